What follows belongs to an exercise in optimizing a design on an open flow for small area; a production flow would make more cautious choices. Where RTL was checked, it was by simulation tests only, not by an equivalence proof against the original. The runs stand in the order in which they began. Some may have run side by side, so a run need not build on the results above it, and the first need not be the original design. The series may have gaps, and a smaller design here may also do less where the tests do not look. Function not checked in runs 2 and 8: the RTL went through the layout flow alone.

## flow/config.mk

```make
export PLATFORM = sky130hd
export DESIGN_NAME = fir_filter
export DESIGN_NICKNAME = fir_filter
export VERILOG_FILES = /design/flow/design.v
export SDC_FILE = /design/flow/constraint.sdc
export NUM_CORES = 4
export LEC_CHECK = 0
export CAP_MARGIN = 20
export CORE_MARGIN = 2
export CORE_UTILIZATION = 40
export PLACE_DENSITY = 0.6
export SLEW_MARGIN = 20
```

## flow/constraint.sdc

```tcl
create_clock -name core_clock -period 8.0 [get_ports {clk}]
set_input_delay 1.6000 -clock core_clock [delete_from_list [all_inputs] [get_ports {clk}]]
set_output_delay 1.6000 -clock core_clock [all_outputs]
set_load 0.01 [all_outputs]
```

## flow/design.v

```verilog
package fir_pkg;
    localparam int NUM_TAPS = 10;
    localparam int SAMPLE_W = 9;
    localparam int COEF_W = 9;
    localparam int PRODUCT_W = SAMPLE_W + COEF_W;
    localparam int SUM_W = 21;
    typedef logic signed [SAMPLE_W-1:0] sample_t;
    typedef logic signed [COEF_W-1:0] coef_t;
    typedef logic signed [PRODUCT_W-1:0] product_t;
    typedef logic signed [SUM_W-1:0] sum_t;
    typedef logic [NUM_TAPS-1:0][SAMPLE_W-1:0] tap_window_t;
    typedef logic [NUM_TAPS-1:0][COEF_W-1:0] coef_set_t;
    typedef logic [NUM_TAPS-1:0][PRODUCT_W-1:0] product_set_t;
    typedef struct packed {
        logic                                valid;
        logic [NUM_TAPS-1:0][SAMPLE_W-1:0]   taps;
    } window_stage_t;
    typedef struct packed {
        logic                                valid;
        logic [NUM_TAPS-1:0][PRODUCT_W-1:0]  prod;
    } product_stage_t;
endpackage
package wb_pkg;
    localparam int WB_ADR_W = 4;
    localparam int WB_DAT_W = 16;
    typedef struct packed {
        logic                cyc;
        logic                stb;
        logic                we;
        logic [WB_ADR_W-1:0] adr;
        logic [WB_DAT_W-1:0] dat_w;
    } wb_req_t;
    typedef struct packed {
        logic                ack;
        logic [WB_DAT_W-1:0] dat_r;
    } wb_rsp_t;
endpackage
`timescale 1ns/100ps
module coef_bank (
    input  logic               clk,
    input  logic               rst_n,
    input  wb_pkg::wb_req_t    wb_req,
    output wb_pkg::wb_rsp_t    wb_rsp,
    output logic [fir_pkg::NUM_TAPS-1:0][fir_pkg::COEF_W-1:0] coef_set
);
    logic                req_new;
    logic                addr_hit;
    logic                wr_en;
    fir_pkg::coef_t               rd_coef;
    logic [wb_pkg::WB_DAT_W-1:0] rd_data;
    assign req_new = wb_req.cyc && wb_req.stb && !wb_rsp.ack;
    assign addr_hit = (wb_req.adr < wb_pkg::WB_ADR_W'(fir_pkg::NUM_TAPS));
    assign wr_en = req_new && wb_req.we && addr_hit;
    always_comb begin
        rd_coef = '0;
        if (addr_hit) begin
            rd_coef = coef_set[wb_req.adr];
        end
    end
    assign rd_data = {{(wb_pkg::WB_DAT_W - fir_pkg::COEF_W){rd_coef[fir_pkg::COEF_W-1]}}, rd_coef};
    always_ff @(posedge clk or negedge rst_n) begin
        if (!rst_n) begin
            wb_rsp <= '0;
        end else begin
            wb_rsp.ack <= req_new;
            if (req_new) begin
                wb_rsp.dat_r <= rd_data;
            end
        end
    end
    always_ff @(posedge clk or negedge rst_n) begin
        if (!rst_n) begin
            coef_set <= '0;
        end else if (wr_en) begin
            coef_set[wb_req.adr] <= wb_req.dat_w[fir_pkg::COEF_W-1:0];
        end
    end
endmodule
`timescale 1ns/100ps
module tap_delay_line (
    input  logic                   clk,
    input  logic                   rst_n,
    input  fir_pkg::sample_t       sample,
    input  logic                   sample_valid,
    output fir_pkg::window_stage_t window
);
    logic [fir_pkg::NUM_TAPS-1:0][fir_pkg::SAMPLE_W-1:0] taps_q;
    logic        valid_q;
    always_ff @(posedge clk or negedge rst_n) begin
        if (!rst_n) begin
            taps_q <= '0;
        end else if (sample_valid) begin
            taps_q[0] <= sample;
            for (int i = 1; i < fir_pkg::NUM_TAPS; i++) begin
                taps_q[i] <= taps_q[i-1];
            end
        end
    end
    always_ff @(posedge clk or negedge rst_n) begin
        if (!rst_n) begin
            valid_q <= 1'b0;
        end else begin
            valid_q <= sample_valid;
        end
    end
    assign window.valid = valid_q;
    assign window.taps = taps_q;
endmodule
`timescale 1ns/100ps
module tap_multiply (
    input  logic                    clk,
    input  logic                    rst_n,
    input  fir_pkg::window_stage_t  window,
    input  logic [fir_pkg::NUM_TAPS-1:0][fir_pkg::COEF_W-1:0] coef_set,
    output fir_pkg::product_stage_t products
);
    logic [fir_pkg::NUM_TAPS-1:0][fir_pkg::PRODUCT_W-1:0] prod_d;
    always_comb begin
        for (int i = 0; i < fir_pkg::NUM_TAPS; i++) begin
            prod_d[i] = fir_pkg::product_t'($signed(window.taps[i]))
                      * fir_pkg::product_t'($signed(coef_set[i]));
        end
    end
    always_ff @(posedge clk or negedge rst_n) begin
        if (!rst_n) begin
            products <= '0;
        end else begin
            products.valid <= window.valid;
            if (window.valid) begin
                products.prod <= prod_d;
            end
        end
    end
endmodule
`timescale 1ns/100ps
module tap_sum (
    input  logic                    clk,
    input  logic                    rst_n,
    input  fir_pkg::product_stage_t products,
    output fir_pkg::sum_t           out,
    output logic                    out_valid
);
    fir_pkg::sum_t sum_d;
    always_comb begin
        sum_d = '0;
        for (int i = 0; i < fir_pkg::NUM_TAPS; i++) begin
            sum_d = sum_d + fir_pkg::sum_t'($signed(products.prod[i]));
        end
    end
    always_ff @(posedge clk or negedge rst_n) begin
        if (!rst_n) begin
            out <= '0;
        end else if (products.valid) begin
            out <= sum_d;
        end
    end
    always_ff @(posedge clk or negedge rst_n) begin
        if (!rst_n) begin
            out_valid <= 1'b0;
        end else begin
            out_valid <= products.valid;
        end
    end
endmodule
`timescale 1ns/100ps
module fir_filter_top (
    input  logic             clk,
    input  logic             rst_n,
    input  wb_pkg::wb_req_t  wb_req,
    output wb_pkg::wb_rsp_t  wb_rsp,
    input  fir_pkg::sample_t sample,
    input  logic             sample_valid,
    output fir_pkg::sum_t    out,
    output logic             out_valid
);
    logic [fir_pkg::NUM_TAPS-1:0][fir_pkg::COEF_W-1:0] coef_set;
    fir_pkg::window_stage_t  window;
    fir_pkg::product_stage_t products;
    coef_bank coef_bank_i (
        .clk      (clk),
        .rst_n    (rst_n),
        .wb_req   (wb_req),
        .wb_rsp   (wb_rsp),
        .coef_set (coef_set)
    );
    tap_delay_line tap_delay_line_i (
        .clk          (clk),
        .rst_n        (rst_n),
        .sample       (sample),
        .sample_valid (sample_valid),
        .window       (window)
    );
    tap_multiply tap_multiply_i (
        .clk      (clk),
        .rst_n    (rst_n),
        .window   (window),
        .coef_set (coef_set),
        .products (products)
    );
    tap_sum tap_sum_i (
        .clk       (clk),
        .rst_n     (rst_n),
        .products  (products),
        .out       (out),
        .out_valid (out_valid)
    );
endmodule
`timescale 1ns/100ps
module fir_filter (
    input  logic        clk,
    input  logic        rst_n,
    input  logic        wb_cyc,
    input  logic        wb_stb,
    input  logic        wb_we,
    input  logic [3:0]  wb_adr,
    input  logic [15:0] wb_dat_w,
    output logic        wb_ack,
    output logic [15:0] wb_dat_r,
    input  logic [8:0]  sample,
    input  logic        sample_valid,
    output logic [20:0] out,
    output logic        out_valid
);
    wb_pkg::wb_req_t wb_req;
    wb_pkg::wb_rsp_t wb_rsp;
    assign wb_req.cyc   = wb_cyc;
    assign wb_req.stb   = wb_stb;
    assign wb_req.we    = wb_we;
    assign wb_req.adr   = wb_adr;
    assign wb_req.dat_w = wb_dat_w;
    assign wb_ack   = wb_rsp.ack;
    assign wb_dat_r = wb_rsp.dat_r;
    fir_filter_top fir_filter_top_i (
        .clk          (clk),
        .rst_n        (rst_n),
        .wb_req       (wb_req),
        .wb_rsp       (wb_rsp),
        .sample       (sample),
        .sample_valid (sample_valid),
        .out          (out),
        .out_valid    (out_valid)
    );
endmodule
```

## flow/run.sh

```bash
#!/bin/bash
# synth_recipe.tcl (not shown) runs the flow's synth.tcl, then flattens the netlist and writes it again
# the make line also repeats each setting of config.mk as NAME=value (left out here)
make -C /OpenROAD-flow-scripts/flow DESIGN_CONFIG=/design/flow/config.mk WORK_HOME=/design/flow/orfs CLKGATE_MAP_FILE= SYNTH_SCRIPT=/design/flow/synth_recipe.tcl finish
```

==> results of run 1 <==
## state kept, by name (all words and copies together), names as in the netlist
register and cells:
fir_filter_top_i.tap_multiply_i.products 181, fir_filter_top_i.coef_bank_i.coef_set 90, fir_filter_top_i.tap_delay_line_i.taps_q 90, fir_filter_top_i.tap_sum_i.out 21
fir_filter_top_i.coef_bank_i.wb_rsp 10, fir_filter_top_i.tap_delay_line_i.valid_q 1, fir_filter_top_i.tap_sum_i.out_valid 1
## metal layers
metal	wire, um	up-vias
met4	2590	6
met5	39	-
met1	58800	17700
li1	-	15700
met2	59500	772
met3	7820	148
## through the flow
stage	std cells	instance area, um2	hold slack [ns]	utilization [%]	setup WS (ns)
final	6692	54300	0.486	43.2	2.45
after global routing	6690	54300	0.526	43.2	2.19
after CTS	6690	54300	0.491	43.2	2.43
after detailed placement	6598	52600	0.477	41.8	2.46
after global placement	6598	52600	0.476	41.8	2.47
after floorplan	5124	50800	0.352	-	2.89
## layout make-up
type	count	share of cell area (%)
flip-flops and latches	394	18.1
multi-input cells	3455	66.4
clock buffers	68	2.61
repair buffers	82	1.46
inverters	1017	7.02
well taps	1650	3.80
diodes	2	0.00921
clock inverters	24	0.546
## kinds of logic (layout without fill, tap and decap cells)
kind of cell | count (synthesis) | in the layout
buf+inv | 1275 | 1191
other cells | 0 | 2
fa+ha+maj | 1254 | 1254
compound gates | 525 | 525
xor+xnor | 155 | 155
flops | 394 | 394
simple gates | 1294 | 1294
mux | 227 | 227
## worst max-delay path: stages, from the launching register on
cell and delay [ns]:
dfrtp_1 0.77, nand2_1 0.21, fa_1 0.76, fa_1 0.49, fa_1 0.46, fa_1 0.49, inv_1 0.04, ha_1 0.27
ha_1 0.38, a21o_1 0.24, or4_1 0.45, o211a_1 0.25, a2111oi_2 0.31, xnor2_1 0.16, a21oi_1 0.08
## placed cells by master, fill, tap and decap left out, drive strengths merged, types with 34 or more instances in the layout
cell type,count
inv,1020
fa,846
nand2,572
ha,408
dfrtp,394
and2,325
mux2,184
o21ai,173
xnor2,120
a21oi,91
nand2b,89
nor2,81
clkbuf,68
clkdlybuf4s50,63
nand3,50
a21o,42
xor2,35
nor3,34
## path summary, 6_finish.rpt
kind                       slack (ns)                                            end                                           from
setup / recovery                 2.45  fir_filter_top_i.tap_multiply_i.products[161]      fir_filter_top_i.coef_bank_i.coef_set[76]
hold / removal                   0.49  fir_filter_top_i.tap_multiply_i.products[171]  fir_filter_top_i.tap_multiply_i.products[171]
setup reg to reg                 2.45  fir_filter_top_i.tap_multiply_i.products[161]      fir_filter_top_i.coef_bank_i.coef_set[76]
hold reg to reg                  0.49  fir_filter_top_i.tap_multiply_i.products[171]  fir_filter_top_i.tap_multiply_i.products[171]
max in group asynchronous        5.53   fir_filter_top_i.tap_multiply_i.products[67]                                          rst_n
min in group asynchronous        1.02    fir_filter_top_i.tap_delay_line_i.taps_q[3]                                          rst_n
==> flow_metrics.tcl, run 1 <==
set metrics [dict create \
    synth_mux_area_share_pct 5.44 \
    cap_violations 0 \
    multiInputGateArea_um2 36100 \
    routed-via-count 34400 \
    track_usage_pct 20.3 \
    synth_comb_area_leader "adder cells" \
    initial_utilization_pct 40.3 \
    dieWidth_um 360 \
    clk_latency_ns 0.65 \
    synth_warnings 4 \
    grt_most_used_layer "met2" \
    use_met3_pct 3.38 \
    io_pins 74 \
    hold_depth 1 \
    path_clk_slew_ns 0.06 \
    numCtsBuffers 50 \
    cts.repair.resized 0 \
    ys.flop_type "dfrtp_1" \
    syn-num-nets 6413 \
    synth_top_area_share_pct 33.3 \
    synthSimpleGateAreaFrac_pct 12.8 \
    fmax_ghz 0.180 \
    ys_async_sr_fraction_pct 100 \
    final.period_utilization_pct 69.3 \
    postSynthCellCount 5124 \
    routed_wl_um 129000 \
    layout_min_cycle_time_ns 5.55 \
    cts_max_level 2 \
    cts_setup_buffers 0 \
    required_ns 8.48 \
    seq_area_frac_synth_pct 19.4 \
    end_kind "flip-flop" \
    synth_area_um2 50800 \
    start_kind "flip-flop" \
    status "finished clean" \
    ys_seq_elements 394 \
    synth_area_per_cell_um2 9.91 \
    arrival_ns 6.03 \
    critical_path.max_fanout 11 \
    synth_most_common_cell "inv_1" \
    synthAdderAreaFrac_pct 43.4 \
    grt-ovfl-total 0 \
    yosys-top-cells-count "inv_1, fa_1, nand2_1" \
    antenna_left 0 \
    fillers 12200 \
    dr.pass1.iters 5 \
    cts.sinks 394 \
    wl_per_cell_um 19.2 \
    regArea_um2 9860 \
    drive_gt1_share_pct 6.31 \
    drc 0 \
    grt_pass1_vias 35900 \
    skew_ns 0.0326 \
    dieArea_um2 130000 \
    cts-root-buf "clkbuf_16" \
    avgViaCountPerCell 5.13 \
    synth-compound-area-share_pct 6.75 \
    setup-tns-final_ns 0 \
    clockBufferDepth 3 \
    synth-xor-area-share_pct 2.67 \
    fp-row-count 130 \
    cts_tree "done" \
    die_h_um 360 \
    ff2ff_path_depth 14 \
    critPathKind "flip-flop to flip-flop" \
    synth.distinct_cells 79 \
    grt_max_degree 125 \
    hold_path_class "flip-flop to flip-flop" \
    finalMaxSlewViolations 0 \
    io_buffers 66 \
    core_area_um2 126000 \
    finalSetupViolCount 0 \
    area_growth_pct 6.99 \
    grt_pass1_wl_um 206000 \
    drtIter0Drc 2309 \
    nets 6289 \
    antenna_found_initial 5 \
    met2_usage_pct 32.7 \
    rsz0062_at_grt "false" \
    use_met1_pct 28.8 \
    worst_pin_slew_ns 0.985 \
    holdBufCountCts 0 \
    synth_top_area_cell "fa_1" \
    hold_viol 0 \
    gp_congestion 0.892 \
    maxSlewHeadroom_pct 34.3 \
    hpwl_um 105000 \
    synth_edf_count 0 \
    synth_area_leaders "fa_1, dfrtp_1, ha_1" \
]
Power of run 1 is not shown: default switching activity piles up to over one toggle a cycle in this logic, so the estimate is an artifact.
## Run 2: large edit since run 1, in outline
flow/design.v: 243 -> 2309 lines; modules unchanged: 0
  fir_filter: edited, 35 -> 2260 lines, shown in part
  fir_fa: new, 4 lines
  fir_ha: new, 4 lines
  fir_sel: new, 3 lines
  removed: coef_bank, tap_delay_line, tap_multiply, tap_sum, fir_filter_top
  code outside the modules changed too, not shown
==> module fir_filter, changes in run 2, first 54 of 2268 lines <==
@@ -13,23 +13,2248 @@
     output logic [20:0] out,
     output logic        out_valid
 );
-    wb_pkg::wb_req_t wb_req;
-    wb_pkg::wb_rsp_t wb_rsp;
-    assign wb_req.cyc   = wb_cyc;
-    assign wb_req.stb   = wb_stb;
-    assign wb_req.we    = wb_we;
-    assign wb_req.adr   = wb_adr;
-    assign wb_req.dat_w = wb_dat_w;
-    assign wb_ack   = wb_rsp.ack;
-    assign wb_dat_r = wb_rsp.dat_r;
-    fir_filter_top fir_filter_top_i (
-        .clk          (clk),
-        .rst_n        (rst_n),
-        .wb_req       (wb_req),
-        .wb_rsp       (wb_rsp),
-        .sample       (sample),
-        .sample_valid (sample_valid),
-        .out          (out),
-        .out_valid    (out_valid)
-    );
+    logic [8:0] c0, c1, c2, c3, c4, c5, c6, c7, c8, c9;
+    logic [8:0] x0, x1, x2, x3, x4, x5, x6, x7, x8, x9;
+    logic [3:0] radr_q;
+    logic       v1, v2;
+    logic [8:0] rd;
+    wire req_new = wb_cyc & wb_stb & ~wb_ack;
+    wire wr = req_new & wb_we;
+    always_ff @(posedge clk or negedge rst_n)
+        if (!rst_n) wb_ack <= 1'b0;
+        else        wb_ack <= req_new;
+    always_ff @(posedge clk) radr_q <= wb_adr;
+    always_comb begin
+        case (radr_q)
+            4'd0: rd = c0;
+            4'd1: rd = c1;
+            4'd2: rd = c2;
+            4'd3: rd = c3;
+            4'd4: rd = c4;
+            4'd5: rd = c5;
+            4'd6: rd = c6;
+            4'd7: rd = c7;
+            4'd8: rd = c8;
+            4'd9: rd = c9;
+            default: rd = 9'd0;
+        endcase
+    end
+    assign wb_dat_r = {{7{rd[8]}}, rd};
+    always_ff @(posedge clk or negedge rst_n) begin
+        if (!rst_n) begin
+            c0 <= '0; c1 <= '0; c2 <= '0; c3 <= '0; c4 <= '0;
+            c5 <= '0; c6 <= '0; c7 <= '0; c8 <= '0; c9 <= '0;
==> module fir_fa as of run 2 <==
module fir_fa (input logic a, b, c, output logic s, co);
    assign s = a ^ b ^ c;
    assign co = (a & b) | (a & c) | (b & c);
endmodule
==> module fir_ha as of run 2 <==
module fir_ha (input logic a, b, output logic s, co);
    assign s = a ^ b;
    assign co = a & b;
endmodule
==> module fir_sel as of run 2 <==
module fir_sel (input logic d1, d2, d3, a, b, s, output logic q);
    assign q = ~((d1 & a) | (d2 & b) | (d3 & s));
endmodule
--- a/flow/config.mk
+++ b/flow/config.mk
@@ -10,3 +10,5 @@
 export CORE_UTILIZATION = 40
 export PLACE_DENSITY = 0.6
 export SLEW_MARGIN = 20
+export SYNTH_HIERARCHICAL = 1
+export SYNTH_MINIMUM_KEEP_SIZE = 0
==> run 2 against run 1 <==
  * Now fails the layout checks on negative setup slack
  * Clock skew down 0.015 ns
  * First-iteration DRC count increased by 150%
  * Synthesized cell count down 65%
  * Highest routed layer unchanged
==> flow_metrics.tcl, run 2 <==
set metrics [dict create \
    path_clk_slew_ns 0.06 \
    ys_seq_elements 238 \
    worst_pin_slew_ns 1.05 \
    area_growth_pct 28.4 \
    min_from "r1_1" \
    failed_checks "negative setup slack" \
    holdBufCountCts 0 \
    finish.utilization_pct 51.9 \
    postSynthCellCount 1805 \
    multiInputGateArea_um2 18500 \
    wl_per_cell_um 40.8 \
    clockBufferDepth 3 \
    grt_pass1_wl_um 177000 \
    setup-tns-final_ns -0.828 \
    synth_most_common_cell "fa_1" \
    end_kind "flip-flop" \
    nets 2907 \
    largest_reg_flops 21 \
    hpwl_um 103000 \
    dieWidth_um 251 \
    regArea_um2 5700 \
    io_buffers 66 \
    grt-ovfl-total 0 \
    instances_no_fill 3187 \
    dpl.cell_count 3116 \
    io_pins 74 \
    synth_area_um2 24400 \
    setup_slack_ns -0.360 \
    antenna_left 0 \
    finalMaxSlewViolations 0 \
    cts.sinks 238 \
    yosys-top-cells-count "fa_1, a222oi_1, mux2_2" \
    grt_max_degree 115 \
    initial_utilization_pct 40.4 \
    ys.flop_type "dfrtp_1" \
    layout_min_cycle_time_ns 8.36 \
    layout.cells.most_common_list "buf_4, a222oi_1, fa_1" \
    cts_tree "done" \
    status "finished with violations" \
    routed-via-count 22600 \
    hold_path_class "flip-flop to flip-flop" \
    final.period_utilization_pct 105 \
    track_usage_pct 41.1 \
    fillers 5385 \
    routed_wl_um 130000 \
    die_h_um 251 \
    drc 0 \
    cts-root-buf "clkbuf_16" \
    skew_ns 0.0180 \
    synth_area_leaders "fa_1, dfrtp_1, a222oi_1" \
    antenna_cells 0 \
    finalSetupViolCount 6 \
    layout_commonest_cell "buf_4" \
    critPathKind "flip-flop to flip-flop" \
    seq_area_frac_synth_pct 23.3 \
    synth_top_area_cell "fa_1" \
    rsz0062_at_grt "true" \
    synth_edf_count 0 \
    hold_viol 0 \
    dieArea_um2 63000 \
    cap_violations 0 \
    core_area_um2 60400 \
    syn-num-nets 2330 \
    numCtsBuffers 29 \
    regMostFlops "out" \
    required_ns 8.49 \
    r2r-start "c6[0]" \
    ys_async_sr_fraction_pct 77.3 \
    clk_latency_ns 0.63 \
    synth_warnings 7 \
    synth_area_per_cell_um2 13.5 \
    preCtsSetupSlack_ns -0.633 \
    cts_max_level 1 \
    maxSlewHeadroom_pct 29.7 \
    antenna_found_initial 1 \
    drtIter0Drc 5747 \
    fp-row-count 90 \
    grt_pass1_vias 23000 \
    avgViaCountPerCell 7.08 \
    critical_path.max_fanout 3 \
    drive_gt1_share_pct 39.8 \
    synth.distinct_cells 47 \
    crit_start "c6[0]" \
    dr.pass1.iters 13 \
    fmax_ghz 0.120 \
    synth_top_area_share_pct 38.4 \
    arrival_ns 8.85 \
    gp_congestion 1.03 \
    start_kind "flip-flop" \
]
-- run 2: critical path, stage by stage, from the launching register on --
cell and delay, ns:
dfrtp_2 0.43, ha_4 0.17, fa_2 0.36, fa_2 0.35
fa_2 0.35, fa_2 0.34, fa_2 0.38, fa_2 0.46
buf_4 0.17, a222oi_1 0.72, fa_1 0.57, fa_2 0.36
fa_2 0.37, fa_2 0.47, fa_2 0.36, fa_2 0.40
fa_2 0.38, fa_1 0.46, fa_2 0.35, fa_2 0.35
fa_1 0.44
-- run 2: metal layers --
metal	GRT usage (%)	share of wire (%)
met3	7.88	11
met1	51.3	35
met2	63.0	44
met4	32.3	9.7
met5	0	0.0077
-- run 2: final cells by class --
class | instances | area share (%)
clock buffers | 44 | 2.59
clock inverters | 10 | 0.244
inverters | 127 | 1.52
multi-input cells | 1396 | 59.2
flip-flops and latches | 238 | 18.2
well taps | 782 | 3.12
repair buffers | 590 | 15.1
-- run 2: worst paths after layout --
check | to | slack [ns] | depth (start not counted)
worst max-delay path | r1_26 | -0.36 | 20
worst min-delay path | out[1] | 0.35 | 1
worst max register to register | r1_26 | -0.36 | 20
worst min register to register | out[1] | 0.35 | 1
max in group asynchronous | x5[7] | 5.33 | 3
min in group asynchronous | x9[1] | 0.90 | 1
-- run 2: through the flow --
stage / hold slack, ns / instance area [um2]
finish: 0.354 / 31300
detailed placement: 0.342 / 29900
global placement: 0.333 / 29900
floorplan: 0.331 / 24600
CTS: 0.356 / 31200
global route: 0.373 / 31300
-- run 2: Yosys stat by module, one instance, submodules excluded --
module | cell area [um2] | cells
fir_fa | 20.0 | 1
fir_filter | 10400 | 876
fir_ha | 12.5 | 1
fir_sel | 10.0 | 1
-- run 2: what timing repair did --
action / CTS / global route
setup endpoints to repair: 16 / 14
setup buffers: 12 / 4
resized for setup: 114 / 32
pin swaps: 97 / 70
-- run 2: cells by family (layout without fill, tap and decap cells) --
logic type / count (synthesis) / count (layout) / share of synthesized area [%]
compound gates: 495 / 495 / 19.8
xor+xnor: 10 / 10 / 0.359
fa+ha+maj: 490 / 490 / 39.5
buf+inv: 171 / 771 / 2.80
flops: 238 / 238 / 23.3
mux: 196 / 196 / 9.00
simple gates: 205 / 205 / 5.22
Power of run 2 is left out for the same reason.
==> inputs of run 3 (changes only) <==
--- a/flow/design.v
+++ b/flow/design.v
@@ -1342,7 +1342,7 @@
     wire n776, n777;
     fir_fa u_n776 (.a(q636), .b(n767), .c(n770), .s(n776), .co(n777));
     wire n778, n779;
-    fir_fa u_n778 (.a(n769), .b(n772), .c(n774), .s(n778), .co(n779));
+    fir_fa u_n778 (.a(n772), .b(n774), .c(n769), .s(n778), .co(n779));
     wire n780, n781;
     fir_fa u_n780 (.a(q51), .b(q204), .c(q357), .s(n780), .co(n781));
     wire n782, n783;
@@ -1352,15 +1352,15 @@
     wire n786, n787;
     fir_fa u_n786 (.a(q650), .b(n771), .c(n780), .s(n786), .co(n787));
     wire n788, n789;
-    fir_fa u_n788 (.a(q25), .b(q178), .c(q331), .s(n788), .co(n789));
+    fir_fa u_n788 (.a(n773), .b(n775), .c(q25), .s(n788), .co(n789));
     wire n790, n791;
-    fir_fa u_n790 (.a(q484), .b(q637), .c(n773), .s(n790), .co(n791));
+    fir_fa u_n790 (.a(q178), .b(q331), .c(q484), .s(n790), .co(n791));
     wire n792, n793;
-    fir_fa u_n792 (.a(n775), .b(n777), .c(n782), .s(n792), .co(n793));
+    fir_fa u_n792 (.a(q637), .b(n782), .c(n784), .s(n792), .co(n793));
     wire n794, n795;
-    fir_fa u_n794 (.a(n784), .b(n786), .c(n779), .s(n794), .co(n795));
+    fir_fa u_n794 (.a(n777), .b(n786), .c(n788), .s(n794), .co(n795));
     wire n796, n797;
-    fir_fa u_n796 (.a(n788), .b(n790), .c(n792), .s(n796), .co(n797));
+    fir_fa u_n796 (.a(n790), .b(n779), .c(n792), .s(n796), .co(n797));
     wire n798, n799;
     fir_fa u_n798 (.a(q65), .b(q218), .c(q371), .s(n798), .co(n799));
     wire n800, n801;
@@ -1370,13 +1370,13 @@
     wire n804, n805;
     fir_fa u_n804 (.a(q664), .b(n781), .c(n798), .s(n804), .co(n805));
     wire n806, n807;
-    fir_fa u_n806 (.a(q39), .b(q192), .c(q345), .s(n806), .co(n807));
+    fir_fa u_n806 (.a(n783), .b(n785), .c(q39), .s(n806), .co(n807));
     wire n808, n809;
-    fir_fa u_n808 (.a(q498), .b(q651), .c(n783), .s(n808), .co(n809));
+    fir_fa u_n808 (.a(q192), .b(q345), .c(q498), .s(n808), .co(n809));
     wire n810, n811;
-    fir_fa u_n810 (.a(n785), .b(n787), .c(n800), .s(n810), .co(n811));
+    fir_fa u_n810 (.a(q651), .b(n800), .c(n802), .s(n810), .co(n811));
     wire n812, n813;
-    fir_fa u_n812 (.a(n802), .b(n804), .c(q26), .s(n812), .co(n813));
+    fir_fa u_n812 (.a(n787), .b(n804), .c(q26), .s(n812), .co(n813));
     wire n814, n815;
     fir_fa u_n814 (.a(q179), .b(q332), .c(q485), .s(n814), .co(n815));
     wire n816, n817;
@@ -1384,9 +1384,9 @@
     wire n818, n819;
     fir_fa u_n818 (.a(n793), .b(n806), .c(n808), .s(n818), .co(n819));
     wire n820, n821;
-    fir_fa u_n820 (.a(n810), .b(n795), .c(n812), .s(n820), .co(n821));
+    fir_fa u_n820 (.a(n810), .b(n812), .c(n814), .s(n820), .co(n821));
     wire n822, n823;
-    fir_fa u_n822 (.a(n814), .b(n816), .c(n797), .s(n822), .co(n823));
+    fir_fa u_n822 (.a(n795), .b(n816), .c(n797), .s(n822), .co(n823));
     wire n824, n825;
     fir_fa u_n824 (.a(n818), .b(n820), .c(n822), .s(n824), .co(n825));
     wire n826, n827;
@@ -1398,13 +1398,13 @@
     wire n832, n833;
     fir_fa u_n832 (.a(q678), .b(n799), .c(n826), .s(n832), .co(n833));
     wire n834, n835;
-    fir_fa u_n834 (.a(q53), .b(q206), .c(q359), .s(n834), .co(n835));
+    fir_fa u_n834 (.a(n801), .b(n803), .c(q53), .s(n834), .co(n835));
     wire n836, n837;
-    fir_fa u_n836 (.a(q512), .b(q665), .c(n801), .s(n836), .co(n837));
+    fir_fa u_n836 (.a(q206), .b(q359), .c(q512), .s(n836), .co(n837));
     wire n838, n839;
-    fir_fa u_n838 (.a(n803), .b(n805), .c(n828), .s(n838), .co(n839));
+    fir_fa u_n838 (.a(q665), .b(n828), .c(n830), .s(n838), .co(n839));
     wire n840, n841;
-    fir_fa u_n840 (.a(n830), .b(n832), .c(q40), .s(n840), .co(n841));
+    fir_fa u_n840 (.a(n805), .b(n832), .c(q40), .s(n840), .co(n841));
     wire n842, n843;
     fir_fa u_n842 (.a(q193), .b(q346), .c(q499), .s(n842), .co(n843));
     wire n844, n845;
@@ -1412,13 +1412,13 @@
     wire n846, n847;
     fir_fa u_n846 (.a(n811), .b(n834), .c(n836), .s(n846), .co(n847));
     wire n848, n849;
-    fir_fa u_n848 (.a(n838), .b(q27), .c(q180), .s(n848), .co(n849));
+    fir_fa u_n848 (.a(n838), .b(n813), .c(n815), .s(n848), .co(n849));
     wire n850, n851;
-    fir_fa u_n850 (.a(q333), .b(q486), .c(q639), .s(n850), .co(n851));
+    fir_fa u_n850 (.a(q27), .b(q180), .c(q333), .s(n850), .co(n851));
     wire n852, n853;
-    fir_fa u_n852 (.a(n813), .b(n815), .c(n817), .s(n852), .co(n853));
+    fir_fa u_n852 (.a(q486), .b(q639), .c(n817), .s(n852), .co(n853));
     wire n854, n855;
-    fir_fa u_n854 (.a(n819), .b(n840), .c(n842), .s(n854), .co(n855));
+    fir_fa u_n854 (.a(n840), .b(n842), .c(n819), .s(n854), .co(n855));
     wire n856, n857;
     fir_fa u_n856 (.a(n844), .b(n846), .c(n821), .s(n856), .co(n857));
     wire n858, n859;
@@ -1436,13 +1436,13 @@
     wire n870, n871;
     fir_fa u_n870 (.a(q692), .b(n827), .c(n864), .s(n870), .co(n871));
     wire n872, n873;
-    fir_fa u_n872 (.a(q67), .b(q220), .c(q373), .s(n872), .co(n873));
+    fir_fa u_n872 (.a(n829), .b(n831), .c(q67), .s(n872), .co(n873));
     wire n874, n875;
-    fir_fa u_n874 (.a(q526), .b(q679), .c(n829), .s(n874), .co(n875));
+    fir_fa u_n874 (.a(q220), .b(q373), .c(q526), .s(n874), .co(n875));
     wire n876, n877;
-    fir_fa u_n876 (.a(n831), .b(n833), .c(n866), .s(n876), .co(n877));
+    fir_fa u_n876 (.a(q679), .b(n866), .c(n868), .s(n876), .co(n877));
     wire n878, n879;
-    fir_fa u_n878 (.a(n868), .b(n870), .c(q54), .s(n878), .co(n879));
+    fir_fa u_n878 (.a(n833), .b(n870), .c(q54), .s(n878), .co(n879));
     wire n880, n881;
     fir_fa u_n880 (.a(q207), .b(q360), .c(q513), .s(n880), .co(n881));
     wire n882, n883;
@@ -1450,13 +1450,13 @@
     wire n884, n885;
     fir_fa u_n884 (.a(n839), .b(n872), .c(n874), .s(n884), .co(n885));
     wire n886, n887;
-    fir_fa u_n886 (.a(n876), .b(q41), .c(q194), .s(n886), .co(n887));
+    fir_fa u_n886 (.a(n876), .b(n841), .c(n843), .s(n886), .co(n887));
     wire n888, n889;
-    fir_fa u_n888 (.a(q347), .b(q500), .c(q653), .s(n888), .co(n889));
+    fir_fa u_n888 (.a(q41), .b(q194), .c(q347), .s(n888), .co(n889));
     wire n890, n891;
-    fir_fa u_n890 (.a(n841), .b(n843), .c(n845), .s(n890), .co(n891));
+    fir_fa u_n890 (.a(q500), .b(q653), .c(n845), .s(n890), .co(n891));
     wire n892, n893;
-    fir_fa u_n892 (.a(n847), .b(n878), .c(n880), .s(n892), .co(n893));
+    fir_fa u_n892 (.a(n878), .b(n880), .c(n847), .s(n892), .co(n893));
     wire n894, n895;
     fir_fa u_n894 (.a(n882), .b(n884), .c(q28), .s(n894), .co(n895));
     wire n896, n897;
@@ -1468,11 +1468,11 @@
     wire n902, n903;
     fir_fa u_n902 (.a(n888), .b(n890), .c(n892), .s(n902), .co(n903));
     wire n904, n905;
-    fir_fa u_n904 (.a(n857), .b(n859), .c(n894), .s(n904), .co(n905));
+    fir_fa u_n904 (.a(n857), .b(n894), .c(n896), .s(n904), .co(n905));
     wire n906, n907;
-    fir_fa u_n906 (.a(n896), .b(n898), .c(n900), .s(n906), .co(n907));
+    fir_fa u_n906 (.a(n859), .b(n898), .c(n900), .s(n906), .co(n907));
     wire n908, n909;
-    fir_fa u_n908 (.a(n902), .b(n861), .c(n904), .s(n908), .co(n909));
+    fir_fa u_n908 (.a(n902), .b(n904), .c(n861), .s(n908), .co(n909));
     wire n910, n911;
     fir_fa u_n910 (.a(n906), .b(n863), .c(n908), .s(n910), .co(n911));
     wire n912, n913;
@@ -1484,13 +1484,13 @@
     wire n918, n919;
     fir_fa u_n918 (.a(q706), .b(n865), .c(n912), .s(n918), .co(n919));
     wire n920, n921;
-    fir_fa u_n920 (.a(q81), .b(q234), .c(q387), .s(n920), .co(n921));
+    fir_fa u_n920 (.a(n867), .b(n869), .c(q81), .s(n920), .co(n921));
     wire n922, n923;
-    fir_fa u_n922 (.a(q540), .b(q693), .c(n867), .s(n922), .co(n923));
+    fir_fa u_n922 (.a(q234), .b(q387), .c(q540), .s(n922), .co(n923));
     wire n924, n925;
-    fir_fa u_n924 (.a(n869), .b(n871), .c(n914), .s(n924), .co(n925));
+    fir_fa u_n924 (.a(q693), .b(n914), .c(n916), .s(n924), .co(n925));
     wire n926, n927;
-    fir_fa u_n926 (.a(n916), .b(n918), .c(q68), .s(n926), .co(n927));
+    fir_fa u_n926 (.a(n871), .b(n918), .c(q68), .s(n926), .co(n927));
     wire n928, n929;
     fir_fa u_n928 (.a(q221), .b(q374), .c(q527), .s(n928), .co(n929));
     wire n930, n931;
@@ -1498,13 +1498,13 @@
     wire n932, n933;
     fir_fa u_n932 (.a(n877), .b(n920), .c(n922), .s(n932), .co(n933));
     wire n934, n935;
-    fir_fa u_n934 (.a(n924), .b(q55), .c(q208), .s(n934), .co(n935));
+    fir_fa u_n934 (.a(n924), .b(n879), .c(n881), .s(n934), .co(n935));
     wire n936, n937;
-    fir_fa u_n936 (.a(q361), .b(q514), .c(q667), .s(n936), .co(n937));
+    fir_fa u_n936 (.a(q55), .b(q208), .c(q361), .s(n936), .co(n937));
     wire n938, n939;
-    fir_fa u_n938 (.a(n879), .b(n881), .c(n883), .s(n938), .co(n939));
+    fir_fa u_n938 (.a(q514), .b(q667), .c(n883), .s(n938), .co(n939));
     wire n940, n941;
-    fir_fa u_n940 (.a(n885), .b(n926), .c(n928), .s(n940), .co(n941));
+    fir_fa u_n940 (.a(n926), .b(n928), .c(n885), .s(n940), .co(n941));
     wire n942, n943;
     fir_fa u_n942 (.a(n930), .b(n932), .c(q42), .s(n942), .co(n943));
     wire n944, n945;
@@ -1520,15 +1520,15 @@
     wire n954, n955;
     fir_fa u_n954 (.a(q488), .b(q641), .c(n895), .s(n954), .co(n955));
     wire n956, n957;
-    fir_fa u_n956 (.a(n897), .b(n899), .c(n901), .s(n956), .co(n957));
+    fir_fa u_n956 (.a(n897), .b(n899), .c(n942), .s(n956), .co(n957));
     wire n958, n959;
-    fir_fa u_n958 (.a(n942), .b(n944), .c(n946), .s(n958), .co(n959));
+    fir_fa u_n958 (.a(n944), .b(n901), .c(n946), .s(n958), .co(n959));
     wire n960, n961;
-    fir_fa u_n960 (.a(n903), .b(n948), .c(n950), .s(n960), .co(n961));
+    fir_fa u_n960 (.a(n948), .b(n903), .c(n950), .s(n960), .co(n961));
     wire n962, n963;
     fir_fa u_n962 (.a(n905), .b(n952), .c(n954), .s(n962), .co(n963));
     wire n964, n965;
-    fir_fa u_n964 (.a(n907), .b(n956), .c(n958), .s(n964), .co(n965));
+    fir_fa u_n964 (.a(n956), .b(n907), .c(n958), .s(n964), .co(n965));
     wire n966, n967;
     fir_fa u_n966 (.a(n960), .b(n962), .c(n909), .s(n966), .co(n967));
     wire n968, n969;
@@ -1542,13 +1542,13 @@
     wire n976, n977;
     fir_fa u_n976 (.a(q720), .b(n913), .c(n970), .s(n976), .co(n977));
     wire n978, n979;
-    fir_fa u_n978 (.a(q95), .b(q248), .c(q401), .s(n978), .co(n979));
+    fir_fa u_n978 (.a(n915), .b(n917), .c(q95), .s(n978), .co(n979));
     wire n980, n981;
-    fir_fa u_n980 (.a(q554), .b(q707), .c(n915), .s(n980), .co(n981));
+    fir_fa u_n980 (.a(q248), .b(q401), .c(q554), .s(n980), .co(n981));
     wire n982, n983;
-    fir_fa u_n982 (.a(n917), .b(n919), .c(n972), .s(n982), .co(n983));
+    fir_fa u_n982 (.a(q707), .b(n972), .c(n974), .s(n982), .co(n983));
     wire n984, n985;
-    fir_fa u_n984 (.a(n974), .b(n976), .c(q82), .s(n984), .co(n985));
+    fir_fa u_n984 (.a(n919), .b(n976), .c(q82), .s(n984), .co(n985));
     wire n986, n987;
     fir_fa u_n986 (.a(q235), .b(q388), .c(q541), .s(n986), .co(n987));
     wire n988, n989;
@@ -1556,13 +1556,13 @@
     wire n990, n991;
     fir_fa u_n990 (.a(n925), .b(n978), .c(n980), .s(n990), .co(n991));
     wire n992, n993;
-    fir_fa u_n992 (.a(n982), .b(q69), .c(q222), .s(n992), .co(n993));
+    fir_fa u_n992 (.a(n982), .b(n927), .c(n929), .s(n992), .co(n993));
     wire n994, n995;
-    fir_fa u_n994 (.a(q375), .b(q528), .c(q681), .s(n994), .co(n995));
+    fir_fa u_n994 (.a(q69), .b(q222), .c(q375), .s(n994), .co(n995));
     wire n996, n997;
-    fir_fa u_n996 (.a(n927), .b(n929), .c(n931), .s(n996), .co(n997));
+    fir_fa u_n996 (.a(q528), .b(q681), .c(n931), .s(n996), .co(n997));
     wire n998, n999;
-    fir_fa u_n998 (.a(n933), .b(n984), .c(n986), .s(n998), .co(n999));
+    fir_fa u_n998 (.a(n984), .b(n986), .c(n933), .s(n998), .co(n999));
     wire n1000, n1001;
     fir_fa u_n1000 (.a(n988), .b(n990), .c(q56), .s(n1000), .co(n1001));
     wire n1002, n1003;
@@ -1578,23 +1578,23 @@
     wire n1012, n1013;
     fir_fa u_n1012 (.a(q502), .b(q655), .c(n943), .s(n1012), .co(n1013));
     wire n1014, n1015;
-    fir_fa u_n1014 (.a(n945), .b(n947), .c(n949), .s(n1014), .co(n1015));
+    fir_fa u_n1014 (.a(n945), .b(n947), .c(n1000), .s(n1014), .co(n1015));
     wire n1016, n1017;
-    fir_fa u_n1016 (.a(n1000), .b(n1002), .c(n1004), .s(n1016), .co(n1017));
+    fir_fa u_n1016 (.a(n1002), .b(n949), .c(n1004), .s(n1016), .co(n1017));
     wire n1018, n1019;
-    fir_fa u_n1018 (.a(n951), .b(n1006), .c(n1008), .s(n1018), .co(n1019));
+    fir_fa u_n1018 (.a(n1006), .b(n951), .c(n1008), .s(n1018), .co(n1019));
     wire n1020, n1021;
     fir_fa u_n1020 (.a(q30), .b(q183), .c(q336), .s(n1020), .co(n1021));
     wire n1022, n1023;
     fir_fa u_n1022 (.a(q489), .b(q642), .c(n953), .s(n1022), .co(n1023));
     wire n1024, n1025;
-    fir_fa u_n1024 (.a(n955), .b(n957), .c(n959), .s(n1024), .co(n1025));
+    fir_fa u_n1024 (.a(n955), .b(n957), .c(n1010), .s(n1024), .co(n1025));
     wire n1026, n1027;
-    fir_fa u_n1026 (.a(n1010), .b(n1012), .c(n1014), .s(n1026), .co(n1027));
+    fir_fa u_n1026 (.a(n1012), .b(n959), .c(n1014), .s(n1026), .co(n1027));
     wire n1028, n1029;
     fir_fa u_n1028 (.a(n1016), .b(n961), .c(n1018), .s(n1028), .co(n1029));
     wire n1030, n1031;
-    fir_fa u_n1030 (.a(n963), .b(n1020), .c(n1022), .s(n1030), .co(n1031));
+    fir_fa u_n1030 (.a(n1020), .b(n963), .c(n1022), .s(n1030), .co(n1031));
     wire n1032, n1033;
     fir_fa u_n1032 (.a(n1024), .b(n965), .c(n1026), .s(n1032), .co(n1033));
     wire n1034, n1035;
@@ -1606,17 +1606,17 @@
     wire n1040, n1041;
     fir_fa u_n1040 (.a(q442), .b(q595), .c(q748), .s(n1040), .co(n1041));
     wire n1042, n1043;
-    fir_fa u_n1042 (.a(n1038), .b(q122), .c(q275), .s(n1042), .co(n1043));
+    fir_fa u_n1042 (.a(q122), .b(q275), .c(q428), .s(n1042), .co(n1043));
     wire n1044, n1045;
-    fir_fa u_n1044 (.a(q428), .b(q581), .c(q734), .s(n1044), .co(n1045));
+    fir_fa u_n1044 (.a(q581), .b(q734), .c(n971), .s(n1044), .co(n1045));
     wire n1046, n1047;
-    fir_fa u_n1046 (.a(n971), .b(n1040), .c(q109), .s(n1046), .co(n1047));
+    fir_fa u_n1046 (.a(n1038), .b(n1040), .c(n973), .s(n1046), .co(n1047));
     wire n1048, n1049;
-    fir_fa u_n1048 (.a(q262), .b(q415), .c(q568), .s(n1048), .co(n1049));
+    fir_fa u_n1048 (.a(n975), .b(q109), .c(q262), .s(n1048), .co(n1049));
     wire n1050, n1051;
-    fir_fa u_n1050 (.a(q721), .b(n973), .c(n975), .s(n1050), .co(n1051));
+    fir_fa u_n1050 (.a(q415), .b(q568), .c(q721), .s(n1050), .co(n1051));
     wire n1052, n1053;
-    fir_fa u_n1052 (.a(n977), .b(n1042), .c(n1044), .s(n1052), .co(n1053));
+    fir_fa u_n1052 (.a(n1042), .b(n977), .c(n1044), .s(n1052), .co(n1053));
     wire n1054, n1055;
     fir_fa u_n1054 (.a(q96), .b(q249), .c(q402), .s(n1054), .co(n1055));
     wire n1056, n1057;
@@ -1626,13 +1626,13 @@
     wire n1060, n1061;
     fir_fa u_n1060 (.a(n1048), .b(n1050), .c(n1052), .s(n1060), .co(n1061));
     wire n1062, n1063;
-    fir_fa u_n1062 (.a(q83), .b(q236), .c(q389), .s(n1062), .co(n1063));
+    fir_fa u_n1062 (.a(n985), .b(n987), .c(q83), .s(n1062), .co(n1063));
     wire n1064, n1065;
-    fir_fa u_n1064 (.a(q542), .b(q695), .c(n985), .s(n1064), .co(n1065));
+    fir_fa u_n1064 (.a(q236), .b(q389), .c(q542), .s(n1064), .co(n1065));
     wire n1066, n1067;
-    fir_fa u_n1066 (.a(n987), .b(n989), .c(n991), .s(n1066), .co(n1067));
+    fir_fa u_n1066 (.a(q695), .b(n989), .c(n1054), .s(n1066), .co(n1067));
     wire n1068, n1069;
-    fir_fa u_n1068 (.a(n1054), .b(n1056), .c(n1058), .s(n1068), .co(n1069));
+    fir_fa u_n1068 (.a(n991), .b(n1056), .c(n1058), .s(n1068), .co(n1069));
     wire n1070, n1071;
     fir_fa u_n1070 (.a(n1060), .b(q70), .c(q223), .s(n1070), .co(n1071));
     wire n1072, n1073;
@@ -1648,35 +1648,35 @@
     wire n1082, n1083;
     fir_fa u_n1082 (.a(q669), .b(n1001), .c(n1003), .s(n1082), .co(n1083));
     wire n1084, n1085;
-    fir_fa u_n1084 (.a(n1005), .b(n1007), .c(n1070), .s(n1084), .co(n1085));
+    fir_fa u_n1084 (.a(n1005), .b(n1070), .c(n1072), .s(n1084), .co(n1085));
     wire n1086, n1087;
-    fir_fa u_n1086 (.a(n1072), .b(n1074), .c(n1009), .s(n1086), .co(n1087));
+    fir_fa u_n1086 (.a(n1007), .b(n1074), .c(n1076), .s(n1086), .co(n1087));
     wire n1088, n1089;
-    fir_fa u_n1088 (.a(n1076), .b(q44), .c(q197), .s(n1088), .co(n1089));
+    fir_fa u_n1088 (.a(n1009), .b(q44), .c(q197), .s(n1088), .co(n1089));
     wire n1090, n1091;
     fir_fa u_n1090 (.a(q350), .b(q503), .c(q656), .s(n1090), .co(n1091));
     wire n1092, n1093;
     fir_fa u_n1092 (.a(n1011), .b(n1013), .c(n1015), .s(n1092), .co(n1093));
     wire n1094, n1095;
-    fir_fa u_n1094 (.a(n1017), .b(n1078), .c(n1080), .s(n1094), .co(n1095));
+    fir_fa u_n1094 (.a(n1078), .b(n1080), .c(n1082), .s(n1094), .co(n1095));
     wire n1096, n1097;
-    fir_fa u_n1096 (.a(n1082), .b(n1084), .c(n1086), .s(n1096), .co(n1097));
+    fir_fa u_n1096 (.a(n1017), .b(n1084), .c(n1086), .s(n1096), .co(n1097));
     wire n1098, n1099;
     fir_fa u_n1098 (.a(n1019), .b(q31), .c(q184), .s(n1098), .co(n1099));
     wire n1100, n1101;
     fir_fa u_n1100 (.a(q337), .b(q490), .c(q643), .s(n1100), .co(n1101));
     wire n1102, n1103;
-    fir_fa u_n1102 (.a(n1021), .b(n1023), .c(n1025), .s(n1102), .co(n1103));
+    fir_fa u_n1102 (.a(n1021), .b(n1023), .c(n1088), .s(n1102), .co(n1103));
     wire n1104, n1105;
-    fir_fa u_n1104 (.a(n1088), .b(n1090), .c(n1092), .s(n1104), .co(n1105));
+    fir_fa u_n1104 (.a(n1090), .b(n1025), .c(n1027), .s(n1104), .co(n1105));
     wire n1106, n1107;
-    fir_fa u_n1106 (.a(n1094), .b(n1027), .c(n1096), .s(n1106), .co(n1107));
+    fir_fa u_n1106 (.a(n1092), .b(n1094), .c(n1096), .s(n1106), .co(n1107));
     wire n1108, n1109;
-    fir_fa u_n1108 (.a(n1029), .b(n1031), .c(n1098), .s(n1108), .co(n1109));
+    fir_fa u_n1108 (.a(n1029), .b(n1098), .c(n1100), .s(n1108), .co(n1109));
     wire n1110, n1111;
-    fir_fa u_n1110 (.a(n1100), .b(n1102), .c(n1104), .s(n1110), .co(n1111));
+    fir_fa u_n1110 (.a(n1031), .b(n1102), .c(n1033), .s(n1110), .co(n1111));
     wire n1112, n1113;
-    fir_fa u_n1112 (.a(n1033), .b(n1106), .c(n1108), .s(n1112), .co(n1113));
+    fir_fa u_n1112 (.a(n1104), .b(n1106), .c(n1108), .s(n1112), .co(n1113));
     wire n1114, n1115;
     fir_fa u_n1114 (.a(n1035), .b(n1110), .c(n1112), .s(n1114), .co(n1115));
     wire n1116, n1117;
@@ -1684,11 +1684,11 @@
     wire n1118, n1119;
     fir_fa u_n1118 (.a(q291), .b(q444), .c(q597), .s(n1118), .co(n1119));
     wire n1120, n1121;
-    fir_fa u_n1120 (.a(q750), .b(n1041), .c(n1116), .s(n1120), .co(n1121));
+    fir_fa u_n1120 (.a(q750), .b(n1041), .c(n1043), .s(n1120), .co(n1121));
     wire n1122, n1123;
-    fir_fa u_n1122 (.a(q123), .b(q276), .c(q429), .s(n1122), .co(n1123));
+    fir_fa u_n1122 (.a(n1116), .b(q123), .c(q276), .s(n1122), .co(n1123));
     wire n1124, n1125;
-    fir_fa u_n1124 (.a(q582), .b(q735), .c(n1043), .s(n1124), .co(n1125));
+    fir_fa u_n1124 (.a(q429), .b(q582), .c(q735), .s(n1124), .co(n1125));
     wire n1126, n1127;
     fir_fa u_n1126 (.a(n1045), .b(n1118), .c(q110), .s(n1126), .co(n1127));
     wire n1128, n1129;
@@ -1696,17 +1696,17 @@
     wire n1130, n1131;
     fir_fa u_n1130 (.a(q722), .b(n1047), .c(n1049), .s(n1130), .co(n1131));
     wire n1132, n1133;
-    fir_fa u_n1132 (.a(n1051), .b(n1120), .c(n1053), .s(n1132), .co(n1133));
+    fir_fa u_n1132 (.a(n1051), .b(n1120), .c(n1122), .s(n1132), .co(n1133));
     wire n1134, n1135;
-    fir_fa u_n1134 (.a(n1122), .b(n1124), .c(q97), .s(n1134), .co(n1135));
+    fir_fa u_n1134 (.a(n1124), .b(n1053), .c(n1055), .s(n1134), .co(n1135));
     wire n1136, n1137;
-    fir_fa u_n1136 (.a(q250), .b(q403), .c(q556), .s(n1136), .co(n1137));
+    fir_fa u_n1136 (.a(q97), .b(q250), .c(q403), .s(n1136), .co(n1137));
     wire n1138, n1139;
-    fir_fa u_n1138 (.a(q709), .b(n1055), .c(n1057), .s(n1138), .co(n1139));
+    fir_fa u_n1138 (.a(q556), .b(q709), .c(n1057), .s(n1138), .co(n1139));
     wire n1140, n1141;
-    fir_fa u_n1140 (.a(n1059), .b(n1126), .c(n1128), .s(n1140), .co(n1141));
+    fir_fa u_n1140 (.a(n1126), .b(n1128), .c(n1059), .s(n1140), .co(n1141));
     wire n1142, n1143;
-    fir_fa u_n1142 (.a(n1130), .b(n1061), .c(n1132), .s(n1142), .co(n1143));
+    fir_fa u_n1142 (.a(n1130), .b(n1132), .c(n1061), .s(n1142), .co(n1143));
     wire n1144, n1145;
     fir_fa u_n1144 (.a(q84), .b(q237), .c(q390), .s(n1144), .co(n1145));
     wire n1146, n1147;
@@ -1722,7 +1722,7 @@
     wire n1156, n1157;
     fir_fa u_n1156 (.a(q683), .b(n1071), .c(n1073), .s(n1156), .co(n1157));
     wire n1158, n1159;
-    fir_fa u_n1158 (.a(n1075), .b(n1077), .c(n1144), .s(n1158), .co(n1159));
+    fir_fa u_n1158 (.a(n1075), .b(n1144), .c(n1077), .s(n1158), .co(n1159));
     wire n1160, n1161;
     fir_fa u_n1160 (.a(n1146), .b(n1148), .c(n1150), .s(n1160), .co(n1161));
     wire n1162, n1163;
@@ -1740,9 +1740,9 @@
     wire n1174, n1175;
     fir_fa u_n1174 (.a(q504), .b(q657), .c(n1089), .s(n1174), .co(n1175));
     wire n1176, n1177;
-    fir_fa u_n1176 (.a(n1091), .b(n1093), .c(n1095), .s(n1176), .co(n1177));
+    fir_fa u_n1176 (.a(n1091), .b(n1162), .c(n1093), .s(n1176), .co(n1177));
     wire n1178, n1179;
-    fir_fa u_n1178 (.a(n1162), .b(n1164), .c(n1166), .s(n1178), .co(n1179));
+    fir_fa u_n1178 (.a(n1095), .b(n1164), .c(n1166), .s(n1178), .co(n1179));
     wire n1180, n1181;
     fir_fa u_n1180 (.a(n1168), .b(n1097), .c(n1170), .s(n1180), .co(n1181));
     wire n1182, n1183;
@@ -1762,538 +1762,589 @@
     wire n1196, n1197;
     fir_fa u_n1196 (.a(n1190), .b(n1113), .c(n1192), .s(n1196), .co(n1197));
     wire n1198, n1199;
-    fir_fa u_n1198 (.a(n1194), .b(n1115), .c(n1196), .s(n1198), .co(n1199));
+    fir_ha u_n1198 (.a(n1117), .b(n1119), .s(n1198), .co(n1199));
     wire n1200, n1201;
-    fir_ha u_n1200 (.a(n1117), .b(q140), .s(n1200), .co(n1201));
+    fir_fa u_n1200 (.a(q140), .b(q293), .c(q446), .s(n1200), .co(n1201));
     wire n1202, n1203;
-    fir_fa u_n1202 (.a(q293), .b(q446), .c(q599), .s(n1202), .co(n1203));
+    fir_fa u_n1202 (.a(q599), .b(q752), .c(q124), .s(n1202), .co(n1203));
     wire n1204, n1205;
-    fir_fa u_n1204 (.a(q752), .b(n1119), .c(n1121), .s(n1204), .co(n1205));
+    fir_fa u_n1204 (.a(q277), .b(q430), .c(q583), .s(n1204), .co(n1205));
     wire n1206, n1207;
-    fir_fa u_n1206 (.a(n1200), .b(q124), .c(q277), .s(n1206), .co(n1207));
+    fir_fa u_n1206 (.a(q736), .b(n1121), .c(n1198), .s(n1206), .co(n1207));
     wire n1208, n1209;
-    fir_fa u_n1208 (.a(q430), .b(q583), .c(q736), .s(n1208), .co(n1209));
+    fir_fa u_n1208 (.a(n1123), .b(n1125), .c(n1200), .s(n1208), .co(n1209));
     wire n1210, n1211;
-    fir_fa u_n1210 (.a(n1123), .b(n1125), .c(n1202), .s(n1210), .co(n1211));
+    fir_fa u_n1210 (.a(n1127), .b(n1129), .c(q111), .s(n1210), .co(n1211));
     wire n1212, n1213;
-    fir_fa u_n1212 (.a(q111), .b(q264), .c(q417), .s(n1212), .co(n1213));
+    fir_fa u_n1212 (.a(q264), .b(q417), .c(q570), .s(n1212), .co(n1213));
     wire n1214, n1215;
-    fir_fa u_n1214 (.a(q570), .b(q723), .c(n1127), .s(n1214), .co(n1215));
+    fir_fa u_n1214 (.a(q723), .b(n1131), .c(n1202), .s(n1214), .co(n1215));
     wire n1216, n1217;
-    fir_fa u_n1216 (.a(n1129), .b(n1131), .c(n1204), .s(n1216), .co(n1217));
+    fir_fa u_n1216 (.a(n1204), .b(n1206), .c(n1133), .s(n1216), .co(n1217));
     wire n1218, n1219;
-    fir_fa u_n1218 (.a(n1133), .b(n1206), .c(n1208), .s(n1218), .co(n1219));
+    fir_fa u_n1218 (.a(n1208), .b(q98), .c(q251), .s(n1218), .co(n1219));
     wire n1220, n1221;
-    fir_fa u_n1220 (.a(n1210), .b(q98), .c(q251), .s(n1220), .co(n1221));
+    fir_fa u_n1220 (.a(q404), .b(q557), .c(q710), .s(n1220), .co(n1221));
     wire n1222, n1223;
-    fir_fa u_n1222 (.a(q404), .b(q557), .c(q710), .s(n1222), .co(n1223));
+    fir_fa u_n1222 (.a(n1135), .b(n1137), .c(n1139), .s(n1222), .co(n1223));
     wire n1224, n1225;
-    fir_fa u_n1224 (.a(n1135), .b(n1137), .c(n1139), .s(n1224), .co(n1225));
+    fir_fa u_n1224 (.a(n1141), .b(n1210), .c(n1212), .s(n1224), .co(n1225));
     wire n1226, n1227;
-    fir_fa u_n1226 (.a(n1141), .b(n1212), .c(n1214), .s(n1226), .co(n1227));
+    fir_fa u_n1226 (.a(n1214), .b(n1216), .c(n1143), .s(n1226), .co(n1227));
     wire n1228, n1229;
-    fir_fa u_n1228 (.a(n1216), .b(n1143), .c(n1218), .s(n1228), .co(n1229));
+    fir_fa u_n1228 (.a(q85), .b(q238), .c(q391), .s(n1228), .co(n1229));
     wire n1230, n1231;
-    fir_fa u_n1230 (.a(q85), .b(q238), .c(q391), .s(n1230), .co(n1231));
+    fir_fa u_n1230 (.a(q544), .b(q697), .c(n1145), .s(n1230), .co(n1231));
     wire n1232, n1233;
-    fir_fa u_n1232 (.a(q544), .b(q697), .c(n1145), .s(n1232), .co(n1233));
+    fir_fa u_n1232 (.a(n1147), .b(n1218), .c(n1220), .s(n1232), .co(n1233));
     wire n1234, n1235;
-    fir_fa u_n1234 (.a(n1147), .b(n1149), .c(n1220), .s(n1234), .co(n1235));
+    fir_fa u_n1234 (.a(n1149), .b(n1222), .c(n1151), .s(n1234), .co(n1235));
     wire n1236, n1237;
-    fir_fa u_n1236 (.a(n1222), .b(n1224), .c(n1151), .s(n1236), .co(n1237));
+    fir_fa u_n1236 (.a(n1224), .b(n1226), .c(q72), .s(n1236), .co(n1237));
     wire n1238, n1239;
-    fir_fa u_n1238 (.a(n1226), .b(n1228), .c(q72), .s(n1238), .co(n1239));
+    fir_fa u_n1238 (.a(q225), .b(q378), .c(q531), .s(n1238), .co(n1239));
     wire n1240, n1241;
-    fir_fa u_n1240 (.a(q225), .b(q378), .c(q531), .s(n1240), .co(n1241));
+    fir_fa u_n1240 (.a(q684), .b(n1153), .c(n1155), .s(n1240), .co(n1241));
     wire n1242, n1243;
-    fir_fa u_n1242 (.a(q684), .b(n1153), .c(n1155), .s(n1242), .co(n1243));
+    fir_fa u_n1242 (.a(n1157), .b(n1228), .c(n1230), .s(n1242), .co(n1243));
     wire n1244, n1245;
-    fir_fa u_n1244 (.a(n1157), .b(n1159), .c(n1230), .s(n1244), .co(n1245));
+    fir_fa u_n1244 (.a(n1159), .b(n1232), .c(n1234), .s(n1244), .co(n1245));
     wire n1246, n1247;
-    fir_fa u_n1246 (.a(n1232), .b(n1234), .c(n1236), .s(n1246), .co(n1247));
+    fir_fa u_n1246 (.a(n1161), .b(q59), .c(q212), .s(n1246), .co(n1247));
     wire n1248, n1249;
-    fir_fa u_n1248 (.a(n1161), .b(q59), .c(q212), .s(n1248), .co(n1249));
+    fir_fa u_n1248 (.a(q365), .b(q518), .c(q671), .s(n1248), .co(n1249));
     wire n1250, n1251;
-    fir_fa u_n1250 (.a(q365), .b(q518), .c(q671), .s(n1250), .co(n1251));
+    fir_fa u_n1250 (.a(n1163), .b(n1165), .c(n1236), .s(n1250), .co(n1251));
     wire n1252, n1253;
-    fir_fa u_n1252 (.a(n1163), .b(n1165), .c(n1167), .s(n1252), .co(n1253));
+    fir_fa u_n1252 (.a(n1238), .b(n1167), .c(n1169), .s(n1252), .co(n1253));
     wire n1254, n1255;
-    fir_fa u_n1254 (.a(n1169), .b(n1238), .c(n1240), .s(n1254), .co(n1255));
+    fir_fa u_n1254 (.a(n1240), .b(n1242), .c(n1244), .s(n1254), .co(n1255));
     wire n1256, n1257;
-    fir_fa u_n1256 (.a(n1242), .b(n1244), .c(n1246), .s(n1256), .co(n1257));
+    fir_fa u_n1256 (.a(n1171), .b(n1173), .c(n1175), .s(n1256), .co(n1257));
     wire n1258, n1259;
-    fir_fa u_n1258 (.a(n1171), .b(n1173), .c(n1175), .s(n1258), .co(n1259));
+    fir_fa u_n1258 (.a(n1246), .b(n1248), .c(n1177), .s(n1258), .co(n1259));
     wire n1260, n1261;
-    fir_fa u_n1260 (.a(n1177), .b(n1248), .c(n1250), .s(n1260), .co(n1261));
+    fir_fa u_n1260 (.a(q47), .b(q200), .c(q353), .s(n1260), .co(n1261));
     wire n1262, n1263;
-    fir_fa u_n1262 (.a(q47), .b(q200), .c(q353), .s(n1262), .co(n1263));
+    fir_fa u_n1262 (.a(q506), .b(q659), .c(n1250), .s(n1262), .co(n1263));
     wire n1264, n1265;
-    fir_fa u_n1264 (.a(q506), .b(q659), .c(n1179), .s(n1264), .co(n1265));
+    fir_fa u_n1264 (.a(n1179), .b(n1252), .c(n1254), .s(n1264), .co(n1265));
     wire n1266, n1267;
-    fir_fa u_n1266 (.a(n1252), .b(n1254), .c(n1256), .s(n1266), .co(n1267));
+    fir_fa u_n1266 (.a(n1181), .b(n1183), .c(n1256), .s(n1266), .co(n1267));
     wire n1268, n1269;
-    fir_fa u_n1268 (.a(n1181), .b(n1183), .c(n1258), .s(n1268), .co(n1269));
+    fir_fa u_n1268 (.a(n1185), .b(n1187), .c(n1189), .s(n1268), .co(n1269));
     wire n1270, n1271;
-    fir_fa u_n1270 (.a(n1185), .b(n1187), .c(n1189), .s(n1270), .co(n1271));
+    fir_fa u_n1270 (.a(n1258), .b(n1260), .c(n1262), .s(n1270), .co(n1271));
     wire n1272, n1273;
-    fir_fa u_n1272 (.a(n1260), .b(n1262), .c(n1264), .s(n1272), .co(n1273));
+    fir_fa u_n1272 (.a(n1264), .b(n1191), .c(n1266), .s(n1272), .co(n1273));
     wire n1274, n1275;
-    fir_fa u_n1274 (.a(n1266), .b(n1191), .c(n1268), .s(n1274), .co(n1275));
+    fir_fa u_n1274 (.a(n1193), .b(n1195), .c(n1268), .s(n1274), .co(n1275));
     wire n1276, n1277;
-    fir_fa u_n1276 (.a(n1193), .b(n1195), .c(n1270), .s(n1276), .co(n1277));
+    fir_ha u_n1276 (.a(n1199), .b(q142), .s(n1276), .co(n1277));
     wire n1278, n1279;
-    fir_fa u_n1278 (.a(n1272), .b(n1274), .c(n1197), .s(n1278), .co(n1279));
+    fir_fa u_n1278 (.a(q295), .b(q448), .c(q601), .s(n1278), .co(n1279));
     wire n1280, n1281;
-    fir_fa u_n1280 (.a(n1276), .b(n1199), .c(n1278), .s(n1280), .co(n1281));
+    fir_fa u_n1280 (.a(q754), .b(n1201), .c(n1203), .s(n1280), .co(n1281));
     wire n1282, n1283;
-    fir_ha u_n1282 (.a(n1201), .b(q142), .s(n1282), .co(n1283));
+    fir_fa u_n1282 (.a(n1205), .b(n1207), .c(n1276), .s(n1282), .co(n1283));
     wire n1284, n1285;
-    fir_fa u_n1284 (.a(q295), .b(q448), .c(q601), .s(n1284), .co(n1285));
+    fir_fa u_n1284 (.a(q125), .b(q278), .c(q431), .s(n1284), .co(n1285));
     wire n1286, n1287;
-    fir_fa u_n1286 (.a(q754), .b(n1203), .c(n1205), .s(n1286), .co(n1287));
+    fir_fa u_n1286 (.a(q584), .b(q737), .c(n1278), .s(n1286), .co(n1287));
     wire n1288, n1289;
-    fir_fa u_n1288 (.a(n1282), .b(q125), .c(q278), .s(n1288), .co(n1289));
+    fir_fa u_n1288 (.a(n1209), .b(q112), .c(q265), .s(n1288), .co(n1289));
     wire n1290, n1291;
-    fir_fa u_n1290 (.a(q431), .b(q584), .c(q737), .s(n1290), .co(n1291));
+    fir_fa u_n1290 (.a(q418), .b(q571), .c(q724), .s(n1290), .co(n1291));
     wire n1292, n1293;
-    fir_fa u_n1292 (.a(n1207), .b(n1209), .c(n1211), .s(n1292), .co(n1293));
+    fir_fa u_n1292 (.a(n1211), .b(n1213), .c(n1215), .s(n1292), .co(n1293));
     wire n1294, n1295;
-    fir_fa u_n1294 (.a(n1284), .b(q112), .c(q265), .s(n1294), .co(n1295));
+    fir_fa u_n1294 (.a(n1217), .b(n1280), .c(n1282), .s(n1294), .co(n1295));
     wire n1296, n1297;
-    fir_fa u_n1296 (.a(q418), .b(q571), .c(q724), .s(n1296), .co(n1297));
+    fir_fa u_n1296 (.a(n1284), .b(n1286), .c(q99), .s(n1296), .co(n1297));
     wire n1298, n1299;
-    fir_fa u_n1298 (.a(n1213), .b(n1215), .c(n1217), .s(n1298), .co(n1299));
+    fir_fa u_n1298 (.a(q252), .b(q405), .c(q558), .s(n1298), .co(n1299));
     wire n1300, n1301;
-    fir_fa u_n1300 (.a(n1286), .b(n1219), .c(n1288), .s(n1300), .co(n1301));
+    fir_fa u_n1300 (.a(q711), .b(n1219), .c(n1221), .s(n1300), .co(n1301));
     wire n1302, n1303;
-    fir_fa u_n1302 (.a(n1290), .b(n1292), .c(q99), .s(n1302), .co(n1303));
+    fir_fa u_n1302 (.a(n1223), .b(n1288), .c(n1290), .s(n1302), .co(n1303));
     wire n1304, n1305;
-    fir_fa u_n1304 (.a(q252), .b(q405), .c(q558), .s(n1304), .co(n1305));
+    fir_fa u_n1304 (.a(n1225), .b(n1292), .c(n1294), .s(n1304), .co(n1305));
     wire n1306, n1307;
-    fir_fa u_n1306 (.a(q711), .b(n1221), .c(n1223), .s(n1306), .co(n1307));
+    fir_fa u_n1306 (.a(n1227), .b(q86), .c(q239), .s(n1306), .co(n1307));
     wire n1308, n1309;
-    fir_fa u_n1308 (.a(n1225), .b(n1227), .c(n1294), .s(n1308), .co(n1309));
+    fir_fa u_n1308 (.a(q392), .b(q545), .c(q698), .s(n1308), .co(n1309));
     wire n1310, n1311;
-    fir_fa u_n1310 (.a(n1296), .b(n1298), .c(n1229), .s(n1310), .co(n1311));
+    fir_fa u_n1310 (.a(n1229), .b(n1231), .c(n1233), .s(n1310), .co(n1311));
     wire n1312, n1313;
-    fir_fa u_n1312 (.a(n1300), .b(q86), .c(q239), .s(n1312), .co(n1313));
+    fir_fa u_n1312 (.a(n1296), .b(n1298), .c(n1300), .s(n1312), .co(n1313));
     wire n1314, n1315;
-    fir_fa u_n1314 (.a(q392), .b(q545), .c(q698), .s(n1314), .co(n1315));
+    fir_fa u_n1314 (.a(n1302), .b(n1235), .c(n1304), .s(n1314), .co(n1315));
     wire n1316, n1317;
-    fir_fa u_n1316 (.a(n1231), .b(n1233), .c(n1235), .s(n1316), .co(n1317));
+    fir_fa u_n1316 (.a(q73), .b(q226), .c(q379), .s(n1316), .co(n1317));
     wire n1318, n1319;
-    fir_fa u_n1318 (.a(n1302), .b(n1304), .c(n1306), .s(n1318), .co(n1319));
+    fir_fa u_n1318 (.a(q532), .b(q685), .c(n1237), .s(n1318), .co(n1319));
     wire n1320, n1321;
-    fir_fa u_n1320 (.a(n1237), .b(n1308), .c(n1310), .s(n1320), .co(n1321));
+    fir_fa u_n1320 (.a(n1239), .b(n1241), .c(n1306), .s(n1320), .co(n1321));
     wire n1322, n1323;
-    fir_fa u_n1322 (.a(q73), .b(q226), .c(q379), .s(n1322), .co(n1323));
+    fir_fa u_n1322 (.a(n1308), .b(n1243), .c(n1310), .s(n1322), .co(n1323));
     wire n1324, n1325;
-    fir_fa u_n1324 (.a(q532), .b(q685), .c(n1239), .s(n1324), .co(n1325));
+    fir_fa u_n1324 (.a(n1312), .b(n1245), .c(n1314), .s(n1324), .co(n1325));
     wire n1326, n1327;
-    fir_fa u_n1326 (.a(n1241), .b(n1243), .c(n1245), .s(n1326), .co(n1327));
+    fir_fa u_n1326 (.a(n1247), .b(n1249), .c(n1251), .s(n1326), .co(n1327));
     wire n1328, n1329;
-    fir_fa u_n1328 (.a(n1312), .b(n1314), .c(n1316), .s(n1328), .co(n1329));
+    fir_fa u_n1328 (.a(n1316), .b(n1318), .c(n1253), .s(n1328), .co(n1329));
     wire n1330, n1331;
-    fir_fa u_n1330 (.a(n1318), .b(n1247), .c(n1320), .s(n1330), .co(n1331));
+    fir_fa u_n1330 (.a(q61), .b(q214), .c(q367), .s(n1330), .co(n1331));
     wire n1332, n1333;
-    fir_fa u_n1332 (.a(n1249), .b(n1251), .c(n1253), .s(n1332), .co(n1333));
+    fir_fa u_n1332 (.a(q520), .b(q673), .c(n1320), .s(n1332), .co(n1333));
     wire n1334, n1335;
-    fir_fa u_n1334 (.a(n1255), .b(n1322), .c(n1324), .s(n1334), .co(n1335));
+    fir_fa u_n1334 (.a(n1322), .b(n1255), .c(n1324), .s(n1334), .co(n1335));
     wire n1336, n1337;
-    fir_fa u_n1336 (.a(q61), .b(q214), .c(q367), .s(n1336), .co(n1337));
+    fir_fa u_n1336 (.a(n1257), .b(n1259), .c(n1261), .s(n1336), .co(n1337));
     wire n1338, n1339;
-    fir_fa u_n1338 (.a(q520), .b(q673), .c(n1326), .s(n1338), .co(n1339));
+    fir_fa u_n1338 (.a(n1263), .b(n1326), .c(n1328), .s(n1338), .co(n1339));
     wire n1340, n1341;
-    fir_fa u_n1340 (.a(n1328), .b(n1257), .c(n1330), .s(n1340), .co(n1341));
+    fir_fa u_n1340 (.a(n1330), .b(n1332), .c(n1265), .s(n1340), .co(n1341));
     wire n1342, n1343;
-    fir_fa u_n1342 (.a(n1259), .b(n1261), .c(n1263), .s(n1342), .co(n1343));
+    fir_fa u_n1342 (.a(n1334), .b(n1267), .c(n1269), .s(n1342), .co(n1343));
     wire n1344, n1345;
-    fir_fa u_n1344 (.a(n1265), .b(n1332), .c(n1334), .s(n1344), .co(n1345));
+    fir_fa u_n1344 (.a(n1336), .b(n1271), .c(n1338), .s(n1344), .co(n1345));
     wire n1346, n1347;
-    fir_fa u_n1346 (.a(n1336), .b(n1338), .c(n1267), .s(n1346), .co(n1347));
+    fir_fa u_n1346 (.a(n1277), .b(n1279), .c(q144), .s(n1346), .co(n1347));
     wire n1348, n1349;
-    fir_fa u_n1348 (.a(n1340), .b(n1269), .c(n1271), .s(n1348), .co(n1349));
+    fir_fa u_n1348 (.a(q297), .b(q450), .c(q603), .s(n1348), .co(n1349));
     wire n1350, n1351;
-    fir_fa u_n1350 (.a(n1342), .b(n1273), .c(n1344), .s(n1350), .co(n1351));
+    fir_fa u_n1350 (.a(q756), .b(q126), .c(q279), .s(n1350), .co(n1351));
     wire n1352, n1353;
-    fir_fa u_n1352 (.a(n1346), .b(n1275), .c(n1277), .s(n1352), .co(n1353));
+    fir_fa u_n1352 (.a(q432), .b(q585), .c(q738), .s(n1352), .co(n1353));
     wire n1354, n1355;
-    fir_fa u_n1354 (.a(n1348), .b(n1350), .c(n1279), .s(n1354), .co(n1355));
+    fir_fa u_n1354 (.a(n1281), .b(n1283), .c(n1285), .s(n1354), .co(n1355));
     wire n1356, n1357;
-    fir_fa u_n1356 (.a(n1352), .b(n1281), .c(n1354), .s(n1356), .co(n1357));
+    fir_fa u_n1356 (.a(n1287), .b(n1346), .c(n1348), .s(n1356), .co(n1357));
     wire n1358, n1359;
-    fir_fa u_n1358 (.a(n1283), .b(q144), .c(q297), .s(n1358), .co(n1359));
+    fir_fa u_n1358 (.a(q113), .b(q266), .c(q419), .s(n1358), .co(n1359));
     wire n1360, n1361;
-    fir_fa u_n1360 (.a(q450), .b(q603), .c(q756), .s(n1360), .co(n1361));
+    fir_fa u_n1360 (.a(q572), .b(q725), .c(n1289), .s(n1360), .co(n1361));
     wire n1362, n1363;
-    fir_fa u_n1362 (.a(n1285), .b(n1287), .c(q126), .s(n1362), .co(n1363));
+    fir_fa u_n1362 (.a(n1291), .b(n1293), .c(n1350), .s(n1362), .co(n1363));
     wire n1364, n1365;
-    fir_fa u_n1364 (.a(q279), .b(q432), .c(q585), .s(n1364), .co(n1365));
+    fir_fa u_n1364 (.a(n1352), .b(n1295), .c(n1354), .s(n1364), .co(n1365));
     wire n1366, n1367;
-    fir_fa u_n1366 (.a(q738), .b(n1289), .c(n1291), .s(n1366), .co(n1367));
+    fir_fa u_n1366 (.a(n1356), .b(q100), .c(q253), .s(n1366), .co(n1367));
     wire n1368, n1369;
-    fir_fa u_n1368 (.a(n1293), .b(n1358), .c(n1360), .s(n1368), .co(n1369));
+    fir_fa u_n1368 (.a(q406), .b(q559), .c(q712), .s(n1368), .co(n1369));
     wire n1370, n1371;
-    fir_fa u_n1370 (.a(q113), .b(q266), .c(q419), .s(n1370), .co(n1371));
+    fir_fa u_n1370 (.a(n1297), .b(n1299), .c(n1301), .s(n1370), .co(n1371));
     wire n1372, n1373;
-    fir_fa u_n1372 (.a(q572), .b(q725), .c(n1295), .s(n1372), .co(n1373));
+    fir_fa u_n1372 (.a(n1303), .b(n1358), .c(n1360), .s(n1372), .co(n1373));
     wire n1374, n1375;
-    fir_fa u_n1374 (.a(n1297), .b(n1299), .c(n1301), .s(n1374), .co(n1375));
+    fir_fa u_n1374 (.a(n1362), .b(n1305), .c(n1364), .s(n1374), .co(n1375));
     wire n1376, n1377;
-    fir_fa u_n1376 (.a(n1362), .b(n1364), .c(n1366), .s(n1376), .co(n1377));
+    fir_fa u_n1376 (.a(q87), .b(q240), .c(q393), .s(n1376), .co(n1377));
     wire n1378, n1379;
-    fir_fa u_n1378 (.a(n1368), .b(q100), .c(q253), .s(n1378), .co(n1379));
+    fir_fa u_n1378 (.a(q546), .b(q699), .c(n1307), .s(n1378), .co(n1379));
     wire n1380, n1381;
-    fir_fa u_n1380 (.a(q406), .b(q559), .c(q712), .s(n1380), .co(n1381));
+    fir_fa u_n1380 (.a(n1309), .b(n1366), .c(n1368), .s(n1380), .co(n1381));
     wire n1382, n1383;
-    fir_fa u_n1382 (.a(n1303), .b(n1305), .c(n1307), .s(n1382), .co(n1383));
+    fir_fa u_n1382 (.a(n1311), .b(n1313), .c(n1370), .s(n1382), .co(n1383));
     wire n1384, n1385;
-    fir_fa u_n1384 (.a(n1309), .b(n1370), .c(n1372), .s(n1384), .co(n1385));
+    fir_fa u_n1384 (.a(n1372), .b(n1315), .c(n1374), .s(n1384), .co(n1385));
     wire n1386, n1387;
-    fir_fa u_n1386 (.a(n1311), .b(n1374), .c(n1376), .s(n1386), .co(n1387));
+    fir_fa u_n1386 (.a(n1317), .b(n1319), .c(n1321), .s(n1386), .co(n1387));
     wire n1388, n1389;
-    fir_fa u_n1388 (.a(q87), .b(q240), .c(q393), .s(n1388), .co(n1389));
+    fir_fa u_n1388 (.a(n1376), .b(n1378), .c(q75), .s(n1388), .co(n1389));
     wire n1390, n1391;
-    fir_fa u_n1390 (.a(q546), .b(q699), .c(n1313), .s(n1390), .co(n1391));
+    fir_fa u_n1390 (.a(q228), .b(q381), .c(q534), .s(n1390), .co(n1391));
     wire n1392, n1393;
-    fir_fa u_n1392 (.a(n1315), .b(n1317), .c(n1319), .s(n1392), .co(n1393));
+    fir_fa u_n1392 (.a(q687), .b(n1380), .c(n1323), .s(n1392), .co(n1393));
     wire n1394, n1395;
-    fir_fa u_n1394 (.a(n1378), .b(n1380), .c(n1382), .s(n1394), .co(n1395));
+    fir_fa u_n1394 (.a(n1382), .b(n1325), .c(n1384), .s(n1394), .co(n1395));
     wire n1396, n1397;
-    fir_fa u_n1396 (.a(n1384), .b(n1321), .c(n1386), .s(n1396), .co(n1397));
+    fir_fa u_n1396 (.a(n1327), .b(n1329), .c(n1331), .s(n1396), .co(n1397));
     wire n1398, n1399;
-    fir_fa u_n1398 (.a(n1323), .b(n1325), .c(n1327), .s(n1398), .co(n1399));
+    fir_fa u_n1398 (.a(n1333), .b(n1386), .c(n1388), .s(n1398), .co(n1399));
     wire n1400, n1401;
-    fir_fa u_n1400 (.a(n1388), .b(n1390), .c(q75), .s(n1400), .co(n1401));
+    fir_fa u_n1400 (.a(n1390), .b(n1392), .c(n1335), .s(n1400), .co(n1401));
     wire n1402, n1403;
-    fir_fa u_n1402 (.a(q228), .b(q381), .c(q534), .s(n1402), .co(n1403));
+    fir_fa u_n1402 (.a(n1394), .b(n1337), .c(n1339), .s(n1402), .co(n1403));
     wire n1404, n1405;
-    fir_fa u_n1404 (.a(q687), .b(n1329), .c(n1392), .s(n1404), .co(n1405));
+    fir_fa u_n1404 (.a(n1396), .b(n1398), .c(n1341), .s(n1404), .co(n1405));
     wire n1406, n1407;
-    fir_fa u_n1406 (.a(n1394), .b(n1331), .c(n1396), .s(n1406), .co(n1407));
+    fir_fa u_n1406 (.a(q146), .b(q299), .c(q452), .s(n1406), .co(n1407));
     wire n1408, n1409;
-    fir_fa u_n1408 (.a(n1333), .b(n1335), .c(n1337), .s(n1408), .co(n1409));
+    fir_fa u_n1408 (.a(q605), .b(q758), .c(n1347), .s(n1408), .co(n1409));
     wire n1410, n1411;
-    fir_fa u_n1410 (.a(n1339), .b(n1398), .c(n1400), .s(n1410), .co(n1411));
+    fir_fa u_n1410 (.a(n1349), .b(q127), .c(q280), .s(n1410), .co(n1411));
     wire n1412, n1413;
-    fir_fa u_n1412 (.a(n1402), .b(n1404), .c(n1341), .s(n1412), .co(n1413));
+    fir_fa u_n1412 (.a(q433), .b(q586), .c(q739), .s(n1412), .co(n1413));
     wire n1414, n1415;
-    fir_fa u_n1414 (.a(n1406), .b(n1343), .c(n1345), .s(n1414), .co(n1415));
+    fir_fa u_n1414 (.a(n1351), .b(n1353), .c(n1355), .s(n1414), .co(n1415));
     wire n1416, n1417;
-    fir_fa u_n1416 (.a(n1408), .b(n1410), .c(n1347), .s(n1416), .co(n1417));
+    fir_fa u_n1416 (.a(n1406), .b(n1408), .c(n1357), .s(n1416), .co(n1417));
     wire n1418, n1419;
-    fir_fa u_n1418 (.a(n1412), .b(n1349), .c(n1351), .s(n1418), .co(n1419));
+    fir_fa u_n1418 (.a(q114), .b(q267), .c(q420), .s(n1418), .co(n1419));
     wire n1420, n1421;
-    fir_fa u_n1420 (.a(n1414), .b(n1416), .c(n1353), .s(n1420), .co(n1421));
+    fir_fa u_n1420 (.a(q573), .b(q726), .c(n1359), .s(n1420), .co(n1421));
     wire n1422, n1423;
-    fir_fa u_n1422 (.a(n1418), .b(n1355), .c(n1420), .s(n1422), .co(n1423));
+    fir_fa u_n1422 (.a(n1361), .b(n1363), .c(n1410), .s(n1422), .co(n1423));
     wire n1424, n1425;
-    fir_fa u_n1424 (.a(q146), .b(q299), .c(q452), .s(n1424), .co(n1425));
+    fir_fa u_n1424 (.a(n1412), .b(n1414), .c(n1365), .s(n1424), .co(n1425));
     wire n1426, n1427;
-    fir_fa u_n1426 (.a(q605), .b(q758), .c(n1359), .s(n1426), .co(n1427));
+    fir_fa u_n1426 (.a(n1416), .b(q101), .c(q254), .s(n1426), .co(n1427));
     wire n1428, n1429;
-    fir_fa u_n1428 (.a(n1361), .b(q127), .c(q280), .s(n1428), .co(n1429));
+    fir_fa u_n1428 (.a(q407), .b(q560), .c(q713), .s(n1428), .co(n1429));
     wire n1430, n1431;
-    fir_fa u_n1430 (.a(q433), .b(q586), .c(q739), .s(n1430), .co(n1431));
+    fir_fa u_n1430 (.a(n1367), .b(n1369), .c(n1371), .s(n1430), .co(n1431));
     wire n1432, n1433;
-    fir_fa u_n1432 (.a(n1363), .b(n1365), .c(n1367), .s(n1432), .co(n1433));
+    fir_fa u_n1432 (.a(n1418), .b(n1373), .c(n1420), .s(n1432), .co(n1433));
     wire n1434, n1435;
-    fir_fa u_n1434 (.a(n1369), .b(n1424), .c(n1426), .s(n1434), .co(n1435));
+    fir_fa u_n1434 (.a(n1422), .b(n1375), .c(n1424), .s(n1434), .co(n1435));
     wire n1436, n1437;
-    fir_fa u_n1436 (.a(q114), .b(q267), .c(q420), .s(n1436), .co(n1437));
+    fir_fa u_n1436 (.a(n1377), .b(n1379), .c(n1381), .s(n1436), .co(n1437));
     wire n1438, n1439;
-    fir_fa u_n1438 (.a(q573), .b(q726), .c(n1371), .s(n1438), .co(n1439));
+    fir_fa u_n1438 (.a(n1426), .b(n1428), .c(n1383), .s(n1438), .co(n1439));
     wire n1440, n1441;
-    fir_fa u_n1440 (.a(n1373), .b(n1375), .c(n1377), .s(n1440), .co(n1441));
+    fir_fa u_n1440 (.a(n1430), .b(q89), .c(q242), .s(n1440), .co(n1441));
     wire n1442, n1443;
-    fir_fa u_n1442 (.a(n1428), .b(n1430), .c(n1432), .s(n1442), .co(n1443));
+    fir_fa u_n1442 (.a(q395), .b(q548), .c(q701), .s(n1442), .co(n1443));
     wire n1444, n1445;
-    fir_fa u_n1444 (.a(n1434), .b(q101), .c(q254), .s(n1444), .co(n1445));
+    fir_fa u_n1444 (.a(n1432), .b(n1385), .c(n1434), .s(n1444), .co(n1445));
     wire n1446, n1447;
-    fir_fa u_n1446 (.a(q407), .b(q560), .c(q713), .s(n1446), .co(n1447));
+    fir_fa u_n1446 (.a(n1387), .b(n1389), .c(n1391), .s(n1446), .co(n1447));
     wire n1448, n1449;
-    fir_fa u_n1448 (.a(n1379), .b(n1381), .c(n1383), .s(n1448), .co(n1449));
+    fir_fa u_n1448 (.a(n1436), .b(n1393), .c(n1438), .s(n1448), .co(n1449));
     wire n1450, n1451;
-    fir_fa u_n1450 (.a(n1385), .b(n1436), .c(n1438), .s(n1450), .co(n1451));
+    fir_fa u_n1450 (.a(n1440), .b(n1442), .c(n1395), .s(n1450), .co(n1451));
     wire n1452, n1453;
-    fir_fa u_n1452 (.a(n1440), .b(n1442), .c(n1387), .s(n1452), .co(n1453));
+    fir_fa u_n1452 (.a(n1444), .b(n1397), .c(n1399), .s(n1452), .co(n1453));
     wire n1454, n1455;
-    fir_fa u_n1454 (.a(n1389), .b(n1391), .c(n1393), .s(n1454), .co(n1455));
+    fir_fa u_n1454 (.a(n1446), .b(n1448), .c(n1401), .s(n1454), .co(n1455));
     wire n1456, n1457;
-    fir_fa u_n1456 (.a(n1395), .b(n1444), .c(n1446), .s(n1456), .co(n1457));
+    fir_fa u_n1456 (.a(q148), .b(q301), .c(q454), .s(n1456), .co(n1457));
     wire n1458, n1459;
-    fir_fa u_n1458 (.a(n1448), .b(q89), .c(q242), .s(n1458), .co(n1459));
+    fir_fa u_n1458 (.a(q607), .b(q760), .c(n1407), .s(n1458), .co(n1459));
     wire n1460, n1461;
-    fir_fa u_n1460 (.a(q395), .b(q548), .c(q701), .s(n1460), .co(n1461));
+    fir_fa u_n1460 (.a(n1409), .b(q128), .c(q281), .s(n1460), .co(n1461));
     wire n1462, n1463;
-    fir_fa u_n1462 (.a(n1450), .b(n1397), .c(n1452), .s(n1462), .co(n1463));
+    fir_fa u_n1462 (.a(q434), .b(q587), .c(q740), .s(n1462), .co(n1463));
     wire n1464, n1465;
-    fir_fa u_n1464 (.a(n1399), .b(n1401), .c(n1403), .s(n1464), .co(n1465));
+    fir_fa u_n1464 (.a(n1411), .b(n1413), .c(n1415), .s(n1464), .co(n1465));
     wire n1466, n1467;
-    fir_fa u_n1466 (.a(n1405), .b(n1454), .c(n1456), .s(n1466), .co(n1467));
+    fir_fa u_n1466 (.a(n1456), .b(n1458), .c(n1417), .s(n1466), .co(n1467));
     wire n1468, n1469;
-    fir_fa u_n1468 (.a(n1458), .b(n1460), .c(n1407), .s(n1468), .co(n1469));
+    fir_fa u_n1468 (.a(q115), .b(q268), .c(q421), .s(n1468), .co(n1469));
     wire n1470, n1471;
-    fir_fa u_n1470 (.a(n1462), .b(n1409), .c(n1411), .s(n1470), .co(n1471));
+    fir_fa u_n1470 (.a(q574), .b(q727), .c(n1419), .s(n1470), .co(n1471));
     wire n1472, n1473;
-    fir_fa u_n1472 (.a(n1464), .b(n1466), .c(n1413), .s(n1472), .co(n1473));
+    fir_fa u_n1472 (.a(n1421), .b(n1460), .c(n1462), .s(n1472), .co(n1473));
     wire n1474, n1475;
-    fir_fa u_n1474 (.a(n1468), .b(n1415), .c(n1470), .s(n1474), .co(n1475));
+    fir_fa u_n1474 (.a(n1423), .b(n1464), .c(n1425), .s(n1474), .co(n1475));
     wire n1476, n1477;
-    fir_fa u_n1476 (.a(n1417), .b(n1472), .c(n1419), .s(n1476), .co(n1477));
+    fir_fa u_n1476 (.a(n1466), .b(n1427), .c(n1429), .s(n1476), .co(n1477));
     wire n1478, n1479;
-    fir_fa u_n1478 (.a(n1474), .b(n1421), .c(n1476), .s(n1478), .co(n1479));
+    fir_fa u_n1478 (.a(n1431), .b(n1468), .c(n1470), .s(n1478), .co(n1479));
     wire n1480, n1481;
-    fir_fa u_n1480 (.a(q148), .b(q301), .c(q454), .s(n1480), .co(n1481));
+    fir_fa u_n1480 (.a(n1433), .b(q103), .c(q256), .s(n1480), .co(n1481));
     wire n1482, n1483;
-    fir_fa u_n1482 (.a(q607), .b(q760), .c(n1425), .s(n1482), .co(n1483));
+    fir_fa u_n1482 (.a(q409), .b(q562), .c(q715), .s(n1482), .co(n1483));
     wire n1484, n1485;
-    fir_fa u_n1484 (.a(n1427), .b(q128), .c(q281), .s(n1484), .co(n1485));
+    fir_fa u_n1484 (.a(n1472), .b(n1435), .c(n1474), .s(n1484), .co(n1485));
     wire n1486, n1487;
-    fir_fa u_n1486 (.a(q434), .b(q587), .c(q740), .s(n1486), .co(n1487));
+    fir_fa u_n1486 (.a(n1437), .b(n1476), .c(n1439), .s(n1486), .co(n1487));
     wire n1488, n1489;
-    fir_fa u_n1488 (.a(n1429), .b(n1431), .c(n1433), .s(n1488), .co(n1489));
+    fir_fa u_n1488 (.a(n1441), .b(n1443), .c(n1478), .s(n1488), .co(n1489));
     wire n1490, n1491;
-    fir_fa u_n1490 (.a(n1435), .b(n1480), .c(n1482), .s(n1490), .co(n1491));
+    fir_fa u_n1490 (.a(n1480), .b(n1482), .c(n1445), .s(n1490), .co(n1491));
     wire n1492, n1493;
-    fir_fa u_n1492 (.a(q115), .b(q268), .c(q421), .s(n1492), .co(n1493));
+    fir_fa u_n1492 (.a(n1484), .b(n1447), .c(n1449), .s(n1492), .co(n1493));
     wire n1494, n1495;
-    fir_fa u_n1494 (.a(q574), .b(q727), .c(n1437), .s(n1494), .co(n1495));
+    fir_fa u_n1494 (.a(n1486), .b(n1488), .c(n1451), .s(n1494), .co(n1495));
     wire n1496, n1497;
-    fir_fa u_n1496 (.a(n1439), .b(n1441), .c(n1443), .s(n1496), .co(n1497));
+    fir_fa u_n1496 (.a(q150), .b(q303), .c(q456), .s(n1496), .co(n1497));
     wire n1498, n1499;
-    fir_fa u_n1498 (.a(n1484), .b(n1486), .c(n1488), .s(n1498), .co(n1499));
+    fir_fa u_n1498 (.a(q609), .b(q762), .c(n1457), .s(n1498), .co(n1499));
     wire n1500, n1501;
-    fir_fa u_n1500 (.a(n1490), .b(n1445), .c(n1447), .s(n1500), .co(n1501));
+    fir_fa u_n1500 (.a(n1459), .b(q129), .c(q282), .s(n1500), .co(n1501));
     wire n1502, n1503;
-    fir_fa u_n1502 (.a(n1449), .b(n1451), .c(n1492), .s(n1502), .co(n1503));
+    fir_fa u_n1502 (.a(q435), .b(q588), .c(q741), .s(n1502), .co(n1503));
     wire n1504, n1505;
-    fir_fa u_n1504 (.a(n1494), .b(q103), .c(q256), .s(n1504), .co(n1505));
+    fir_fa u_n1504 (.a(n1461), .b(n1463), .c(n1465), .s(n1504), .co(n1505));
     wire n1506, n1507;
-    fir_fa u_n1506 (.a(q409), .b(q562), .c(q715), .s(n1506), .co(n1507));
+    fir_fa u_n1506 (.a(n1496), .b(n1498), .c(n1467), .s(n1506), .co(n1507));
     wire n1508, n1509;
-    fir_fa u_n1508 (.a(n1496), .b(n1498), .c(n1453), .s(n1508), .co(n1509));
+    fir_fa u_n1508 (.a(n1469), .b(n1471), .c(n1473), .s(n1508), .co(n1509));
     wire n1510, n1511;
-    fir_fa u_n1510 (.a(n1455), .b(n1457), .c(n1500), .s(n1510), .co(n1511));
+    fir_fa u_n1510 (.a(n1500), .b(n1502), .c(n1504), .s(n1510), .co(n1511));
     wire n1512, n1513;
-    fir_fa u_n1512 (.a(n1459), .b(n1461), .c(n1502), .s(n1512), .co(n1513));
+    fir_fa u_n1512 (.a(n1475), .b(q117), .c(q270), .s(n1512), .co(n1513));
     wire n1514, n1515;
-    fir_fa u_n1514 (.a(n1504), .b(n1506), .c(n1463), .s(n1514), .co(n1515));
+    fir_fa u_n1514 (.a(q423), .b(q576), .c(q729), .s(n1514), .co(n1515));
     wire n1516, n1517;
-    fir_fa u_n1516 (.a(n1508), .b(n1465), .c(n1467), .s(n1516), .co(n1517));
+    fir_fa u_n1516 (.a(n1506), .b(n1477), .c(n1479), .s(n1516), .co(n1517));
     wire n1518, n1519;
-    fir_fa u_n1518 (.a(n1510), .b(n1512), .c(n1469), .s(n1518), .co(n1519));
+    fir_fa u_n1518 (.a(n1481), .b(n1483), .c(n1508), .s(n1518), .co(n1519));
     wire n1520, n1521;
-    fir_fa u_n1520 (.a(n1514), .b(n1471), .c(n1516), .s(n1520), .co(n1521));
+    fir_fa u_n1520 (.a(n1510), .b(n1485), .c(n1512), .s(n1520), .co(n1521));
     wire n1522, n1523;
-    fir_fa u_n1522 (.a(n1473), .b(n1518), .c(n1475), .s(n1522), .co(n1523));
+    fir_fa u_n1522 (.a(n1514), .b(n1487), .c(n1489), .s(n1522), .co(n1523));
     wire n1524, n1525;
-    fir_fa u_n1524 (.a(n1520), .b(n1477), .c(n1522), .s(n1524), .co(n1525));
+    fir_fa u_n1524 (.a(n1516), .b(n1518), .c(n1491), .s(n1524), .co(n1525));
     wire n1526, n1527;
-    fir_fa u_n1526 (.a(q150), .b(q303), .c(q456), .s(n1526), .co(n1527));
+    fir_fa u_n1526 (.a(q152), .b(q305), .c(q458), .s(n1526), .co(n1527));
     wire n1528, n1529;
-    fir_fa u_n1528 (.a(q609), .b(q762), .c(n1481), .s(n1528), .co(n1529));
+    fir_fa u_n1528 (.a(q611), .b(q764), .c(n1497), .s(n1528), .co(n1529));
     wire n1530, n1531;
-    fir_fa u_n1530 (.a(n1483), .b(q129), .c(q282), .s(n1530), .co(n1531));
+    fir_fa u_n1530 (.a(n1499), .b(n1501), .c(n1503), .s(n1530), .co(n1531));
     wire n1532, n1533;
-    fir_fa u_n1532 (.a(q435), .b(q588), .c(q741), .s(n1532), .co(n1533));
+    fir_fa u_n1532 (.a(n1505), .b(q131), .c(q284), .s(n1532), .co(n1533));
     wire n1534, n1535;
-    fir_fa u_n1534 (.a(n1485), .b(n1487), .c(n1489), .s(n1534), .co(n1535));
+    fir_fa u_n1534 (.a(q437), .b(q590), .c(q743), .s(n1534), .co(n1535));
     wire n1536, n1537;
-    fir_fa u_n1536 (.a(n1491), .b(n1526), .c(n1528), .s(n1536), .co(n1537));
+    fir_fa u_n1536 (.a(n1526), .b(n1528), .c(n1507), .s(n1536), .co(n1537));
     wire n1538, n1539;
-    fir_fa u_n1538 (.a(n1493), .b(n1495), .c(n1497), .s(n1538), .co(n1539));
+    fir_fa u_n1538 (.a(n1509), .b(n1530), .c(n1511), .s(n1538), .co(n1539));
     wire n1540, n1541;
-    fir_fa u_n1540 (.a(n1499), .b(n1530), .c(n1532), .s(n1540), .co(n1541));
+    fir_fa u_n1540 (.a(n1513), .b(n1515), .c(n1532), .s(n1540), .co(n1541));
     wire n1542, n1543;
-    fir_fa u_n1542 (.a(n1534), .b(q117), .c(q270), .s(n1542), .co(n1543));
+    fir_fa u_n1542 (.a(n1534), .b(n1536), .c(n1517), .s(n1542), .co(n1543));
     wire n1544, n1545;
-    fir_fa u_n1544 (.a(q423), .b(q576), .c(q729), .s(n1544), .co(n1545));
+    fir_fa u_n1544 (.a(n1519), .b(n1538), .c(n1521), .s(n1544), .co(n1545));
     wire n1546, n1547;
-    fir_fa u_n1546 (.a(n1536), .b(n1501), .c(n1503), .s(n1546), .co(n1547));
+    fir_fa u_n1546 (.a(n1540), .b(n1523), .c(n1542), .s(n1546), .co(n1547));
     wire n1548, n1549;
-    fir_fa u_n1548 (.a(n1505), .b(n1507), .c(n1538), .s(n1548), .co(n1549));
+    fir_fa u_n1548 (.a(q153), .b(q306), .c(q459), .s(n1548), .co(n1549));
     wire n1550, n1551;
-    fir_fa u_n1550 (.a(n1540), .b(n1509), .c(n1542), .s(n1550), .co(n1551));
+    fir_fa u_n1550 (.a(q612), .b(q765), .c(n1527), .s(n1550), .co(n1551));
     wire n1552, n1553;
-    fir_fa u_n1552 (.a(n1544), .b(n1511), .c(n1513), .s(n1552), .co(n1553));
+    fir_fa u_n1552 (.a(n1529), .b(n1531), .c(n1548), .s(n1552), .co(n1553));
     wire n1554, n1555;
-    fir_fa u_n1554 (.a(n1546), .b(n1548), .c(n1515), .s(n1554), .co(n1555));
+    fir_fa u_n1554 (.a(n1533), .b(n1535), .c(n1550), .s(n1554), .co(n1555));
     wire n1556, n1557;
-    fir_fa u_n1556 (.a(n1550), .b(n1517), .c(n1552), .s(n1556), .co(n1557));
+    fir_fa u_n1556 (.a(n1537), .b(n1539), .c(n1552), .s(n1556), .co(n1557));
     wire n1558, n1559;
-    fir_fa u_n1558 (.a(n1519), .b(n1554), .c(n1521), .s(n1558), .co(n1559));
+    fir_fa u_n1558 (.a(n1541), .b(n1554), .c(n1543), .s(n1558), .co(n1559));
     wire n1560, n1561;
-    fir_fa u_n1560 (.a(n1556), .b(n1523), .c(n1558), .s(n1560), .co(n1561));
+    fir_ha u_n1560 (.a(n1549), .b(n1551), .s(n1560), .co(n1561));
     wire n1562, n1563;
-    fir_fa u_n1562 (.a(q152), .b(q305), .c(q458), .s(n1562), .co(n1563));
+    fir_fa u_n1562 (.a(n1560), .b(n1553), .c(n1555), .s(n1562), .co(n1563));
     wire n1564, n1565;
-    fir_fa u_n1564 (.a(q611), .b(q764), .c(n1527), .s(n1564), .co(n1565));
+    assign n1564 = ~(n776 ^ n778);
+    assign n1565 = n776 | n778;
     wire n1566, n1567;
-    fir_fa u_n1566 (.a(n1529), .b(n1531), .c(n1533), .s(n1566), .co(n1567));
+    fir_fa u_n1566 (.a(n794), .b(n796), .c(n1565), .s(n1566), .co(n1567));
     wire n1568, n1569;
-    fir_fa u_n1568 (.a(n1535), .b(q131), .c(q284), .s(n1568), .co(n1569));
+    assign n1568 = ~(n824 ^ n1567);
+    assign n1569 = n824 | n1567;
     wire n1570, n1571;
-    fir_fa u_n1570 (.a(q437), .b(q590), .c(q743), .s(n1570), .co(n1571));
+    assign n1570 = ~(n862 ^ n1569);
+    assign n1571 = n862 | n1569;
     wire n1572, n1573;
-    fir_fa u_n1572 (.a(n1537), .b(n1562), .c(n1564), .s(n1572), .co(n1573));
+    assign n1572 = ~(n910 ^ n1571);
+    assign n1573 = n910 | n1571;
     wire n1574, n1575;
-    fir_fa u_n1574 (.a(n1539), .b(n1541), .c(n1566), .s(n1574), .co(n1575));
+    assign n1574 = ~(n968 ^ n1573);
+    assign n1575 = n968 | n1573;
     wire n1576, n1577;
-    fir_fa u_n1576 (.a(n1543), .b(n1545), .c(n1568), .s(n1576), .co(n1577));
+    assign n1576 = ~(n1036 ^ n1575);
+    assign n1577 = n1036 | n1575;
     wire n1578, n1579;
-    fir_fa u_n1578 (.a(n1570), .b(n1572), .c(n1547), .s(n1578), .co(n1579));
+    fir_fa u_n1578 (.a(n1037), .b(n1114), .c(n1577), .s(n1578), .co(n1579));
+    logic r1_0;
+    logic r1_1;
+    logic r1_2;
+    logic r1_3;
+    logic r1_4;
+    logic r1_5;
+    logic r1_6;
+    logic r1_7;
+    logic r1_8;
+    logic r1_9;
+    logic r1_10;
+    logic r1_11;
+    logic r1_12;
+    logic r1_13;
+    logic r1_14;
+    logic r1_15;
+    logic r1_16;
+    logic r1_17;
+    logic r1_18;
+    logic r1_19;
+    logic r1_20;
+    logic r1_21;
+    logic r1_22;
+    logic r1_23;
+    logic r1_24;
+    logic r1_25;
+    logic r1_26;
+    logic r1_27;
+    logic r1_28;
+    logic r1_29;
+    logic r1_30;
+    logic r1_31;
+    logic r1_32;
+    logic r1_33;
+    logic r1_34;
+    logic r1_35;
+    logic r1_36;
+    logic r1_37;
+    logic r1_38;
+    logic r1_39;
+    logic r1_40;
+    logic r1_41;
+    logic r1_42;
+    logic r1_43;
+    logic r1_44;
+    logic r1_45;
+    logic r1_46;
+    logic r1_47;
+    logic r1_48;
+    logic r1_49;
+    logic r1_50;
+    logic r1_51;
+    logic r1_52;
+    logic r1_53;
+    logic r1_54;
+    always_ff @(posedge clk) begin
+        r1_0 <= n768;
+        r1_1 <= n1564;
+        r1_2 <= n1566;
+        r1_3 <= n1568;
+        r1_4 <= n1570;
+        r1_5 <= n1572;
+        r1_6 <= n1574;
+        r1_7 <= n1576;
+        r1_8 <= n1037;
+        r1_9 <= n1114;
+        r1_10 <= n1577;
+        r1_11 <= n1194;
+        r1_12 <= n1115;
+        r1_13 <= n1196;
+        r1_14 <= n1270;
+        r1_15 <= n1272;
+        r1_16 <= n1197;
+        r1_17 <= n1274;
+        r1_18 <= n1340;
+        r1_19 <= n1273;
+        r1_20 <= n1275;
+        r1_21 <= n1342;
+        r1_22 <= n1344;
+        r1_23 <= n1400;
+        r1_24 <= n1343;
+        r1_25 <= n1345;
+        r1_26 <= n1402;
+        r1_27 <= n1404;
+        r1_28 <= n1450;
+        r1_29 <= n1403;
+        r1_30 <= n1452;
+        r1_31 <= n1405;
+        r1_32 <= n1454;
+        r1_33 <= n1490;
+        r1_34 <= n1453;
+        r1_35 <= n1492;
+        r1_36 <= n1455;
+        r1_37 <= n1494;
+        r1_38 <= n1520;
+        r1_39 <= n1493;
+        r1_40 <= n1522;
+        r1_41 <= n1495;
+        r1_42 <= n1524;
+        r1_43 <= n1525;
+        r1_44 <= n1544;
+        r1_45 <= n1546;
+        r1_46 <= n1545;
+        r1_47 <= n1556;
+        r1_48 <= n1547;
+        r1_49 <= n1558;
+        r1_50 <= n1557;
+        r1_51 <= n1562;
+        r1_52 <= n1559;
+        r1_53 <= n1561;
+        r1_54 <= n1563;
+    end
     wire n1580, n1581;
-    fir_fa u_n1580 (.a(n1549), .b(n1574), .c(n1551), .s(n1580), .co(n1581));
+    fir_fa u_n1580 (.a(r1_8), .b(r1_9), .c(r1_10), .s(n1580), .co(n1581));
     wire n1582, n1583;
-    fir_fa u_n1582 (.a(n1576), .b(n1553), .c(n1578), .s(n1582), .co(n1583));
+    fir_fa u_n1582 (.a(r1_11), .b(r1_12), .c(r1_13), .s(n1582), .co(n1583));
     wire n1584, n1585;
-    fir_fa u_n1584 (.a(n1555), .b(n1580), .c(n1557), .s(n1584), .co(n1585));
+    fir_fa u_n1584 (.a(r1_14), .b(r1_15), .c(r1_16), .s(n1584), .co(n1585));
     wire n1586, n1587;
-    fir_fa u_n1586 (.a(n1582), .b(n1559), .c(n1584), .s(n1586), .co(n1587));
+    fir_fa u_n1586 (.a(r1_17), .b(n1583), .c(n1584), .s(n1586), .co(n1587));
     wire n1588, n1589;
-    fir_fa u_n1588 (.a(q153), .b(q306), .c(q459), .s(n1588), .co(n1589));
+    fir_fa u_n1588 (.a(r1_18), .b(r1_19), .c(r1_20), .s(n1588), .co(n1589));
     wire n1590, n1591;
-    fir_fa u_n1590 (.a(q612), .b(q765), .c(n1563), .s(n1590), .co(n1591));
+    fir_fa u_n1590 (.a(r1_21), .b(r1_22), .c(n1585), .s(n1590), .co(n1591));
     wire n1592, n1593;
-    fir_fa u_n1592 (.a(n1565), .b(n1567), .c(n1588), .s(n1592), .co(n1593));
+    fir_fa u_n1592 (.a(n1588), .b(n1587), .c(n1590), .s(n1592), .co(n1593));
     wire n1594, n1595;
-    fir_fa u_n1594 (.a(n1569), .b(n1571), .c(n1573), .s(n1594), .co(n1595));
+    fir_fa u_n1594 (.a(r1_23), .b(r1_24), .c(r1_25), .s(n1594), .co(n1595));
     wire n1596, n1597;
-    fir_fa u_n1596 (.a(n1590), .b(n1575), .c(n1592), .s(n1596), .co(n1597));
+    fir_fa u_n1596 (.a(r1_26), .b(r1_27), .c(n1589), .s(n1596), .co(n1597));
     wire n1598, n1599;
-    fir_fa u_n1598 (.a(n1577), .b(n1594), .c(n1579), .s(n1598), .co(n1599));
+    fir_fa u_n1598 (.a(n1594), .b(n1591), .c(n1596), .s(n1598), .co(n1599));
     wire n1600, n1601;
-    fir_fa u_n1600 (.a(n1581), .b(n1596), .c(n1583), .s(n1600), .co(n1601));
+    fir_fa u_n1600 (.a(r1_28), .b(r1_29), .c(r1_30), .s(n1600), .co(n1601));
     wire n1602, n1603;
-    fir_fa u_n1602 (.a(n1598), .b(n1585), .c(n1600), .s(n1602), .co(n1603));
+    fir_fa u_n1602 (.a(r1_31), .b(r1_32), .c(n1595), .s(n1602), .co(n1603));
     wire n1604, n1605;
-    fir_ha u_n1604 (.a(n1589), .b(n1591), .s(n1604), .co(n1605));
+    fir_fa u_n1604 (.a(n1600), .b(n1597), .c(n1602), .s(n1604), .co(n1605));
     wire n1606, n1607;
-    fir_fa u_n1606 (.a(n1604), .b(n1593), .c(n1595), .s(n1606), .co(n1607));
+    fir_fa u_n1606 (.a(r1_33), .b(r1_34), .c(r1_35), .s(n1606), .co(n1607));
     wire n1608, n1609;
-    fir_fa u_n1608 (.a(n1597), .b(n1606), .c(n1599), .s(n1608), .co(n1609));
+    fir_fa u_n1608 (.a(r1_36), .b(r1_37), .c(n1601), .s(n1608), .co(n1609));
     wire n1610, n1611;
-    fir_fa u_n1610 (.a(n1601), .b(n1608), .c(n1603), .s(n1610), .co(n1611));
+    fir_fa u_n1610 (.a(n1606), .b(n1603), .c(n1608), .s(n1610), .co(n1611));
     wire n1612, n1613;
-    fir_ha u_n1612 (.a(n1605), .b(n1607), .s(n1612), .co(n1613));
+    fir_fa u_n1612 (.a(r1_38), .b(r1_39), .c(r1_40), .s(n1612), .co(n1613));
     wire n1614, n1615;
-    fir_fa u_n1614 (.a(n1612), .b(n1609), .c(n1611), .s(n1614), .co(n1615));
+    fir_fa u_n1614 (.a(r1_41), .b(r1_42), .c(n1607), .s(n1614), .co(n1615));
     wire n1616, n1617;
-    assign n1616 = ~(n776 ^ n778);
-    assign n1617 = n776 | n778;
+    fir_fa u_n1616 (.a(n1612), .b(n1609), .c(n1614), .s(n1616), .co(n1617));
     wire n1618, n1619;
-    fir_fa u_n1618 (.a(n794), .b(n796), .c(n1617), .s(n1618), .co(n1619));
+    fir_fa u_n1618 (.a(r1_43), .b(r1_44), .c(r1_45), .s(n1618), .co(n1619));
     wire n1620, n1621;
-    assign n1620 = ~(n824 ^ n1619);
-    assign n1621 = n824 | n1619;
+    fir_fa u_n1620 (.a(n1613), .b(n1618), .c(n1615), .s(n1620), .co(n1621));
     wire n1622, n1623;
-    assign n1622 = ~(n862 ^ n1621);
-    assign n1623 = n862 | n1621;
+    fir_fa u_n1622 (.a(r1_46), .b(r1_47), .c(r1_48), .s(n1622), .co(n1623));
     wire n1624, n1625;
-    assign n1624 = ~(n910 ^ n1623);
-    assign n1625 = n910 | n1623;
+    fir_fa u_n1624 (.a(r1_49), .b(n1619), .c(n1622), .s(n1624), .co(n1625));
     wire n1626, n1627;
-    assign n1626 = ~(n968 ^ n1625);
-    assign n1627 = n968 | n1625;
+    fir_fa u_n1626 (.a(r1_50), .b(r1_51), .c(r1_52), .s(n1626), .co(n1627));
     wire n1628, n1629;
-    assign n1628 = ~(n1036 ^ n1627);
-    assign n1629 = n1036 | n1627;
+    fir_fa u_n1628 (.a(n1623), .b(n1626), .c(n1625), .s(n1628), .co(n1629));
     wire n1630, n1631;
-    fir_fa u_n1630 (.a(n1037), .b(n1114), .c(n1629), .s(n1630), .co(n1631));
+    fir_ha u_n1630 (.a(r1_53), .b(r1_54), .s(n1630), .co(n1631));
     wire n1632, n1633;
-    assign n1632 = ~(n1198 ^ n1631);
-    assign n1633 = n1198 | n1631;
+    fir_fa u_n1632 (.a(n1630), .b(n1627), .c(n1629), .s(n1632), .co(n1633));
     wire n1634, n1635;
+    assign n1634 = ~(n1581 ^ n1582);
+    assign n1635 = n1581 | n1582;
     wire n1636, n1637;
+    assign n1636 = ~(n1586 ^ n1635);
+    assign n1637 = n1586 | n1635;
     wire n1638, n1639;
+    assign n1638 = ~(n1592 ^ n1637);
+    assign n1639 = n1592 | n1637;
     wire n1640, n1641;
+    fir_fa u_n1640 (.a(n1593), .b(n1598), .c(n1639), .s(n1640), .co(n1641));
     wire n1642, n1643;
+    fir_fa u_n1642 (.a(n1599), .b(n1604), .c(n1641), .s(n1642), .co(n1643));
     wire n1644, n1645;
+    fir_fa u_n1644 (.a(n1605), .b(n1610), .c(n1643), .s(n1644), .co(n1645));
     wire n1646, n1647;
+    fir_fa u_n1646 (.a(n1611), .b(n1616), .c(n1645), .s(n1646), .co(n1647));
     wire n1648, n1649;
+    fir_fa u_n1648 (.a(n1617), .b(n1620), .c(n1647), .s(n1648), .co(n1649));
     wire n1650, n1651;
+    fir_fa u_n1650 (.a(n1621), .b(n1624), .c(n1649), .s(n1650), .co(n1651));
     wire n1652, n1653;
+    assign n1652 = ~(n1628 ^ n1651);
+    assign n1653 = n1628 | n1651;
     wire n1654, n1655;
+    assign n1654 = ~(n1632 ^ n1653);
+    assign n1655 = n1632 | n1653;
     wire n1656, n1657;
-    logic r1_0;
-    logic r1_1;
-    logic r1_2;
-    logic r1_3;
-    logic r1_4;
-    logic r1_5;
-    logic r1_6;
-    logic r1_7;
-    logic r1_8;
-    logic r1_9;
-    logic r1_10;
-    logic r1_11;
-    logic r1_12;
-    logic r1_13;
-    logic r1_14;
-    logic r1_15;
-    logic r1_16;
-    logic r1_17;
-    logic r1_18;
-    logic r1_19;
-    logic r1_20;
-    logic r1_21;
-    logic r1_22;
-    logic r1_23;
-    logic r1_24;
-    logic r1_25;
-    logic r1_26;
-    logic r1_27;
-    logic r1_28;
-    always_ff @(posedge clk) begin
-        r1_0 <= n768;
-        r1_1 <= n1616;
-        r1_2 <= n1618;
-        r1_3 <= n1620;
-        r1_4 <= n1622;
-        r1_5 <= n1624;
-        r1_6 <= n1626;
-        r1_7 <= n1628;
-        r1_8 <= n1630;
-        r1_9 <= n1198;
-        r1_10 <= n1631;
-        r1_11 <= n1280;
-        r1_12 <= n1356;
-        r1_13 <= n1357;
-        r1_14 <= n1422;
-        r1_15 <= n1423;
-        r1_16 <= n1478;
-        r1_17 <= n1479;
-        r1_18 <= n1524;
-        r1_19 <= n1525;
-        r1_20 <= n1560;
-        r1_21 <= n1561;
-        r1_22 <= n1586;
-        r1_23 <= n1587;
-        r1_24 <= n1602;
-        r1_25 <= n1610;
-        r1_26 <= n1614;
-        r1_27 <= n1613;
-        r1_28 <= n1615;
-    end
-    assign n1634 = ~(r1_9 ^ r1_10);
-    assign n1635 = r1_9 | r1_10;
-    assign n1636 = ~(r1_11 ^ n1635);
-    assign n1637 = r1_11 | n1635;
-    assign n1638 = ~(r1_12 ^ n1637);
-    assign n1639 = r1_12 | n1637;
-    fir_fa u_n1640 (.a(r1_13), .b(r1_14), .c(n1639), .s(n1640), .co(n1641));
-    fir_fa u_n1642 (.a(r1_15), .b(r1_16), .c(n1641), .s(n1642), .co(n1643));
-    fir_fa u_n1644 (.a(r1_17), .b(r1_18), .c(n1643), .s(n1644), .co(n1645));
-    fir_fa u_n1646 (.a(r1_19), .b(r1_20), .c(n1645), .s(n1646), .co(n1647));
-    fir_fa u_n1648 (.a(r1_21), .b(r1_22), .c(n1647), .s(n1648), .co(n1649));
-    fir_fa u_n1650 (.a(r1_23), .b(r1_24), .c(n1649), .s(n1650), .co(n1651));
-    assign n1652 = ~(r1_25 ^ n1651);
-    assign n1653 = r1_25 | n1651;
-    assign n1654 = ~(r1_26 ^ n1653);
-    assign n1655 = r1_26 | n1653;
-    fir_fa u_n1656 (.a(r1_27), .b(r1_28), .c(n1655), .s(n1656), .co(n1657));
-    wire [20:0] sum_q = {n1656, n1654, n1652, n1650, n1648, n1646, n1644, n1642, n1640, n1638, n1636, n1634, r1_8, r1_7, r1_6, r1_5, r1_4, r1_3, r1_2, r1_1, r1_0};
+    fir_fa u_n1656 (.a(n1631), .b(n1633), .c(n1655), .s(n1656), .co(n1657));
+    wire [20:0] sum_q = {n1656, n1654, n1652, n1650, n1648, n1646, n1644, n1642, n1640, n1638, n1636, n1634, n1580, r1_7, r1_6, r1_5, r1_4, r1_3, r1_2, r1_1, r1_0};
     always_ff @(posedge clk) out <= ~sum_q;
 endmodule
 module fir_fa (input logic a, b, c, output logic s, co);
--- a/flow/config.mk
+++ b/flow/config.mk
@@ -7,8 +7,9 @@
 export LEC_CHECK = 0
 export CAP_MARGIN = 20
 export CORE_MARGIN = 2
-export CORE_UTILIZATION = 40
-export PLACE_DENSITY = 0.6
+export CORE_UTILIZATION = 55
+export GPL_TIMING_DRIVEN = 0
+export PLACE_DENSITY = 0.7
 export SLEW_MARGIN = 20
 export SYNTH_HIERARCHICAL = 1
 export SYNTH_MINIMUM_KEEP_SIZE = 0
==> run 3 against run 2 <==
  * The run now finishes clean
  * Final cell count fell by 20%
  * Die area fell by 25%
  * Clock skew fell by 0.0037 ns
  * Wire length fell by 26%
  * Critical path type unchanged
  * Critical endpoint is now r1_45
==> flow_metrics.tcl, run 3 <==
set metrics [dict create \
    nets 2445 \
    antenna_left 0 \
    clk_latency_ns 0.60 \
    critical_path.max_fanout 12 \
    cts-root-buf "clkbuf_16" \
    cts_setup_buffers 0 \
    dieWidth_um 217 \
    wl_per_cell_um 38.0 \
    grt-ovfl-total 0 \
    postSynthCellCount 1831 \
    dr.pass1.iters 17 \
    numCtsBuffers 29 \
    finish.utilization_pct 60.7 \
    finalSetupViolCount 0 \
    synth_area_leaders "fa_1, dfrtp_1, a222oi_1" \
    cts.repair.resized 0 \
    avgViaCountPerCell 8.10 \
    synth_edf_count 0 \
    fillers 3575 \
    end_kind "flip-flop" \
    slowest_stage "fa_1" \
    ys_seq_elements 264 \
    setup_slack_ns 0.154 \
    rsz0062_at_grt "false" \
    dpl.cell_count 2489 \
    gp_congestion 1.02 \
    fmax_ghz 0.127 \
    cts_tree "done" \
    area_growth_pct 9.54 \
    synth.distinct_cells 49 \
    cts_max_level 1 \
    final.period_utilization_pct 98.1 \
    cap_violations 0 \
    cpMostUsedCell "fa_1" \
    regMostFlops "out" \
    antenna_found_initial 0 \
    fp-row-count 78 \
    synth_most_common_cell "fa_1" \
    crit_path_cell_trace "ha_1, fa_1, fa_1, fa_1, fa_1, fa_1, fa_1, a222oi_1, fa_1, fa_1, fa_1, fa_1, fa_1, fa_1, fa_1" \
    clockBufferDepth 3 \
    routed-via-count 20600 \
    layout_commonest_cell "fa_1" \
    hpwl_um 78100 \
    ys.flop_type "dfrtp_1" \
    drtIter0Drc 5228 \
    initial_utilization_pct 55.4 \
    instances_no_fill 2543 \
    synth_area_per_cell_um2 13.6 \
    skew_ns 0.0142 \
    worst_pin_slew_ns 1.30 \
    io_pins 74 \
    hold_viol 0 \
    synth_top_area_share_pct 37.5 \
    drc 0 \
    synth_top_area_cell "fa_1" \
    synth_warnings 7 \
    maxSlewHeadroom_pct 13.2 \
    core_area_um2 45100 \
    cts.sinks 264 \
    path_clk_slew_ns 0.06 \
    finalMaxSlewViolations 0 \
    routed_wl_um 96600 \
    die_h_um 217 \
    io_buffers 57 \
    max_stage_delay_ns 1.02 \
    grt_pass1_vias 21900 \
    grt_pass1_wl_um 142000 \
    multiInputGateArea_um2 18100 \
    holdBufCountCts 0 \
    seq_area_frac_synth_pct 24.8 \
    status "finished clean" \
    preCtsSetupSlack_ns 0.394 \
    ys_async_sr_fraction_pct 69.7 \
    start_kind "flip-flop" \
    synth_area_um2 25000 \
    regArea_um2 6210 \
    drive_gt1_share_pct 13.6 \
    arrival_ns 8.32 \
    layout.cells.most_common_list "fa_1, a222oi_1, dfrtp_1" \
    largest_reg_flops 21 \
    yosys-top-cells-count "fa_1, a222oi_1, dfrtp_1" \
    layout_min_cycle_time_ns 7.85 \
    antenna_cells 0 \
    grt_max_degree 94 \
    critPathKind "flip-flop to flip-flop" \
    track_usage_pct 41.5 \
    syn-num-nets 2356 \
    dieArea_um2 47100 \
    required_ns 8.47 \
    hold_path_class "flip-flop to flip-flop" \
]
[run 3: cell count changes after synthesis, moves of 2 or more]
cell     before  now
nor3_4        1    3
mux2_2      186  177
nand4_1       3    1
mux2_4        0    9
nor2_1       13   11
dfxtp_1      54   80
[run 3: layout make-up]
| type | instances | share of cell area (%) |
|---|---|---|
| clock inverters | 8 | 0.229 |
| clock buffers | 46 | 3.41 |
| well taps | 600 | 2.74 |
| plain buffers | 46 | 0.796 |
| inverters | 128 | 1.76 |
| multi-input cells | 1393 | 66.2 |
| flip-flops and latches | 264 | 22.7 |
| repair buffers | 58 | 2.20 |
[run 3: metrics by stage]
step / area (um2) / hold WS, ns / setup TNS (ns)
after floorplan: 25000 / 0.331 / 0
final: 27400 / 0.359 / 0
after CTS: 27300 / 0.359 / 0
after detailed placement: 26300 / 0.346 / 0
after global placement: 26300 / 0.332 / -340.08
after global routing: 27400 / 0.370 / 0
[run 3: metal layers]
layer / part of all wire [%] / GRT usage [%] / wire length [um] / vias up
met5: 0 / 0 / 0 / -
met4: 6.6 / 21.5 / 6370 / 0
met3: 12 / 7.88 / 11700 / 476
met2: 46 / 67.8 / 44900 / 1910
met1: 35 / 52.9 / 33700 / 10500
li1: - / - / - / 7736
[run 3: worst paths after layout]
check | from | endpoint | depth (start not counted) | slack, ns
setup reg to reg | c6[0] | r1_45 | 15 | 0.15
hold reg to reg | r1_6 | out[6] | 1 | 0.36
min in group asynchronous | rst_n | wb_ack | 1 | 0.99
hold / removal | r1_6 | out[6] | 1 | 0.36
max in group asynchronous | rst_n | x9[1] | 2 | 6.10
setup / recovery | c6[0] | r1_45 | 15 | 0.15
[run 3: worst max-delay path, delay by kind of cell (launching register included)]
| kind | cells | cell delay, ns |
|---|---|---|
| compound gates | 1 | 0.24 |
| fa+ha+maj | 14 | 6.81 |
| flops | 1 | 0.65 |
[run 3: modules after synthesis, one instance, submodules excluded]
| module | cells inside | times used | flip-flops and latches |
|---|---|---|---|
| fir_filter | 902 | 1 | 264 |
| fir_fa | 1 | 468 | 0 |
| fir_ha | 1 | 11 | 0 |
| fir_sel | 1 | 450 | 0 |
[run 3: cells by family after synthesis]
logic type / synth area share, %
AO/OA/AOI/OAI: 19.3
adder cells (fa/ha/maj): 38.6
flip-flops: 24.8
AND/OR/NAND/NOR: 5.16
multiplexers: 8.92
buffers and inverters: 2.80
XOR/XNOR: 0.351
Power of run 3 is left out for the same reason.
==> inputs of run 4 (changes only) <==
--- a/flow/config.mk
+++ b/flow/config.mk
@@ -8,6 +8,9 @@
 export CAP_MARGIN = 20
 export CORE_MARGIN = 2
 export CORE_UTILIZATION = 55
+export CTS_BUF_LIST = sky130_fd_sc_hd__clkbuf_16
+export CTS_CLUSTER_DIAMETER = 100
+export CTS_CLUSTER_SIZE = 25
 export GPL_TIMING_DRIVEN = 0
 export PLACE_DENSITY = 0.7
 export SLEW_MARGIN = 20
==> run 4 against run 3 <==
  * Still clean
  * Die area unchanged
  * First-iteration DRC count decreased by 7.9%
  * Cell area decreased by 2.0%
  * Register-to-register slack improved by 0.02 ns
  * Clock skew increased by 0.020 ns
  * Synthesized cell count unchanged
  * Worst hold slack improved by 0.0072 ns
  * Final cell count decreased by 1.1%
  * Wire length decreased by 0.41%
  * Largest cell class unchanged
  * Highest routed layer unchanged
==> flow_metrics.tcl, run 4 <==
set metrics [dict create \
    dieWidth_um 217 \
    max_stage_delay_ns 1.02 \
    instances_no_fill 2515 \
    synth_warnings 7 \
    ff2ff_path_depth 15 \
    grt_max_degree 94 \
    nets 2431 \
    stdcell_area_um2 26800 \
    maxSlewHeadroom_pct 9.94 \
    antenna_left 0 \
    cap_violations 0 \
    synth_top_area_share_pct 37.5 \
    fmax_ghz 0.128 \
    fp-row-count 78 \
    cts_tree "done" \
    fillers 3677 \
    io_buffers 57 \
    start_kind "flip-flop" \
    cpMostUsedCell "fa_1" \
    slowest_stage "fa_1" \
    clockBufferDepth 3 \
    synth_edf_count 0 \
    cts.sinks 264 \
    min_from "r1_6" \
    hpwl_um 78100 \
    syn-num-nets 2356 \
    synth_area_per_cell_um2 13.6 \
    hold_path_end "out[6]" \
    numCtsBuffers 15 \
    status "finished clean" \
    grt_pass1_wl_um 141000 \
    drc 0 \
    arrival_ns 8.24 \
    path_clk_slew_ns 0.10 \
    r2r-start "c6[0]" \
    grt-ovfl-total 0 \
    dpl_cell_area_um2 26300 \
    avgViaCountPerCell 8.18 \
    critPathKind "flip-flop to flip-flop" \
    io_pins 74 \
    antenna_found_initial 0 \
    layout.cells.most_common_list "fa_1, a222oi_1, dfrtp_1" \
    crit_path_cell_trace "ha_1, fa_1, fa_1, fa_1, fa_1, fa_1, fa_1, a222oi_1, fa_1, fa_1, fa_1, fa_1, fa_1, fa_1, fa_1" \
    seq_area_frac_synth_pct 24.8 \
    skew_ns 0.0340 \
    synth.distinct_cells 49 \
    track_usage_pct 41.3 \
    routed_wl_um 96200 \
    rsz0062_at_grt "false" \
    hold_depth 1 \
    hold_viol 0 \
    ys_seq_elements 264 \
    gp_congestion 1.02 \
    finalSetupViolCount 0 \
    dpl.cell_count 2489 \
    end_kind "flip-flop" \
    yosys-top-cells-count "fa_1, a222oi_1, dfrtp_1" \
    r2r-end "r1_45" \
    drive_gt1_share_pct 12.5 \
    final.period_utilization_pct 97.9 \
    regMostFlops "out" \
    routed-via-count 20600 \
    largest_reg_flops 21 \
    core_area_um2 45100 \
    wl_per_cell_um 38.3 \
    drtIter0Drc 4816 \
    synth_top_area_cell "fa_1" \
    initial_utilization_pct 55.4 \
    synth_area_leaders "fa_1, dfrtp_1, a222oi_1" \
    holdBufCountCts 0 \
    antenna_cells 0 \
    synth_most_common_cell "fa_1" \
    cts.repair.resized 0 \
    die_h_um 217 \
    required_ns 8.42 \
    finalMaxSlewViolations 0 \
    worst_pin_slew_ns 1.35 \
    critical_path.max_fanout 12 \
    clk_latency_ns 0.56 \
    cts_setup_buffers 0 \
    ys.flop_type "dfrtp_1" \
    ys_async_sr_fraction_pct 69.7 \
    area_growth_pct 7.36 \
    postSynthCellCount 1831 \
    cts-root-buf "clkbuf_16" \
    grt_pass1_vias 21600 \
    dieArea_um2 47100 \
    cts_max_level 1 \
    layout_min_cycle_time_ns 7.83 \
    layout_commonest_cell "fa_1" \
    hold_path_class "flip-flop to flip-flop" \
    dr.pass1.iters 17 \
    synth_area_um2 25000 \
    r2r_setup_slack_ns 0.17 \
]
[run 4: layer usage]
layer,global-route usage (%),wire (um)
met1,52.5,33600
met2,67.4,45200
met3,8.04,11500
met4,21.7,5950
met5,0,0
[run 4: area by class of cell]
cell class / count / area, um2 / share of cell area (%)
sequential: 264 / 6210 / 23.1
tap: 600 / 751 / 2.80
clock buffer: 15 / 375 / 1.40
multi-input combinational: 1393 / 18100 / 67.5
buffer: 46 / 218 / 0.812
clock inverter: 11 / 75.1 / 0.280
timing repair buffer: 58 / 603 / 2.25
inverter: 128 / 480 / 1.79
[run 4: cell families after synthesis]
logic type / Yosys count / share of synthesized area, %
AOI/OAI and AO/OA: 495 / 19.3
xor gates and xnor gates: 10 / 0.351
adders and majority gates: 490 / 38.6
buffers and inverters: 174 / 2.80
DFF: 264 / 24.8
muxes: 196 / 8.92
and+or+nand+nor: 202 / 5.16
[run 4: Yosys stat by module, one instance, submodules excluded]
| module | flip-flops and latches | copies in the design | cell area, um2 |
|---|---|---|---|
| fir_filter | 264 | 1 | 11000 |
| fir_fa | 0 | 468 | 20.0 |
| fir_ha | 0 | 11 | 12.5 |
| fir_sel | 0 | 450 | 10.0 |
[run 4: how the worst max path moves through the flow]
stage	from	slack, ns	cells past startpoint	endpoint
6_report	c6[0]	0.17	15	r1_45
2_1_floorplan	c0[0]	1.38	15	r1_45
4_1_cts	c6[0]	0.37	15	r1_45
3_5_place_dp	c6[0]	0.39	15	r1_45
5_1_grt	c6[0]	0.14	15	r1_45
3_3_place_gp	rst_n	-1.87	1	x9[1]
[run 4: through the flow]
stage                     utilization, %  TNS [ns]  hold slack [ns]  setup WS, ns
after detailed placement            58.4         0            0.346         0.394
after global routing                59.5         0            0.379         0.139
after floorplan                        -         0            0.331          1.38
after global placement              58.3   -340.08            0.332         -1.87
after CTS                           59.4         0            0.369         0.373
final                               59.5         0            0.366         0.171
[run 4: critical path: cells and delay by family, from the launching register on]
kind,cells,cell delay (ns)
flops,1,0.67
fa+ha+maj,14,6.76
compound gates,1,0.23
Power of run 4 is left out for the same reason.
==> inputs of run 5 (changes only) <==
--- a/flow/config.mk
+++ b/flow/config.mk
@@ -8,9 +8,9 @@
 export CAP_MARGIN = 20
 export CORE_MARGIN = 2
 export CORE_UTILIZATION = 55
-export CTS_BUF_LIST = sky130_fd_sc_hd__clkbuf_16
-export CTS_CLUSTER_DIAMETER = 100
-export CTS_CLUSTER_SIZE = 25
+export CTS_BUF_LIST = sky130_fd_sc_hd__clkbuf_8
+export CTS_CLUSTER_DIAMETER = 60
+export CTS_CLUSTER_SIZE = 12
 export GPL_TIMING_DRIVEN = 0
 export PLACE_DENSITY = 0.7
 export SLEW_MARGIN = 20
==> run 5 against run 4 <==
  * Global-route usage is essentially flat
  * Non-clock buffer count is the same
  * Wire length is essentially flat
  * First-iteration DRC count grew 7.7%
  * Core utilization grew 0.25 points
  * Clock skew shrank 0.0054 ns
  * Via count is essentially flat
  * Area after synthesis is the same
  * Critical endpoint unchanged
  * Still clean
  * Largest cell class unchanged
  * Setup slack gained 0.013 ns
  * Synthesized cell count is the same
  * Critical path type unchanged
==> flow_metrics.tcl, run 5 <==
set metrics [dict create \
    cts_setup_buffers 0 \
    slowest_stage "fa_1" \
    wl_per_cell_um 37.9 \
    drc 0 \
    io_buffers 57 \
    cts-root-buf "clkbuf_8" \
    layout_commonest_cell "fa_1" \
    rsz0062_at_grt "false" \
    hpwl_um 78100 \
    cts.repair.resized 0 \
    ys.flop_type "dfrtp_1" \
    dpl_cell_area_um2 26300 \
    max_stage_delay_ns 1.01 \
    holdBufCountCts 0 \
    finalMaxSlewViolations 0 \
    cts_tree "done" \
    skew_ns 0.0285 \
    finalSetupViolCount 0 \
    layout.cells.most_common_list "fa_1, a222oi_1, dfrtp_1" \
    preCtsSetupSlack_ns 0.394 \
    synth_edf_count 0 \
    seq_area_frac_synth_pct 24.8 \
    cts.sinks 264 \
    yosys-top-cells-count "fa_1, a222oi_1, dfrtp_1" \
    status "finished clean" \
    largest_reg_flops 21 \
    drtIter0Drc 5189 \
    grt_pass1_wl_um 141000 \
    dieWidth_um 217 \
    ff2ff_path_depth 15 \
    path_clk_slew_ns 0.08 \
    finish.utilization_pct 59.7 \
    antenna_found_initial 0 \
    worst_pin_slew_ns 1.32 \
    regMostFlops "out" \
    io_pins 74 \
    core_area_um2 45100 \
    hold_depth 1 \
    hold_viol 0 \
    maxSlewHeadroom_pct 12.0 \
    required_ns 8.53 \
    clockBufferDepth 3 \
    synth.distinct_cells 49 \
    ys_async_sr_fraction_pct 69.7 \
    layout_min_cycle_time_ns 7.82 \
    path_depth 15 \
    fp-row-count 78 \
    cap_violations 0 \
    cpMostUsedCell "fa_1" \
    grt_pass1_vias 21700 \
    avgViaCountPerCell 8.10 \
    synth_area_leaders "fa_1, dfrtp_1, a222oi_1" \
    critical_path.max_fanout 12 \
    area_growth_pct 7.82 \
    postSynthCellCount 1831 \
    routed_wl_um 96200 \
    cts_max_level 1 \
    end_kind "flip-flop" \
    clk_latency_ns 0.65 \
    stdcell_area_um2 26900 \
    routed-via-count 20600 \
    grt_max_degree 94 \
    synth_top_area_share_pct 37.5 \
    die_h_um 217 \
    dieArea_um2 47100 \
    synth_area_per_cell_um2 13.6 \
    start_kind "flip-flop" \
    final.period_utilization_pct 97.7 \
    crit_buf_inv 0 \
    dr.pass1.iters 14 \
    grt-ovfl-total 0 \
    fmax_ghz 0.128 \
    drive_gt1_share_pct 13.2 \
    initial_utilization_pct 55.4 \
    gp_congestion 1.02 \
    critPathKind "flip-flop to flip-flop" \
    hold_path_class "flip-flop to flip-flop" \
    synth_area_um2 25000 \
    track_usage_pct 41.3 \
    setup_slack_ns 0.184 \
    crit_path_cell_trace "ha_1, fa_1, fa_1, fa_1, fa_1, fa_1, fa_1, a222oi_1, fa_1, fa_1, fa_1, fa_1, fa_1, fa_1, fa_1" \
    arrival_ns 8.34 \
    synth_top_area_cell "fa_1" \
    cp_top_family "adder cells" \
    synth_warnings 7 \
    synth_most_common_cell "fa_1" \
    antenna_left 0 \
    syn-num-nets 2356 \
    numCtsBuffers 28 \
    ys_seq_elements 264 \
    hold-worst-slack_ns 0.365 \
    nets 2444 \
]
[run 5: logic make-up (layout without fill, tap and decap cells)]
| group | after synthesis | after routing | share of synthesized area, % |
|---|---|---|---|
| buffers and inverters | 174 | 282 | 2.80 |
| other | 0 | 1 | 0 |
| AO/OA/AOI/OAI | 495 | 495 | 19.3 |
| flip-flops | 264 | 264 | 24.8 |
| multiplexers | 196 | 196 | 8.92 |
| XOR/XNOR | 10 | 10 | 0.351 |
| adder cells (fa/ha/maj) | 490 | 490 | 38.6 |
| AND/OR/NAND/NOR | 202 | 202 | 5.16 |
[run 5: metrics by stage]
stage          TNS [ns]  cells
3_5_place_dp          0   2489
5_1_grt               0   2539
6_report              0   2540
4_1_cts               0   2539
3_3_place_gp    -340.08   2488
2_1_floorplan         0   1831
[run 5: layer usage]
metal | vias up | track usage [%] | wire [um]
met5 | - | 0 | 0
met2 | 1850 | 67.3 | 45000
li1 | 7723 | - | -
met4 | 0 | 21.3 | 5970
met3 | 440 | 7.94 | 11600
met1 | 10600 | 52.7 | 33700
[run 5: layout make-up]
cell class	instances	area (um2)
diodes	1	2.50
plain buffers	46	218
clock buffers	30	413
clock inverters	20	149
fillers	3664	18200
inverters	128	480
multi-input cells	1393	18100
flip-flops and latches	264	6210
well taps	600	751
repair buffers	58	603
[run 5: final timing paths]
| path | from | to | slack, ns |
|---|---|---|---|
| worst max-delay path | c6[0] | r1_45 | 0.18 |
| worst min-delay path | r1_6 | out[6] | 0.36 |
| worst max register to register | c6[0] | r1_45 | 0.18 |
| worst min register to register | r1_6 | out[6] | 0.36 |
| max in group asynchronous | rst_n | x9[2] | 6.14 |
| min in group asynchronous | rst_n | c4[1] | 0.93 |
[run 5: per-module statistics from Yosys (local to each module, per instance)]
module / flip-flops and latches / cell area (um2) / copies in the design / cells
fir_filter: 264 / 11000 / 1 / 902
fir_fa: 0 / 20.0 / 468 / 1
fir_ha: 0 / 12.5 / 11 / 1
fir_sel: 0 / 10.0 / 450 / 1
Power of run 5 is left out for the same reason.
==> inputs of run 6 (changes only) <==
==> flow/flow/run.sh (new file) <==
#!/bin/bash
# The standard layout, with every port buffered by the smallest buffer cell
# instead of the one buffer_ports picks by default.
set -o pipefail
cp standard.sh standard.sh.txt
export BUFFER_PORTS_ARGS="-buffer_cell sky130_fd_sc_hd__buf_1"
bash standard.sh > standard.log 2>&1
==> flow/standard.sh (new file) <==
#!/bin/bash
# synth_recipe.tcl (not shown) runs the flow's synth.tcl, then flattens the netlist and writes it again
# the make line also repeats each setting of config.mk as NAME=value (left out here)
make -C /OpenROAD-flow-scripts/flow DESIGN_CONFIG=/design/flow/config.mk WORK_HOME=/design/flow/orfs CLKGATE_MAP_FILE= SYNTH_SCRIPT=/design/flow/synth_recipe.tcl "${@:-finish}"
removed: flow/run.sh
==> run 6 against run 5 <==
  * Still clean
  * Via count up 0.22%
  * Sequential cell count unchanged
  * Non-clock buffer count up 4
  * Critical path type unchanged
  * Critical endpoint unchanged
  * Largest cell class unchanged
==> flow_metrics.tcl, run 6 <==
set metrics [dict create \
    nets 2446 \
    critical_path.max_fanout 12 \
    io_buffers 57 \
    drtIter0Drc 5270 \
    gp_congestion 1.02 \
    holdBufCountCts 0 \
    area_growth_pct 6.24 \
    synth_top_area_cell "fa_1" \
    drive_gt1_share_pct 13.0 \
    synth_top_area_share_pct 37.5 \
    start_kind "flip-flop" \
    hold_path_class "flip-flop to flip-flop" \
    clk_latency_ns 0.63 \
    synth_area_leaders "fa_1, dfrtp_1, a222oi_1" \
    fillers 3670 \
    stdcell_area_um2 26500 \
    critPathKind "flip-flop to flip-flop" \
    cts_setup_buffers 0 \
    synth_edf_count 0 \
    antenna_cells 0 \
    finish.utilization_pct 58.9 \
    core_area_um2 45100 \
    postSynthCellCount 1831 \
    routed_wl_um 96700 \
    hold_viol 0 \
    dpl_cell_area_um2 26100 \
    regMostFlops "out" \
    path_clk_slew_ns 0.08 \
    synth_most_common_cell "fa_1" \
    worst_pin_slew_ns 1.17 \
    die_h_um 217 \
    finalMaxSlewViolations 0 \
    grt_max_degree 36 \
    required_ns 8.51 \
    dr.pass1.iters 19 \
    largest_reg_flops 21 \
    yosys-top-cells-count "fa_1, a222oi_1, dfrtp_1" \
    maxSlewHeadroom_pct 22.1 \
    multiInputGateArea_um2 18100 \
    dieArea_um2 47100 \
    layout_commonest_cell "fa_1" \
    syn-num-nets 2356 \
    status "finished clean" \
    fp-row-count 78 \
    layout.cells.most_common_list "fa_1, a222oi_1, dfrtp_1" \
    synth_area_per_cell_um2 13.6 \
    end_kind "flip-flop" \
    numCtsBuffers 26 \
    setup-tns-final_ns 0 \
    ys_seq_elements 264 \
    grt-ovfl-total 0 \
    antenna_found_initial 0 \
    clockBufferDepth 3 \
    finalSetupViolCount 0 \
    initial_utilization_pct 55.4 \
    cap_violations 0 \
    cts.sinks 264 \
    skew_ns 0.0149 \
    hpwl_um 78400 \
    avgViaCountPerCell 8.13 \
    final.period_utilization_pct 96.4 \
    regArea_um2 6210 \
    rsz0062_at_grt "false" \
    seq_area_frac_synth_pct 24.8 \
    grt_pass1_wl_um 142000 \
    cts_tree "done" \
    synth_warnings 7 \
    io_pins 74 \
    fmax_ghz 0.130 \
    ys_async_sr_fraction_pct 69.7 \
    synth.distinct_cells 49 \
    cts-root-buf "clkbuf_8" \
    hold-worst-slack_ns 0.358 \
    dieWidth_um 217 \
    grt_pass1_vias 22000 \
    arrival_ns 8.22 \
    routed-via-count 20600 \
    wl_per_cell_um 38.1 \
    antenna_left 0 \
    ys.flop_type "dfrtp_1" \
    cts_max_level 1 \
    cts.repair.resized 0 \
    track_usage_pct 41.4 \
    drc 0 \
    synth_area_um2 25000 \
    layout_min_cycle_time_ns 7.71 \
]
==> run 6: cell counts after synthesis <==
No cell type changed its count.
==> run 6: worst max-delay path, stage by stage, from the launching register on <==
cell      delay [ns]
dfrtp_1         0.64
ha_1            0.35
fa_1            0.40
fa_1            0.40
fa_1            0.42
fa_1            0.42
fa_1            0.46
fa_1            1.05
a222oi_1        0.24
fa_1            0.45
fa_1            0.46
fa_1            0.48
fa_1            0.49
fa_1            0.46
fa_1            0.41
fa_1            0.47
==> run 6: metal layers <==
| layer | GRT usage [%] | vias to the layer above | part of all wire (%) | wire length, um |
|---|---|---|---|---|
| met1 | 51.5 | 10600 | 35 | 33300 |
| met2 | 67.3 | 1879 | 47 | 45200 |
| li1 | - | 7721 | - | - |
| met4 | 23.1 | 0 | 6.3 | 6120 |
| met5 | 0 | - | 0 | 0 |
| met3 | 9.18 | 445 | 12 | 12000 |
==> run 6: area by class of cell <==
class	count	area share [%]
clock buffer	27	1.40
inverter	128	1.81
sequential	264	23.4
tap	600	2.83
buffer	46	0.820
clock inverter	17	0.372
timing repair buffer	62	1.19
multi-input combinational	1393	68.2
==> run 6: worst paths after layout <==
check | slack, ns | from | depth (start not counted) | to
max in group asynchronous | 5.91 | rst_n | 4 | x9[0]
min reg2reg | 0.36 | r1_5 | 1 | out[5]
min | 0.36 | r1_5 | 1 | out[5]
max | 0.29 | c6[0] | 15 | r1_45
max reg2reg | 0.29 | c6[0] | 15 | r1_45
min in group asynchronous | 1.00 | rst_n | 1 | c3[0]
==> run 6: modules after synthesis (local to each module, per instance) <==
module / cells / cell area [um2]
fir_fa: 1 / 20.0
fir_filter: 902 / 11000
fir_ha: 1 / 12.5
fir_sel: 1 / 10.0
==> run 6: through the flow <==
step	cells	setup WS [ns]
6_report	2537	0.288
5_1_grt	2537	0.240
4_1_cts	2537	0.469
3_5_place_dp	2493	0.472
3_3_place_gp	2488	-2.93
2_1_floorplan	1831	1.38
==> run 6: logic make-up (layout without fill, tap and decap cells) <==
logic type | count (synthesis) | after routing | share of synthesized area [%]
compound gates | 495 | 495 | 19.3
fa+ha+maj | 490 | 490 | 38.6
flops | 264 | 264 | 24.8
simple gates | 202 | 202 | 5.16
mux | 196 | 196 | 8.92
buf+inv | 174 | 280 | 2.80
xor+xnor | 10 | 10 | 0.351
Power of run 6 is left out for the same reason.
==> inputs of run 7 (changes only) <==
--- a/flow/design.v
+++ b/flow/design.v
@@ -2216,48 +2216,48 @@
         r1_8 <= n1037;
         r1_9 <= n1114;
         r1_10 <= n1577;
-        r1_11 <= n1194;
-        r1_12 <= n1115;
+        r1_11 <= n1115;
+        r1_12 <= n1194;
         r1_13 <= n1196;
-        r1_14 <= n1270;
-        r1_15 <= n1272;
-        r1_16 <= n1197;
+        r1_14 <= n1197;
+        r1_15 <= n1270;
+        r1_16 <= n1272;
         r1_17 <= n1274;
-        r1_18 <= n1340;
-        r1_19 <= n1273;
-        r1_20 <= n1275;
+        r1_18 <= n1273;
+        r1_19 <= n1275;
+        r1_20 <= n1340;
         r1_21 <= n1342;
         r1_22 <= n1344;
-        r1_23 <= n1400;
-        r1_24 <= n1343;
-        r1_25 <= n1345;
+        r1_23 <= n1343;
+        r1_24 <= n1345;
+        r1_25 <= n1400;
         r1_26 <= n1402;
         r1_27 <= n1404;
-        r1_28 <= n1450;
-        r1_29 <= n1403;
-        r1_30 <= n1452;
-        r1_31 <= n1405;
+        r1_28 <= n1403;
+        r1_29 <= n1405;
+        r1_30 <= n1450;
+        r1_31 <= n1452;
         r1_32 <= n1454;
-        r1_33 <= n1490;
-        r1_34 <= n1453;
-        r1_35 <= n1492;
-        r1_36 <= n1455;
+        r1_33 <= n1453;
+        r1_34 <= n1455;
+        r1_35 <= n1490;
+        r1_36 <= n1492;
         r1_37 <= n1494;
-        r1_38 <= n1520;
-        r1_39 <= n1493;
-        r1_40 <= n1522;
-        r1_41 <= n1495;
+        r1_38 <= n1493;
+        r1_39 <= n1495;
+        r1_40 <= n1520;
+        r1_41 <= n1522;
         r1_42 <= n1524;
         r1_43 <= n1525;
         r1_44 <= n1544;
         r1_45 <= n1546;
         r1_46 <= n1545;
-        r1_47 <= n1556;
-        r1_48 <= n1547;
+        r1_47 <= n1547;
+        r1_48 <= n1556;
         r1_49 <= n1558;
         r1_50 <= n1557;
-        r1_51 <= n1562;
-        r1_52 <= n1559;
+        r1_51 <= n1559;
+        r1_52 <= n1562;
         r1_53 <= n1561;
         r1_54 <= n1563;
     end
==> flow/config.mk (replaced) <==
export PLATFORM = sky130hd
export DESIGN_NAME = fir_filter
export DESIGN_NICKNAME = fir_filter
export VERILOG_FILES = /design/flow/design.v
export SDC_FILE = /design/flow/constraint.sdc
export NUM_CORES = 4
export LEC_CHECK = 0
export CAP_MARGIN = 20
export CORE_MARGIN = 2
export CORE_UTILIZATION = 50
export CTS_BUF_LIST = sky130_fd_sc_hd__clkbuf_16
export CTS_CLUSTER_DIAMETER = 100
export CTS_CLUSTER_SIZE = 25
export GPL_TIMING_DRIVEN = 0
export PLACE_DENSITY = 0.65
export SETUP_SLACK_MARGIN = 0.2
export SLEW_MARGIN = 20
export SYNTH_HIERARCHICAL = 1
export SYNTH_MINIMUM_KEEP_SIZE = 0
==> run 7 against run 6 <==
  * Register-to-register slack about the same
  * Still clean
  * Synthesized cell count unchanged
  * First-iteration DRC count down 4.3%
  * Global-route usage is 1.2 points lower
  * Clock skew up 0.0099 ns
  * Critical endpoint unchanged
  * Core utilization shrank 4.6 points
==> flow_metrics.tcl, run 7 <==
set metrics [dict create \
    synth-xor-area-share_pct 0.351 \
    finalSetupViolCount 0 \
    synth_most_common_cell "fa_1" \
    dieWidth_um 228 \
    grt_pass1_vias 21500 \
    antenna_left 0 \
    crit_start "c2[0]" \
    layout.cells.most_common_list "fa_1, a222oi_1, dfrtp_1" \
    area_growth_pct 6.75 \
    required_ns 8.43 \
    synth_area_per_cell_um2 13.6 \
    avgViaCountPerCell 7.80 \
    rsz0062_at_grt "false" \
    synthSimpleGateAreaFrac_pct 5.16 \
    synth-compound-area-share_pct 19.3 \
    syn-num-nets 2356 \
    status "finished clean" \
    critPathKind "flip-flop to flip-flop" \
    dr.pass1.iters 14 \
    cts_max_level 1 \
    layout_commonest_cell "fa_1" \
    nets 2438 \
    layout_min_cycle_time_ns 7.71 \
    antenna_cells 0 \
    postSynthCellCount 1831 \
    synth.distinct_cells 49 \
    synth_edf_count 0 \
    cts-root-buf "clkbuf_16" \
    worst_pin_slew_ns 1.20 \
    ff2ff_path_depth 15 \
    grt_pass1_wl_um 147000 \
    gp_congestion 1.04 \
    routed-via-count 20200 \
    ys_async_sr_fraction_pct 69.7 \
    critical_path.max_fanout 12 \
    routed_wl_um 101000 \
    hold_viol 0 \
    synth_area_leaders "fa_1, dfrtp_1, a222oi_1" \
    cts.sinks 264 \
    synth_warnings 7 \
    io_pins 74 \
    fmax_ghz 0.130 \
    seq_area_frac_synth_pct 24.8 \
    synth_mux_area_share_pct 8.92 \
    regMostFlops "out" \
    synth_top_area_share_pct 37.5 \
    ys.flop_type "dfrtp_1" \
    die_h_um 228 \
    end_kind "flip-flop" \
    antenna_found_initial 0 \
    cap_violations 0 \
    track_usage_pct 40.1 \
    final.period_utilization_pct 96.4 \
    path_clk_slew_ns 0.09 \
    fp-row-count 81 \
    ys_seq_elements 264 \
    core_area_um2 49200 \
    drc 0 \
    dieArea_um2 51800 \
    synth_top_area_cell "fa_1" \
    preCtsSetupSlack_ns 0.319 \
    finalMaxSlewViolations 0 \
    grt-ovfl-total 0 \
    synth_area_um2 25000 \
    stdcell_area_um2 26700 \
    skew_ns 0.0248 \
    clockBufferDepth 3 \
    maxSlewHeadroom_pct 20.0 \
    largest_reg_flops 21 \
    initial_utilization_pct 50.8 \
    arrival_ns 8.13 \
    grt_max_degree 36 \
    synth_comb_area_leader "adder cells" \
    wl_per_cell_um 39.1 \
    drive_gt1_share_pct 13.1 \
    yosys-top-cells-count "fa_1, a222oi_1, dfrtp_1" \
    hold_path_class "flip-flop to flip-flop" \
    hold_depth 1 \
    setup_slack_ns 0.291 \
    cts_tree "done" \
    fillers 4198 \
    io_buffers 57 \
    start_kind "flip-flop" \
    min_from "r1_7" \
    holdBufCountCts 0 \
    numCtsBuffers 15 \
    synthAdderAreaFrac_pct 38.6 \
    hpwl_um 81700 \
    cts.repair.resized 0 \
    r2r-start "c2[0]" \
    cts_setup_buffers 0 \
    dpl_cell_area_um2 26200 \
    hold-worst-slack_ns 0.359 \
    clk_latency_ns 0.55 \
    setup-tns-final_ns 0 \
    drtIter0Drc 5041 \
]
-- run 7: cell count changes in the layout (fill, tap and decap cells not counted), moves of 2 or more --
| cell | delta |
|---|---|
| clkbuf_16 | +15 |
| clkbuf_8 | -27 |
| fa_1 | -2 |
| fa_2 | +2 |
| inv_1 | -9 |
| inv_8 | +2 |
| xnor2_1 | -2 |
| xnor2_2 | +2 |
-- run 7: final timing paths --
| path | slack (ns) | to |
|---|---|---|
| min in group asynchronous | 0.91 | c8[2] |
| min | 0.36 | out[7] |
| min reg2reg | 0.36 | out[7] |
| max reg2reg | 0.29 | r1_45 |
| max | 0.29 | r1_45 |
| max in group asynchronous | 6.14 | x9[2] |
-- run 7: routing by layer --
layer | wire length, um | track usage [%]
met4 | 5970 | 20.9
met3 | 11400 | 7.43
met5 | 0 | 0
met2 | 47800 | 65.9
met1 | 35900 | 50.8
-- run 7: final cells by class --
class / count / area (um2) / area share (%)
flip-flops and latches: 264 / 6210 / 23.3
clock inverters: 11 / 73.8 / 0.277
repair buffers: 65 / 362 / 1.36
plain buffers: 46 / 218 / 0.817
multi-input cells: 1393 / 18100 / 67.9
clock buffers: 15 / 375 / 1.41
inverters: 128 / 480 / 1.80
well taps: 664 / 831 / 3.12
-- run 7: Yosys stat by module, one instance, submodules excluded --
module | cells inside | area, um2 | times used
fir_fa | 1 | 20.0 | 468
fir_sel | 1 | 10.0 | 450
fir_ha | 1 | 12.5 | 11
fir_filter | 902 | 11000 | 1
-- run 7: cell families after synthesis --
kind of cell               count (synthesis)
AOI/OAI and AO/OA                        495
xor gates and xnor gates                  10
adders and majority gates                490
buffers and inverters                    174
DFF                                      264
muxes                                    196
and+or+nand+nor                          202
-- run 7: through the flow --
| step | std cells | utilization [%] |
|---|---|---|
| finish | 2586 | 54.2 |
| global placement | 2552 | 52.9 |
| floorplan | 1831 | - |
| global route | 2586 | 54.2 |
| CTS | 2585 | 54.2 |
| detailed placement | 2559 | 53.3 |
-- run 7: worst max-delay path, stage by stage (launching register included) --
cell	delay, ns
dfrtp_1	0.62
ha_1	0.34
fa_1	0.40
fa_1	0.41
fa_1	0.43
fa_1	0.42
fa_1	0.42
fa_1	0.99
a222oi_1	0.24
fa_1	0.51
fa_1	0.47
fa_1	0.49
fa_1	0.49
fa_1	0.46
fa_1	0.43
fa_1	0.46
Power of run 7 is left out for the same reason.
==> inputs of run 8 (changes only) <==
--- a/flow/design.v
+++ b/flow/design.v
@@ -1762,393 +1762,412 @@
     wire n1196, n1197;
     fir_fa u_n1196 (.a(n1190), .b(n1113), .c(n1192), .s(n1196), .co(n1197));
     wire n1198, n1199;
-    fir_ha u_n1198 (.a(n1117), .b(n1119), .s(n1198), .co(n1199));
+    fir_fa u_n1198 (.a(n1194), .b(n1115), .c(n1196), .s(n1198), .co(n1199));
     wire n1200, n1201;
-    fir_fa u_n1200 (.a(q140), .b(q293), .c(q446), .s(n1200), .co(n1201));
+    fir_ha u_n1200 (.a(n1117), .b(n1119), .s(n1200), .co(n1201));
     wire n1202, n1203;
-    fir_fa u_n1202 (.a(q599), .b(q752), .c(q124), .s(n1202), .co(n1203));
+    fir_fa u_n1202 (.a(q140), .b(q293), .c(q446), .s(n1202), .co(n1203));
     wire n1204, n1205;
-    fir_fa u_n1204 (.a(q277), .b(q430), .c(q583), .s(n1204), .co(n1205));
+    fir_fa u_n1204 (.a(q599), .b(q752), .c(q124), .s(n1204), .co(n1205));
     wire n1206, n1207;
-    fir_fa u_n1206 (.a(q736), .b(n1121), .c(n1198), .s(n1206), .co(n1207));
+    fir_fa u_n1206 (.a(q277), .b(q430), .c(q583), .s(n1206), .co(n1207));
     wire n1208, n1209;
-    fir_fa u_n1208 (.a(n1123), .b(n1125), .c(n1200), .s(n1208), .co(n1209));
+    fir_fa u_n1208 (.a(q736), .b(n1121), .c(n1200), .s(n1208), .co(n1209));
     wire n1210, n1211;
-    fir_fa u_n1210 (.a(n1127), .b(n1129), .c(q111), .s(n1210), .co(n1211));
+    fir_fa u_n1210 (.a(n1123), .b(n1125), .c(n1202), .s(n1210), .co(n1211));
     wire n1212, n1213;
-    fir_fa u_n1212 (.a(q264), .b(q417), .c(q570), .s(n1212), .co(n1213));
+    fir_fa u_n1212 (.a(n1127), .b(n1129), .c(q111), .s(n1212), .co(n1213));
     wire n1214, n1215;
-    fir_fa u_n1214 (.a(q723), .b(n1131), .c(n1202), .s(n1214), .co(n1215));
+    fir_fa u_n1214 (.a(q264), .b(q417), .c(q570), .s(n1214), .co(n1215));
     wire n1216, n1217;
-    fir_fa u_n1216 (.a(n1204), .b(n1206), .c(n1133), .s(n1216), .co(n1217));
+    fir_fa u_n1216 (.a(q723), .b(n1131), .c(n1204), .s(n1216), .co(n1217));
     wire n1218, n1219;
-    fir_fa u_n1218 (.a(n1208), .b(q98), .c(q251), .s(n1218), .co(n1219));
+    fir_fa u_n1218 (.a(n1206), .b(n1208), .c(n1133), .s(n1218), .co(n1219));
     wire n1220, n1221;
-    fir_fa u_n1220 (.a(q404), .b(q557), .c(q710), .s(n1220), .co(n1221));
+    fir_fa u_n1220 (.a(n1210), .b(q98), .c(q251), .s(n1220), .co(n1221));
     wire n1222, n1223;
-    fir_fa u_n1222 (.a(n1135), .b(n1137), .c(n1139), .s(n1222), .co(n1223));
+    fir_fa u_n1222 (.a(q404), .b(q557), .c(q710), .s(n1222), .co(n1223));
     wire n1224, n1225;
-    fir_fa u_n1224 (.a(n1141), .b(n1210), .c(n1212), .s(n1224), .co(n1225));
+    fir_fa u_n1224 (.a(n1135), .b(n1137), .c(n1139), .s(n1224), .co(n1225));
     wire n1226, n1227;
-    fir_fa u_n1226 (.a(n1214), .b(n1216), .c(n1143), .s(n1226), .co(n1227));
+    fir_fa u_n1226 (.a(n1141), .b(n1212), .c(n1214), .s(n1226), .co(n1227));
     wire n1228, n1229;
-    fir_fa u_n1228 (.a(q85), .b(q238), .c(q391), .s(n1228), .co(n1229));
+    fir_fa u_n1228 (.a(n1216), .b(n1218), .c(n1143), .s(n1228), .co(n1229));
     wire n1230, n1231;
-    fir_fa u_n1230 (.a(q544), .b(q697), .c(n1145), .s(n1230), .co(n1231));
+    fir_fa u_n1230 (.a(q85), .b(q238), .c(q391), .s(n1230), .co(n1231));
     wire n1232, n1233;
-    fir_fa u_n1232 (.a(n1147), .b(n1218), .c(n1220), .s(n1232), .co(n1233));
+    fir_fa u_n1232 (.a(q544), .b(q697), .c(n1145), .s(n1232), .co(n1233));
     wire n1234, n1235;
-    fir_fa u_n1234 (.a(n1149), .b(n1222), .c(n1151), .s(n1234), .co(n1235));
+    fir_fa u_n1234 (.a(n1147), .b(n1220), .c(n1222), .s(n1234), .co(n1235));
     wire n1236, n1237;
-    fir_fa u_n1236 (.a(n1224), .b(n1226), .c(q72), .s(n1236), .co(n1237));
+    fir_fa u_n1236 (.a(n1149), .b(n1224), .c(n1151), .s(n1236), .co(n1237));
     wire n1238, n1239;
-    fir_fa u_n1238 (.a(q225), .b(q378), .c(q531), .s(n1238), .co(n1239));
+    fir_fa u_n1238 (.a(n1226), .b(n1228), .c(q72), .s(n1238), .co(n1239));
     wire n1240, n1241;
-    fir_fa u_n1240 (.a(q684), .b(n1153), .c(n1155), .s(n1240), .co(n1241));
+    fir_fa u_n1240 (.a(q225), .b(q378), .c(q531), .s(n1240), .co(n1241));
     wire n1242, n1243;
-    fir_fa u_n1242 (.a(n1157), .b(n1228), .c(n1230), .s(n1242), .co(n1243));
+    fir_fa u_n1242 (.a(q684), .b(n1153), .c(n1155), .s(n1242), .co(n1243));
     wire n1244, n1245;
-    fir_fa u_n1244 (.a(n1159), .b(n1232), .c(n1234), .s(n1244), .co(n1245));
+    fir_fa u_n1244 (.a(n1157), .b(n1230), .c(n1232), .s(n1244), .co(n1245));
     wire n1246, n1247;
-    fir_fa u_n1246 (.a(n1161), .b(q59), .c(q212), .s(n1246), .co(n1247));
+    fir_fa u_n1246 (.a(n1159), .b(n1234), .c(n1236), .s(n1246), .co(n1247));
     wire n1248, n1249;
-    fir_fa u_n1248 (.a(q365), .b(q518), .c(q671), .s(n1248), .co(n1249));
+    fir_fa u_n1248 (.a(n1161), .b(q59), .c(q212), .s(n1248), .co(n1249));
     wire n1250, n1251;
-    fir_fa u_n1250 (.a(n1163), .b(n1165), .c(n1236), .s(n1250), .co(n1251));
+    fir_fa u_n1250 (.a(q365), .b(q518), .c(q671), .s(n1250), .co(n1251));
     wire n1252, n1253;
-    fir_fa u_n1252 (.a(n1238), .b(n1167), .c(n1169), .s(n1252), .co(n1253));
+    fir_fa u_n1252 (.a(n1163), .b(n1165), .c(n1238), .s(n1252), .co(n1253));
     wire n1254, n1255;
-    fir_fa u_n1254 (.a(n1240), .b(n1242), .c(n1244), .s(n1254), .co(n1255));
+    fir_fa u_n1254 (.a(n1240), .b(n1167), .c(n1169), .s(n1254), .co(n1255));
     wire n1256, n1257;
-    fir_fa u_n1256 (.a(n1171), .b(n1173), .c(n1175), .s(n1256), .co(n1257));
+    fir_fa u_n1256 (.a(n1242), .b(n1244), .c(n1246), .s(n1256), .co(n1257));
     wire n1258, n1259;
-    fir_fa u_n1258 (.a(n1246), .b(n1248), .c(n1177), .s(n1258), .co(n1259));
+    fir_fa u_n1258 (.a(n1171), .b(n1173), .c(n1175), .s(n1258), .co(n1259));
     wire n1260, n1261;
-    fir_fa u_n1260 (.a(q47), .b(q200), .c(q353), .s(n1260), .co(n1261));
+    fir_fa u_n1260 (.a(n1248), .b(n1250), .c(n1177), .s(n1260), .co(n1261));
     wire n1262, n1263;
-    fir_fa u_n1262 (.a(q506), .b(q659), .c(n1250), .s(n1262), .co(n1263));
+    fir_fa u_n1262 (.a(q47), .b(q200), .c(q353), .s(n1262), .co(n1263));
     wire n1264, n1265;
-    fir_fa u_n1264 (.a(n1179), .b(n1252), .c(n1254), .s(n1264), .co(n1265));
+    fir_fa u_n1264 (.a(q506), .b(q659), .c(n1252), .s(n1264), .co(n1265));
     wire n1266, n1267;
-    fir_fa u_n1266 (.a(n1181), .b(n1183), .c(n1256), .s(n1266), .co(n1267));
+    fir_fa u_n1266 (.a(n1179), .b(n1254), .c(n1256), .s(n1266), .co(n1267));
     wire n1268, n1269;
-    fir_fa u_n1268 (.a(n1185), .b(n1187), .c(n1189), .s(n1268), .co(n1269));
+    fir_fa u_n1268 (.a(n1181), .b(n1183), .c(n1258), .s(n1268), .co(n1269));
     wire n1270, n1271;
-    fir_fa u_n1270 (.a(n1258), .b(n1260), .c(n1262), .s(n1270), .co(n1271));
+    fir_fa u_n1270 (.a(n1185), .b(n1187), .c(n1189), .s(n1270), .co(n1271));
     wire n1272, n1273;
-    fir_fa u_n1272 (.a(n1264), .b(n1191), .c(n1266), .s(n1272), .co(n1273));
+    fir_fa u_n1272 (.a(n1260), .b(n1262), .c(n1264), .s(n1272), .co(n1273));
     wire n1274, n1275;
-    fir_fa u_n1274 (.a(n1193), .b(n1195), .c(n1268), .s(n1274), .co(n1275));
+    fir_fa u_n1274 (.a(n1266), .b(n1191), .c(n1268), .s(n1274), .co(n1275));
     wire n1276, n1277;
-    fir_ha u_n1276 (.a(n1199), .b(q142), .s(n1276), .co(n1277));
+    fir_fa u_n1276 (.a(n1193), .b(n1195), .c(n1270), .s(n1276), .co(n1277));
     wire n1278, n1279;
-    fir_fa u_n1278 (.a(q295), .b(q448), .c(q601), .s(n1278), .co(n1279));
+    fir_fa u_n1278 (.a(n1272), .b(n1274), .c(n1197), .s(n1278), .co(n1279));
     wire n1280, n1281;
-    fir_fa u_n1280 (.a(q754), .b(n1201), .c(n1203), .s(n1280), .co(n1281));
+    fir_ha u_n1280 (.a(n1201), .b(q142), .s(n1280), .co(n1281));
     wire n1282, n1283;
-    fir_fa u_n1282 (.a(n1205), .b(n1207), .c(n1276), .s(n1282), .co(n1283));
+    fir_fa u_n1282 (.a(q295), .b(q448), .c(q601), .s(n1282), .co(n1283));
     wire n1284, n1285;
-    fir_fa u_n1284 (.a(q125), .b(q278), .c(q431), .s(n1284), .co(n1285));
+    fir_fa u_n1284 (.a(q754), .b(n1203), .c(n1205), .s(n1284), .co(n1285));
     wire n1286, n1287;
-    fir_fa u_n1286 (.a(q584), .b(q737), .c(n1278), .s(n1286), .co(n1287));
+    fir_fa u_n1286 (.a(n1207), .b(n1209), .c(n1280), .s(n1286), .co(n1287));
     wire n1288, n1289;
-    fir_fa u_n1288 (.a(n1209), .b(q112), .c(q265), .s(n1288), .co(n1289));
+    fir_fa u_n1288 (.a(q125), .b(q278), .c(q431), .s(n1288), .co(n1289));
     wire n1290, n1291;
-    fir_fa u_n1290 (.a(q418), .b(q571), .c(q724), .s(n1290), .co(n1291));
+    fir_fa u_n1290 (.a(q584), .b(q737), .c(n1282), .s(n1290), .co(n1291));
     wire n1292, n1293;
-    fir_fa u_n1292 (.a(n1211), .b(n1213), .c(n1215), .s(n1292), .co(n1293));
+    fir_fa u_n1292 (.a(n1211), .b(q112), .c(q265), .s(n1292), .co(n1293));
     wire n1294, n1295;
-    fir_fa u_n1294 (.a(n1217), .b(n1280), .c(n1282), .s(n1294), .co(n1295));
+    fir_fa u_n1294 (.a(q418), .b(q571), .c(q724), .s(n1294), .co(n1295));
     wire n1296, n1297;
-    fir_fa u_n1296 (.a(n1284), .b(n1286), .c(q99), .s(n1296), .co(n1297));
+    fir_fa u_n1296 (.a(n1213), .b(n1215), .c(n1217), .s(n1296), .co(n1297));
     wire n1298, n1299;
-    fir_fa u_n1298 (.a(q252), .b(q405), .c(q558), .s(n1298), .co(n1299));
+    fir_fa u_n1298 (.a(n1219), .b(n1284), .c(n1286), .s(n1298), .co(n1299));
     wire n1300, n1301;
-    fir_fa u_n1300 (.a(q711), .b(n1219), .c(n1221), .s(n1300), .co(n1301));
+    fir_fa u_n1300 (.a(n1288), .b(n1290), .c(q99), .s(n1300), .co(n1301));
     wire n1302, n1303;
-    fir_fa u_n1302 (.a(n1223), .b(n1288), .c(n1290), .s(n1302), .co(n1303));
+    fir_fa u_n1302 (.a(q252), .b(q405), .c(q558), .s(n1302), .co(n1303));
     wire n1304, n1305;
-    fir_fa u_n1304 (.a(n1225), .b(n1292), .c(n1294), .s(n1304), .co(n1305));
+    fir_fa u_n1304 (.a(q711), .b(n1221), .c(n1223), .s(n1304), .co(n1305));
     wire n1306, n1307;
-    fir_fa u_n1306 (.a(n1227), .b(q86), .c(q239), .s(n1306), .co(n1307));
+    fir_fa u_n1306 (.a(n1225), .b(n1292), .c(n1294), .s(n1306), .co(n1307));
     wire n1308, n1309;
-    fir_fa u_n1308 (.a(q392), .b(q545), .c(q698), .s(n1308), .co(n1309));
+    fir_fa u_n1308 (.a(n1227), .b(n1296), .c(n1298), .s(n1308), .co(n1309));
     wire n1310, n1311;
-    fir_fa u_n1310 (.a(n1229), .b(n1231), .c(n1233), .s(n1310), .co(n1311));
+    fir_fa u_n1310 (.a(n1229), .b(q86), .c(q239), .s(n1310), .co(n1311));
     wire n1312, n1313;
-    fir_fa u_n1312 (.a(n1296), .b(n1298), .c(n1300), .s(n1312), .co(n1313));
+    fir_fa u_n1312 (.a(q392), .b(q545), .c(q698), .s(n1312), .co(n1313));
     wire n1314, n1315;
-    fir_fa u_n1314 (.a(n1302), .b(n1235), .c(n1304), .s(n1314), .co(n1315));
+    fir_fa u_n1314 (.a(n1231), .b(n1233), .c(n1235), .s(n1314), .co(n1315));
     wire n1316, n1317;
-    fir_fa u_n1316 (.a(q73), .b(q226), .c(q379), .s(n1316), .co(n1317));
+    fir_fa u_n1316 (.a(n1300), .b(n1302), .c(n1304), .s(n1316), .co(n1317));
     wire n1318, n1319;
-    fir_fa u_n1318 (.a(q532), .b(q685), .c(n1237), .s(n1318), .co(n1319));
+    fir_fa u_n1318 (.a(n1306), .b(n1237), .c(n1308), .s(n1318), .co(n1319));
     wire n1320, n1321;
-    fir_fa u_n1320 (.a(n1239), .b(n1241), .c(n1306), .s(n1320), .co(n1321));
+    fir_fa u_n1320 (.a(q73), .b(q226), .c(q379), .s(n1320), .co(n1321));
     wire n1322, n1323;
-    fir_fa u_n1322 (.a(n1308), .b(n1243), .c(n1310), .s(n1322), .co(n1323));
+    fir_fa u_n1322 (.a(q532), .b(q685), .c(n1239), .s(n1322), .co(n1323));
     wire n1324, n1325;
-    fir_fa u_n1324 (.a(n1312), .b(n1245), .c(n1314), .s(n1324), .co(n1325));
+    fir_fa u_n1324 (.a(n1241), .b(n1243), .c(n1310), .s(n1324), .co(n1325));
     wire n1326, n1327;
-    fir_fa u_n1326 (.a(n1247), .b(n1249), .c(n1251), .s(n1326), .co(n1327));
+    fir_fa u_n1326 (.a(n1312), .b(n1245), .c(n1314), .s(n1326), .co(n1327));
     wire n1328, n1329;
-    fir_fa u_n1328 (.a(n1316), .b(n1318), .c(n1253), .s(n1328), .co(n1329));
+    fir_fa u_n1328 (.a(n1316), .b(n1247), .c(n1318), .s(n1328), .co(n1329));
     wire n1330, n1331;
-    fir_fa u_n1330 (.a(q61), .b(q214), .c(q367), .s(n1330), .co(n1331));
+    fir_fa u_n1330 (.a(n1249), .b(n1251), .c(n1253), .s(n1330), .co(n1331));
     wire n1332, n1333;
-    fir_fa u_n1332 (.a(q520), .b(q673), .c(n1320), .s(n1332), .co(n1333));
+    fir_fa u_n1332 (.a(n1320), .b(n1322), .c(n1255), .s(n1332), .co(n1333));
     wire n1334, n1335;
-    fir_fa u_n1334 (.a(n1322), .b(n1255), .c(n1324), .s(n1334), .co(n1335));
+    fir_fa u_n1334 (.a(q61), .b(q214), .c(q367), .s(n1334), .co(n1335));
     wire n1336, n1337;
-    fir_fa u_n1336 (.a(n1257), .b(n1259), .c(n1261), .s(n1336), .co(n1337));
+    fir_fa u_n1336 (.a(q520), .b(q673), .c(n1324), .s(n1336), .co(n1337));
     wire n1338, n1339;
-    fir_fa u_n1338 (.a(n1263), .b(n1326), .c(n1328), .s(n1338), .co(n1339));
+    fir_fa u_n1338 (.a(n1326), .b(n1257), .c(n1328), .s(n1338), .co(n1339));
     wire n1340, n1341;
-    fir_fa u_n1340 (.a(n1330), .b(n1332), .c(n1265), .s(n1340), .co(n1341));
+    fir_fa u_n1340 (.a(n1259), .b(n1261), .c(n1263), .s(n1340), .co(n1341));
     wire n1342, n1343;
-    fir_fa u_n1342 (.a(n1334), .b(n1267), .c(n1269), .s(n1342), .co(n1343));
+    fir_fa u_n1342 (.a(n1265), .b(n1330), .c(n1332), .s(n1342), .co(n1343));
     wire n1344, n1345;
-    fir_fa u_n1344 (.a(n1336), .b(n1271), .c(n1338), .s(n1344), .co(n1345));
+    fir_fa u_n1344 (.a(n1334), .b(n1336), .c(n1267), .s(n1344), .co(n1345));
     wire n1346, n1347;
-    fir_fa u_n1346 (.a(n1277), .b(n1279), .c(q144), .s(n1346), .co(n1347));
+    fir_fa u_n1346 (.a(n1338), .b(n1269), .c(n1271), .s(n1346), .co(n1347));
     wire n1348, n1349;
-    fir_fa u_n1348 (.a(q297), .b(q450), .c(q603), .s(n1348), .co(n1349));
+    fir_fa u_n1348 (.a(n1340), .b(n1273), .c(n1342), .s(n1348), .co(n1349));
     wire n1350, n1351;
-    fir_fa u_n1350 (.a(q756), .b(q126), .c(q279), .s(n1350), .co(n1351));
+    fir_fa u_n1350 (.a(n1344), .b(n1275), .c(n1277), .s(n1350), .co(n1351));
     wire n1352, n1353;
-    fir_fa u_n1352 (.a(q432), .b(q585), .c(q738), .s(n1352), .co(n1353));
+    fir_fa u_n1352 (.a(n1281), .b(n1283), .c(q144), .s(n1352), .co(n1353));
     wire n1354, n1355;
-    fir_fa u_n1354 (.a(n1281), .b(n1283), .c(n1285), .s(n1354), .co(n1355));
+    fir_fa u_n1354 (.a(q297), .b(q450), .c(q603), .s(n1354), .co(n1355));
     wire n1356, n1357;
-    fir_fa u_n1356 (.a(n1287), .b(n1346), .c(n1348), .s(n1356), .co(n1357));
+    fir_fa u_n1356 (.a(q756), .b(q126), .c(q279), .s(n1356), .co(n1357));
     wire n1358, n1359;
-    fir_fa u_n1358 (.a(q113), .b(q266), .c(q419), .s(n1358), .co(n1359));
+    fir_fa u_n1358 (.a(q432), .b(q585), .c(q738), .s(n1358), .co(n1359));
     wire n1360, n1361;
-    fir_fa u_n1360 (.a(q572), .b(q725), .c(n1289), .s(n1360), .co(n1361));
+    fir_fa u_n1360 (.a(n1285), .b(n1287), .c(n1289), .s(n1360), .co(n1361));
     wire n1362, n1363;
-    fir_fa u_n1362 (.a(n1291), .b(n1293), .c(n1350), .s(n1362), .co(n1363));
+    fir_fa u_n1362 (.a(n1291), .b(n1352), .c(n1354), .s(n1362), .co(n1363));
     wire n1364, n1365;
-    fir_fa u_n1364 (.a(n1352), .b(n1295), .c(n1354), .s(n1364), .co(n1365));
+    fir_fa u_n1364 (.a(q113), .b(q266), .c(q419), .s(n1364), .co(n1365));
     wire n1366, n1367;
-    fir_fa u_n1366 (.a(n1356), .b(q100), .c(q253), .s(n1366), .co(n1367));
+    fir_fa u_n1366 (.a(q572), .b(q725), .c(n1293), .s(n1366), .co(n1367));
     wire n1368, n1369;
-    fir_fa u_n1368 (.a(q406), .b(q559), .c(q712), .s(n1368), .co(n1369));
+    fir_fa u_n1368 (.a(n1295), .b(n1297), .c(n1356), .s(n1368), .co(n1369));
     wire n1370, n1371;
-    fir_fa u_n1370 (.a(n1297), .b(n1299), .c(n1301), .s(n1370), .co(n1371));
+    fir_fa u_n1370 (.a(n1358), .b(n1299), .c(n1360), .s(n1370), .co(n1371));
     wire n1372, n1373;
-    fir_fa u_n1372 (.a(n1303), .b(n1358), .c(n1360), .s(n1372), .co(n1373));
+    fir_fa u_n1372 (.a(n1362), .b(q100), .c(q253), .s(n1372), .co(n1373));
     wire n1374, n1375;
-    fir_fa u_n1374 (.a(n1362), .b(n1305), .c(n1364), .s(n1374), .co(n1375));
+    fir_fa u_n1374 (.a(q406), .b(q559), .c(q712), .s(n1374), .co(n1375));
     wire n1376, n1377;
-    fir_fa u_n1376 (.a(q87), .b(q240), .c(q393), .s(n1376), .co(n1377));
+    fir_fa u_n1376 (.a(n1301), .b(n1303), .c(n1305), .s(n1376), .co(n1377));
     wire n1378, n1379;
-    fir_fa u_n1378 (.a(q546), .b(q699), .c(n1307), .s(n1378), .co(n1379));
+    fir_fa u_n1378 (.a(n1307), .b(n1364), .c(n1366), .s(n1378), .co(n1379));
     wire n1380, n1381;
-    fir_fa u_n1380 (.a(n1309), .b(n1366), .c(n1368), .s(n1380), .co(n1381));
+    fir_fa u_n1380 (.a(n1368), .b(n1309), .c(n1370), .s(n1380), .co(n1381));
     wire n1382, n1383;
-    fir_fa u_n1382 (.a(n1311), .b(n1313), .c(n1370), .s(n1382), .co(n1383));
+    fir_fa u_n1382 (.a(q87), .b(q240), .c(q393), .s(n1382), .co(n1383));
     wire n1384, n1385;
-    fir_fa u_n1384 (.a(n1372), .b(n1315), .c(n1374), .s(n1384), .co(n1385));
+    fir_fa u_n1384 (.a(q546), .b(q699), .c(n1311), .s(n1384), .co(n1385));
     wire n1386, n1387;
-    fir_fa u_n1386 (.a(n1317), .b(n1319), .c(n1321), .s(n1386), .co(n1387));
+    fir_fa u_n1386 (.a(n1313), .b(n1372), .c(n1374), .s(n1386), .co(n1387));
     wire n1388, n1389;
-    fir_fa u_n1388 (.a(n1376), .b(n1378), .c(q75), .s(n1388), .co(n1389));
+    fir_fa u_n1388 (.a(n1315), .b(n1317), .c(n1376), .s(n1388), .co(n1389));
     wire n1390, n1391;
-    fir_fa u_n1390 (.a(q228), .b(q381), .c(q534), .s(n1390), .co(n1391));
+    fir_fa u_n1390 (.a(n1378), .b(n1319), .c(n1380), .s(n1390), .co(n1391));
     wire n1392, n1393;
-    fir_fa u_n1392 (.a(q687), .b(n1380), .c(n1323), .s(n1392), .co(n1393));
+    fir_fa u_n1392 (.a(n1321), .b(n1323), .c(n1325), .s(n1392), .co(n1393));
     wire n1394, n1395;
-    fir_fa u_n1394 (.a(n1382), .b(n1325), .c(n1384), .s(n1394), .co(n1395));
+    fir_fa u_n1394 (.a(n1382), .b(n1384), .c(q75), .s(n1394), .co(n1395));
     wire n1396, n1397;
-    fir_fa u_n1396 (.a(n1327), .b(n1329), .c(n1331), .s(n1396), .co(n1397));
+    fir_fa u_n1396 (.a(q228), .b(q381), .c(q534), .s(n1396), .co(n1397));
     wire n1398, n1399;
-    fir_fa u_n1398 (.a(n1333), .b(n1386), .c(n1388), .s(n1398), .co(n1399));
+    fir_fa u_n1398 (.a(q687), .b(n1386), .c(n1327), .s(n1398), .co(n1399));
     wire n1400, n1401;
-    fir_fa u_n1400 (.a(n1390), .b(n1392), .c(n1335), .s(n1400), .co(n1401));
+    fir_fa u_n1400 (.a(n1388), .b(n1329), .c(n1390), .s(n1400), .co(n1401));
     wire n1402, n1403;
-    fir_fa u_n1402 (.a(n1394), .b(n1337), .c(n1339), .s(n1402), .co(n1403));
+    fir_fa u_n1402 (.a(n1331), .b(n1333), .c(n1335), .s(n1402), .co(n1403));
     wire n1404, n1405;
-    fir_fa u_n1404 (.a(n1396), .b(n1398), .c(n1341), .s(n1404), .co(n1405));
+    fir_fa u_n1404 (.a(n1337), .b(n1392), .c(n1394), .s(n1404), .co(n1405));
     wire n1406, n1407;
-    fir_fa u_n1406 (.a(q146), .b(q299), .c(q452), .s(n1406), .co(n1407));
+    fir_fa u_n1406 (.a(n1396), .b(n1398), .c(n1339), .s(n1406), .co(n1407));
     wire n1408, n1409;
-    fir_fa u_n1408 (.a(q605), .b(q758), .c(n1347), .s(n1408), .co(n1409));
+    fir_fa u_n1408 (.a(n1400), .b(n1341), .c(n1343), .s(n1408), .co(n1409));
     wire n1410, n1411;
-    fir_fa u_n1410 (.a(n1349), .b(q127), .c(q280), .s(n1410), .co(n1411));
+    fir_fa u_n1410 (.a(n1402), .b(n1404), .c(n1345), .s(n1410), .co(n1411));
     wire n1412, n1413;
-    fir_fa u_n1412 (.a(q433), .b(q586), .c(q739), .s(n1412), .co(n1413));
+    fir_fa u_n1412 (.a(n1406), .b(n1347), .c(n1349), .s(n1412), .co(n1413));
     wire n1414, n1415;
-    fir_fa u_n1414 (.a(n1351), .b(n1353), .c(n1355), .s(n1414), .co(n1415));
+    fir_fa u_n1414 (.a(q146), .b(q299), .c(q452), .s(n1414), .co(n1415));
     wire n1416, n1417;
-    fir_fa u_n1416 (.a(n1406), .b(n1408), .c(n1357), .s(n1416), .co(n1417));
+    fir_fa u_n1416 (.a(q605), .b(q758), .c(n1353), .s(n1416), .co(n1417));
     wire n1418, n1419;
-    fir_fa u_n1418 (.a(q114), .b(q267), .c(q420), .s(n1418), .co(n1419));
+    fir_fa u_n1418 (.a(n1355), .b(q127), .c(q280), .s(n1418), .co(n1419));
     wire n1420, n1421;
-    fir_fa u_n1420 (.a(q573), .b(q726), .c(n1359), .s(n1420), .co(n1421));
+    fir_fa u_n1420 (.a(q433), .b(q586), .c(q739), .s(n1420), .co(n1421));
     wire n1422, n1423;
-    fir_fa u_n1422 (.a(n1361), .b(n1363), .c(n1410), .s(n1422), .co(n1423));
+    fir_fa u_n1422 (.a(n1357), .b(n1359), .c(n1361), .s(n1422), .co(n1423));
     wire n1424, n1425;
-    fir_fa u_n1424 (.a(n1412), .b(n1414), .c(n1365), .s(n1424), .co(n1425));
+    fir_fa u_n1424 (.a(n1414), .b(n1416), .c(n1363), .s(n1424), .co(n1425));
     wire n1426, n1427;
-    fir_fa u_n1426 (.a(n1416), .b(q101), .c(q254), .s(n1426), .co(n1427));
+    fir_fa u_n1426 (.a(q114), .b(q267), .c(q420), .s(n1426), .co(n1427));
     wire n1428, n1429;
-    fir_fa u_n1428 (.a(q407), .b(q560), .c(q713), .s(n1428), .co(n1429));
+    fir_fa u_n1428 (.a(q573), .b(q726), .c(n1365), .s(n1428), .co(n1429));
     wire n1430, n1431;
-    fir_fa u_n1430 (.a(n1367), .b(n1369), .c(n1371), .s(n1430), .co(n1431));
+    fir_fa u_n1430 (.a(n1367), .b(n1369), .c(n1418), .s(n1430), .co(n1431));
     wire n1432, n1433;
-    fir_fa u_n1432 (.a(n1418), .b(n1373), .c(n1420), .s(n1432), .co(n1433));
+    fir_fa u_n1432 (.a(n1420), .b(n1422), .c(n1371), .s(n1432), .co(n1433));
     wire n1434, n1435;
-    fir_fa u_n1434 (.a(n1422), .b(n1375), .c(n1424), .s(n1434), .co(n1435));
+    fir_fa u_n1434 (.a(n1424), .b(q101), .c(q254), .s(n1434), .co(n1435));
     wire n1436, n1437;
-    fir_fa u_n1436 (.a(n1377), .b(n1379), .c(n1381), .s(n1436), .co(n1437));
+    fir_fa u_n1436 (.a(q407), .b(q560), .c(q713), .s(n1436), .co(n1437));
     wire n1438, n1439;
-    fir_fa u_n1438 (.a(n1426), .b(n1428), .c(n1383), .s(n1438), .co(n1439));
+    fir_fa u_n1438 (.a(n1373), .b(n1375), .c(n1377), .s(n1438), .co(n1439));
     wire n1440, n1441;
-    fir_fa u_n1440 (.a(n1430), .b(q89), .c(q242), .s(n1440), .co(n1441));
+    fir_fa u_n1440 (.a(n1426), .b(n1379), .c(n1428), .s(n1440), .co(n1441));
     wire n1442, n1443;
-    fir_fa u_n1442 (.a(q395), .b(q548), .c(q701), .s(n1442), .co(n1443));
+    fir_fa u_n1442 (.a(n1430), .b(n1381), .c(n1432), .s(n1442), .co(n1443));
     wire n1444, n1445;
-    fir_fa u_n1444 (.a(n1432), .b(n1385), .c(n1434), .s(n1444), .co(n1445));
+    fir_fa u_n1444 (.a(n1383), .b(n1385), .c(n1387), .s(n1444), .co(n1445));
     wire n1446, n1447;
-    fir_fa u_n1446 (.a(n1387), .b(n1389), .c(n1391), .s(n1446), .co(n1447));
+    fir_fa u_n1446 (.a(n1434), .b(n1436), .c(n1389), .s(n1446), .co(n1447));
     wire n1448, n1449;
-    fir_fa u_n1448 (.a(n1436), .b(n1393), .c(n1438), .s(n1448), .co(n1449));
+    fir_fa u_n1448 (.a(n1438), .b(q89), .c(q242), .s(n1448), .co(n1449));
     wire n1450, n1451;
-    fir_fa u_n1450 (.a(n1440), .b(n1442), .c(n1395), .s(n1450), .co(n1451));
+    fir_fa u_n1450 (.a(q395), .b(q548), .c(q701), .s(n1450), .co(n1451));
     wire n1452, n1453;
-    fir_fa u_n1452 (.a(n1444), .b(n1397), .c(n1399), .s(n1452), .co(n1453));
+    fir_fa u_n1452 (.a(n1440), .b(n1391), .c(n1442), .s(n1452), .co(n1453));
     wire n1454, n1455;
-    fir_fa u_n1454 (.a(n1446), .b(n1448), .c(n1401), .s(n1454), .co(n1455));
+    fir_fa u_n1454 (.a(n1393), .b(n1395), .c(n1397), .s(n1454), .co(n1455));
     wire n1456, n1457;
-    fir_fa u_n1456 (.a(q148), .b(q301), .c(q454), .s(n1456), .co(n1457));
+    fir_fa u_n1456 (.a(n1444), .b(n1399), .c(n1446), .s(n1456), .co(n1457));
     wire n1458, n1459;
-    fir_fa u_n1458 (.a(q607), .b(q760), .c(n1407), .s(n1458), .co(n1459));
+    fir_fa u_n1458 (.a(n1448), .b(n1450), .c(n1401), .s(n1458), .co(n1459));
     wire n1460, n1461;
-    fir_fa u_n1460 (.a(n1409), .b(q128), .c(q281), .s(n1460), .co(n1461));
+    fir_fa u_n1460 (.a(n1452), .b(n1403), .c(n1405), .s(n1460), .co(n1461));
     wire n1462, n1463;
-    fir_fa u_n1462 (.a(q434), .b(q587), .c(q740), .s(n1462), .co(n1463));
+    fir_fa u_n1462 (.a(n1454), .b(n1456), .c(n1407), .s(n1462), .co(n1463));
     wire n1464, n1465;
-    fir_fa u_n1464 (.a(n1411), .b(n1413), .c(n1415), .s(n1464), .co(n1465));
+    fir_fa u_n1464 (.a(n1458), .b(n1409), .c(n1460), .s(n1464), .co(n1465));
     wire n1466, n1467;
-    fir_fa u_n1466 (.a(n1456), .b(n1458), .c(n1417), .s(n1466), .co(n1467));
+    fir_fa u_n1466 (.a(q148), .b(q301), .c(q454), .s(n1466), .co(n1467));
     wire n1468, n1469;
-    fir_fa u_n1468 (.a(q115), .b(q268), .c(q421), .s(n1468), .co(n1469));
+    fir_fa u_n1468 (.a(q607), .b(q760), .c(n1415), .s(n1468), .co(n1469));
     wire n1470, n1471;
-    fir_fa u_n1470 (.a(q574), .b(q727), .c(n1419), .s(n1470), .co(n1471));
+    fir_fa u_n1470 (.a(n1417), .b(q128), .c(q281), .s(n1470), .co(n1471));
     wire n1472, n1473;
-    fir_fa u_n1472 (.a(n1421), .b(n1460), .c(n1462), .s(n1472), .co(n1473));
+    fir_fa u_n1472 (.a(q434), .b(q587), .c(q740), .s(n1472), .co(n1473));
     wire n1474, n1475;
-    fir_fa u_n1474 (.a(n1423), .b(n1464), .c(n1425), .s(n1474), .co(n1475));
+    fir_fa u_n1474 (.a(n1419), .b(n1421), .c(n1423), .s(n1474), .co(n1475));
     wire n1476, n1477;
-    fir_fa u_n1476 (.a(n1466), .b(n1427), .c(n1429), .s(n1476), .co(n1477));
+    fir_fa u_n1476 (.a(n1466), .b(n1468), .c(n1425), .s(n1476), .co(n1477));
     wire n1478, n1479;
-    fir_fa u_n1478 (.a(n1431), .b(n1468), .c(n1470), .s(n1478), .co(n1479));
+    fir_fa u_n1478 (.a(q115), .b(q268), .c(q421), .s(n1478), .co(n1479));
     wire n1480, n1481;
-    fir_fa u_n1480 (.a(n1433), .b(q103), .c(q256), .s(n1480), .co(n1481));
+    fir_fa u_n1480 (.a(q574), .b(q727), .c(n1427), .s(n1480), .co(n1481));
     wire n1482, n1483;
-    fir_fa u_n1482 (.a(q409), .b(q562), .c(q715), .s(n1482), .co(n1483));
+    fir_fa u_n1482 (.a(n1429), .b(n1470), .c(n1472), .s(n1482), .co(n1483));
     wire n1484, n1485;
-    fir_fa u_n1484 (.a(n1472), .b(n1435), .c(n1474), .s(n1484), .co(n1485));
+    fir_fa u_n1484 (.a(n1431), .b(n1474), .c(n1433), .s(n1484), .co(n1485));
     wire n1486, n1487;
-    fir_fa u_n1486 (.a(n1437), .b(n1476), .c(n1439), .s(n1486), .co(n1487));
+    fir_fa u_n1486 (.a(n1476), .b(n1435), .c(n1437), .s(n1486), .co(n1487));
     wire n1488, n1489;
-    fir_fa u_n1488 (.a(n1441), .b(n1443), .c(n1478), .s(n1488), .co(n1489));
+    fir_fa u_n1488 (.a(n1439), .b(n1478), .c(n1480), .s(n1488), .co(n1489));
     wire n1490, n1491;
-    fir_fa u_n1490 (.a(n1480), .b(n1482), .c(n1445), .s(n1490), .co(n1491));
+    fir_fa u_n1490 (.a(n1441), .b(q103), .c(q256), .s(n1490), .co(n1491));
     wire n1492, n1493;
-    fir_fa u_n1492 (.a(n1484), .b(n1447), .c(n1449), .s(n1492), .co(n1493));
+    fir_fa u_n1492 (.a(q409), .b(q562), .c(q715), .s(n1492), .co(n1493));
     wire n1494, n1495;
-    fir_fa u_n1494 (.a(n1486), .b(n1488), .c(n1451), .s(n1494), .co(n1495));
+    fir_fa u_n1494 (.a(n1482), .b(n1443), .c(n1484), .s(n1494), .co(n1495));
     wire n1496, n1497;
-    fir_fa u_n1496 (.a(q150), .b(q303), .c(q456), .s(n1496), .co(n1497));
+    fir_fa u_n1496 (.a(n1445), .b(n1486), .c(n1447), .s(n1496), .co(n1497));
     wire n1498, n1499;
-    fir_fa u_n1498 (.a(q609), .b(q762), .c(n1457), .s(n1498), .co(n1499));
+    fir_fa u_n1498 (.a(n1449), .b(n1451), .c(n1488), .s(n1498), .co(n1499));
     wire n1500, n1501;
-    fir_fa u_n1500 (.a(n1459), .b(q129), .c(q282), .s(n1500), .co(n1501));
+    fir_fa u_n1500 (.a(n1490), .b(n1492), .c(n1453), .s(n1500), .co(n1501));
     wire n1502, n1503;
-    fir_fa u_n1502 (.a(q435), .b(q588), .c(q741), .s(n1502), .co(n1503));
+    fir_fa u_n1502 (.a(n1494), .b(n1455), .c(n1457), .s(n1502), .co(n1503));
     wire n1504, n1505;
-    fir_fa u_n1504 (.a(n1461), .b(n1463), .c(n1465), .s(n1504), .co(n1505));
+    fir_fa u_n1504 (.a(n1496), .b(n1498), .c(n1459), .s(n1504), .co(n1505));
     wire n1506, n1507;
-    fir_fa u_n1506 (.a(n1496), .b(n1498), .c(n1467), .s(n1506), .co(n1507));
+    fir_fa u_n1506 (.a(n1500), .b(n1461), .c(n1502), .s(n1506), .co(n1507));
     wire n1508, n1509;
-    fir_fa u_n1508 (.a(n1469), .b(n1471), .c(n1473), .s(n1508), .co(n1509));
+    fir_fa u_n1508 (.a(q150), .b(q303), .c(q456), .s(n1508), .co(n1509));
     wire n1510, n1511;
-    fir_fa u_n1510 (.a(n1500), .b(n1502), .c(n1504), .s(n1510), .co(n1511));
+    fir_fa u_n1510 (.a(q609), .b(q762), .c(n1467), .s(n1510), .co(n1511));
     wire n1512, n1513;
-    fir_fa u_n1512 (.a(n1475), .b(q117), .c(q270), .s(n1512), .co(n1513));
+    fir_fa u_n1512 (.a(n1469), .b(q129), .c(q282), .s(n1512), .co(n1513));
     wire n1514, n1515;
-    fir_fa u_n1514 (.a(q423), .b(q576), .c(q729), .s(n1514), .co(n1515));
+    fir_fa u_n1514 (.a(q435), .b(q588), .c(q741), .s(n1514), .co(n1515));
     wire n1516, n1517;
-    fir_fa u_n1516 (.a(n1506), .b(n1477), .c(n1479), .s(n1516), .co(n1517));
+    fir_fa u_n1516 (.a(n1471), .b(n1473), .c(n1475), .s(n1516), .co(n1517));
     wire n1518, n1519;
-    fir_fa u_n1518 (.a(n1481), .b(n1483), .c(n1508), .s(n1518), .co(n1519));
+    fir_fa u_n1518 (.a(n1508), .b(n1510), .c(n1477), .s(n1518), .co(n1519));
     wire n1520, n1521;
-    fir_fa u_n1520 (.a(n1510), .b(n1485), .c(n1512), .s(n1520), .co(n1521));
+    fir_fa u_n1520 (.a(n1479), .b(n1481), .c(n1483), .s(n1520), .co(n1521));
     wire n1522, n1523;
-    fir_fa u_n1522 (.a(n1514), .b(n1487), .c(n1489), .s(n1522), .co(n1523));
+    fir_fa u_n1522 (.a(n1512), .b(n1514), .c(n1516), .s(n1522), .co(n1523));
     wire n1524, n1525;
-    fir_fa u_n1524 (.a(n1516), .b(n1518), .c(n1491), .s(n1524), .co(n1525));
+    fir_fa u_n1524 (.a(n1485), .b(q117), .c(q270), .s(n1524), .co(n1525));
     wire n1526, n1527;
-    fir_fa u_n1526 (.a(q152), .b(q305), .c(q458), .s(n1526), .co(n1527));
+    fir_fa u_n1526 (.a(q423), .b(q576), .c(q729), .s(n1526), .co(n1527));
     wire n1528, n1529;
-    fir_fa u_n1528 (.a(q611), .b(q764), .c(n1497), .s(n1528), .co(n1529));
+    fir_fa u_n1528 (.a(n1518), .b(n1487), .c(n1489), .s(n1528), .co(n1529));
     wire n1530, n1531;
-    fir_fa u_n1530 (.a(n1499), .b(n1501), .c(n1503), .s(n1530), .co(n1531));
+    fir_fa u_n1530 (.a(n1491), .b(n1493), .c(n1520), .s(n1530), .co(n1531));
     wire n1532, n1533;
-    fir_fa u_n1532 (.a(n1505), .b(q131), .c(q284), .s(n1532), .co(n1533));
+    fir_fa u_n1532 (.a(n1522), .b(n1495), .c(n1524), .s(n1532), .co(n1533));
     wire n1534, n1535;
-    fir_fa u_n1534 (.a(q437), .b(q590), .c(q743), .s(n1534), .co(n1535));
+    fir_fa u_n1534 (.a(n1526), .b(n1497), .c(n1499), .s(n1534), .co(n1535));
     wire n1536, n1537;
-    fir_fa u_n1536 (.a(n1526), .b(n1528), .c(n1507), .s(n1536), .co(n1537));
+    fir_fa u_n1536 (.a(n1528), .b(n1530), .c(n1501), .s(n1536), .co(n1537));
     wire n1538, n1539;
-    fir_fa u_n1538 (.a(n1509), .b(n1530), .c(n1511), .s(n1538), .co(n1539));
+    fir_fa u_n1538 (.a(n1532), .b(n1503), .c(n1534), .s(n1538), .co(n1539));
     wire n1540, n1541;
-    fir_fa u_n1540 (.a(n1513), .b(n1515), .c(n1532), .s(n1540), .co(n1541));
+    fir_fa u_n1540 (.a(q152), .b(q305), .c(q458), .s(n1540), .co(n1541));
     wire n1542, n1543;
-    fir_fa u_n1542 (.a(n1534), .b(n1536), .c(n1517), .s(n1542), .co(n1543));
+    fir_fa u_n1542 (.a(q611), .b(q764), .c(n1509), .s(n1542), .co(n1543));
     wire n1544, n1545;
-    fir_fa u_n1544 (.a(n1519), .b(n1538), .c(n1521), .s(n1544), .co(n1545));
+    fir_fa u_n1544 (.a(n1511), .b(n1513), .c(n1515), .s(n1544), .co(n1545));
     wire n1546, n1547;
-    fir_fa u_n1546 (.a(n1540), .b(n1523), .c(n1542), .s(n1546), .co(n1547));
+    fir_fa u_n1546 (.a(n1517), .b(q131), .c(q284), .s(n1546), .co(n1547));
     wire n1548, n1549;
-    fir_fa u_n1548 (.a(q153), .b(q306), .c(q459), .s(n1548), .co(n1549));
+    fir_fa u_n1548 (.a(q437), .b(q590), .c(q743), .s(n1548), .co(n1549));
     wire n1550, n1551;
-    fir_fa u_n1550 (.a(q612), .b(q765), .c(n1527), .s(n1550), .co(n1551));
+    fir_fa u_n1550 (.a(n1540), .b(n1542), .c(n1519), .s(n1550), .co(n1551));
     wire n1552, n1553;
-    fir_fa u_n1552 (.a(n1529), .b(n1531), .c(n1548), .s(n1552), .co(n1553));
+    fir_fa u_n1552 (.a(n1521), .b(n1544), .c(n1523), .s(n1552), .co(n1553));
     wire n1554, n1555;
-    fir_fa u_n1554 (.a(n1533), .b(n1535), .c(n1550), .s(n1554), .co(n1555));
+    fir_fa u_n1554 (.a(n1525), .b(n1527), .c(n1546), .s(n1554), .co(n1555));
     wire n1556, n1557;
-    fir_fa u_n1556 (.a(n1537), .b(n1539), .c(n1552), .s(n1556), .co(n1557));
+    fir_fa u_n1556 (.a(n1548), .b(n1550), .c(n1529), .s(n1556), .co(n1557));
     wire n1558, n1559;
-    fir_fa u_n1558 (.a(n1541), .b(n1554), .c(n1543), .s(n1558), .co(n1559));
+    fir_fa u_n1558 (.a(n1531), .b(n1552), .c(n1533), .s(n1558), .co(n1559));
     wire n1560, n1561;
-    fir_ha u_n1560 (.a(n1549), .b(n1551), .s(n1560), .co(n1561));
+    fir_fa u_n1560 (.a(n1554), .b(n1535), .c(n1556), .s(n1560), .co(n1561));
     wire n1562, n1563;
-    fir_fa u_n1562 (.a(n1560), .b(n1553), .c(n1555), .s(n1562), .co(n1563));
+    fir_fa u_n1562 (.a(q153), .b(q306), .c(q459), .s(n1562), .co(n1563));
     wire n1564, n1565;
-    assign n1564 = ~(n776 ^ n778);
-    assign n1565 = n776 | n778;
+    fir_fa u_n1564 (.a(q612), .b(q765), .c(n1541), .s(n1564), .co(n1565));
     wire n1566, n1567;
-    fir_fa u_n1566 (.a(n794), .b(n796), .c(n1565), .s(n1566), .co(n1567));
+    fir_fa u_n1566 (.a(n1543), .b(n1545), .c(n1562), .s(n1566), .co(n1567));
     wire n1568, n1569;
-    assign n1568 = ~(n824 ^ n1567);
-    assign n1569 = n824 | n1567;
+    fir_fa u_n1568 (.a(n1547), .b(n1549), .c(n1564), .s(n1568), .co(n1569));
     wire n1570, n1571;
-    assign n1570 = ~(n862 ^ n1569);
-    assign n1571 = n862 | n1569;
+    fir_fa u_n1570 (.a(n1551), .b(n1553), .c(n1566), .s(n1570), .co(n1571));
     wire n1572, n1573;
-    assign n1572 = ~(n910 ^ n1571);
-    assign n1573 = n910 | n1571;
+    fir_fa u_n1572 (.a(n1555), .b(n1568), .c(n1557), .s(n1572), .co(n1573));
     wire n1574, n1575;
-    assign n1574 = ~(n968 ^ n1573);
-    assign n1575 = n968 | n1573;
+    fir_ha u_n1574 (.a(n1563), .b(n1565), .s(n1574), .co(n1575));
     wire n1576, n1577;
-    assign n1576 = ~(n1036 ^ n1575);
-    assign n1577 = n1036 | n1575;
+    fir_fa u_n1576 (.a(n1574), .b(n1567), .c(n1569), .s(n1576), .co(n1577));
     wire n1578, n1579;
-    fir_fa u_n1578 (.a(n1037), .b(n1114), .c(n1577), .s(n1578), .co(n1579));
+    fir_ha u_n1578 (.a(n1575), .b(n1577), .s(n1578), .co(n1579));
+    wire n1580, n1581;
+    assign n1580 = ~(n776 ^ n778);
+    assign n1581 = n776 | n778;
+    wire n1582, n1583;
+    fir_fa u_n1582 (.a(n794), .b(n796), .c(n1581), .s(n1582), .co(n1583));
+    wire n1584, n1585;
+    assign n1584 = ~(n824 ^ n1583);
+    assign n1585 = n824 | n1583;
+    wire n1586, n1587;
+    assign n1586 = ~(n862 ^ n1585);
+    assign n1587 = n862 | n1585;
+    wire n1588, n1589;
+    assign n1588 = ~(n910 ^ n1587);
+    assign n1589 = n910 | n1587;
+    wire n1590, n1591;
+    assign n1590 = ~(n968 ^ n1589);
+    assign n1591 = n968 | n1589;
+    wire n1592, n1593;
+    assign n1592 = ~(n1036 ^ n1591);
+    assign n1593 = n1036 | n1591;
+    wire n1594, n1595;
+    fir_fa u_n1594 (.a(n1037), .b(n1114), .c(n1593), .s(n1594), .co(n1595));
+    wire n1596, n1597;
+    assign n1596 = ~(n1198 ^ n1595);
+    assign n1597 = n1198 | n1595;
     logic r1_0;
     logic r1_1;
     logic r1_2;
@@ -2196,155 +2215,121 @@
     logic r1_44;
     logic r1_45;
     logic r1_46;
-    logic r1_47;
-    logic r1_48;
-    logic r1_49;
-    logic r1_50;
-    logic r1_51;
-    logic r1_52;
-    logic r1_53;
-    logic r1_54;
     always_ff @(posedge clk) begin
         r1_0 <= n768;
-        r1_1 <= n1564;
-        r1_2 <= n1566;
-        r1_3 <= n1568;
-        r1_4 <= n1570;
-        r1_5 <= n1572;
-        r1_6 <= n1574;
-        r1_7 <= n1576;
-        r1_8 <= n1037;
-        r1_9 <= n1114;
-        r1_10 <= n1577;
-        r1_11 <= n1115;
-        r1_12 <= n1194;
-        r1_13 <= n1196;
-        r1_14 <= n1197;
-        r1_15 <= n1270;
-        r1_16 <= n1272;
-        r1_17 <= n1274;
-        r1_18 <= n1273;
-        r1_19 <= n1275;
-        r1_20 <= n1340;
-        r1_21 <= n1342;
-        r1_22 <= n1344;
-        r1_23 <= n1343;
-        r1_24 <= n1345;
-        r1_25 <= n1400;
-        r1_26 <= n1402;
-        r1_27 <= n1404;
-        r1_28 <= n1403;
-        r1_29 <= n1405;
-        r1_30 <= n1450;
-        r1_31 <= n1452;
-        r1_32 <= n1454;
-        r1_33 <= n1453;
-        r1_34 <= n1455;
-        r1_35 <= n1490;
-        r1_36 <= n1492;
-        r1_37 <= n1494;
-        r1_38 <= n1493;
-        r1_39 <= n1495;
-        r1_40 <= n1520;
-        r1_41 <= n1522;
-        r1_42 <= n1524;
-        r1_43 <= n1525;
-        r1_44 <= n1544;
-        r1_45 <= n1546;
-        r1_46 <= n1545;
-        r1_47 <= n1547;
-        r1_48 <= n1556;
-        r1_49 <= n1558;
-        r1_50 <= n1557;
-        r1_51 <= n1559;
-        r1_52 <= n1562;
-        r1_53 <= n1561;
-        r1_54 <= n1563;
+        r1_1 <= n1580;
+        r1_2 <= n1582;
+        r1_3 <= n1584;
+        r1_4 <= n1586;
+        r1_5 <= n1588;
+        r1_6 <= n1590;
+        r1_7 <= n1592;
+        r1_8 <= n1594;
+        r1_9 <= n1198;
+        r1_10 <= n1595;
+        r1_11 <= n1199;
+        r1_12 <= n1276;
+        r1_13 <= n1278;
+        r1_14 <= n1279;
+        r1_15 <= n1346;
+        r1_16 <= n1348;
+        r1_17 <= n1350;
+        r1_18 <= n1351;
+        r1_19 <= n1408;
+        r1_20 <= n1410;
+        r1_21 <= n1412;
+        r1_22 <= n1411;
+        r1_23 <= n1413;
+        r1_24 <= n1462;
+        r1_25 <= n1464;
+        r1_26 <= n1463;
+        r1_27 <= n1465;
+        r1_28 <= n1504;
+        r1_29 <= n1506;
+        r1_30 <= n1505;
+        r1_31 <= n1507;
+        r1_32 <= n1536;
+        r1_33 <= n1538;
+        r1_34 <= n1537;
+        r1_35 <= n1539;
+        r1_36 <= n1558;
+        r1_37 <= n1560;
+        r1_38 <= n1559;
+        r1_39 <= n1561;
+        r1_40 <= n1570;
+        r1_41 <= n1572;
+        r1_42 <= n1571;
+        r1_43 <= n1573;
+        r1_44 <= n1576;
+        r1_45 <= n1578;
+        r1_46 <= n1579;
     end
-    wire n1580, n1581;
-    fir_fa u_n1580 (.a(r1_8), .b(r1_9), .c(r1_10), .s(n1580), .co(n1581));
-    wire n1582, n1583;
-    fir_fa u_n1582 (.a(r1_11), .b(r1_12), .c(r1_13), .s(n1582), .co(n1583));
-    wire n1584, n1585;
-    fir_fa u_n1584 (.a(r1_14), .b(r1_15), .c(r1_16), .s(n1584), .co(n1585));
-    wire n1586, n1587;
-    fir_fa u_n1586 (.a(r1_17), .b(n1583), .c(n1584), .s(n1586), .co(n1587));
-    wire n1588, n1589;
-    fir_fa u_n1588 (.a(r1_18), .b(r1_19), .c(r1_20), .s(n1588), .co(n1589));
-    wire n1590, n1591;
-    fir_fa u_n1590 (.a(r1_21), .b(r1_22), .c(n1585), .s(n1590), .co(n1591));
-    wire n1592, n1593;
-    fir_fa u_n1592 (.a(n1588), .b(n1587), .c(n1590), .s(n1592), .co(n1593));
-    wire n1594, n1595;
-    fir_fa u_n1594 (.a(r1_23), .b(r1_24), .c(r1_25), .s(n1594), .co(n1595));
-    wire n1596, n1597;
-    fir_fa u_n1596 (.a(r1_26), .b(r1_27), .c(n1589), .s(n1596), .co(n1597));
     wire n1598, n1599;
-    fir_fa u_n1598 (.a(n1594), .b(n1591), .c(n1596), .s(n1598), .co(n1599));
+    fir_fa u_n1598 (.a(r1_11), .b(r1_12), .c(r1_13), .s(n1598), .co(n1599));
     wire n1600, n1601;
-    fir_fa u_n1600 (.a(r1_28), .b(r1_29), .c(r1_30), .s(n1600), .co(n1601));
+    fir_fa u_n1600 (.a(r1_14), .b(r1_15), .c(r1_16), .s(n1600), .co(n1601));
     wire n1602, n1603;
-    fir_fa u_n1602 (.a(r1_31), .b(r1_32), .c(n1595), .s(n1602), .co(n1603));
+    fir_fa u_n1602 (.a(r1_17), .b(n1599), .c(n1600), .s(n1602), .co(n1603));
     wire n1604, n1605;
-    fir_fa u_n1604 (.a(n1600), .b(n1597), .c(n1602), .s(n1604), .co(n1605));
+    fir_fa u_n1604 (.a(r1_18), .b(r1_19), .c(r1_20), .s(n1604), .co(n1605));
     wire n1606, n1607;
-    fir_fa u_n1606 (.a(r1_33), .b(r1_34), .c(r1_35), .s(n1606), .co(n1607));
+    fir_fa u_n1606 (.a(r1_21), .b(n1601), .c(n1604), .s(n1606), .co(n1607));
     wire n1608, n1609;
-    fir_fa u_n1608 (.a(r1_36), .b(r1_37), .c(n1601), .s(n1608), .co(n1609));
+    fir_fa u_n1608 (.a(r1_22), .b(r1_23), .c(r1_24), .s(n1608), .co(n1609));
     wire n1610, n1611;
-    fir_fa u_n1610 (.a(n1606), .b(n1603), .c(n1608), .s(n1610), .co(n1611));
+    fir_fa u_n1610 (.a(r1_25), .b(n1605), .c(n1608), .s(n1610), .co(n1611));
     wire n1612, n1613;
-    fir_fa u_n1612 (.a(r1_38), .b(r1_39), .c(r1_40), .s(n1612), .co(n1613));
+    fir_fa u_n1612 (.a(r1_26), .b(r1_27), .c(r1_28), .s(n1612), .co(n1613));
     wire n1614, n1615;
-    fir_fa u_n1614 (.a(r1_41), .b(r1_42), .c(n1607), .s(n1614), .co(n1615));
+    fir_fa u_n1614 (.a(r1_29), .b(n1609), .c(n1612), .s(n1614), .co(n1615));
     wire n1616, n1617;
-    fir_fa u_n1616 (.a(n1612), .b(n1609), .c(n1614), .s(n1616), .co(n1617));
+    fir_fa u_n1616 (.a(r1_30), .b(r1_31), .c(r1_32), .s(n1616), .co(n1617));
     wire n1618, n1619;
-    fir_fa u_n1618 (.a(r1_43), .b(r1_44), .c(r1_45), .s(n1618), .co(n1619));
+    fir_fa u_n1618 (.a(r1_33), .b(n1613), .c(n1616), .s(n1618), .co(n1619));
     wire n1620, n1621;
-    fir_fa u_n1620 (.a(n1613), .b(n1618), .c(n1615), .s(n1620), .co(n1621));
+    fir_fa u_n1620 (.a(r1_34), .b(r1_35), .c(r1_36), .s(n1620), .co(n1621));
     wire n1622, n1623;
-    fir_fa u_n1622 (.a(r1_46), .b(r1_47), .c(r1_48), .s(n1622), .co(n1623));
+    fir_fa u_n1622 (.a(r1_37), .b(n1617), .c(n1620), .s(n1622), .co(n1623));
     wire n1624, n1625;
-    fir_fa u_n1624 (.a(r1_49), .b(n1619), .c(n1622), .s(n1624), .co(n1625));
+    fir_fa u_n1624 (.a(r1_38), .b(r1_39), .c(r1_40), .s(n1624), .co(n1625));
     wire n1626, n1627;
-    fir_fa u_n1626 (.a(r1_50), .b(r1_51), .c(r1_52), .s(n1626), .co(n1627));
+    fir_fa u_n1626 (.a(r1_41), .b(n1621), .c(n1624), .s(n1626), .co(n1627));
     wire n1628, n1629;
-    fir_fa u_n1628 (.a(n1623), .b(n1626), .c(n1625), .s(n1628), .co(n1629));
+    fir_fa u_n1628 (.a(r1_42), .b(r1_43), .c(r1_44), .s(n1628), .co(n1629));
     wire n1630, n1631;
-    fir_ha u_n1630 (.a(r1_53), .b(r1_54), .s(n1630), .co(n1631));
+    fir_fa u_n1630 (.a(n1625), .b(n1628), .c(n1627), .s(n1630), .co(n1631));
     wire n1632, n1633;
-    fir_fa u_n1632 (.a(n1630), .b(n1627), .c(n1629), .s(n1632), .co(n1633));
+    fir_fa u_n1632 (.a(r1_45), .b(n1629), .c(n1631), .s(n1632), .co(n1633));
     wire n1634, n1635;
-    assign n1634 = ~(n1581 ^ n1582);
-    assign n1635 = n1581 | n1582;
+    assign n1634 = ~(r1_9 ^ r1_10);
+    assign n1635 = r1_9 | r1_10;
     wire n1636, n1637;
-    assign n1636 = ~(n1586 ^ n1635);
-    assign n1637 = n1586 | n1635;
+    assign n1636 = ~(n1598 ^ n1635);
+    assign n1637 = n1598 | n1635;
     wire n1638, n1639;
-    assign n1638 = ~(n1592 ^ n1637);
-    assign n1639 = n1592 | n1637;
+    assign n1638 = ~(n1602 ^ n1637);
+    assign n1639 = n1602 | n1637;
     wire n1640, n1641;
-    fir_fa u_n1640 (.a(n1593), .b(n1598), .c(n1639), .s(n1640), .co(n1641));
+    fir_fa u_n1640 (.a(n1603), .b(n1606), .c(n1639), .s(n1640), .co(n1641));
     wire n1642, n1643;
-    fir_fa u_n1642 (.a(n1599), .b(n1604), .c(n1641), .s(n1642), .co(n1643));
+    fir_fa u_n1642 (.a(n1607), .b(n1610), .c(n1641), .s(n1642), .co(n1643));
     wire n1644, n1645;
-    fir_fa u_n1644 (.a(n1605), .b(n1610), .c(n1643), .s(n1644), .co(n1645));
+    fir_fa u_n1644 (.a(n1611), .b(n1614), .c(n1643), .s(n1644), .co(n1645));
     wire n1646, n1647;
-    fir_fa u_n1646 (.a(n1611), .b(n1616), .c(n1645), .s(n1646), .co(n1647));
+    fir_fa u_n1646 (.a(n1615), .b(n1618), .c(n1645), .s(n1646), .co(n1647));
     wire n1648, n1649;
-    fir_fa u_n1648 (.a(n1617), .b(n1620), .c(n1647), .s(n1648), .co(n1649));
+    fir_fa u_n1648 (.a(n1619), .b(n1622), .c(n1647), .s(n1648), .co(n1649));
     wire n1650, n1651;
-    fir_fa u_n1650 (.a(n1621), .b(n1624), .c(n1649), .s(n1650), .co(n1651));
+    fir_fa u_n1650 (.a(n1623), .b(n1626), .c(n1649), .s(n1650), .co(n1651));
     wire n1652, n1653;
-    assign n1652 = ~(n1628 ^ n1651);
-    assign n1653 = n1628 | n1651;
+    assign n1652 = ~(n1630 ^ n1651);
+    assign n1653 = n1630 | n1651;
     wire n1654, n1655;
     assign n1654 = ~(n1632 ^ n1653);
     assign n1655 = n1632 | n1653;
     wire n1656, n1657;
-    fir_fa u_n1656 (.a(n1631), .b(n1633), .c(n1655), .s(n1656), .co(n1657));
-    wire [20:0] sum_q = {n1656, n1654, n1652, n1650, n1648, n1646, n1644, n1642, n1640, n1638, n1636, n1634, n1580, r1_7, r1_6, r1_5, r1_4, r1_3, r1_2, r1_1, r1_0};
+    fir_fa u_n1656 (.a(r1_46), .b(n1633), .c(n1655), .s(n1656), .co(n1657));
+    wire [20:0] sum_q = {n1656, n1654, n1652, n1650, n1648, n1646, n1644, n1642, n1640, n1638, n1636, n1634, r1_8, r1_7, r1_6, r1_5, r1_4, r1_3, r1_2, r1_1, r1_0};
     always_ff @(posedge clk) out <= ~sum_q;
 endmodule
 module fir_fa (input logic a, b, c, output logic s, co);
==> run 8 against run 7 <==
  * Die area decreased by 0.89%
  * Worst hold slack got worse by 0.013 ns
  * Via count increased by 5.4%
  * Critical endpoint is now r1_21
  * Count of clock-buffer cells in the layout increased by 2
  * Clock skew increased by 0.0058 ns
  * Fmax decreased by 1.8%
==> flow_metrics.tcl, run 8 <==
set metrics [dict create \
    status "finished clean" \
    drtIter0Drc 6085 \
    dieArea_um2 51300 \
    slowest_stage "a222oi_1" \
    grt_max_degree 36 \
    avgViaCountPerCell 8.21 \
    largest_reg_flops 21 \
    fp-row-count 81 \
    synth.distinct_cells 47 \
    wl_per_cell_um 44.7 \
    die_h_um 226 \
    grt_pass1_wl_um 161000 \
    synth_area_leaders "fa_1, dfrtp_1, a222oi_1" \
    regMostFlops "out" \
    min_from "v2" \
    cts-root-buf "clkbuf_16" \
    critPathKind "flip-flop to flip-flop" \
    drive_gt1_share_pct 16.1 \
    use_met1_pct 57.6 \
    start_kind "flip-flop" \
    area_growth_pct 7.81 \
    hold_path_class "flip-flop to flip-flop" \
    max_stage_delay_ns 0.87 \
    core_area_um2 49000 \
    grt-ovfl-total 0 \
    clockBufferDepth 3 \
    routed_wl_um 116000 \
    io_pins 74 \
    clk_latency_ns 0.57 \
    cts.sinks 256 \
    required_ns 8.44 \
    ys.flop_type "dfrtp_1" \
    synth_top_area_share_pct 37.9 \
    antenna_found_initial 4 \
    synth_most_common_cell "fa_1" \
    final.period_utilization_pct 98.1 \
    initial_utilization_pct 50.6 \
    routed-via-count 21300 \
    ff2ff_path_depth 14 \
    layout_commonest_cell "fa_1" \
    instances_no_fill 2589 \
    crit_path_cell_trace "ha_1, fa_2, fa_2, a222oi_1, fa_1, fa_1, fa_1, fa_1, fa_1, fa_1, fa_1, fa_1, fa_1, fa_1" \
    syn-num-nets 2348 \
    hold_path_end "out_valid" \
    drc 0 \
    yosys-top-cells-count "fa_1, a222oi_1, mux2_2" \
    synth_edf_count 0 \
    dieWidth_um 226 \
    dr.pass1.iters 17 \
    synth_top_area_cell "fa_1" \
    cts_max_level 1 \
    finalSetupViolCount 0 \
    path_clk_slew_ns 0.10 \
    ys_seq_elements 256 \
    postSynthCellCount 1823 \
    synth_area_um2 24800 \
    hpwl_um 84200 \
    end_kind "flip-flop" \
    ys_async_sr_fraction_pct 71.9 \
    skew_ns 0.0306 \
    fillers 4119 \
    critical_path.max_fanout 12 \
    arrival_ns 8.29 \
    rsz0062_at_grt "true" \
    holdBufCountCts 0 \
    antenna_left 0 \
    synth_warnings 7 \
    cpMostUsedCell "fa_1" \
    synth_area_per_cell_um2 13.6 \
    cp_top_family "adder cells" \
    use_met3_pct 21.5 \
    layout.cells.most_common_list "fa_1, a222oi_1, mux2_2" \
    fmax_ghz 0.127 \
    r2r-end "r1_21" \
    numCtsBuffers 17 \
    cap_violations 0 \
    track_usage_pct 45.7 \
    io_buffers 57 \
    seq_area_frac_synth_pct 24.4 \
    worst_pin_slew_ns 1.30 \
    r2r-start "c6[0]" \
    met2_usage_pct 62.4 \
    hold_depth 0 \
    hold_viol 0 \
    nets 2435 \
    finalMaxSlewViolations 0 \
    grt_most_used_layer "met2" \
    gp_congestion 1.06 \
    r2r_setup_slack_ns 0.15 \
    maxSlewHeadroom_pct 12.9 \
    crit_buf_inv 0 \
    layout_min_cycle_time_ns 7.85 \
    cts_tree "done" \
    dpl.cell_count 2550 \
    grt_pass1_vias 22300 \
]
## run 8: per-layer routing
metal	share of wire (%)	routed length, um
met1	35	40600
met2	40	46600
met3	16	18900
met4	8.2	9500
met5	0.24	277
## run 8: worst max-delay path by stage
| stage | start | endpoint | cells after the start |
|---|---|---|---|
| 3_3_place_gp | rst_n | c8[4] | 1 |
| 4_1_cts | c4[0] | r1_8 | 14 |
| 5_1_grt | c6[0] | r1_21 | 14 |
| 2_1_floorplan | c4[0] | r1_17 | 15 |
| 6_report | c6[0] | r1_21 | 14 |
| 3_5_place_dp | c1[0] | r1_8 | 14 |
## run 8: worst reg2reg max path: cells and delay by family (launching register included)
family / cells / cell delay, ns
flops: 1 / 0.59
fa+ha+maj: 13 / 6.26
compound gates: 1 / 0.88
## run 8: cell families after synthesis
family                     after synthesis  share of synthesized area [%]
and+or+nand+nor                        205                           5.14
buffers and inverters                  171                           2.76
AOI/OAI and AO/OA                      495                           19.5
xor gates and xnor gates                10                          0.354
adders and majority gates              490                           39.0
DFF                                    256                           24.4
muxes                                  196                           8.87
## run 8: metrics by stage
| step | worst slack (ns) | area (um2) | TNS [ns] | util [%] | hold WS, ns |
|---|---|---|---|---|---|
| after floorplan | 1.23 | 24800 | 0 | - | 0.331 |
| after global placement | -3.28 | 25800 | -598.66 | 52.7 | 0.334 |
| after detailed placement | 0.0414 | 26000 | 0 | 53.1 | 0.338 |
| after CTS | 0.219 | 26600 | 0 | 54.3 | 0.352 |
| after global routing | 0.204 | 26700 | 0 | 54.5 | 0.352 |
| final | 0.150 | 26700 | 0 | 54.5 | 0.346 |
## run 8: final cells by class
type / count / area (um2) / share of cell area (%)
multi-input combinational: 1396 / 18100 / 67.9
buffer: 44 / 206 / 0.774
inverter: 127 / 477 / 1.79
antenna: 4 / 10.0 / 0.0375
tap: 664 / 831 / 3.11
sequential: 256 / 6090 / 22.8
clock buffer: 17 / 425 / 1.59
clock inverter: 13 / 138 / 0.516
timing repair buffer: 68 / 380 / 1.43
## run 8: per-module statistics from Yosys, one instance, submodules excluded
module | cells inside | times used | flip-flops and latches
fir_ha | 1 | 11 | 0
fir_sel | 1 | 450 | 0
fir_filter | 894 | 1 | 256
fir_fa | 1 | 468 | 0
## run 8: timing repair
action	CTS	global route
gates resized for setup	14	16
setup buffers	0	5
endpoints found under the setup margin	14	16
pin swaps	2	9
Power of run 8 is left out for the same reason.
==> inputs of run 9 (changes only) <==
==> flow/design.v: back to that of run 7 <==
--- a/flow/config.mk
+++ b/flow/config.mk
@@ -9,8 +9,8 @@
 export CORE_MARGIN = 2
 export CORE_UTILIZATION = 50
 export CTS_BUF_LIST = sky130_fd_sc_hd__clkbuf_16
-export CTS_CLUSTER_DIAMETER = 100
-export CTS_CLUSTER_SIZE = 25
+export CTS_CLUSTER_DIAMETER = 110
+export CTS_CLUSTER_SIZE = 30
 export GPL_TIMING_DRIVEN = 0
 export PLACE_DENSITY = 0.65
 export SETUP_SLACK_MARGIN = 0.2
==> run 9 against run 8 <==
  * Register-to-register slack better by 0.11 ns
  * Critical path depth grew 1
  * Sequential share of layout area increased by 0.53 points
  * Die area increased by 0.89%
  * First-iteration DRC count fell by 16%
  * Global-route usage decreased by 5.6 points
  * Sequential cell count increased by 8
  * Fmax up 1.4%
  * Non-clock buffer count is 1 lower
  * Setup slack improved by 0.11 ns
  * Count of clock-buffer cells in the layout shrank 4
  * Critical endpoint is now r1_45
==> flow_metrics.tcl, run 9 <==
set metrics [dict create \
    status "finished clean" \
    fp-row-count 81 \
    r2r-start "c6[0]" \
    initial_utilization_pct 50.8 \
    maxSlewHeadroom_pct 18.5 \
    clk_latency_ns 0.55 \
    critical_path.max_fanout 12 \
    final.period_utilization_pct 96.8 \
    drtIter0Drc 5123 \
    stdcell_area_um2 26600 \
    worst_pin_slew_ns 1.22 \
    multiInputGateArea_um2 18100 \
    synth_top_area_cell "fa_1" \
    ys.flop_type "dfrtp_1" \
    end_kind "flip-flop" \
    grt_max_degree 36 \
    grt_pass1_wl_um 147000 \
    fmax_ghz 0.129 \
    synth_edf_count 0 \
    nets 2436 \
    min_from "v2" \
    dieWidth_um 228 \
    synth_warnings 7 \
    synth_top_area_share_pct 37.5 \
    antenna_left 0 \
    antenna_found_initial 0 \
    fillers 4205 \
    clockBufferDepth 3 \
    wl_per_cell_um 39.1 \
    drive_gt1_share_pct 13.1 \
    area_growth_pct 6.49 \
    synth_area_um2 25000 \
    postSynthCellCount 1831 \
    core_area_um2 49200 \
    cpMostUsedCell "fa_1" \
    max_stage_delay_ns 0.95 \
    grt_pass1_vias 21500 \
    syn-num-nets 2356 \
    regArea_um2 6210 \
    crit_path_cell_trace "ha_1, fa_1, fa_1, fa_1, fa_1, fa_1, fa_2, fa_1, a222oi_1, fa_1, fa_1, fa_1, fa_1, fa_1, fa_1" \
    cts_tree "done" \
    hold_path_class "flip-flop to flip-flop" \
    layout_commonest_cell "fa_1" \
    crit_buf_inv 0 \
    ys_seq_elements 264 \
    synth.distinct_cells 49 \
    numCtsBuffers 13 \
    io_pins 74 \
    regMostFlops "out" \
    dpl_cell_area_um2 26200 \
    critPathKind "flip-flop to flip-flop" \
    cts_max_level 1 \
    cts_setup_buffers 0 \
    synth_area_leaders "fa_1, dfrtp_1, a222oi_1" \
    slowest_stage "fa_1" \
    finalSetupViolCount 0 \
    avgViaCountPerCell 7.82 \
    synth_most_common_cell "fa_1" \
    drc 0 \
    layout_min_cycle_time_ns 7.74 \
    dieArea_um2 51800 \
    start_kind "flip-flop" \
    yosys-top-cells-count "fa_1, a222oi_1, dfrtp_1" \
    skew_ns 0.0238 \
    gp_congestion 1.04 \
    die_h_um 228 \
    dpl.cell_count 2559 \
    instances_no_fill 2579 \
    required_ns 8.43 \
    seq_area_frac_synth_pct 24.8 \
    largest_reg_flops 21 \
    hold_viol 0 \
    dr.pass1.iters 14 \
    routed-via-count 20200 \
    routed_wl_um 101000 \
    rsz0062_at_grt "false" \
    arrival_ns 8.17 \
    track_usage_pct 40.0 \
    ys_async_sr_fraction_pct 69.7 \
    antenna_cells 0 \
    synth_area_per_cell_um2 13.6 \
    layout.cells.most_common_list "fa_1, a222oi_1, dfrtp_1" \
    crit_start "c6[0]" \
    cts.sinks 264 \
    path_clk_slew_ns 0.12 \
    finalMaxSlewViolations 0 \
    hpwl_um 81700 \
    io_buffers 57 \
    grt-ovfl-total 0 \
    cts-root-buf "clkbuf_16" \
    cp_top_family "adder cells" \
    cap_violations 0 \
]
run 9: cell count changes after synthesis, moves of 2 or more:
cell     delta
dfxtp_1     +8
mux2_4      +9
nor2_1      -2
mux2_2      -9
nor3_4      +2
nand4_1     -2
run 9: kinds of logic (layout without fill, tap and decap cells):
| logic type | count (synthesis) | after routing | share of synthesized area [%] |
|---|---|---|---|
| compound gates | 495 | 495 | 19.3 |
| fa+ha+maj | 490 | 490 | 38.6 |
| flops | 264 | 264 | 24.8 |
| simple gates | 202 | 202 | 5.16 |
| mux | 196 | 196 | 8.92 |
| buf+inv | 174 | 258 | 2.80 |
| xor+xnor | 10 | 10 | 0.351 |
run 9: repair_timing:
item                                    4_1_cts  5_1_grt
hold buffers                                  0        0
resized for setup                             0        3
endpoints found under the setup margin        0        2
run 9: layout make-up:
| class | count | share of cell area, % |
|---|---|---|
| well taps | 664 | 3.12 |
| inverters | 128 | 1.81 |
| clock inverters | 6 | 0.216 |
| clock buffers | 13 | 1.22 |
| multi-input cells | 1393 | 68.1 |
| plain buffers | 46 | 0.818 |
| flip-flops and latches | 264 | 23.3 |
| repair buffers | 65 | 1.36 |
run 9: metal layers:
metal  global-route usage (%)  wire [um]  share of wire [%]
met5                        0          0                  0
met4                     21.0       5940                5.9
met3                     7.78      11700                 12
met2                     65.5      47600                 47
met1                     50.7      35700                 35
run 9: worst paths after layout:
path,slack [ns],cells after the start,to
min in group asynchronous,0.90,1,c1[2]
min,0.36,0,out_valid
max,0.26,15,r1_45
min reg2reg,0.36,0,out_valid
max in group asynchronous,6.15,4,x9[2]
max reg2reg,0.26,15,r1_45
run 9: through the flow:
step	worst slack, ns	hold WS, ns	utilization [%]	TNS (ns)
4_1_cts	0.295	0.364	54.1	0
3_3_place_gp	-3.01	0.332	52.9	-549.72
5_1_grt	0.210	0.365	54.1	0
3_5_place_dp	0.319	0.336	53.3	0
2_1_floorplan	1.38	0.331	-	0
6_report	0.256	0.364	54.1	0
run 9: per-module statistics from Yosys, one instance, submodules excluded:
| module | area [um2] | cells |
|---|---|---|
| fir_filter | 11000 | 902 |
| fir_fa | 20.0 | 1 |
| fir_ha | 12.5 | 1 |
| fir_sel | 10.0 | 1 |
Power of run 9 is left out for the same reason.

==> what the ideal ports hide <==
Ports are ideal in the flow. The routed layouts listed here were re-timed in OpenROAD. Step 1 (the two cells are an assumption about what drives the block):
set clk [get_ports {clk}]
set_driving_cell -lib_cell sky130_fd_sc_hd__clkbuf_16 $clk
set_driving_cell -lib_cell sky130_fd_sc_hd__buf_2 [delete_from_list [all_inputs] $clk]
Step 2 times the ports against the registers' clock, not the clock port: input delays grow and output delays shrink by t, the midpoint of the rising clock arrivals with the driver on. Three values: ideal, step 1, step 2; two values: the first two.
run | shift t [ns] | setup slack, ns | worst setup path at the end | worst register clock-pin slew, ns
run 1 | 0.701 | 2.453 / 2.453 / 2.453 | register to register | 0.07 / 0.07
run 2 | 0.683 | -0.360 / -0.360 / -0.360 | register to register | 0.07 / 0.07
run 3 | 0.649 | 0.154 / 0.154 / 0.154 | register to register | 0.07 / 0.07
run 4 | 0.601 | 0.171 / 0.171 / 0.171 | register to register | 0.11 / 0.11
run 5 | 0.696 | 0.184 / 0.184 / 0.184 | register to register | 0.09 / 0.09
run 6 | 0.679 | 0.288 / 0.288 / 0.288 | register to register | 0.09 / 0.09
run 7 | 0.599 | 0.291 / 0.291 / 0.291 | register to register | 0.10 / 0.10
run 8 | 0.608 | 0.150 / 0.150 / 0.150 | register to register | 0.10 / 0.10
run 9 | 0.603 | 0.256 / 0.256 / 0.256 | register to register | 0.12 / 0.12
